From an optimization exercise on the open Yosys and OpenROAD flow, aimed at small area, a short achievable clock period and few clock cycles per item; shortcuts taken in it are not production practice.
At most, simulation tests tie the RTL to the original design; equivalence was not proved.
Runs are listed by start time; runs that overlapped did not see each other's results, and the first one shown may already differ from the original design.
The series may have gaps, and a smaller design here may also do less where the tests do not look.
For runs 2 to 6 and 9, only the layout was checked, not whether the RTL still works.

===== flow/run.sh =====
#!/bin/bash
# synth_recipe.tcl (not shown) runs the flow's synth.tcl, then flattens the netlist and writes it again
# the make line also repeats each setting of config.mk as NAME=value (left out here)
make -C /OpenROAD-flow-scripts/flow DESIGN_CONFIG=/design/flow/config.mk WORK_HOME=/design/flow/orfs CLKGATE_MAP_FILE= SYNTH_SCRIPT=/design/flow/synth_recipe.tcl finish

===== flow/config.mk =====
export PLATFORM = sky130hd
export DESIGN_NAME = triangle_strip_tessellator
export DESIGN_NICKNAME = triangle_strip_tessellator
export VERILOG_FILES = /design/flow/design.v
export SDC_FILE = /design/flow/constraint.sdc
export NUM_CORES = 4
export LEC_CHECK = 0
export CAP_MARGIN = 20
export CORE_MARGIN = 2
export CORE_UTILIZATION = 40
export SLEW_MARGIN = 20

===== flow/constraint.sdc =====
create_clock -name core_clock -period 6.0 [get_ports {clk}]
set_input_delay 1.2000 -clock core_clock [delete_from_list [all_inputs] [get_ports {clk}]]
set_output_delay 1.2000 -clock core_clock [all_outputs]
set_load 0.01 [all_outputs]

===== flow/design.v =====
package tst_pkg;
    localparam int MAX_STRIPS_DEF = 10;
    localparam int COORD_BITS_DEF = 16;
    localparam int VEC_BITS    = 48;
    localparam int STRIP_BITS  = 4;
    localparam int SLOT_BITS   = 3;
    localparam int REM_BITS    = 4;
    localparam int LANES       = 3;
    localparam int LEG_LANES   = 6;
    localparam int QUEUE_DEPTH = 2;
    localparam logic [SLOT_BITS-1:0] SLOT_STRIP_END = 3'd5;
    localparam logic [SLOT_BITS-1:0] SLOT_TOP_END   = 3'd2;
    typedef enum logic [1:0] {
        F_IDLE,
        F_DIV,
        F_PUSH
    } front_state_t;
    typedef enum logic [1:0] {
        B_IDLE,
        B_STRIP,
        B_TOP
    } back_state_t;
    localparam int JOB_BITS_DEF = 6 * LANES * COORD_BITS_DEF + STRIP_BITS
                                + LEG_LANES * (COORD_BITS_DEF + REM_BITS + 1);
endpackage
import tst_pkg::*;
module tst_front
#(
    parameter int MAX_STRIPS = MAX_STRIPS_DEF,
    parameter int COORD_BITS = COORD_BITS_DEF
)
(
    input  logic                            clk,
    input  logic                            rst_n,
    input  logic                            start,
    output logic                            busy,
    input  logic [VEC_BITS-1:0]             corner_bottom_left,
    input  logic [VEC_BITS-1:0]             corner_bottom_right,
    input  logic [VEC_BITS-1:0]             corner_top,
    input  logic [VEC_BITS-1:0]             normal_left,
    input  logic [VEC_BITS-1:0]             normal_right,
    input  logic [VEC_BITS-1:0]             normal_top,
    input  logic [STRIP_BITS-1:0]           subdivision_count,
    input  logic                            queue_full,
    output logic                            push,
    output logic [(6 * LANES * COORD_BITS + STRIP_BITS + LEG_LANES * (COORD_BITS + REM_BITS + 1))-1:0] job
);
    localparam int CB    = COORD_BITS;
    localparam int VW    = LANES * CB;
    localparam int CNT_W = $clog2(CB + 1);
    tst_pkg::front_state_t state_reg, state_next;
    logic                  accept;
    logic                  div_step;
    logic [CNT_W-1:0]      cnt_reg;
    logic [VW-1:0]         bl_reg, br_reg, tp_reg, nl_reg, nr_reg, nt_reg;
    logic [STRIP_BITS-1:0] n_reg, n_sat;
    logic [CB-1:0]         dq_reg  [LEG_LANES];
    logic [REM_BITS-1:0]   dr_reg  [LEG_LANES];
    logic                  sg_reg  [LEG_LANES];
    logic [LEG_LANES*CB-1:0]       q_flat;
    logic [LEG_LANES*REM_BITS-1:0] r_flat;
    logic [LEG_LANES-1:0]          s_flat;
    always_comb
    begin
        if (subdivision_count == '0)
            n_sat = STRIP_BITS'(1);
        else if (subdivision_count > STRIP_BITS'(MAX_STRIPS))
            n_sat = STRIP_BITS'(MAX_STRIPS);
        else
            n_sat = subdivision_count;
    end
    always_comb
    begin
        state_next = state_reg;
        case (state_reg)
            F_IDLE:
            begin
                if (start)
                    state_next = F_DIV;
            end
            F_DIV:
            begin
                if (cnt_reg == CNT_W'(CB - 1))
                    state_next = F_PUSH;
            end
            F_PUSH:
            begin
                if (!queue_full)
                    state_next = F_IDLE;
            end
            default:
            begin
                state_next = F_IDLE;
            end
        endcase
    end
    always_comb
    begin
        busy     = (state_reg != F_IDLE);
        accept   = start && (state_reg == F_IDLE);
        div_step = (state_reg == F_DIV);
        push     = (state_reg == F_PUSH) && !queue_full;
    end
    always_ff @(posedge clk or negedge rst_n)
    begin
        if (!rst_n)
        begin
            state_reg <= F_IDLE;
            cnt_reg   <= '0;
        end
        else
        begin
            state_reg <= state_next;
            if (accept)
                cnt_reg <= '0;
            else if (div_step)
                cnt_reg <= cnt_reg + CNT_W'(1);
        end
    end
    always_ff @(posedge clk)
    begin
        if (accept)
        begin
            bl_reg <= corner_bottom_left[VW-1:0];
            br_reg <= corner_bottom_right[VW-1:0];
            tp_reg <= corner_top[VW-1:0];
            nl_reg <= normal_left[VW-1:0];
            nr_reg <= normal_right[VW-1:0];
            nt_reg <= normal_top[VW-1:0];
            n_reg  <= n_sat;
        end
    end
    for (genvar j = 0; j < LEG_LANES; j++)
    begin : g_div
        localparam int LANE = j % LANES;
        logic [CB-1:0]         base_lane, top_lane;
        logic [CB:0]           diff, mag;
        logic [REM_BITS:0]     trial;
        logic                  fits;
        assign base_lane = (j < LANES) ? corner_bottom_left[LANE*CB +: CB]
                                       : corner_bottom_right[LANE*CB +: CB];
        assign top_lane  = corner_top[LANE*CB +: CB];
        assign diff      = {top_lane[CB-1], top_lane} - {base_lane[CB-1], base_lane};
        assign mag       = diff[CB] ? (CB+1)'(-diff) : diff;
        assign trial     = {dr_reg[j], dq_reg[j][CB-1]};
        assign fits      = (trial >= {1'b0, n_reg});
        always_ff @(posedge clk)
        begin
            if (accept)
            begin
                dq_reg[j] <= mag[CB-1:0];
                dr_reg[j] <= '0;
                sg_reg[j] <= diff[CB];
            end
            else if (div_step)
            begin
                dq_reg[j] <= {dq_reg[j][CB-2:0], fits};
                dr_reg[j] <= fits ? REM_BITS'(trial - {1'b0, n_reg}) : trial[REM_BITS-1:0];
            end
        end
        assign q_flat[j*CB +: CB]             = dq_reg[j];
        assign r_flat[j*REM_BITS +: REM_BITS] = dr_reg[j];
        assign s_flat[j]                      = sg_reg[j];
    end
    assign job = {s_flat, r_flat, q_flat, n_reg, nt_reg, nr_reg, nl_reg, tp_reg, br_reg, bl_reg};
endmodule
import tst_pkg::*;
module tst_queue
#(
    parameter int DATA_W = JOB_BITS_DEF
)
(
    input  logic              clk,
    input  logic              rst_n,
    input  logic              push,
    input  logic [DATA_W-1:0] wr_data,
    output logic              full,
    input  logic              pop,
    output logic [DATA_W-1:0] rd_data,
    output logic              empty
);
    localparam int PTR_W = (QUEUE_DEPTH > 1) ? $clog2(QUEUE_DEPTH) : 1;
    localparam int CNT_W = $clog2(QUEUE_DEPTH + 1);
    logic [DATA_W-1:0] entry_reg [QUEUE_DEPTH];
    logic [PTR_W-1:0]  wr_ptr_reg, rd_ptr_reg;
    logic [CNT_W-1:0]  count_reg;
    assign full    = (count_reg == CNT_W'(QUEUE_DEPTH));
    assign empty   = (count_reg == '0);
    assign rd_data = entry_reg[rd_ptr_reg];
    always_ff @(posedge clk)
    begin
        if (push)
            entry_reg[wr_ptr_reg] <= wr_data;
    end
    always_ff @(posedge clk or negedge rst_n)
    begin
        if (!rst_n)
        begin
            wr_ptr_reg <= '0;
            rd_ptr_reg <= '0;
            count_reg  <= '0;
        end
        else
        begin
            if (push)
                wr_ptr_reg <= wr_ptr_reg + PTR_W'(1);
            if (pop)
                rd_ptr_reg <= rd_ptr_reg + PTR_W'(1);
            if (push && !pop)
                count_reg <= count_reg + CNT_W'(1);
            else if (pop && !push)
                count_reg <= count_reg - CNT_W'(1);
        end
    end
endmodule
import tst_pkg::*;
module tst_back
#(
    parameter int COORD_BITS = COORD_BITS_DEF
)
(
    input  logic                            clk,
    input  logic                            rst_n,
    input  logic                            empty,
    input  logic [(6 * LANES * COORD_BITS + STRIP_BITS + LEG_LANES * (COORD_BITS + REM_BITS + 1))-1:0] rd_data,
    output logic                            pop,
    output logic                            vertex_valid,
    output logic [VEC_BITS-1:0]             vertex_position,
    output logic [VEC_BITS-1:0]             vertex_normal,
    output logic                            last_vertex
);
    localparam int CB  = COORD_BITS;
    localparam int VW  = LANES * CB;
    localparam int O_N = 6 * VW;
    localparam int O_Q = O_N + STRIP_BITS;
    localparam int O_R = O_Q + LEG_LANES * CB;
    localparam int O_S = O_R + LEG_LANES * REM_BITS;
    tst_pkg::back_state_t state_reg, state_next;
    logic [VW-1:0]         bl_reg, br_reg, tp_reg, nl_reg, nr_reg, nt_reg;
    logic [STRIP_BITS-1:0] n_reg, job_n;
    logic [STRIP_BITS-1:0] strip_index_reg;
    logic [SLOT_BITS-1:0]  vertex_slot_reg;
    logic [CB-1:0]         step_q_reg [LEG_LANES];
    logic [REM_BITS-1:0]   step_r_reg [LEG_LANES];
    logic                  sg_reg     [LEG_LANES];
    logic [CB-1:0]         cur_q_reg  [LEG_LANES];
    logic [REM_BITS-1:0]   cur_r_reg  [LEG_LANES];
    logic [CB-1:0]         nxt_q_reg  [LEG_LANES];
    logic [REM_BITS-1:0]   nxt_r_reg  [LEG_LANES];
    logic [VW-1:0]         l_cur, r_cur, l_nxt, r_nxt;
    logic [VW-1:0]         pos_sel, nrm_sel;
    logic                  emit, advance, finish, last_strip;
    logic                  vertex_valid_reg, last_vertex_reg;
    logic [VEC_BITS-1:0]   vertex_position_reg, vertex_normal_reg;
    assign job_n      = rd_data[O_N +: STRIP_BITS];
    assign last_strip = (strip_index_reg + STRIP_BITS'(1)) == (n_reg - STRIP_BITS'(1));
    always_comb
    begin
        state_next = state_reg;
        case (state_reg)
            B_IDLE:
            begin
                if (!empty)
                    state_next = (job_n > STRIP_BITS'(1)) ? B_STRIP : B_TOP;
            end
            B_STRIP:
            begin
                if (vertex_slot_reg == SLOT_STRIP_END && last_strip)
                    state_next = B_TOP;
            end
            B_TOP:
            begin
                if (vertex_slot_reg == SLOT_TOP_END)
                    state_next = B_IDLE;
            end
            default:
            begin
                state_next = B_IDLE;
            end
        endcase
    end
    always_comb
    begin
        pop     = 1'b0;
        emit    = 1'b0;
        advance = 1'b0;
        finish  = 1'b0;
        pos_sel = l_cur;
        nrm_sel = nl_reg;
        case (state_reg)
            B_IDLE:
            begin
                pop = !empty;
            end
            B_STRIP:
            begin
                emit    = 1'b1;
                advance = (vertex_slot_reg == SLOT_STRIP_END);
                case (vertex_slot_reg)
                    3'd1:
                    begin
                        pos_sel = r_cur;
                        nrm_sel = nr_reg;
                    end
                    3'd2, 3'd4:
                    begin
                        pos_sel = r_nxt;
                        nrm_sel = nr_reg;
                    end
                    3'd5:
                    begin
                        pos_sel = l_nxt;
                        nrm_sel = nl_reg;
                    end
                    default:
                    begin
                        pos_sel = l_cur;
                        nrm_sel = nl_reg;
                    end
                endcase
            end
            B_TOP:
            begin
                emit   = 1'b1;
                finish = (vertex_slot_reg == SLOT_TOP_END);
                case (vertex_slot_reg)
                    3'd0:
                    begin
                        pos_sel = l_cur;
                        nrm_sel = nl_reg;
                    end
                    3'd1:
                    begin
                        pos_sel = r_cur;
                        nrm_sel = nr_reg;
                    end
                    default:
                    begin
                        pos_sel = tp_reg;
                        nrm_sel = nt_reg;
                    end
                endcase
            end
            default:
            begin
                pop = 1'b0;
            end
        endcase
    end
    always_ff @(posedge clk or negedge rst_n)
    begin
        if (!rst_n)
        begin
            state_reg       <= B_IDLE;
            strip_index_reg <= '0;
            vertex_slot_reg <= '0;
        end
        else
        begin
            state_reg <= state_next;
            if (pop)
            begin
                strip_index_reg <= '0;
                vertex_slot_reg <= '0;
            end
            else if (emit)
            begin
                if (advance || finish)
                    vertex_slot_reg <= '0;
                else
                    vertex_slot_reg <= vertex_slot_reg + SLOT_BITS'(1);
                if (advance)
                    strip_index_reg <= strip_index_reg + STRIP_BITS'(1);
                else if (finish)
                    strip_index_reg <= '0;
            end
        end
    end
    always_ff @(posedge clk)
    begin
        if (pop)
        begin
            bl_reg <= rd_data[0*VW +: VW];
            br_reg <= rd_data[1*VW +: VW];
            tp_reg <= rd_data[2*VW +: VW];
            nl_reg <= rd_data[3*VW +: VW];
            nr_reg <= rd_data[4*VW +: VW];
            nt_reg <= rd_data[5*VW +: VW];
            n_reg  <= job_n;
        end
    end
    for (genvar j = 0; j < LEG_LANES; j++)
    begin : g_leg
        localparam int LANE = j % LANES;
        logic [REM_BITS:0]   sum_r;
        logic                wrap;
        logic [CB-1:0]       new_q;
        logic [REM_BITS-1:0] new_r;
        logic [CB-1:0]       base_lane, cur_pt, nxt_pt;
        assign sum_r = {1'b0, nxt_r_reg[j]} + {1'b0, step_r_reg[j]};
        assign wrap  = (sum_r >= {1'b0, n_reg});
        assign new_r = wrap ? REM_BITS'(sum_r - {1'b0, n_reg}) : sum_r[REM_BITS-1:0];
        assign new_q = nxt_q_reg[j] + step_q_reg[j] + CB'(wrap);
        assign base_lane = (j < LANES) ? bl_reg[LANE*CB +: CB] : br_reg[LANE*CB +: CB];
        assign cur_pt    = sg_reg[j] ? base_lane - cur_q_reg[j] : base_lane + cur_q_reg[j];
        assign nxt_pt    = sg_reg[j] ? base_lane - nxt_q_reg[j] : base_lane + nxt_q_reg[j];
        if (j < LANES)
        begin : g_left
            assign l_cur[LANE*CB +: CB] = cur_pt;
            assign l_nxt[LANE*CB +: CB] = nxt_pt;
        end
        else
        begin : g_right
            assign r_cur[LANE*CB +: CB] = cur_pt;
            assign r_nxt[LANE*CB +: CB] = nxt_pt;
        end
        always_ff @(posedge clk)
        begin
            if (pop)
            begin
                step_q_reg[j] <= rd_data[O_Q + j*CB +: CB];
                step_r_reg[j] <= rd_data[O_R + j*REM_BITS +: REM_BITS];
                sg_reg[j]     <= rd_data[O_S + j];
                cur_q_reg[j]  <= '0;
                cur_r_reg[j]  <= '0;
                nxt_q_reg[j]  <= rd_data[O_Q + j*CB +: CB];
                nxt_r_reg[j]  <= rd_data[O_R + j*REM_BITS +: REM_BITS];
            end
            else if (advance)
            begin
                cur_q_reg[j] <= nxt_q_reg[j];
                cur_r_reg[j] <= nxt_r_reg[j];
                nxt_q_reg[j] <= new_q;
                nxt_r_reg[j] <= new_r;
            end
        end
    end
    always_ff @(posedge clk or negedge rst_n)
    begin
        if (!rst_n)
        begin
            vertex_valid_reg <= 1'b0;
            last_vertex_reg  <= 1'b0;
        end
        else
        begin
            vertex_valid_reg <= emit;
            last_vertex_reg  <= finish;
        end
    end
    always_ff @(posedge clk)
    begin
        if (emit)
        begin
            vertex_position_reg <= VEC_BITS'(pos_sel);
            vertex_normal_reg   <= VEC_BITS'(nrm_sel);
        end
    end
    assign vertex_valid    = vertex_valid_reg;
    assign last_vertex     = last_vertex_reg;
    assign vertex_position = vertex_position_reg;
    assign vertex_normal   = vertex_normal_reg;
endmodule
import tst_pkg::*;
module triangle_strip_tessellator
#(
    parameter int MAX_STRIPS = MAX_STRIPS_DEF,
    parameter int COORD_BITS = COORD_BITS_DEF
)
(
    input  logic                  clk,
    input  logic                  rst_n,
    input  logic                  start,
    output logic                  busy,
    input  logic [VEC_BITS-1:0]   corner_bottom_left,
    input  logic [VEC_BITS-1:0]   corner_bottom_right,
    input  logic [VEC_BITS-1:0]   corner_top,
    input  logic [VEC_BITS-1:0]   normal_left,
    input  logic [VEC_BITS-1:0]   normal_right,
    input  logic [VEC_BITS-1:0]   normal_top,
    input  logic                  cfg_wr_en,
    input  logic [STRIP_BITS-1:0] cfg_wr_data,
    output logic                  vertex_valid,
    output logic [VEC_BITS-1:0]   vertex_position,
    output logic [VEC_BITS-1:0]   vertex_normal,
    output logic                  last_vertex
);
    localparam int JOB_W = (6 * LANES * COORD_BITS + STRIP_BITS + LEG_LANES * (COORD_BITS + REM_BITS + 1));
    logic [STRIP_BITS-1:0] subdivision_count_reg;
    logic                  push, pop, full, empty;
    logic [JOB_W-1:0]      wr_job, rd_job;
    always_ff @(posedge clk or negedge rst_n)
    begin
        if (!rst_n)
            subdivision_count_reg <= STRIP_BITS'(1);
        else if (cfg_wr_en)
            subdivision_count_reg <= cfg_wr_data;
    end
    tst_front #(
        .MAX_STRIPS (MAX_STRIPS),
        .COORD_BITS (COORD_BITS)
    ) u_front (
        .clk                 (clk),
        .rst_n               (rst_n),
        .start               (start),
        .busy                (busy),
        .corner_bottom_left  (corner_bottom_left),
        .corner_bottom_right (corner_bottom_right),
        .corner_top          (corner_top),
        .normal_left         (normal_left),
        .normal_right        (normal_right),
        .normal_top          (normal_top),
        .subdivision_count   (subdivision_count_reg),
        .queue_full          (full),
        .push                (push),
        .job                 (wr_job)
    );
    tst_queue #(
        .DATA_W (JOB_W)
    ) u_queue (
        .clk     (clk),
        .rst_n   (rst_n),
        .push    (push),
        .wr_data (wr_job),
        .full    (full),
        .pop     (pop),
        .rd_data (rd_job),
        .empty   (empty)
    );
    tst_back #(
        .COORD_BITS (COORD_BITS)
    ) u_back (
        .clk             (clk),
        .rst_n           (rst_n),
        .empty           (empty),
        .rd_data         (rd_job),
        .pop             (pop),
        .vertex_valid    (vertex_valid),
        .vertex_position (vertex_position),
        .vertex_normal   (vertex_normal),
        .last_vertex     (last_vertex)
    );
endmodule

==> metrics.cfg, run 1 <==
[critical_path]
critPathRequiredTime_ns=6.60
arrival_ns=6.15
cp_max_fo=5
startpoint_type=flop
critPathKind=flop to flop
end_kind=flop

[final_layout]
largest_register_ffs=836
multi_input_area_um2=35500
regArea_um2=59000
area_growth_pct=15.6
final_area_um2=112000
finalNetCount=8892
fillCellCount=21241
drive_above_1_share_pct=10.9

[yosys]
synthMuxAreaShare_pct=5.42
synth_xor_area_share_pct=5.01
synthTopCellsByArea=edfxtp_1 (58%), ha_1 (6.0%), mux2_2 (5.1%)
synth_compound_area_share_pct=11.1
yosysSeqAreaShare_pct=61.1
ys_async_sr_fraction_pct=1.29
synth_top_area_share_pct=58.0
synth_fa_ha_area_share_pct=6.98
synth.distinct_cells=90
synth_comb_area_leader=compound AO/OA/AOI/OAI gates
avgSynthCellArea_um2=12.7
yosys-top-cells-count=edfxtp_1 (1864), nand2_1 (665), a21oi_1 (601), nor2_1 (539), ha_1 (462)
synthCells=7626
ys_ff_latch=2010
synth_fp_nets=8432
netlist.top_cell.by_area=edfxtp_1
yosysWarnings=14
synth_edf_count=1864
dominantRegCellSynth=edfxtp_1
yosys.area_share.simple_pct=8.12
yosysMostFrequentCell=edfxtp_1
netlist_area_um2=96600

[clock_network]
insertion_delay_ns=0.89
cts_root_buf=clkbuf_16
holdBufCountCts=0
cts_max_level=4
clk_path_buf_depth=3
cts.sinks=2010
post-cts-setup-buffers=0
postCtsResizedCells=0
numCtsBuffers=213
cts.reportedPaths.clkPinSlew_ns=0.06
cts_tree=done

[timing]
skew_ns=0.0764
fin_crit_sh_pct=92.5
period_needed_ns=5.55
slew_headroom_pct=14.7
final_max_slew_viol_count=0
finalSetupViolCount=0
rsz0062_at_grt=no
setup_ws_ns=0.451
hold_viol=0
worst_slew_pin_slew_ns=1.28
fmax_mhz=180

[grt]
grt_antenna_before_repair=30
grt_max_degree=144
grt_use_total_pct=20.9
grt_pass1_vias=61659
grt_pass1_wl_um=387000
grt_overflow=0

[floorplanning]
die_h_um=495
io_pins=395
initial_utilization_pct=40.2
dieArea_um2=245000
fp-row-count=180
die_x_um=495
core_um2=240000

[flow_run]
cap_violations=0

[route]
met3_length_um=16400
firstDrtPassIters=6
wl_um=263000
drc_errors=0
top_layer=met5
routed_via_density=5.47
wl_per_cell_um=22.9
antenna_left=0
drtIter0Drc=5034
met1Wirelength_um=118000
wl_met2_um=119000
vias=62764

[place]
dpl.hpwl_um=183000
dpl-instance-area_um2=105000
io_buffers=394
place_ws_ns=0.495
place_congestion=0.895

[min_path]
worstHoldPathType=input port to async pin

[run_status]
outcome=timing/DRC/antenna clean

==> critical path, cell delays in order (launching register included) <==
cell	delay, ns
edfxtp_1	0.36
ha_1	0.23
fa_1	0.42
xor2_1	0.21
ha_1	0.37
a21o_1	0.19
a31o_2	0.12
a21oi_1	0.06
buf_4	0.18
fa_1	0.42
fa_1	0.43
nor2b_1	0.13
o21ai_0	0.11
a21boi_0	0.26
o21ai_0	0.20
a21boi_0	0.35
o21ai_0	0.20
a21oi_1	0.29
nor3_1	0.10
o41ai_1	0.41
xnor2_1	0.16
o21ai_0	0.08
==> cells by family after synthesis <==
| group | Yosys count |
|---|---|
| DFF | 2010 |
| muxes | 469 |
| AOI/OAI and AO/OA | 1741 |
| and+or+nand+nor | 1759 |
| adders and majority gates | 510 |
| xor gates and xnor gates | 553 |
| buffers and inverters | 584 |
==> worst paths after layout <==
check,depth (start not counted),end,from,slack [ns]
min,1,subdivision_count_reg[2]$_DFFE_PN0P_,rst_n,0.38
max in group asynchronous,1,u_queue.rd_ptr_reg$_DFFE_PN0P_,rst_n,5.02
max reg2reg,21,u_back.nxt_q_reg[5][14]$_DFFE_PP_,u_back.nxt_r_reg[5][0]$_DFFE_PP_,0.45
min in group core_clock,0,u_queue.entry_reg[0][136]$_DFFE_PP_,u_front.tp_reg[40]$_DFFE_PP_,0.41
max,21,u_back.nxt_q_reg[5][14]$_DFFE_PP_,u_back.nxt_r_reg[5][0]$_DFFE_PP_,0.45
min reg2reg,0,u_queue.entry_reg[0][136]$_DFFE_PP_,u_front.tp_reg[40]$_DFFE_PP_,0.41
==> placed cells by master (no fill, tap or decap), types with 57 or more instances in the layout <==
master	synthesis	final
mux2_2	435	435
clkdlybuf4s50_1	0	393
inv_1	334	330
o21a_1	64	64
nand2_1	665	661
nor3_1	145	144
clkbuf_1	219	57
a21o_1	110	110
ha_1	462	461
nand3_1	90	90
clkbuf_16	0	214
nor2_1	539	535
o21ai_0	422	422
nor2b_1	71	67
buf_4	0	76
a22oi_1	132	132
a21oi_1	601	599
xor2_1	166	166
xnor2_1	387	387
edfxtp_1	1864	1864
dfxtp_1	120	120
==> area by class of cell <==
type                    count  area share [%]
flip-flops and latches   2010            52.8
clock buffers             278            5.07
multi-input cells        5032            31.8
inverters                 338            1.15
diodes                     17          0.0381
well taps                3185            3.57
repair buffers            491            4.41
clock inverters           124            1.12
==> layer usage <==
layer | vias to the layer above | GRT usage, %
met1 | 31092 | 29.2
li1 | 29339 | -
met2 | 1838 | 32.9
met3 | 453 | 3.70
met4 | 42 | 7.33
met5 | - | 0
==> metrics by stage <==
step	hold slack [ns]	utilization (%)	cells	setup TNS [ns]
global placement	0.422	43.6	11056	0
CTS	0.316	46.5	11458	0
detailed placement	0.430	43.6	11056	0
finish	0.378	46.5	11475	0
global route	0.368	46.5	11459	0
floorplan	0.421	-	7626	-885.10
Testbench counts, summed over its fixed seeds: cycles 10,358, vertices 9,852.
Power of run 1 is not shown: the default activity estimate is doubtful for this run.
==> run 2, diff against run 1 <==
==> flow/design.v (replaced) <==
module triangle_strip_tessellator (
    input  logic        clk,
    input  logic        rst_n,
    input  logic        start,
    output logic        busy,
    input  logic [47:0] corner_bottom_left,
    input  logic [47:0] corner_bottom_right,
    input  logic [47:0] corner_top,
    input  logic [47:0] normal_left,
    input  logic [47:0] normal_right,
    input  logic [47:0] normal_top,
    input  logic        cfg_wr_en,
    input  logic [3:0]  cfg_wr_data,
    output logic        vertex_valid,
    output logic [47:0] vertex_position,
    output logic [47:0] vertex_normal,
    output logic        last_vertex
);
    localparam int K1      = 1;
    localparam int K       = 5;
    localparam int DIV_CYC = (16 - K1) / K;
    logic [3:0] cfg_q;
    logic [3:0] n_sat;
    always_ff @(posedge clk or negedge rst_n)
    begin
        if (!rst_n)
            cfg_q <= 4'd1;
        else if (cfg_wr_en)
            cfg_q <= cfg_wr_data;
    end
    assign n_sat = (cfg_q == 4'd0) ? 4'd1 : (cfg_q > 4'd10) ? 4'd10 : cfg_q;
    logic       busy_q, v_q, pend_q, top_q, last_q;
    logic       sel_l_q, sel_r_q, sel_t_q;
    logic [2:0] slot_q;
    logic [3:0] kleft_q;
    logic       first_q, run_q, done_q;
    logic [1:0] dcnt_q;
    logic       v_n, pend_n, top_n, last_n, busy_n;
    logic [2:0] slot_n;
    logic [3:0] kleft_n;
    logic       accept, upd_l, upd_r;
    assign accept = start && !busy_q;
    always_comb
    begin
        v_n     = v_q;
        pend_n  = pend_q;
        slot_n  = slot_q;
        top_n   = top_q;
        kleft_n = kleft_q;
        if (!busy_q)
        begin
            v_n     = start;
            pend_n  = 1'b0;
            slot_n  = 3'd0;
            top_n   = (n_sat == 4'd1);
            kleft_n = n_sat - 4'd2;
        end
        else if (pend_q)
        begin
            if (done_q)
            begin
                v_n    = 1'b1;
                pend_n = 1'b0;
            end
        end
        else if (top_q)
            slot_n = slot_q + 3'd1;
        else if (slot_q == 3'd5)
        begin
            slot_n = 3'd0;
            if (kleft_q == 4'd0)
                top_n = 1'b1;
            else
                kleft_n = kleft_q - 4'd1;
        end
        else if (slot_q == 3'd1 && !done_q)
        begin
            v_n    = 1'b0;
            pend_n = 1'b1;
            slot_n = 3'd2;
        end
        else
            slot_n = slot_q + 3'd1;
        last_n = v_n && top_n && (slot_n == 3'd2);
        busy_n = (v_n || pend_n) && !last_n;
    end
    assign upd_r = done_q && !top_q && ((v_q && slot_q == 3'd1) || pend_q);
    assign upd_l = v_q && !top_q && (slot_q == 3'd3);
    always_ff @(posedge clk or negedge rst_n)
    begin
        if (!rst_n)
        begin
            busy_q  <= 1'b0;
            v_q     <= 1'b0;
            pend_q  <= 1'b0;
            top_q   <= 1'b0;
            last_q  <= 1'b0;
            slot_q  <= 3'd0;
            kleft_q <= 4'd0;
            sel_l_q <= 1'b0;
            sel_r_q <= 1'b0;
            sel_t_q <= 1'b0;
            first_q <= 1'b0;
            run_q   <= 1'b0;
            done_q  <= 1'b0;
            dcnt_q  <= 2'd0;
        end
        else
        begin
            busy_q  <= busy_n;
            v_q     <= v_n;
            pend_q  <= pend_n;
            top_q   <= top_n;
            last_q  <= last_n;
            slot_q  <= slot_n;
            kleft_q <= kleft_n;
            sel_t_q <= top_n && (slot_n == 3'd2);
            sel_r_q <= top_n ? (slot_n == 3'd1)
                             : (slot_n == 3'd1 || slot_n == 3'd2 || slot_n == 3'd4);
            sel_l_q <= top_n ? (slot_n == 3'd0)
                             : (slot_n == 3'd0 || slot_n == 3'd3 || slot_n == 3'd5);
            first_q <= accept;
            if (accept)
            begin
                run_q  <= 1'b0;
                done_q <= 1'b0;
            end
            else if (first_q)
            begin
                run_q  <= !p2;
                done_q <= p2;
                dcnt_q <= 2'd0;
            end
            else if (run_q)
            begin
                dcnt_q <= dcnt_q + 2'd1;
                if (dcnt_q == 2'(DIV_CYC - 1))
                begin
                    run_q  <= 1'b0;
                    done_q <= 1'b1;
                end
            end
        end
    end
    logic [15:0] pt_q  [6];      
    logic [15:0] tp_q  [3];
    logic [47:0] nl_q, nr_q, nt_q;
    logic [3:0]  n_q;
    logic        p2;             
    logic [1:0]  sh;
    always_ff @(posedge clk)
    begin
        if (!busy_q)
        begin
            nl_q <= normal_left;
            nr_q <= normal_right;
            nt_q <= normal_top;
            n_q  <= n_sat;
        end
    end
    for (genvar l = 0; l < 3; l++)
    begin : g_tp
        always_ff @(posedge clk)
        begin
            if (!busy_q)
                tp_q[l] <= corner_top[16*l +: 16];
        end
    end
    always_comb
    begin
        p2 = 1'b1;
        sh = 2'd0;
        case (n_q)
            4'd1: sh = 2'd0;
            4'd2: sh = 2'd1;
            4'd4: sh = 2'd2;
            4'd8: sh = 2'd3;
            default: p2 = 1'b0;
        endcase
    end
    for (genvar j = 0; j < 6; j++)
    begin : g_lane
        localparam int L = j % 3;
        logic [15:0] q_q;        
        logic [3:0]  r_q;        
        logic [3:0]  e_q;        
        logic        ng_q;       
        logic [16:0] d;
        logic [15:0] q_it1, q_itk, q_sh;
        logic [3:0]  r_it1, r_itk, r_sh;
        logic [4:0]  es;
        logic        w, cin, upd;
        logic [3:0]  e_nx;
        assign d = {tp_q[L][15], tp_q[L]} - {pt_q[j][15], pt_q[j]};
        always_comb
        begin
            logic [4:0] t;
            q_it1 = d[15:0];
            r_it1 = d[16] ? (n_q - 4'd1) : 4'd0;
            for (int i = 0; i < K1; i++)
            begin
                t     = {r_it1, q_it1[15]};
                q_it1 = {q_it1[14:0], (t >= {1'b0, n_q})};
                r_it1 = (t >= {1'b0, n_q}) ? 4'(t - {1'b0, n_q}) : t[3:0];
            end
            q_itk = q_q;
            r_itk = r_q;
            for (int i = 0; i < K; i++)
            begin
                t     = {r_itk, q_itk[15]};
                q_itk = {q_itk[14:0], (t >= {1'b0, n_q})};
                r_itk = (t >= {1'b0, n_q}) ? 4'(t - {1'b0, n_q}) : t[3:0];
            end
        end
        always_comb
        begin
            case (sh)
                2'd1:    begin q_sh = d[16:1];                r_sh = {3'd0, d[0]};   end
                2'd2:    begin q_sh = {d[16], d[16:2]};       r_sh = {2'd0, d[1:0]}; end
                2'd3:    begin q_sh = {{2{d[16]}}, d[16:3]};  r_sh = {1'b0, d[2:0]}; end
                default: begin q_sh = d[15:0];                r_sh = 4'd0;           end
            endcase
        end
        assign es   = {1'b0, e_q} + {1'b0, r_q};
        assign w    = (es >= {1'b0, n_q});
        assign e_nx = w ? 4'(es - {1'b0, n_q}) : es[3:0];
        assign cin  = ng_q ? (w ^ (e_nx != 4'd0) ^ (e_q != 4'd0)) : w;
        assign upd  = (j < 3) ? upd_l : upd_r;
        always_ff @(posedge clk)
        begin
            if (first_q)
            begin
                q_q  <= p2 ? q_sh : q_it1;
                r_q  <= p2 ? r_sh : r_it1;
                ng_q <= d[16];
                e_q  <= 4'd0;
            end
            else if (run_q)
            begin
                q_q <= q_itk;
                r_q <= r_itk;
            end
            else if (upd)
                e_q <= e_nx;
        end
        always_ff @(posedge clk)
        begin
            if (!busy_q)
                pt_q[j] <= (j < 3) ? corner_bottom_left[16*L +: 16]
                                   : corner_bottom_right[16*L +: 16];
            else if (upd)
                pt_q[j] <= pt_q[j] + q_q + 16'(cin);
        end
    end
    logic [47:0] pl, pr, pt;
    assign pl = {pt_q[2], pt_q[1], pt_q[0]};
    assign pr = {pt_q[5], pt_q[4], pt_q[3]};
    assign pt = {tp_q[2], tp_q[1], tp_q[0]};
    assign busy            = busy_q;
    assign vertex_valid    = v_q;
    assign last_vertex     = last_q;
    assign vertex_position = ({48{sel_l_q}} & pl) | ({48{sel_r_q}} & pr) | ({48{sel_t_q}} & pt);
    assign vertex_normal   = ({48{sel_l_q}} & nl_q) | ({48{sel_r_q}} & nr_q) | ({48{sel_t_q}} & nt_q);
endmodule
==> run 2 against run 1 <==
Now fails the layout checks on setup timing; highest routed layer unchanged; design area shrank 53%; critical path depth is 20 higher; sequential cell count decreased by 1544; non-clock buffer count rose by 482; worst setup slack got worse by 2.0 ns; largest cell class is now multi-input combinational cells; fmax down 27%; final cell count decreased by 47%; wire length down 48%; critical endpoint is now g_lane[1].r_q[2]$_DFFE_PN_; sequential share of layout area fell by 27 points; clock skew shrank 0.049 ns; hold slack improved by 0.13 ns.
==> metrics.cfg, run 2 <==
[clock_network]
cts_max_level=2  ; -2
cts_root_buf=clkbuf_16
cts.sinks=466  ; -77%
holdBufCountCts=0  ; unchanged
cts.reportedPaths.clkPinSlew_ns=0.07  ; about the same
numCtsBuffers=57  ; -73%
clk_path_buf_depth=3  ; unchanged
cts_tree=done
insertion_delay_ns=0.66  ; -0.23 ns

[route]
wl_per_cell_um=22.3  ; -2.8%
drtIter0Drc=3428  ; -32%
antenna_left=0  ; unchanged
firstDrtPassIters=7  ; +1
wl_um=136000  ; -48%
vias=34970  ; -44%
drc_errors=0  ; unchanged
routed_via_density=5.73  ; +4.7%

[grt]
busiest_layer=met2
grt_pass1_wl_um=204000  ; -47%
grtUsageMet3_pct=5.63  ; +1.9 points
grt_max_degree=118  ; -18%
grt_overflow=0  ; unchanged
grt_pass1_vias=34371  ; -44%
grt_use_total_pct=26.7  ; +5.7 points
grt_antenna_before_repair=3  ; -90%
grtUsageMet1_pct=35.1  ; +5.9 points
use_met2_pct=44.5  ; +12 points

[final_layout]
area_growth_pct=36.5
drive_above_1_share_pct=24.6  ; +14 points
stdcell_count=6106  ; -47%
reg.largest.list=g_lane.q_q (96), pt_q (96)
final_cell_mix=buf_4 (526), edfxtp_1 (418), clkdlybuf4s50_1 (394)
finalNetCount=5538  ; -38%
final_common_cell=buf_4

[critical_path]
end_kind=flop
critPathRequiredTime_ns=6.36  ; -0.24 ns
cpPeakStageDelay_ns=0.51  ; +0.08 ns
startpoint_type=flop
worst_path_max_delay_cell=or4b_4
arrival_ns=7.95  ; +1.80 ns
cp_max_fo=5  ; unchanged
critPathKind=flop to flop
path_common_cell=a21o_1

[yosys]
synthCells=3905  ; -49%
yosysMostFrequentCell=edfxtp_1
netlist.top_cell.by_area=edfxtp_1
yosysWarnings=3  ; -11
avgSynthCellArea_um2=9.83  ; -22%
synth_edf_count=418  ; -78%
dominantRegCellSynth=edfxtp_1
yosys-top-cells-count=edfxtp_1 (418), ha_1 (382), inv_1 (351), a21oi_1 (315), nor2_1 (275)
yosysSeqAreaShare_pct=35.5  ; -26 points
synth_top_area_share_pct=32.7  ; -25 points
ys_ff_latch=466  ; -77%
synth.distinct_cells=89  ; -1.1%
netlist_area_um2=38400  ; -60%
synth_fp_nets=4649  ; -45%
ys_async_sr_fraction_pct=5.15  ; +3.9 points
synthTopCellsByArea=edfxtp_1 (33%), ha_1 (12%), a21oi_1 (4.1%)

[floorplanning]
die_h_um=314  ; -37%
dieArea_um2=98500  ; -60%
io_pins=395  ; unchanged
core_um2=95000  ; -60%
die_x_um=314  ; -37%
initial_utilization_pct=40.4  ; +0.21 points
fp-row-count=113  ; -37%

[timing]
finalSetupViolCount=51  ; +51
whs_ns=0.511  ; +0.132 ns
skew_ns=0.0279  ; -0.0485 ns
hold_viol=0  ; unchanged
setup_ws_ns=-1.58  ; -2.03 ns
fmax_mhz=132  ; -27%
final_max_slew_viol_count=0  ; unchanged
fin_crit_sh_pct=126  ; +34 points
slew_headroom_pct=18.5  ; +3.8 points
rsz0062_at_grt=yes
worst_slew_pin_slew_ns=1.22  ; -0.0563 ns
period_needed_ns=7.58  ; +2.03 ns

[place]
placedCellCount=5864  ; -47%
place_congestion=0.911  ; +1.8%
dpl.hpwl_um=99800  ; -46%
io_buffers=394  ; unchanged

[run_status]
outcome=complete, but fails checks
violations=setup timing

[flow_run]
cap_violations=0  ; unchanged

[min_path]
worstHoldPathType=flop to flop

## run 2: cell count changes after synthesis, sizes merged, moves of 239 or more
cell,before,now
xnor2,387,148
nor2,539,275
mux2,435,117
a21oi,601,315
nand2,665,208
edfxtp,1864,418
## run 2: worst paths after layout
path	cells after the start	startpoint	endpoint	slack, ns
worst min-delay path	2	g_lane[1].e_q[2]$_SDFFE_PP0P_	g_lane[1].e_q[2]$_SDFFE_PP0P_	0.51
min in group asynchronous	2	rst_n	sel_r_q$_DFF_PN0_	0.91
worst max-delay path	41	n_q[1]$_DFFE_PN_	g_lane[1].r_q[2]$_DFFE_PN_	-1.58
worst min register to register	2	g_lane[1].e_q[2]$_SDFFE_PP0P_	g_lane[1].e_q[2]$_SDFFE_PP0P_	0.51
max in group asynchronous	2	rst_n	cfg_q[0]$_DFFE_PN1P_	4.80
worst max register to register	41	n_q[1]$_DFFE_PN_	g_lane[1].r_q[2]$_DFFE_PN_	-1.58
## run 2: cell type report
class	count	area, um2
Antenna cell	1	2.50
Clock buffer	68	1520
Clock inverter	37	468
Fill cell	8497	42600
Inverter	353	1340
Multi-Input combinational cell	2943	25300
Sequential cell	466	13700
Tap cell	1265	1580
Timing Repair Buffer	973	8540
## run 2: metal layers
layer / vias to the layer above / wire (um)
met5: - / 27
met4: 4 / 3860
met3: 245 / 11100
met2: 1369 / 64100
met1: 16868 / 57100
li1: 16484 / -
## run 2: metrics by stage
stage / instance area [um2] / utilization (%) / TNS (ns) / worst slack [ns]
2_1_floorplan: 39300 / - / -238.53 / -4.33
3_3_place_gp: 47700 / 50.2 / -41.35 / -1.42
3_5_place_dp: 47700 / 50.2 / -46.93 / -1.68
4_1_cts: 51100 / 53.8 / -41.44 / -1.43
5_1_grt: 52400 / 55.1 / -59.54 / -1.83
6_report: 52400 / 55.1 / -43.66 / -1.58
## run 2: worst max-delay path, delay by kind of cell (launching register included)
kind	cells	cell delay, ns
AOI/OAI and AO/OA	21	3.38
adders and majority gates	5	1.06
buffers and inverters	9	0.99
and+or+nand+nor	3	0.70
muxes	3	0.70
DFF	1	0.40
## run 2: timing repair
item	4_1_cts	5_1_grt
hold endpoints to repair	0	0
setup buffers	82	70
gates cloned	0	0
setup endpoints to repair	55	68
pin swaps	90	152
resized for setup	133	151
## run 2: logic make-up after synthesis
family | after synthesis | share of synthesized area (%)
muxes | 207 | 5.92
DFF | 466 | 35.5
buffers and inverters | 496 | 4.86
adders and majority gates | 449 | 15.9
AOI/OAI and AO/OA | 1197 | 21.5
and+or+nand+nor | 831 | 10.4
xor gates and xnor gates | 259 | 5.91
Power of run 2 is not shown: default switching activity piles up to over one toggle a cycle in this logic, so the estimate is an artifact.
==> run 3, diff against run 2 <==
--- a/flow/design.v
+++ b/flow/design.v
@@ -18,5 +18,40 @@
 );
-    localparam int K1      = 1;
-    localparam int K       = 5;
-    localparam int DIV_CYC = (16 - K1) / K;
+    localparam int K       = 2;
+    localparam int DIV_CYC = 16 / K;
+    localparam int DCW     = $clog2(DIV_CYC);
+    function automatic logic [16:0] add16(input logic [15:0] a, input logic [15:0] b, input logic ci);
+        logic [15:0] g, p, gg, pp, gn, pn;
+        logic [16:0] c;
+        g  = a & b;
+        p  = a ^ b;
+        gg = g;
+        pp = p;
+        for (int l = 1; l < 16; l = l * 2)
+        begin
+            gn = gg;
+            pn = pp;
+            for (int i = l; i < 16; i++)
+            begin
+                gn[i] = gg[i] | (pp[i] & gg[i-l]);
+                pn[i] = pp[i] & pp[i-l];
+            end
+            gg = gn;
+            pp = pn;
+        end
+        c[0] = ci;
+        for (int i = 1; i <= 16; i++)
+            c[i] = gg[i-1] | (pp[i-1] & ci);
+        add16 = {c[16], p ^ c[15:0]};
+    endfunction
+    function automatic logic [3:0] add4(input logic [3:0] x, input logic [3:0] y);
+        logic [3:0] g, p;
+        logic g10, g21, p21, g20;
+        g   = x & y;
+        p   = x ^ y;
+        g10 = g[1] | (p[1] & g[0]);
+        g21 = g[2] | (p[2] & g[1]);
+        p21 = p[2] & p[1];
+        g20 = g21 | (p21 & g[0]);
+        add4 = {p[3] ^ g20, p[2] ^ g10, p[1] ^ g[0], p[0]};
+    endfunction
     logic [3:0] cfg_q;
@@ -31,8 +66,8 @@
     assign n_sat = (cfg_q == 4'd0) ? 4'd1 : (cfg_q > 4'd10) ? 4'd10 : cfg_q;
-    logic       busy_q, v_q, pend_q, top_q, last_q;
-    logic       sel_l_q, sel_r_q, sel_t_q;
-    logic [2:0] slot_q;
-    logic [3:0] kleft_q;
-    logic       first_q, run_q, done_q;
-    logic [1:0] dcnt_q;
+    logic           busy_q, v_q, pend_q, top_q, last_q;
+    logic           sel_l_q, sel_r_q, sel_t_q;
+    logic [2:0]     slot_q;
+    logic [3:0]     kleft_q;
+    logic           first_q, run_q, done_q;
+    logic [DCW-1:0] dcnt_q;
     logic       v_n, pend_n, top_n, last_n, busy_n;
@@ -105,3 +140,3 @@
             done_q  <= 1'b0;
-            dcnt_q  <= 2'd0;
+            dcnt_q  <= '0;
         end
@@ -125,3 +160,3 @@
                 run_q  <= 1'b0;
-                done_q <= 1'b0;
+                done_q <= (n_sat == 4'd1);
             end
@@ -129,5 +164,4 @@
             begin
-                run_q  <= !p2;
-                done_q <= p2;
-                dcnt_q <= 2'd0;
+                run_q  <= !done_q;
+                dcnt_q <= '0;
             end
@@ -135,4 +169,4 @@
             begin
-                dcnt_q <= dcnt_q + 2'd1;
-                if (dcnt_q == 2'(DIV_CYC - 1))
+                dcnt_q <= dcnt_q + DCW'(1);
+                if (dcnt_q == DCW'(DIV_CYC - 1))
                 begin
@@ -147,5 +181,5 @@
     logic [47:0] nl_q, nr_q, nt_q;
-    logic [3:0]  n_q;
-    logic        p2;             
-    logic [1:0]  sh;
+    logic        odd_q;          
+    logic [2:0]  hl_q;           
+    logic [3:0]  c0_q, c1_q;     
     always_ff @(posedge clk)
@@ -154,6 +188,9 @@
         begin
-            nl_q <= normal_left;
-            nr_q <= normal_right;
-            nt_q <= normal_top;
-            n_q  <= n_sat;
+            nl_q  <= normal_left;
+            nr_q  <= normal_right;
+            nt_q  <= normal_top;
+            odd_q <= n_sat[0];
+            hl_q  <= n_sat[3:1];
+            c0_q  <= {1'b0, n_sat[3:1]} + {3'd0, n_sat[0]};
+            c1_q  <= -{1'b0, n_sat[3:1]};
         end
@@ -167,14 +204,2 @@
         end
-    end
-    always_comb
-    begin
-        p2 = 1'b1;
-        sh = 2'd0;
-        case (n_q)
-            4'd1: sh = 2'd0;
-            4'd2: sh = 2'd1;
-            4'd4: sh = 2'd2;
-            4'd8: sh = 2'd3;
-            default: p2 = 1'b0;
-        endcase
     end
@@ -184,45 +209,30 @@
         logic [15:0] q_q;        
-        logic [3:0]  r_q;        
+        logic [3:0]  u_q;        
         logic [3:0]  e_q;        
         logic        ng_q;       
-        logic [16:0] d;
-        logic [15:0] q_it1, q_itk, q_sh;
-        logic [3:0]  r_it1, r_itk, r_sh;
-        logic [4:0]  es;
-        logic        w, cin, upd;
+        logic [16:0] sum;
+        logic [15:0] q_it;
+        logic [3:0]  u_it;
+        logic [4:0]  s5;
+        logic        w, cst, cst_q, upd;
         logic [3:0]  e_nx;
-        assign d = {tp_q[L][15], tp_q[L]} - {pt_q[j][15], pt_q[j]};
+        assign sum = add16(pt_q[j], q_q, first_q | ~cst);
         always_comb
         begin
-            logic [4:0] t;
-            q_it1 = d[15:0];
-            r_it1 = d[16] ? (n_q - 4'd1) : 4'd0;
-            for (int i = 0; i < K1; i++)
-            begin
-                t     = {r_it1, q_it1[15]};
-                q_it1 = {q_it1[14:0], (t >= {1'b0, n_q})};
-                r_it1 = (t >= {1'b0, n_q}) ? 4'(t - {1'b0, n_q}) : t[3:0];
-            end
-            q_itk = q_q;
-            r_itk = r_q;
+            logic f;
+            q_it = q_q;
+            u_it = u_q;
             for (int i = 0; i < K; i++)
             begin
-                t     = {r_itk, q_itk[15]};
-                q_itk = {q_itk[14:0], (t >= {1'b0, n_q})};
-                r_itk = (t >= {1'b0, n_q}) ? 4'(t - {1'b0, n_q}) : t[3:0];
-            end
-        end
-        always_comb
-        begin
-            case (sh)
-                2'd1:    begin q_sh = d[16:1];                r_sh = {3'd0, d[0]};   end
-                2'd2:    begin q_sh = {d[16], d[16:2]};       r_sh = {2'd0, d[1:0]}; end
-                2'd3:    begin q_sh = {{2{d[16]}}, d[16:3]};  r_sh = {1'b0, d[2:0]}; end
-                default: begin q_sh = d[15:0];                r_sh = 4'd0;           end
-            endcase
-        end
-        assign es   = {1'b0, e_q} + {1'b0, r_q};
-        assign w    = (es >= {1'b0, n_q});
-        assign e_nx = w ? 4'(es - {1'b0, n_q}) : es[3:0];
-        assign cin  = ng_q ? (w ^ (e_nx != 4'd0) ^ (e_q != 4'd0)) : w;
+                f    = ~u_it[3] | (q_it[15] & odd_q & (&u_it));
+                u_it = add4({u_it[2:0], q_it[15]}, f ? c1_q : c0_q);
+                q_it = {q_it[14:0], ~f};
+            end
+        end
+        assign s5   = {1'b0, e_q} + {u_q[3], u_q};
+        assign w    = ($signed(s5) >= $signed({2'b00, hl_q}));
+        assign e_nx = w ? 4'(s5 - {2'b00, hl_q}) : 4'(s5 + {1'b0, c0_q});
+        assign cst  = (e_q == 4'd0) ? (ng_q && (u_q != -c0_q)) : cst_q;
+        always_ff @(posedge clk)
+            cst_q <= ng_q ? (w ^ (e_nx != 4'd0) ^ (e_q != 4'd0)) : w;
         assign upd  = (j < 3) ? upd_l : upd_r;
@@ -230,7 +240,9 @@
         begin
-            if (first_q)
-            begin
-                q_q  <= p2 ? q_sh : q_it1;
-                r_q  <= p2 ? r_sh : r_it1;
-                ng_q <= d[16];
+            if (!busy_q)
+                q_q <= ~corner_top[16*L +: 16];
+            else if (first_q)
+            begin
+                q_q  <= sum[15:0];
+                ng_q <= pt_q[j][15] ^ q_q[15] ^ sum[16];
+                u_q  <= (pt_q[j][15] ^ q_q[15] ^ sum[16]) ? 4'({1'b0, hl_q} - 4'd1) : -c0_q;
                 e_q  <= 4'd0;
@@ -239,4 +251,4 @@
             begin
-                q_q <= q_itk;
-                r_q <= r_itk;
+                q_q <= q_it;
+                u_q <= u_it;
             end
@@ -251,3 +263,3 @@
             else if (upd)
-                pt_q[j] <= pt_q[j] + q_q + 16'(cin);
+                pt_q[j] <= sum[15:0];
         end
--- a/flow/config.mk
+++ b/flow/config.mk
@@ -10,2 +10,3 @@
 export CORE_UTILIZATION = 40
+export SETUP_SLACK_MARGIN = 2.5
 export SLEW_MARGIN = 20
==> run 3 against run 2 <==
Now clean on timing, DRC and antenna; utilization up 0.61 points; first-iteration DRC count decreased by 40%; synthesized area is 25% lower; highest routed layer unchanged.
==> metrics.cfg, run 3 <==
[grt]
use_met2_pct=42.2  ; -2.3 points
grtUsageMet3_pct=6.55  ; +0.92 points
grt_use_total_pct=25.9  ; -0.81 points
grt_pass1_wl_um=145000  ; -29%
busiest_layer=met2
grt_max_degree=130  ; +10%
grt_antenna_before_repair=13  ; +10
grtUsageMet1_pct=32.3  ; -2.8 points
grt_overflow=0  ; unchanged
grt_pass1_vias=23348  ; -32%

[final_layout]
reg.largest.list=g_lane.q_q (96), pt_q (96)
finalNetCount=3599  ; -35%
drive_above_1_share_pct=28.1  ; +3.5 points
final_cell_mix=edfxtp_1 (449), clkdlybuf4s50_1 (297), buf_4 (192)
final_common_cell=edfxtp_1
fillCellCount=5878  ; -31%
area_growth_pct=37.9

[clock_network]
cts.reportedPaths.clkPinSlew_ns=0.06  ; about the same
holdBufCountCts=0  ; unchanged
numCtsBuffers=54  ; -5.3%
cts_tree=done
clk_path_buf_depth=3  ; unchanged
cts_root_buf=clkbuf_16
cts_max_level=2  ; unchanged
cts.sinks=480  ; +3.0%
insertion_delay_ns=0.63  ; -0.03 ns

[route]
wl_per_cell_um=24.7  ; +11%
routed_via_density=5.62  ; -1.9%
vias=22831  ; -35%
wl_um=100000  ; -26%
drc_errors=0  ; unchanged
firstDrtPassIters=6  ; -1
drtIter0Drc=2072  ; -40%
antenna_left=0  ; unchanged

[yosys]
synth_edf_count=449  ; +7.4%
ys_ff_latch=480  ; +3.0%
synth.distinct_cells=83  ; -6.7%
yosysSeqAreaShare_pct=49.2  ; +14 points
dominantRegCellSynth=edfxtp_1
synthCells=2450  ; -37%
netlist.top_cell.by_area=edfxtp_1
yosys-top-cells-count=edfxtp_1 (449), ha_1 (206), inv_1 (193), a21oi_1 (152), nand2_1 (147)
synth_fp_nets=2982  ; -36%
yosysMostFrequentCell=edfxtp_1
avgSynthCellArea_um2=11.8  ; +20%
netlist_area_um2=28900  ; -25%
yosysWarnings=3  ; unchanged
synthTopCellsByArea=edfxtp_1 (47%), ha_1 (8.9%), mux2_2 (3.9%)
synth_top_area_share_pct=46.6  ; +14 points
ys_async_sr_fraction_pct=5.21  ; +0.058 points

[critical_path]
end_kind=flop
cp_max_fo=4  ; -1
arrival_ns=4.50  ; -3.45 ns
r2r_slack_ns=2.02  ; +3.60 ns
critPathKind=flop to flop
critPathRequiredTime_ns=6.51  ; +0.15 ns
startpoint_type=flop

[min_path]
worstHoldPathType=flop to flop

[timing]
fin_crit_sh_pct=66.3  ; -60 points
worst_slew_pin_slew_ns=1.07  ; -0.149 ns
slew_headroom_pct=28.2  ; +9.7 points
period_needed_ns=3.98  ; -3.60 ns
fin_tns_setup_ns=0  ; +43.66 ns
skew_ns=0.0213  ; -0.00657 ns
hold_viol=0  ; unchanged
fmax_mhz=251  ; +91%
final_max_slew_viol_count=0  ; unchanged
finalSetupViolCount=0  ; -100%
rsz0062_at_grt=yes

[flow_run]
cap_violations=0  ; unchanged

[floorplanning]
core_um2=71500  ; -25%
fp-row-count=98  ; -13%
die_x_um=273  ; -13%
io_pins=395  ; unchanged
initial_utilization_pct=40.4  ; about the same
die_h_um=273  ; -13%
dieArea_um2=74400  ; -24%

[place]
place_congestion=0.884  ; -3.0%
dpl.hpwl_um=66000  ; -34%
io_buffers=394  ; unchanged

[run_status]
outcome=timing/DRC/antenna clean

[run 3: changes by cell type in the layout (fill, tap and decap cells not counted), sizes merged, moves of 107 or more]
cell | previous run | this run
o21ai | 208 | 101
ha | 382 | 206
nor2 | 275 | 124
a21oi | 315 | 153
inv | 351 | 192
buf | 579 | 303
[run 3: repair_timing]
item | 4_1_cts | 5_1_grt
pin swaps | 150 | 215
endpoints found under the setup margin | 327 | 158
setup buffers | 130 | 105
hold endpoints to repair | 0 | 0
cloned | 4 | 4
gates resized for setup | 284 | 310
[run 3: final timing paths]
| check | startpoint | end | depth (start not counted) |
|---|---|---|---|
| worst max-delay path | g_lane[2].u_q[0]$_DFFE_PP_ | g_lane[2].cst_q$_DFF_P_ | 16 |
| worst min-delay path | dcnt_q[0]$_DFFE_PN0P_ | dcnt_q[0]$_DFFE_PN0P_ | 2 |
| worst max register to register | g_lane[2].u_q[0]$_DFFE_PP_ | g_lane[2].cst_q$_DFF_P_ | 16 |
| worst min register to register | dcnt_q[0]$_DFFE_PN0P_ | dcnt_q[0]$_DFFE_PN0P_ | 2 |
| max in group asynchronous | rst_n | first_q$_DFF_PN0_ | 1 |
| min in group asynchronous | rst_n | sel_l_q$_DFF_PN0_ | 1 |
[run 3: metal layers]
metal | part of all wire, % | up-vias
li1 | - | 10487
met1 | 39 | 11174
met2 | 47 | 925
met3 | 8.5 | 229
met4 | 5.1 | 16
met5 | 0.11 | -
[run 3: area by class of cell]
type                       instances  area (um2)  area share (%)
antenna                            2        5.00          0.0126
clock buffer                      61        1390            3.48
clock inverter                    41         533            1.34
inverter                         195         759            1.91
multi-input combinational       1663       15400            38.6
sequential                       480       14200            35.8
tap                              950        1190            2.98
timing repair buffer             673        6350            15.9
[run 3: cell families after synthesis]
family          share of synthesized area [%]
simple gates                             7.17
flops                                    49.2
xor+xnor                                 6.28
buf+inv                                  4.09
fa+ha+maj                                11.0
compound gates                           15.2
mux                                      7.01
other cells                            0.0130
[run 3: metrics by stage]
step           cells  util [%]  hold WS (ns)  area [um2]  worst slack [ns]
2_1_floorplan   2450         -         0.476       29700              2.20
4_1_cts         3954      53.4         0.544       38200              2.06
5_1_grt         4064      55.7         0.585       39800              1.84
3_5_place_dp    3718      48.5         0.531       34700              1.51
3_3_place_gp    3716      48.5         0.492       34700              1.61
6_report        4065      55.7         0.538       39900              2.02
[run 3: critical path, stage by stage, from the launching register on]
cell and delay (ns):
edfxtp_1 0.52, ha_4 0.23, fa_2 0.39, xor2_2 0.20
ha_1 0.29, nor2b_4 0.13, o31a_1 0.32, mux2i_4 0.22
ha_1 0.29, a21o_1 0.19, a21oi_2 0.14, xnor2_1 0.08
or3_1 0.34, a21oi_2 0.17, xnor2_1 0.15, nand2_1 0.09
xnor2_1 0.12
Power of run 3 is left out for the same reason.
==> run 4, diff against run 3 <==
--- a/flow/config.mk
+++ b/flow/config.mk
@@ -10,3 +10,2 @@
 export CORE_UTILIZATION = 40
-export SETUP_SLACK_MARGIN = 2.5
 export SLEW_MARGIN = 20
==> run 4 against run 3 <==
Wire length is 11% lower; critical path type unchanged; via count is 5.8% lower; critical path depth is 4 lower; design area is 11% lower; utilization is 6.0 points lower; largest cell class is now flip-flops and latches; final cell count is 6.3% lower; still clean.
==> metrics.cfg, run 4 <==
[grt]
grt_use_total_pct=23.7  ; -2.1 points
grt_overflow=0  ; unchanged
grt_antenna_before_repair=8  ; -5
grt_pass1_vias=22256  ; -4.7%
grt_max_degree=97  ; -25%
grt_pass1_wl_um=136000  ; -6.5%

[timing]
whs_ns=0.527  ; -0.0106 ns
period_needed_ns=4.78  ; +0.800 ns
slew_headroom_pct=32.5  ; +4.3 points
worst_slew_pin_slew_ns=1.01  ; -0.0637 ns
fin_tns_setup_ns=0  ; unchanged
final_max_slew_viol_count=0  ; unchanged
finalSetupViolCount=0  ; unchanged
skew_ns=0.0115  ; -0.00981 ns
fin_crit_sh_pct=79.7  ; +13 points
fmax_mhz=209  ; -17%
rsz0062_at_grt=no
hold_viol=0  ; unchanged

[route]
routed_via_density=5.65  ; +0.56%
antenna_left=0  ; unchanged
vias=21502  ; -5.8%
wl_um=89600  ; -11%
firstDrtPassIters=9  ; +3
wl_per_cell_um=23.5  ; -4.7%
drc_errors=0  ; unchanged
drtIter0Drc=1959  ; -5.5%

[critical_path]
arrival_ns=5.14  ; +0.64 ns
crit_cells=12  ; -4
startpoint_type=flop
cp_max_fo=9  ; +5
end_kind=flop
cp_num_buf_inv=2  ; +2
critPathKind=flop to flop
reg2reg_depth=12  ; -4
cp_cell_sequence=inv_1, ha_1, xor2_1, nor4_1, buf_4, nand3_1, o211ai_1, a211oi_1, o31ai_1, o31a_1, mux2i_1, mux2_2
critPathRequiredTime_ns=6.36  ; -0.15 ns
r2r_slack_ns=1.22  ; -0.80 ns
crit_family=compound AO/OA/AOI/OAI gates
worst_path_max_delay_cell=edfxtp_1
cpPeakStageDelay_ns=0.76  ; +0.24 ns

[floorplanning]
dieArea_um2=74400  ; unchanged
fp-row-count=98  ; unchanged
die_x_um=273  ; unchanged
die_h_um=273  ; unchanged
initial_utilization_pct=40.4  ; unchanged
io_pins=395  ; unchanged
core_um2=71500  ; unchanged

[clock_network]
clk_path_buf_depth=3  ; unchanged
postCtsResizedCells=0  ; -100%
cts_tree=done
cts.sinks=480  ; unchanged
cts.reportedPaths.clkPinSlew_ns=0.06  ; about the same
holdBufCountCts=0  ; unchanged
cts_root_buf=clkbuf_16
cts_max_level=2  ; unchanged
post-cts-setup-buffers=0  ; -100%
numCtsBuffers=53  ; -1.9%
insertion_delay_ns=0.61  ; -0.02 ns

[final_layout]
reg.largest.list=g_lane.q_q (96), pt_q (96)
final_cell_mix=edfxtp_1 (449), clkdlybuf4s50_1 (393), ha_1 (206)
area_growth_pct=23.1
final_common_cell=edfxtp_1
drive_above_1_share_pct=9.77  ; -18 points
finalNetCount=3348  ; -7.0%

[place]
place_congestion=0.859  ; -2.9%
io_buffers=394  ; unchanged
dpl.hpwl_um=63800  ; -3.4%

[yosys]
synthTopCellsByArea=edfxtp_1 (47%), ha_1 (8.9%), mux2_2 (3.9%)
dominantRegCellSynth=edfxtp_1
yosysWarnings=3  ; unchanged
yosys-top-cells-count=edfxtp_1 (449), ha_1 (206), inv_1 (193), a21oi_1 (152), nand2_1 (147)
synth.distinct_cells=83  ; unchanged
ys_ff_latch=480  ; unchanged
synth_edf_count=449  ; unchanged
yosysMostFrequentCell=edfxtp_1
netlist.top_cell.by_area=edfxtp_1
yosysSeqAreaShare_pct=49.2  ; unchanged
synth_top_area_share_pct=46.6  ; unchanged
synth_fp_nets=2982  ; unchanged
synthCells=2450  ; unchanged
avgSynthCellArea_um2=11.8  ; unchanged
ys_async_sr_fraction_pct=5.21  ; unchanged
netlist_area_um2=28900  ; unchanged

[run_status]
outcome=timing/DRC/antenna clean

[min_path]
hold_depth=2  ; unchanged
worstHoldPathType=flop to flop

[flow_run]
cap_violations=0  ; unchanged

[run 4: cell counts after synthesis]
Identical to the previous run, type by type.
[run 4: cell type report]
class                           instances  area [um2]
Antenna cell                            2        5.00
Clock buffer                           59        1350
Clock inverter                         35         330
Fill cell                            6288       35900
Inverter                              195         739
Multi-Input combinational cell       1663       13500
Sequential cell                       480       14200
Tap cell                              950        1190
Timing Repair Buffer                  423        4180
[run 4: per-layer routing]
| metal | wire, um | track usage [%] |
|---|---|---|
| met4 | 1830 | 5.38 |
| met2 | 43500 | 40.4 |
| met3 | 6250 | 4.97 |
| met5 | 93 | 0 |
| met1 | 37900 | 31.0 |
[run 4: worst paths after layout]
path | from | end
max | c0_q[1]$_DFFE_PN_ | g_lane[2].u_q[0]$_DFFE_PP_
min | dcnt_q[1]$_DFFE_PN0P_ | dcnt_q[1]$_DFFE_PN0P_
max reg2reg | c0_q[1]$_DFFE_PN_ | g_lane[2].u_q[0]$_DFFE_PP_
min reg2reg | dcnt_q[1]$_DFFE_PN0P_ | dcnt_q[1]$_DFFE_PN0P_
max in group asynchronous | rst_n | sel_t_q$_DFF_PN0_
min in group asynchronous | rst_n | last_q$_DFF_PN0_
[run 4: through the flow]
step | util [%] | cell area (um2) | setup slack, ns | cells
CTS | 49.8 | 35600 | 1.17 | 3805
floorplan | - | 28900 | 0.194 | 2450
global placement | 47.4 | 33900 | 1.34 | 3711
detailed placement | 47.4 | 33900 | 1.27 | 3711
finish | 49.8 | 35600 | 1.22 | 3807
global route | 49.8 | 35600 | 0.865 | 3806
[run 4: logic make-up (layout without fill, tap and decap cells)]
logic type,count (synthesis),in the layout,share of synthesized area (%)
AOI/OAI and AO/OA,604,604,15.2
xor gates and xnor gates,192,192,6.28
adders and majority gates,237,237,11.0
buffers and inverters,307,712,4.09
DFF,480,480,49.2
muxes,190,190,7.01
other,1,3,0.0130
and+or+nand+nor,439,439,7.17
[run 4: tightest hold or removal path, stage by stage, from the launching register on]
cell	delay, ns
dfrtp_1	0.37
nand2_1	0.05
o21ai_0	0.07
Power of run 4 is not shown: the default activity estimate is doubtful for this run.
==> run 5, diff against run 4 <==
--- a/flow/design.v
+++ b/flow/design.v
@@ -56,2 +56,14 @@
     endfunction
+    function automatic logic [4:0] add5(input logic [4:0] x, input logic [4:0] y, input logic ci);
+        logic [4:0] g, p, c;
+        g    = x & y;
+        p    = x ^ y;
+        c[0] = ci;
+        c[1] = g[0] | (p[0] & ci);
+        c[2] = g[1] | (p[1] & g[0]) | (p[1] & p[0] & ci);
+        c[3] = g[2] | (p[2] & g[1]) | (p[2] & p[1] & g[0]) | (p[2] & p[1] & p[0] & ci);
+        c[4] = g[3] | (p[3] & g[2]) | (p[3] & p[2] & g[1]) | (p[3] & p[2] & p[1] & g[0])
+             | (p[3] & p[2] & p[1] & p[0] & ci);
+        add5 = p ^ c;
+    endfunction
     logic [3:0] cfg_q;
@@ -70,3 +82,3 @@
     logic [3:0]     kleft_q;
-    logic           first_q, run_q, done_q;
+    logic           first_q, run_q, done_q, conv_q;
     logic [DCW-1:0] dcnt_q;
@@ -140,2 +152,3 @@
             done_q  <= 1'b0;
+            conv_q  <= 1'b0;
             dcnt_q  <= '0;
@@ -157,2 +170,3 @@
             first_q <= accept;
+            conv_q  <= run_q && (dcnt_q == DCW'(DIV_CYC - 1));
             if (accept)
@@ -184,2 +198,3 @@
     logic [3:0]  c0_q, c1_q;     
+    logic [3:0]  up_q;           
     always_ff @(posedge clk)
@@ -195,2 +210,3 @@
             c1_q  <= -{1'b0, n_sat[3:1]};
+            up_q  <= -({1'b0, n_sat[3:1]} + {3'd0, n_sat[0]});
         end
@@ -215,3 +231,3 @@
         logic [3:0]  u_it;
-        logic [4:0]  s5;
+        logic [4:0]  d5;
         logic        w, cst, cst_q, upd;
@@ -222,2 +238,3 @@
             logic f;
+            logic [3:0] a0, a1;
             q_it = q_q;
@@ -227,3 +244,5 @@
                 f    = ~u_it[3] | (q_it[15] & odd_q & (&u_it));
-                u_it = add4({u_it[2:0], q_it[15]}, f ? c1_q : c0_q);
+                a0   = add4({u_it[2:0], q_it[15]}, c0_q);
+                a1   = add4({u_it[2:0], q_it[15]}, c1_q);
+                u_it = f ? a1 : a0;
                 q_it = {q_it[14:0], ~f};
@@ -231,8 +250,12 @@
         end
-        assign s5   = {1'b0, e_q} + {u_q[3], u_q};
-        assign w    = ($signed(s5) >= $signed({2'b00, hl_q}));
-        assign e_nx = w ? 4'(s5 - {2'b00, hl_q}) : 4'(s5 + {1'b0, c0_q});
-        assign cst  = (e_q == 4'd0) ? (ng_q && (u_q != -c0_q)) : cst_q;
-        always_ff @(posedge clk)
-            cst_q <= ng_q ? (w ^ (e_nx != 4'd0) ^ (e_q != 4'd0)) : w;
+        assign d5   = add5({1'b0, e_q}, {1'b1, ~u_q}, 1'b1);
+        assign w    = ~d5[4];
+        assign e_nx = conv_q ? add4(u_q, c0_q) : (w ? d5[3:0] : add4(d5[3:0], {hl_q, odd_q}));
+        assign cst  = conv_q ? (ng_q && (u_q != up_q)) : cst_q;
+        always_ff @(posedge clk)
+        begin
+            logic nz_nx;
+            nz_nx = w ? (e_q != u_q) : ((e_q != 4'd0) || (u_q != {hl_q, odd_q}));
+            cst_q <= ng_q ? (w ^ nz_nx ^ (e_q != 4'd0)) : w;
+        end
         assign upd  = (j < 3) ? upd_l : upd_r;
@@ -246,4 +269,3 @@
                 ng_q <= pt_q[j][15] ^ q_q[15] ^ sum[16];
-                u_q  <= (pt_q[j][15] ^ q_q[15] ^ sum[16]) ? 4'({1'b0, hl_q} - 4'd1) : -c0_q;
-                e_q  <= 4'd0;
+                u_q  <= (pt_q[j][15] ^ q_q[15] ^ sum[16]) ? 4'({1'b0, hl_q} - 4'd1) : up_q;
             end
@@ -254,2 +276,9 @@
             end
+            else if (conv_q)
+                u_q <= 4'({1'b0, hl_q} - u_q);
+        end
+        always_ff @(posedge clk)
+        begin
+            if (first_q)
+                e_q <= 4'd0;
             else if (upd)
--- a/flow/config.mk
+++ b/flow/config.mk
@@ -10,2 +10,3 @@
 export CORE_UTILIZATION = 40
+export SETUP_SLACK_MARGIN = 2.7
 export SLEW_MARGIN = 20
==> run 5 against run 4 <==
Synthesized area rose by 10%; utilization rose by 1.2 points; first-iteration DRC count rose by 33%; die area rose by 9.9%; synthesized cell count rose by 17%; global-route usage rose by 2.4 points.
==> metrics.cfg, run 5 <==
[yosys]
dominantRegCellSynth=edfxtp_1
synthTopCellsByArea=edfxtp_1 (40%), ha_1 (10%), xnor2_1 (4.0%)
yosysSeqAreaShare_pct=44.3  ; -4.9 points
yosys-top-cells-count=edfxtp_1 (428), ha_1 (264), inv_1 (211), a21oi_1 (202), nand2_1 (167)
yosysWarnings=3  ; unchanged
synth_top_area_share_pct=40.4  ; -6.2 points
avgSynthCellArea_um2=11.1  ; -6.3%
synth_edf_count=428  ; -4.7%
yosysMostFrequentCell=edfxtp_1
synthCells=2877  ; +17%
netlist_area_um2=31800  ; +10%
synth_fp_nets=3485  ; +17%
netlist.top_cell.by_area=edfxtp_1
ys_ff_latch=484  ; +0.83%
synth.distinct_cells=86  ; +3.6%
ys_async_sr_fraction_pct=5.37  ; +0.16 points

[place]
placedCellCount=4225  ; +14%
place_congestion=0.895  ; +4.2%
place_ws_ns=2.26  ; +0.993 ns
dpl.hpwl_um=74900  ; +18%
io_buffers=394  ; unchanged

[clock_network]
insertion_delay_ns=0.64  ; +0.03 ns
cts_tree=done
holdBufCountCts=0  ; unchanged
cts_root_buf=clkbuf_16
numCtsBuffers=58  ; +9.4%
cts_max_level=2  ; unchanged
cts.reportedPaths.clkPinSlew_ns=0.06  ; about the same
cts.sinks=484  ; +0.83%
clk_path_buf_depth=3  ; unchanged

[floorplanning]
initial_utilization_pct=40.3  ; -0.10 points
dieArea_um2=81800  ; +9.9%
die_x_um=286  ; +4.8%
core_um2=78900  ; +10%
io_pins=395  ; unchanged
die_h_um=286  ; +4.8%
fp-row-count=103  ; +5.1%

[timing]
worst_slew_pin_slew_ns=1.11  ; +0.103 ns
setup_ws_ns=2.48  ; +1.26 ns
finalSetupViolCount=0  ; unchanged
final_max_slew_viol_count=0  ; unchanged
fmax_mhz=284  ; +36%
slew_headroom_pct=25.5  ; -6.9 points
fin_tns_setup_ns=0  ; unchanged
hold_viol=0  ; unchanged
skew_ns=0.0297  ; +0.0182 ns
fin_crit_sh_pct=58.6  ; -21 points
rsz0062_at_grt=yes
period_needed_ns=3.52  ; -1.26 ns

[final_layout]
drive_above_1_share_pct=16.5  ; +6.8 points
area_growth_pct=26.3
final_cell_mix=edfxtp_1 (428), clkdlybuf4s50_1 (298), ha_1 (254)
reg.largest.list=g_lane.q_q (96), pt_q (96)
finalNetCount=3935  ; +18%
stdcell_count=4430  ; +16%
final_common_cell=edfxtp_1

[route]
routed_via_density=5.82  ; +3.1%
antenna_left=0  ; unchanged
firstDrtPassIters=6  ; -3
drtIter0Drc=2600  ; +33%
drc_errors=0  ; unchanged
vias=25797  ; +20%
wl_per_cell_um=24.8  ; +5.6%
wl_um=110000  ; +23%

[min_path]
hold_end=g_lane[2].e_q[3]$_SDFFE_PP0P_
hold_depth=2  ; unchanged
worstHoldPathType=flop to flop
hold_start=g_lane[2].e_q[3]$_SDFFE_PP0P_

[critical_path]
end_kind=primary output
cp_max_fo=8  ; -1
r2r_slack_ns=2.66  ; +1.44 ns
critPathKind=flop to primary output
startpoint_type=flop
rr_startpoint=up_q[0]$_DFFE_PN_
r2r-end=g_lane[3].u_q[2]$_DFFE_PP_
arrival_ns=2.32  ; -2.82 ns
critPathRequiredTime_ns=4.80  ; -1.56 ns
reg2reg_depth=12  ; unchanged

[grt]
grt_pass1_wl_um=163000  ; +20%
grt_use_total_pct=26.1  ; +2.4 points
grt_max_degree=117  ; +21%
grt_antenna_before_repair=15  ; +7
grt_pass1_vias=25947  ; +17%
grt_overflow=0  ; unchanged

[flow_run]
cap_violations=0  ; unchanged

[run_status]
outcome=timing/DRC/antenna clean

run 5: kinds of logic (layout without fill, tap and decap cells):
kind of cell / Yosys count / count (layout) / share of synthesized area [%]
flops: 484 / 484 / 44.3
compound gates: 743 / 743 / 16.4
fa+ha+maj: 312 / 312 / 13.4
mux: 192 / 192 / 6.50
xor+xnor: 235 / 235 / 6.47
buf+inv: 346 / 841 / 4.15
simple gates: 564 / 564 / 8.76
other cells: 1 / 9 / 0.0118
run 5: repair_timing:
| item | 4_1_cts | 5_1_grt |
|---|---|---|
| endpoints found under the setup margin | 155 | 136 |
| setup buffers | 52 | 33 |
| resized for setup | 385 | 150 |
| cloned | 4 | 3 |
| pin swaps | 96 | 110 |
run 5: worst max path at each step:
stage | endpoint | slack, ns | start
6_report | vertex_position[38] | 2.48 | sel_l_q$_DFF_PN0_
5_1_grt | vertex_position[38] | 2.50 | sel_l_q$_DFF_PN0_
4_1_cts | vertex_position[38] | 2.53 | sel_l_q$_DFF_PN0_
3_5_place_dp | g_lane[3].u_q[2]$_DFFE_PP_ | 2.26 | c1_q[1]$_DFFE_PN_
3_3_place_gp | g_lane[3].u_q[2]$_DFFE_PP_ | 2.35 | c1_q[1]$_DFFE_PN_
2_1_floorplan | g_lane[3].u_q[2]$_DFFE_PP_ | 1.98 | c0_q[1]$_DFFE_PN_
run 5: through the flow:
stage	hold slack, ns	instance area (um2)	util [%]
floorplan	0.453	31900	-
global placement	0.471	36900	46.8
detailed placement	0.479	36900	46.8
CTS	0.488	39400	50.0
global route	0.512	40200	50.9
finish	0.486	40200	50.9
run 5: critical path: stages, from the launching register on:
cell and delay [ns]:
dfrtp_4 0.51, buf_12 0.17, a222oi_1 0.62, inv_1 0.16, buf_2 0.18
run 5: final cells by class:
type	instances	area, um2
Fill cell	7118	38700
Multi-Input combinational cell	2047	17000
Sequential cell	484	14100
Timing Repair Buffer	523	5050
Clock buffer	73	1540
Tap cell	1050	1310
Inverter	213	815
Clock inverter	32	265
Antenna cell	8	20.0
run 5: metal layers:
layer | part of all wire, % | global-route usage (%) | wire (um) | vias up
met5 | 0.042 | 0 | 46 | -
met1 | 42 | 34.8 | 46300 | 12784
met2 | 47 | 42.5 | 51700 | 1084
met3 | 7.9 | 4.89 | 8670 | 198
met4 | 3.1 | 9.01 | 3360 | 8
li1 | - | - | - | 11723
Power of run 5 is not shown: the default activity estimate is doubtful for this run.
==> run 6, diff against run 5 <==
--- a/flow/design.v
+++ b/flow/design.v
@@ -299,7 +299,27 @@
     assign pt = {tp_q[2], tp_q[1], tp_q[0]};
+    logic                v_o_q, last_o_q;
+    logic [47:0]         pos_o_q, nrm_o_q;
+    always_ff @(posedge clk or negedge rst_n)
+    begin
+        if (!rst_n)
+        begin
+            v_o_q    <= 1'b0;
+            last_o_q <= 1'b0;
+        end
+        else
+        begin
+            v_o_q    <= v_q;
+            last_o_q <= last_q;
+        end
+    end
+    always_ff @(posedge clk)
+    begin
+        pos_o_q <= ({48{sel_l_q}} & pl) | ({48{sel_r_q}} & pr) | ({48{sel_t_q}} & pt);
+        nrm_o_q <= ({48{sel_l_q}} & nl_q) | ({48{sel_r_q}} & nr_q) | ({48{sel_t_q}} & nt_q);
+    end
     assign busy            = busy_q;
-    assign vertex_valid    = v_q;
-    assign last_vertex     = last_q;
-    assign vertex_position = ({48{sel_l_q}} & pl) | ({48{sel_r_q}} & pr) | ({48{sel_t_q}} & pt);
-    assign vertex_normal   = ({48{sel_l_q}} & nl_q) | ({48{sel_r_q}} & nr_q) | ({48{sel_t_q}} & nt_q);
+    assign vertex_valid    = v_o_q;
+    assign last_vertex     = last_o_q;
+    assign vertex_position = pos_o_q;
+    assign vertex_normal   = nrm_o_q;
 endmodule
==> run 6 against run 5 <==
Non-clock buffer count shrank 41; worst setup slack gained 0.27 ns; clock skew grew 0.0071 ns; final cell count grew 5.8%; critical path depth grew 8; fmax grew 8.2%; synthesized area grew 8.0%; wire length shrank 0.82%; first-iteration DRC count shrank 18%; hold slack lost 0.14 ns; global-route usage shrank 2.1 points; sequential share of layout area grew 2.5 points.
==> metrics.cfg, run 6 <==
[timing]
skew_ns=0.0368  ; +0.00706 ns
final_max_slew_viol_count=0  ; unchanged
fmax_mhz=308  ; +8.2%
setup_ws_ns=2.75  ; +0.268 ns
period_needed_ns=3.25  ; -0.268 ns
finalSetupViolCount=0  ; unchanged
slew_headroom_pct=21.5  ; -4.1 points
worst_slew_pin_slew_ns=1.18  ; +0.0651 ns
rsz0062_at_grt=yes
fin_tns_setup_ns=0  ; unchanged
fin_crit_sh_pct=54.2  ; -4.5 points
hold_viol=0  ; unchanged

[floorplanning]
core_um2=85100  ; +8.0%
die_h_um=297  ; +3.9%
fp-row-count=107  ; +3.9%
dieArea_um2=88300  ; +7.9%
io_pins=395  ; unchanged
initial_utilization_pct=40.4  ; about the same
die_x_um=297  ; +3.9%

[grt]
use_met2_pct=39.6  ; -2.8 points
busiest_layer=met2
grt_overflow=0  ; unchanged
grtUsageMet1_pct=31.3  ; -3.5 points
grt_antenna_before_repair=15  ; unchanged
grt_use_total_pct=24.0  ; -2.1 points
grt_pass1_wl_um=163000  ; +0.30%
grt_max_degree=97  ; -17%
grt_pass1_vias=26160  ; +0.82%
grtUsageMet3_pct=5.46  ; +0.57 points

[yosys]
synth_edf_count=428  ; unchanged
synth_fp_nets=3668  ; +5.3%
netlist_area_um2=34400  ; +8.0%
ys_ff_latch=582  ; +20%
dominantRegCellSynth=edfxtp_1
ys_async_sr_fraction_pct=4.81  ; -0.56 points
yosysSeqAreaShare_pct=46.8  ; +2.5 points
yosys-top-cells-count=edfxtp_1 (428), ha_1 (264), a21oi_1 (257), inv_1 (215), xnor2_1 (159)
yosysMostFrequentCell=edfxtp_1
synthCells=3060  ; +6.4%
synth_top_area_share_pct=37.4  ; -3.0 points
synthTopCellsByArea=edfxtp_1 (37%), ha_1 (9.6%), dfxtp_1 (7.3%)
yosysWarnings=3  ; unchanged
avgSynthCellArea_um2=11.2  ; +1.5%
netlist.top_cell.by_area=edfxtp_1
synth.distinct_cells=89  ; +3.5%

[route]
wl_per_cell_um=23.3  ; -6.2%
firstDrtPassIters=6  ; unchanged
routed_via_density=5.56  ; -4.5%
vias=26063  ; +1.0%
drtIter0Drc=2135  ; -18%
wl_um=109000  ; -0.82%
antenna_left=0  ; unchanged
drc_errors=0  ; unchanged

[min_path]
hold_start=last_q$_DFF_PN0_
hold_end=last_o_q$_DFF_PN0_
hold_depth=0  ; -2
worstHoldPathType=flop to flop

[critical_path]
critPathKind=flop to flop
end_kind=flop
cp_max_fo=10  ; +2
arrival_ns=3.59  ; +1.27 ns
critPathRequiredTime_ns=6.34  ; +1.54 ns
reg2reg_depth=12  ; unchanged
r2r-end=g_lane[0].u_q[3]$_DFFE_PP_
startpoint_type=flop
r2r_slack_ns=2.75  ; +0.09 ns
rr_startpoint=c1_q[0]$_DFFE_PN_

[final_layout]
finalNetCount=4085  ; +3.8%
reg.largest.list=g_lane.q_q (96), pt_q (96)
final_cell_mix=edfxtp_1 (428), clkdlybuf4s50_1 (394), ha_1 (261)
final_common_cell=edfxtp_1
area_growth_pct=24.3
drive_above_1_share_pct=11.7  ; -4.8 points

[place]
dpl.hpwl_um=76900  ; +2.6%
io_buffers=394  ; unchanged
place_ws_ns=2.28  ; +0.0198 ns
place_congestion=0.904  ; +1.1%

[clock_network]
numCtsBuffers=72  ; +24%
clk_path_buf_depth=3  ; unchanged
holdBufCountCts=0  ; unchanged
insertion_delay_ns=0.64  ; about the same
cts_root_buf=clkbuf_16
cts.reportedPaths.clkPinSlew_ns=0.06  ; about the same
cts_tree=done
cts.sinks=582  ; +20%
cts_max_level=3  ; +1

[run_status]
outcome=timing/DRC/antenna clean

[flow_run]
cap_violations=0  ; unchanged

run 6: worst max-delay path by stage:
stage / slack [ns] / end / depth (start not counted) / startpoint
finish: 2.75 / g_lane[0].u_q[3]$_DFFE_PP_ / 12 / c1_q[0]$_DFFE_PN_
global route: 2.63 / g_lane[0].u_q[3]$_DFFE_PP_ / 12 / c1_q[0]$_DFFE_PN_
CTS: 2.68 / g_lane[1].u_q[1]$_DFFE_PP_ / 10 / up_q[0]$_DFFE_PN_
detailed placement: 2.28 / g_lane[3].u_q[1]$_DFFE_PP_ / 10 / up_q[0]$_DFFE_PN_
global placement: 2.31 / g_lane[3].u_q[0]$_DFFE_PP_ / 10 / up_q[0]$_DFFE_PN_
floorplan: 2.14 / g_lane[3].u_q[0]$_DFFE_PP_ / 8 / c0_q[1]$_DFFE_PN_
run 6: cell families (layout without fill, tap and decap cells):
kind of cell / after synthesis / count (layout) / share of synthesized area [%]
AOI/OAI and AO/OA: 805 / 805 / 16.6
xor gates and xnor gates: 229 / 229 / 5.84
adders and majority gates: 312 / 312 / 12.4
buffers and inverters: 359 / 836 / 4.02
DFF: 582 / 582 / 46.8
muxes: 194 / 194 / 6.19
other: 1 / 5 / 0.0109
and+or+nand+nor: 578 / 578 / 8.10
run 6: final cells by class:
cell class | instances | area, um2
sequential | 582 | 16100
tap | 1144 | 1430
clock buffer | 98 | 2010
antenna | 4 | 10.0
timing repair buffer | 482 | 4730
multi-input combinational | 2119 | 17100
clock inverter | 36 | 482
inverter | 220 | 841
fill | 7713 | 42400
run 6: worst max-delay path: stages, from the launching register on:
cell and delay, ns:
edfxtp_1 0.44, buf_6 0.14, buf_12 0.13, ha_2 0.19, inv_2 0.04, fa_1 0.49
nand2b_4 0.16, o311a_1 0.33, mux4_2 0.57, mux2i_2 0.19, xnor2_1 0.13, nor2_1 0.13
a211oi_2 0.05
run 6: timing repair:
item                                    in CTS  in global routing
setup buffers                               13                 35
resized for setup                            5                 55
cloned                                       0                  1
pin swaps                                    1                 12
endpoints found under the setup margin      33                 53
run 6: per-stage QoR:
| step | cells | utilization (%) | hold slack, ns | cell area (um2) |
|---|---|---|---|---|
| 3_3_place_gp | 4498 | 46.4 | 0.333 | 39500 |
| 6_report | 4685 | 50.2 | 0.347 | 42700 |
| 3_5_place_dp | 4498 | 46.4 | 0.338 | 39500 |
| 2_1_floorplan | 3060 | - | 0.331 | 34400 |
| 5_1_grt | 4683 | 50.2 | 0.364 | 42700 |
| 4_1_cts | 4645 | 49.5 | 0.350 | 42200 |
run 6: per-layer routing:
metal,up-vias,wire length (um)
met4,20,2950
met3,193,7820
met1,12687,47100
met2,867,51100
li1,12296,-
met5,-,134
Power of run 6 is not shown: the default activity estimate is doubtful for this run.
==> run 7, diff against run 6 <==
--- a/flow/design.v
+++ b/flow/design.v
@@ -18,4 +18,4 @@
 );
-    localparam int K       = 2;
-    localparam int DIV_CYC = 16 / K;
+    localparam int R4      = 1;
+    localparam int DIV_CYC = 8 / R4;
     localparam int DCW     = $clog2(DIV_CYC);
@@ -56,2 +56,15 @@
     endfunction
+    function automatic logic [5:0] add6(input logic [5:0] x, input logic [5:0] y);
+        logic [5:0] g, p, c;
+        g    = x & y;
+        p    = x ^ y;
+        c[0] = 1'b0;
+        c[1] = g[0];
+        c[2] = g[1] | (p[1] & g[0]);
+        c[3] = g[2] | (p[2] & g[1]) | (p[2] & p[1] & g[0]);
+        c[4] = g[3] | (p[3] & g[2]) | (p[3] & p[2] & g[1]) | (p[3] & p[2] & p[1] & g[0]);
+        c[5] = g[4] | (p[4] & g[3]) | (p[4] & p[3] & g[2]) | (p[4] & p[3] & p[2] & g[1])
+             | (p[4] & p[3] & p[2] & p[1] & g[0]);
+        add6 = p ^ c;
+    endfunction
     function automatic logic [4:0] add5(input logic [4:0] x, input logic [4:0] y, input logic ci);
@@ -195,6 +208,4 @@
     logic [47:0] nl_q, nr_q, nt_q;
-    logic        odd_q;          
-    logic [2:0]  hl_q;           
-    logic [3:0]  c0_q, c1_q;     
-    logic [3:0]  up_q;           
+    logic [3:0]  n_q;
+    logic [5:0]  nm1_q, nm2_q, nm3_q;    
     always_ff @(posedge clk)
@@ -206,7 +217,6 @@
             nt_q  <= normal_top;
-            odd_q <= n_sat[0];
-            hl_q  <= n_sat[3:1];
-            c0_q  <= {1'b0, n_sat[3:1]} + {3'd0, n_sat[0]};
-            c1_q  <= -{1'b0, n_sat[3:1]};
-            up_q  <= -({1'b0, n_sat[3:1]} + {3'd0, n_sat[0]});
+            n_q   <= n_sat;
+            nm1_q <= -{2'b00, n_sat};
+            nm2_q <= -{1'b0, n_sat, 1'b0};
+            nm3_q <= -({2'b00, n_sat} + {1'b0, n_sat, 1'b0});
         end
@@ -237,13 +247,31 @@
         begin
-            logic f;
-            logic [3:0] a0, a1;
+            logic [5:0] t, d1, d2, d3;
             q_it = q_q;
             u_it = u_q;
-            for (int i = 0; i < K; i++)
+            for (int i = 0; i < R4; i++)
             begin
-                f    = ~u_it[3] | (q_it[15] & odd_q & (&u_it));
-                a0   = add4({u_it[2:0], q_it[15]}, c0_q);
-                a1   = add4({u_it[2:0], q_it[15]}, c1_q);
-                u_it = f ? a1 : a0;
-                q_it = {q_it[14:0], ~f};
+                t  = {u_it, q_it[15:14]};
+                d1 = add6(t, nm1_q);
+                d2 = add6(t, nm2_q);
+                d3 = add6(t, nm3_q);
+                if (!d3[5])
+                begin
+                    u_it = d3[3:0];
+                    q_it = {q_it[13:0], 2'b00};
+                end
+                else if (!d2[5])
+                begin
+                    u_it = d2[3:0];
+                    q_it = {q_it[13:0], 2'b01};
+                end
+                else if (!d1[5])
+                begin
+                    u_it = d1[3:0];
+                    q_it = {q_it[13:0], 2'b10};
+                end
+                else
+                begin
+                    u_it = t[3:0];
+                    q_it = {q_it[13:0], 2'b11};
+                end
             end
@@ -252,4 +280,4 @@
         assign w    = ~d5[4];
-        assign e_nx = conv_q ? add4(u_q, c0_q) : (w ? d5[3:0] : add4(d5[3:0], {hl_q, odd_q}));
-        assign cst  = conv_q ? (ng_q && (u_q != up_q)) : cst_q;
+        assign e_nx = conv_q ? u_q : (w ? d5[3:0] : add4(d5[3:0], n_q));
+        assign cst  = conv_q ? (ng_q && (u_q != 4'd0)) : cst_q;
         always_ff @(posedge clk)
@@ -257,3 +285,3 @@
             logic nz_nx;
-            nz_nx = w ? (e_q != u_q) : ((e_q != 4'd0) || (u_q != {hl_q, odd_q}));
+            nz_nx = w ? (e_q != u_q) : ((e_q != 4'd0) || (u_q != n_q));
             cst_q <= ng_q ? (w ^ nz_nx ^ (e_q != 4'd0)) : w;
@@ -263,3 +291,8 @@
         begin
-            if (!busy_q)
+            if (run_q)
+            begin
+                q_q <= q_it;
+                u_q <= u_it;
+            end
+            else if (!busy_q)
                 q_q <= ~corner_top[16*L +: 16];
@@ -269,11 +302,6 @@
                 ng_q <= pt_q[j][15] ^ q_q[15] ^ sum[16];
-                u_q  <= (pt_q[j][15] ^ q_q[15] ^ sum[16]) ? 4'({1'b0, hl_q} - 4'd1) : up_q;
-            end
-            else if (run_q)
-            begin
-                q_q <= q_it;
-                u_q <= u_it;
+                u_q  <= (pt_q[j][15] ^ q_q[15] ^ sum[16]) ? (n_q - 4'd1) : 4'd0;
             end
             else if (conv_q)
-                u_q <= 4'({1'b0, hl_q} - u_q);
+                u_q <= n_q - u_q;
         end
--- a/flow/config.mk
+++ b/flow/config.mk
@@ -10,3 +10,3 @@
 export CORE_UTILIZATION = 40
-export SETUP_SLACK_MARGIN = 2.7
+export SETUP_SLACK_MARGIN = 3.0
 export SLEW_MARGIN = 20
==> run 7 against run 6 <==
Clock skew shrank 0.0045 ns; global-route usage grew 1.2 points; design area shrank 2.7%; die area shrank 3.6%; critical path depth shrank 6; fmax grew 3.4%; via count grew 2.6%; sequential share of layout area grew 0.97 points; non-clock buffer count grew 8; utilization grew 0.54 points; synthesized cell count grew 0.23%; wire length grew 0.73%.
==> metrics.cfg, run 7 <==
[place]
dpl.hpwl_um=77000  ; +0.13%
place_congestion=0.925  ; +2.2%
placedCellCount=4432  ; -1.5%
io_buffers=394  ; unchanged

[timing]
rsz0062_at_grt=yes
fin_tns_setup_ns=0  ; unchanged
fmax_mhz=318  ; +3.4%
skew_ns=0.0323  ; -0.00447 ns
worst_slew_pin_slew_ns=1.17  ; -0.0102 ns
hold_viol=0  ; unchanged
fin_crit_sh_pct=52.4  ; -1.8 points
slew_headroom_pct=22.0  ; +0.59 points
period_needed_ns=3.15  ; -0.105 ns
final_max_slew_viol_count=0  ; unchanged
finalSetupViolCount=0  ; unchanged

[grt]
grt_use_total_pct=25.2  ; +1.2 points
grt_antenna_before_repair=6  ; -9
grt_overflow=0  ; unchanged
grt_max_degree=160  ; +65%
grt_pass1_vias=26386  ; +0.86%
grt_pass1_wl_um=164000  ; +0.68%

[clock_network]
clk_path_buf_depth=3  ; unchanged
cts.reportedPaths.clkPinSlew_ns=0.06  ; about the same
cts.sinks=581  ; -0.17%
cts_max_level=3  ; unchanged
cts_tree=done
insertion_delay_ns=0.64  ; about the same
cts_root_buf=clkbuf_16
numCtsBuffers=67  ; -6.9%

[critical_path]
critPathRequiredTime_ns=6.49  ; +0.15 ns
critPathKind=flop to flop
startpoint_type=flop
rr_startpoint=run_q$_DFF_PN0_
cpPeakStageDelay_ns=0.83  ; +0.26 ns
worst_path_max_delay_cell=nor2_1
crit_start=run_q$_DFF_PN0_
end_kind=flop
cp_cell_sequence=inv_2, buf_4, nand2_1, nor2_1, o211ai_1, or4b_1
cp_max_fo=39  ; +29
arrival_ns=3.64  ; +0.05 ns

[floorplanning]
io_pins=395  ; unchanged
die_x_um=292  ; -1.8%
fp-row-count=105  ; -1.9%
die_h_um=292  ; -1.8%
dieArea_um2=85100  ; -3.6%
initial_utilization_pct=40.4  ; about the same
core_um2=82000  ; -3.7%

[yosys]
synth_edf_count=427  ; -0.23%
synth_top_area_share_pct=38.7  ; +1.3 points
yosysSeqAreaShare_pct=48.5  ; +1.7 points
yosysWarnings=3  ; unchanged
synth_fp_nets=3656  ; -0.33%
synthTopCellsByArea=edfxtp_1 (39%), ha_1 (9.7%), dfxtp_1 (7.6%)
netlist.top_cell.by_area=edfxtp_1
dominantRegCellSynth=edfxtp_1
yosysMostFrequentCell=edfxtp_1
synth.distinct_cells=90  ; +1.1%
synthCells=3067  ; +0.23%
netlist_area_um2=33100  ; -3.7%
yosys-top-cells-count=edfxtp_1 (427), inv_1 (269), ha_1 (257), nand2_1 (220), a21oi_1 (185)
ys_async_sr_fraction_pct=4.82  ; +0.0083 points
ys_ff_latch=581  ; -0.17%
avgSynthCellArea_um2=10.8  ; -3.9%

[run_status]
outcome=timing/DRC/antenna clean

[final_layout]
finalNetCount=4090  ; +0.12%
final_cell_mix=edfxtp_1 (427), clkdlybuf4s50_1 (394), inv_1 (264)
fillCellCount=7465  ; -3.2%
stdcell_count=4630  ; -1.2%
drive_above_1_share_pct=9.87  ; -1.9 points
final_common_cell=edfxtp_1
area_growth_pct=25.6
reg.largest.list=g_lane.q_q (96), pt_q (96)

[route]
drc_errors=0  ; unchanged
antenna_left=0  ; unchanged
top_layer=met4
routed_via_density=5.77  ; +3.8%
wl_per_cell_um=23.7  ; +1.9%
met1Wirelength_um=46500  ; -1.3%
met3_length_um=7880  ; +0.68%
firstDrtPassIters=6  ; unchanged
vias=26738  ; +2.6%
wl_met2_um=52500  ; +2.8%
drtIter0Drc=2493  ; +17%
wl_um=110000  ; +0.73%

[flow_run]
cap_violations=0  ; unchanged

[min_path]
hold_start=last_q$_DFF_PN0_
worstHoldPathType=flop to flop

## run 7: changes by cell type after synthesis, moves of 20 or more
cell / previous run / this run
a21oi_1: 257 / 185
a2bb2oi_1: 2 / 34
inv_1: 215 / 269
mux2_2: 103 / 40
mux2i_1: 83 / 27
nand2_1: 153 / 220
nand2b_1: 44 / 24
nand3_1: 32 / 55
nor2_1: 153 / 180
nor2b_1: 38 / 12
o21ai_0: 91 / 174
xnor2_1: 159 / 106
## run 7: worst paths after layout
path | end | slack [ns] | cells past startpoint
worst max-delay path | g_lane[2].u_q[1]$_DFFE_PP_ | 2.85 | 6
worst min-delay path | last_o_q$_DFF_PN0_ | 0.36 | 0
worst max register to register | g_lane[2].u_q[1]$_DFFE_PP_ | 2.85 | 6
worst min register to register | last_o_q$_DFF_PN0_ | 0.36 | 0
max in group asynchronous | conv_q$_DFF_PN0_ | 4.71 | 2
min in group asynchronous | kleft_q[3]$_DFFE_PN0P_ | 0.95 | 2
## run 7: timing repair
item,CTS,global route
hold buffers,0,0
endpoints found under the setup margin,155,77
setup buffers,45,25
endpoints found under the hold margin,0,0
resized for setup,35,66
pin swaps,15,13
## run 7: cell families (layout without fill, tap and decap cells)
| logic type | count (synthesis) | count (layout) | synth area share [%] |
|---|---|---|---|
| compound gates | 868 | 868 | 18.5 |
| buf+inv | 396 | 884 | 4.55 |
| other cells | 0 | 5 | 0 |
| flops | 581 | 581 | 48.5 |
| fa+ha+maj | 293 | 293 | 11.9 |
| simple gates | 694 | 694 | 10.0 |
| mux | 67 | 67 | 2.18 |
| xor+xnor | 168 | 168 | 4.45 |
## run 7: per-stage QoR
step,instance area (um2),hold slack (ns),setup WS [ns],utilization (%)
final,41600,0.359,2.85,50.7
after floorplan,33200,0.331,2.88,-
after global placement,38300,0.356,2.49,46.7
after global routing,41600,0.372,2.85,50.7
after detailed placement,38300,0.338,2.47,46.7
after CTS,41100,0.362,2.83,50.1
## run 7: layer usage
layer | vias to the layer above | GRT usage [%]
met5 | - | 0
met4 | 0 | 7.39
met3 | 162 | 4.06
met2 | 1066 | 42.2
met1 | 13125 | 33.7
li1 | 12385 | -
## run 7: critical path, delay by kind of cell (launching register included)
kind	cells	cell delay, ns
compound gates	1	0.22
buf+inv	2	0.59
flops	1	0.69
simple gates	3	1.46
## run 7: layout make-up
class | instances | area, um2 | share of cell area (%)
antenna | 5 | 12.5 | 0.0301
clock buffer | 90 | 1840 | 4.44
clock inverter | 33 | 390 | 0.939
inverter | 271 | 1040 | 2.50
multi-input combinational | 2090 | 16100 | 38.7
sequential | 581 | 16100 | 38.7
tap | 1070 | 1340 | 3.22
timing repair buffer | 490 | 4780 | 11.5
Testbench counts for the RTL of run 7, summed over its fixed seeds: cycles 12,172, vertices 9,852.
Power of run 7 is not shown: the default activity estimate is doubtful for this run.
==> run 8, diff against run 7 <==
--- a/flow/config.mk
+++ b/flow/config.mk
@@ -10,3 +10,3 @@
 export CORE_UTILIZATION = 40
-export SETUP_SLACK_MARGIN = 3.0
+export SETUP_SLACK_MARGIN = 3.4
 export SLEW_MARGIN = 20
==> run 8 against run 7 <==
First-iteration DRC count grew 15%; die area unchanged; clock skew grew 0.0052 ns; final cell count up 3.8%; critical path depth grew 1; hold slack worse by 0.0035 ns; sequential cell count did not move; via count grew 4.7%; synthesized cell count stayed put; still clean on timing, DRC and antenna.
==> metrics.cfg, run 8 <==
[min_path]
hold_start=last_q$_DFF_PN0_
worstHoldPathType=flop to flop

[floorplanning]
initial_utilization_pct=40.4  ; unchanged
dieArea_um2=85100  ; unchanged
core_um2=82000  ; unchanged
die_x_um=292  ; unchanged
die_h_um=292  ; unchanged
io_pins=395  ; unchanged
fp-row-count=105  ; unchanged

[flow_run]
cap_violations=0  ; unchanged

[final_layout]
area_growth_pct=38.9
final_common_cell=edfxtp_1
reg.largest.list=g_lane.q_q (96), pt_q (96)
final_cell_mix=edfxtp_1 (427), clkdlybuf4s50_1 (295), inv_1 (251)
finalNetCount=4268  ; +4.4%
fillCellCount=6983  ; -6.5%
drive_above_1_share_pct=23.1  ; +13 points

[place]
io_buffers=394  ; unchanged
place_congestion=0.901  ; -2.6%
dpl.hpwl_um=76700  ; -0.36%

[route]
antenna_left=0  ; unchanged
drtIter0Drc=2866  ; +15%
drc_errors=0  ; unchanged
wl_um=117000  ; +6.4%
routed_via_density=5.83  ; +0.87%
vias=27990  ; +4.7%
wl_per_cell_um=24.3  ; +2.5%
firstDrtPassIters=8  ; +2

[timing]
worst_slew_pin_slew_ns=1.18  ; +0.0126 ns
skew_ns=0.0376  ; +0.00523 ns
fin_crit_sh_pct=50.5  ; -2.0 points
fin_tns_setup_ns=0  ; unchanged
period_needed_ns=3.03  ; -0.117 ns
final_max_slew_viol_count=0  ; unchanged
slew_headroom_pct=21.2  ; -0.84 points
rsz0062_at_grt=yes
finalSetupViolCount=0  ; unchanged
fmax_mhz=330  ; +3.9%
hold_viol=0  ; unchanged

[yosys]
dominantRegCellSynth=edfxtp_1
ys_async_sr_fraction_pct=4.82  ; unchanged
yosys-top-cells-count=edfxtp_1 (427), inv_1 (269), ha_1 (257), nand2_1 (220), a21oi_1 (185)
avgSynthCellArea_um2=10.8  ; unchanged
synth_fp_nets=3656  ; unchanged
netlist.top_cell.by_area=edfxtp_1
yosysSeqAreaShare_pct=48.5  ; unchanged
synthCells=3067  ; unchanged
synth.distinct_cells=90  ; unchanged
yosysWarnings=3  ; unchanged
yosysMostFrequentCell=edfxtp_1
synthTopCellsByArea=edfxtp_1 (39%), ha_1 (9.7%), dfxtp_1 (7.6%)
synth_edf_count=427  ; unchanged
ys_ff_latch=581  ; unchanged
synth_top_area_share_pct=38.7  ; unchanged
netlist_area_um2=33100  ; unchanged

[clock_network]
holdBufCountCts=0  ; unchanged
clk_path_buf_depth=3  ; unchanged
cts_max_level=3  ; unchanged
insertion_delay_ns=0.64  ; about the same
cts_tree=done
numCtsBuffers=66  ; -1.5%
cts.reportedPaths.clkPinSlew_ns=0.06  ; about the same
cts_root_buf=clkbuf_16
cts.sinks=581  ; unchanged

[critical_path]
cp_max_fo=4  ; -90%
critPathKind=flop to flop
critPathCapture=g_lane[0].u_q[3]$_DFFE_PP_
startpoint_type=flop
r2r-end=g_lane[0].u_q[3]$_DFFE_PP_
rr_startpoint=g_lane[0].u_q[1]$_DFFE_PP_
reg2reg_depth=7  ; +1
crit_start=g_lane[0].u_q[1]$_DFFE_PP_
r2r_slack_ns=2.97  ; +0.12 ns
arrival_ns=3.39  ; -0.25 ns
end_kind=flop
critPathRequiredTime_ns=6.36  ; -0.13 ns

[grt]
grt_pass1_wl_um=173000  ; +5.1%
grt_pass1_vias=27786  ; +5.3%
grt_use_total_pct=26.4  ; +1.2 points
grt_antenna_before_repair=2  ; -4
grt_max_degree=162  ; +1.3%
grt_overflow=0  ; unchanged

[run_status]
outcome=timing/DRC/antenna clean

==> run 8: critical path, stage by stage (launching register included) <==
cell and delay, ns:
edfxtp_1 0.40, or4_4 0.58, a311oi_4 0.35, a311o_2 0.31
a211oi_4 0.10, o311ai_4 0.37, a21oi_2 0.10, or4_4 0.55
==> run 8: cells by family (layout without fill, tap and decap cells) <==
family | after synthesis | after routing | share of synthesized area [%]
AOI/OAI and AO/OA | 868 | 868 | 18.5
muxes | 67 | 67 | 2.18
other | 0 | 2 | 0
adders and majority gates | 293 | 293 | 11.9
buffers and inverters | 396 | 1062 | 4.55
and+or+nand+nor | 694 | 694 | 10.0
xor gates and xnor gates | 168 | 168 | 4.45
DFF | 581 | 581 | 48.5
==> run 8: worst min path at each step <==
| stage | endpoint | depth (start not counted) |
|---|---|---|
| after floorplan | last_o_q$_DFF_PN0_ | 0 |
| after global placement | last_o_q$_DFF_PN0_ | 0 |
| after detailed placement | last_o_q$_DFF_PN0_ | 0 |
| after CTS | last_o_q$_DFF_PN0_ | 0 |
| after global routing | last_o_q$_DFF_PN0_ | 0 |
| final | last_o_q$_DFF_PN0_ | 0 |
==> run 8: layout make-up <==
| type | count | area [um2] | share of cell area [%] |
|---|---|---|---|
| multi-input combinational | 2090 | 18700 | 40.6 |
| sequential | 581 | 16100 | 34.9 |
| timing repair buffer | 669 | 6540 | 14.2 |
| clock buffer | 86 | 1830 | 3.97 |
| tap | 1070 | 1340 | 2.91 |
| inverter | 271 | 1070 | 2.32 |
| clock inverter | 36 | 460 | 1.00 |
| antenna | 2 | 5.00 | 0.0109 |
==> run 8: stage by stage <==
| stage | hold WS [ns] | util [%] | std cells | cell area (um2) | setup WS, ns |
|---|---|---|---|---|---|
| 2_1_floorplan | 0.331 | - | 3067 | 33400 | 2.77 |
| 3_3_place_gp | 0.349 | 47.0 | 4435 | 38500 | 2.56 |
| 3_5_place_dp | 0.342 | 47.0 | 4435 | 38500 | 2.56 |
| 4_1_cts | 0.359 | 53.4 | 4723 | 43800 | 3.01 |
| 5_1_grt | 0.367 | 56.1 | 4804 | 46000 | 2.94 |
| 6_report | 0.356 | 56.1 | 4805 | 46000 | 2.97 |
==> run 8: timing repair <==
| action | in CTS | in global routing |
|---|---|---|
| setup buffers | 164 | 80 |
| cloned | 2 | 0 |
| setup endpoints to repair | 547 | 217 |
| gates resized for setup | 450 | 348 |
| pin swaps | 154 | 209 |
==> run 8: per-layer routing <==
metal | track usage [%] | wire (um) | share of wire, % | vias up
met5 | 0 | 0 | 0 | -
met4 | 8.25 | 3890 | 3.3 | 0
met3 | 4.00 | 8030 | 6.9 | 239
met2 | 44.8 | 56100 | 48 | 1172
met1 | 34.7 | 48900 | 42 | 13822
li1 | - | - | - | 12757
Power of run 8 is not shown: the default activity estimate is doubtful for this run.
==> run 9, diff against run 8 <==
--- a/flow/design.v
+++ b/flow/design.v
@@ -32,7 +32,8 @@
             pn = pp;
-            for (int i = l; i < 16; i++)
-            begin
-                gn[i] = gg[i] | (pp[i] & gg[i-l]);
-                pn[i] = pp[i] & pp[i-l];
-            end
+            for (int i = 0; i < 16; i++)
+                if ((i / l) % 2 == 1)
+                begin
+                    gn[i] = gg[i] | (pp[i] & gg[(i / l) * l - 1]);
+                    pn[i] = pp[i] & pp[(i / l) * l - 1];
+                end
             gg = gn;
==> flow/flow/run.sh (new file) <==
#!/bin/bash
# Layout: the standard flow (standard.sh, all ORFS steps), except that the
# port buffers are the smallest buffer cell instead of ORFS's default choice.
set -euo pipefail
export BUFFER_PORTS_ARGS="-buffer_cell sky130_fd_sc_hd__buf_1"
bash standard.sh > standard_flow.log 2>&1
==> flow/standard.sh (new file) <==
#!/bin/bash
# synth_recipe.tcl (not shown) runs the flow's synth.tcl, then flattens the netlist and writes it again
# the make line also repeats each setting of config.mk as NAME=value (left out here)
make -C /OpenROAD-flow-scripts/flow DESIGN_CONFIG=/design/flow/config.mk WORK_HOME=/design/flow/orfs CLKGATE_MAP_FILE= SYNTH_SCRIPT=/design/flow/synth_recipe.tcl "${@:-finish}"
--- a/flow/config.mk
+++ b/flow/config.mk
@@ -10,3 +10,3 @@
 export CORE_UTILIZATION = 40
-export SETUP_SLACK_MARGIN = 3.4
+export SETUP_SLACK_MARGIN = 3.0
 export SLEW_MARGIN = 20
removed: flow/run.sh
==> run 9 against run 8 <==
Clock skew down 0.0094 ns; utilization down 8.4 points; first-iteration DRC count down 7.5%; synthesized cell count is 4.3% lower; critical path depth rose by 3; sequential share of layout area up 7.0 points; via count fell by 10%; hold slack improved by 0.010 ns; register-to-register slack got worse by 0.05 ns; fmax decreased by 1.5%; final cell count shrank 6.3%; largest cell class is now flip-flops and latches; highest routed layer is now met5.
==> metrics.cfg, run 9 <==
[yosys]
netlist.top_cell.by_area=edfxtp_1
synth.distinct_cells=88  ; -2.2%
yosysMostFrequentCell=edfxtp_1
synthCells=2936  ; -4.3%
synth_fp_nets=3525  ; -3.6%
synthTopCellsByArea=edfxtp_1 (40%), ha_1 (9.9%), dfxtp_1 (7.8%)
dominantRegCellSynth=edfxtp_1
ys_async_sr_fraction_pct=4.82  ; unchanged
avgSynthCellArea_um2=11.0  ; +2.0%
ys_ff_latch=581  ; unchanged
netlist_area_um2=32300  ; -2.3%
synth_top_area_share_pct=39.7  ; +0.93 points
yosysSeqAreaShare_pct=49.6  ; +1.2 points
yosys-top-cells-count=edfxtp_1 (427), inv_1 (260), ha_1 (257), nand2_1 (229), a21oi_1 (202)
yosysWarnings=3  ; unchanged
synth_edf_count=427  ; unchanged

[final_layout]
final_cell_mix=edfxtp_1 (427), buf_1 (393), inv_1 (256)
area_growth_pct=18.5
drive_above_1_share_pct=10.8  ; -12 points
final_common_cell=edfxtp_1
stdcell_count=4502  ; -6.3%
reg.largest.list=g_lane.q_q (96), pt_q (96)
final_area_um2=38300  ; -17%
finalNetCount=3970  ; -7.0%

[critical_path]
startpoint_type=flop
rr_startpoint=g_lane[2].q_q[1]$_DFFE_PP_
arrival_ns=3.44  ; +0.05 ns
cp_max_fo=5  ; +1
crit_start=g_lane[2].q_q[1]$_DFFE_PP_
r2r_slack_ns=2.93  ; -0.05 ns
critPathRequiredTime_ns=6.36  ; about the same
critPathKind=flop to flop
end_kind=flop

[floorplanning]
fp-row-count=104  ; -0.95%
dieArea_um2=83100  ; -2.3%
core_um2=80300  ; -2.1%
die_h_um=288  ; -1.2%
die_x_um=288  ; -1.2%
initial_utilization_pct=40.3  ; -0.11 points
io_pins=395  ; unchanged

[timing]
final_max_slew_viol_count=0  ; unchanged
fin_crit_sh_pct=51.2  ; +0.78 points
slew_headroom_pct=27.8  ; +6.6 points
skew_ns=0.0282  ; -0.00942 ns
rsz0062_at_grt=yes
fin_tns_setup_ns=0  ; unchanged
fmax_mhz=325  ; -1.5%
worst_slew_pin_slew_ns=1.08  ; -0.101 ns
hold_viol=0  ; unchanged
finalSetupViolCount=0  ; unchanged
period_needed_ns=3.07  ; +0.0467 ns

[place]
placedCellCount=4295  ; -3.2%
place_congestion=0.907  ; +0.69%
io_buffers=394  ; unchanged
dpl-instance-area_um2=35000  ; -9.2%
dpl.hpwl_um=69700  ; -9.1%

[clock_network]
holdBufCountCts=0  ; unchanged
cts_max_level=3  ; unchanged
cts_root_buf=clkbuf_16
insertion_delay_ns=0.63  ; about the same
cts.sinks=581  ; unchanged
clk_path_buf_depth=3  ; unchanged
cts_tree=done
cts.reportedPaths.clkPinSlew_ns=0.06  ; about the same
numCtsBuffers=69  ; +4.5%

[route]
vias=25082  ; -10%
wl_um=101000  ; -13%
firstDrtPassIters=8  ; unchanged
wl_per_cell_um=22.5  ; -7.5%
routed_via_density=5.57  ; -4.4%
drc_errors=0  ; unchanged
drtIter0Drc=2652  ; -7.5%
antenna_left=0  ; unchanged

[grt]
grt_pass1_wl_um=149000  ; -14%
grt_antenna_before_repair=7  ; +5
grt_use_total_pct=23.8  ; -2.6 points
grt_overflow=0  ; unchanged
grt_pass1_vias=23961  ; -14%
grt_max_degree=90  ; -44%

[min_path]
hold_start=last_q$_DFF_PN0_
worstHoldPathType=flop to flop

[flow_run]
cap_violations=0  ; unchanged

[run_status]
outcome=timing/DRC/antenna clean

[run 9: final cells by class]
class	instances	area, um2
fill	7325	42000
sequential	581	16100
multi-input combinational	1968	15200
timing repair buffer	499	2330
clock buffer	91	1900
tap	1060	1330
inverter	262	995
clock inverter	37	435
antenna	4	10.0
[run 9: metal layers]
| layer | vias up | track usage, % | routed length (um) |
|---|---|---|---|
| met2 | 1004 | 37.2 | 46600 |
| met5 | - | 0 | 13 |
| met1 | 12145 | 32.8 | 43800 |
| li1 | 11759 | - | - |
| met4 | 2 | 8.32 | 3130 |
| met3 | 172 | 4.72 | 7820 |
[run 9: kinds of logic after synthesis]
group / Yosys count / synth area share [%]
AOI/OAI and AO/OA: 795 / 17.1
xor gates and xnor gates: 201 / 5.45
adders and majority gates: 293 / 12.2
buffers and inverters: 387 / 4.57
DFF: 581 / 49.6
muxes: 79 / 2.66
and+or+nand+nor: 600 / 8.40
[run 9: through the flow]
| step | utilization, % | hold WS, ns | worst slack (ns) |
|---|---|---|---|
| 5_1_grt | 47.7 | 0.372 | 2.85 |
| 3_3_place_gp | 43.5 | 0.336 | 2.64 |
| 2_1_floorplan | - | 0.331 | 3.02 |
| 6_report | 47.7 | 0.366 | 2.93 |
| 3_5_place_dp | 43.5 | 0.336 | 2.59 |
| 4_1_cts | 46.9 | 0.375 | 2.94 |
[run 9: final timing paths]
path	endpoint	cells after the start
hold reg to reg	last_o_q$_DFF_PN0_	0
max in group asynchronous	run_q$_DFF_PN0_	1
hold / removal	last_o_q$_DFF_PN0_	0
min in group asynchronous	cfg_q[1]$_DFFE_PN0P_	1
setup / recovery	pt_q[2][15]$_DFFE_PP_	10
setup reg to reg	pt_q[2][15]$_DFFE_PP_	10
[run 9: what timing repair did]
action	CTS	global route
gates resized for setup	24	53
pin swaps	9	12
setup buffers	29	45
gates cloned	0	0
setup endpoints to repair	57	59
[run 9: critical path, stage by stage, from the launching register on]
cell	delay, ns
edfxtp_1	0.44
ha_4	0.28
a21o_1	0.18
a221oi_4	0.33
a21oi_2	0.11
o21a_1	0.22
or4_4	0.52
a221oi_4	0.24
buf_6	0.17
xnor2_1	0.06
mux2_2	0.26
Power of run 9 is not shown: the default activity estimate is doubtful for this run.
==> run 10, diff against run 9 <==
--- a/flow/design.v
+++ b/flow/design.v
@@ -243,3 +243,5 @@
         logic [4:0]  d5;
+        logic        ng;
         logic        w, cst, cst_q, upd;
+        logic [3:0]  enx_q;      
         logic [3:0]  e_nx;
@@ -281,3 +283,3 @@
         assign w    = ~d5[4];
-        assign e_nx = conv_q ? u_q : (w ? d5[3:0] : add4(d5[3:0], n_q));
+        assign e_nx = conv_q ? u_q : enx_q;
         assign cst  = conv_q ? (ng_q && (u_q != 4'd0)) : cst_q;
@@ -288,2 +290,3 @@
             cst_q <= ng_q ? (w ^ nz_nx ^ (e_q != 4'd0)) : w;
+            enx_q <= w ? d5[3:0] : add4(d5[3:0], n_q);
         end
@@ -302,4 +305,3 @@
                 q_q  <= sum[15:0];
-                ng_q <= pt_q[j][15] ^ q_q[15] ^ sum[16];
-                u_q  <= (pt_q[j][15] ^ q_q[15] ^ sum[16]) ? (n_q - 4'd1) : 4'd0;
+                u_q  <= ng ? (n_q - 4'd1) : 4'd0;
             end
@@ -308,2 +310,8 @@
         end
+        assign ng = pt_q[j][15] ^ q_q[15] ^ sum[16];
+        always_ff @(posedge clk)
+        begin
+            if (first_q)
+                ng_q <= ng;
+        end
         always_ff @(posedge clk)
==> run 10 against run 9 <==
Die area is 0.94% higher; design area is 0.28% higher; fmax is 2.3% higher; via count is 1.5% lower.
==> metrics.cfg, run 10 <==
[run_status]
outcome=timing/DRC/antenna clean

[yosys]
yosysMostFrequentCell=edfxtp_1
netlist_area_um2=32600  ; +0.95%
synth_xor_area_share_pct=5.05  ; -0.40 points
yosys.area_share.simple_pct=7.77  ; -0.62 points
synth_fp_nets=3520  ; -0.14%
synth_fa_ha_area_share_pct=12.1  ; -0.11 points
yosys-top-cells-count=edfxtp_1 (427), inv_1 (269), ha_1 (257), a21oi_1 (212), nor2_1 (204)
ys_ff_latch=605  ; +4.1%
synthTopCellsByArea=edfxtp_1 (39%), ha_1 (9.9%), dfxtp_1 (9.2%)
synth.distinct_cells=83  ; -5.7%
yosysSeqAreaShare_pct=50.6  ; +1.0 points
avgSynthCellArea_um2=11.1  ; +1.1%
ys_async_sr_fraction_pct=4.63  ; -0.19 points
netlist.top_cell.by_area=edfxtp_1
dominantRegCellSynth=edfxtp_1
synth_edf_count=427  ; unchanged
synth_top_area_share_pct=39.3  ; -0.37 points
synthMuxAreaShare_pct=3.25  ; +0.58 points
synth_compound_area_share_pct=16.7  ; -0.38 points
synth_comb_area_leader=compound AO/OA/AOI/OAI gates
synthCells=2931  ; -0.17%
yosysWarnings=3  ; unchanged

[critical_path]
worst_path_max_delay_cell=edfxtp_1
rr_startpoint=nm3_q[2]$_DFFE_PN_
cpPeakStageDelay_ns=0.66  ; +0.14 ns
r2r_slack_ns=2.99  ; +0.07 ns
reg2reg_depth=8  ; -2
r2r-end=g_lane[4].u_q[3]$_DFFE_PP_
path_common_cell=a21oi_2
cp_max_fo=7  ; +2
crit_family=compound AO/OA/AOI/OAI gates
critPathRequiredTime_ns=6.35  ; about the same
end_kind=flop
cp_cell_sequence=ha_1, a21oi_2, o21bai_1, a21oi_2, xnor2_2, nand2_1, o311a_1, a221o_1
startpoint_type=flop
arrival_ns=3.36  ; -0.08 ns
cp_num_buf_inv=0  ; -1
critPathKind=flop to flop

[final_layout]
multi_input_area_um2=15100  ; -0.58%
area_growth_pct=17.7
drive_above_1_share_pct=9.29  ; -1.6 points
fillCellCount=7571  ; +3.4%
finalNetCount=3935  ; -0.88%
regArea_um2=16500  ; +3.0%
reg.largest.list=g_lane.q_q (96), pt_q (96)
final_area_um2=38400  ; +0.28%
utilization_pct=47.6  ; -0.099 points
stdcell_count=4464  ; -0.84%
final_cell_mix=edfxtp_1 (427), buf_1 (394), inv_1 (266)
final_common_cell=edfxtp_1

[clock_network]
cts.sinks=605  ; +4.1%
cts_max_level=3  ; unchanged
clk_path_buf_depth=3  ; unchanged
insertion_delay_ns=0.63  ; about the same
cts.reportedPaths.clkPinSlew_ns=0.06  ; about the same
cts_root_buf=clkbuf_16
holdBufCountCts=0  ; unchanged
cts_tree=done
numCtsBuffers=67  ; -2.9%

[route]
wl_met2_um=46300  ; -0.63%
drtIter0Drc=2220  ; -16%
wl_um=97600  ; -3.7%
wl_per_cell_um=21.9  ; -2.9%
drc_errors=0  ; unchanged
met1Wirelength_um=40300  ; -8.0%
antenna_left=0  ; unchanged
routed_via_density=5.53  ; -0.70%
vias=24697  ; -1.5%
firstDrtPassIters=6  ; -2
top_layer=met5
met3_length_um=7980  ; +2.1%

[grt]
grt_pass1_vias=24413  ; +1.9%
grt_max_degree=165  ; +83%
grt_use_total_pct=22.9  ; -0.82 points
grt_antenna_before_repair=10  ; +3
grt_pass1_wl_um=146000  ; -1.8%
grt_overflow=0  ; unchanged

[timing]
finalSetupViolCount=0  ; unchanged
fin_tns_setup_ns=0  ; unchanged
rsz0062_at_grt=yes
worst_slew_pin_slew_ns=1.05  ; -0.0277 ns
final_max_slew_viol_count=0  ; unchanged
hold_viol=0  ; unchanged
skew_ns=0.0358  ; +0.00763 ns
fmax_mhz=333  ; +2.3%
period_needed_ns=3.01  ; -0.0682 ns
fin_crit_sh_pct=50.1  ; -1.1 points
slew_headroom_pct=29.6  ; +1.8 points

[floorplanning]
die_x_um=290  ; +0.47%
core_um2=80700  ; +0.49%
io_pins=395  ; unchanged
dieArea_um2=83900  ; +0.94%
die_h_um=290  ; +0.47%
initial_utilization_pct=40.4  ; +0.19 points
fp-row-count=104  ; unchanged

[min_path]
worstHoldPathType=flop to flop
hold_end=last_o_q$_DFF_PN0_
hold_start=last_q$_DFF_PN0_
hold_depth=0  ; unchanged

[place]
dpl.hpwl_um=67700  ; -2.9%
place_congestion=0.881  ; -2.9%
dpl-instance-area_um2=35300  ; +1.0%
placedCellCount=4297  ; +0.047%
io_buffers=394  ; unchanged

[flow_run]
cap_violations=0  ; unchanged

run 10: cell count changes after synthesis, moves of 11 or more:
cell and change:
a211oi_1 +29, dfxtp_1 +24, mux2i_1 +30, nand2_1 -62, nor2_1 +30, o211ai_1 -19, o221ai_1 -11, xor2_1 -12
run 10: area by class of cell:
type / count / share of cell area [%]
Sequential cell: 605 / 43.1
Antenna cell: 3 / 0.0195
Clock buffer: 89 / 4.81
Tap cell: 1060 / 3.45
Timing Repair Buffer: 462 / 5.35
Clock inverter: 35 / 1.18
Inverter: 271 / 2.68
Multi-Input combinational cell: 1939 / 39.4
run 10: how the worst max path moves through the flow:
stage	from	to	slack (ns)	cells after the start
6_report	nm3_q[2]$_DFFE_PN_	g_lane[4].u_q[3]$_DFFE_PP_	2.99	8
3_5_place_dp	nm2_q[2]$_DFFE_PN_	g_lane[2].u_q[0]$_DFFE_PP_	2.39	8
5_1_grt	nm3_q[2]$_DFFE_PN_	g_lane[4].u_q[3]$_DFFE_PP_	2.89	8
3_3_place_gp	nm2_q[2]$_DFFE_PN_	g_lane[2].u_q[0]$_DFFE_PP_	2.47	8
2_1_floorplan	n_q[1]$_DFFE_PN_	g_lane[0].u_q[3]$_DFFE_PP_	3.00	9
4_1_cts	nm3_q[0]$_DFFE_PN_	g_lane[2].u_q[0]$_DFFE_PP_	2.98	9
run 10: what timing repair did:
item | 4_1_cts | 5_1_grt
resized for setup | 33 | 59
pin swaps | 5 | 11
setup buffers | 31 | 9
setup endpoints to repair | 120 | 100
run 10: routing by layer:
metal | vias up | global-route usage (%)
li1 | 11677 | -
met1 | 11940 | 29.6
met2 | 896 | 38.4
met3 | 172 | 5.11
met4 | 12 | 7.13
met5 | - | 0
run 10: cell families (layout without fill, tap and decap cells):
kind of cell	count (synthesis)	count (layout)
AO/OA/AOI/OAI	796	796
flip-flops	605	605
AND/OR/NAND/NOR	562	562
buffers and inverters	387	857
adder cells (fa/ha/maj)	293	293
XOR/XNOR	188	188
multiplexers	100	100
other	0	3
run 10: through the flow:
stage	hold slack [ns]	setup WS [ns]
after floorplan	0.331	3.00
after global placement	0.354	2.47
after detailed placement	0.340	2.39
after CTS	0.363	2.98
after global routing	0.372	2.89
final	0.360	2.99
Testbench counts for the RTL of run 10, summed over its fixed seeds: cycles 12,172, vertices 9,852.
Power of run 10 is not shown: the default activity estimate is doubtful for this run.
==> run 11, diff against run 10 <==
--- a/flow/config.mk
+++ b/flow/config.mk
@@ -10,2 +10,4 @@
 export CORE_UTILIZATION = 40
+export CTS_CLUSTER_DIAMETER = 80
+export CTS_CLUSTER_SIZE = 25
 export SETUP_SLACK_MARGIN = 3.0
==> run 11 against run 10 <==
Global-route usage down 0.42 points; first-iteration DRC count increased by 2.5%; die area unchanged; sequential share of layout area is 1.2 points higher; critical endpoint is now g_lane[3].u_q[2]$_DFFE_PP_; largest cell class unchanged.
==> metrics.cfg, run 11 <==
[run_status]
outcome=timing/DRC/antenna clean

[yosys]
dominantRegCellSynth=edfxtp_1
synth_edf_count=427  ; unchanged
synthTopCellsByArea=edfxtp_1 (39%), ha_1 (9.9%), dfxtp_1 (9.2%)
yosysWarnings=3  ; unchanged
yosys-top-cells-count=edfxtp_1 (427), inv_1 (269), ha_1 (257), a21oi_1 (212), nor2_1 (204)
netlist_area_um2=32600  ; unchanged
ys_async_sr_fraction_pct=4.63  ; unchanged
synth.distinct_cells=83  ; unchanged
synthCells=2931  ; unchanged
netlist.top_cell.by_area=edfxtp_1
yosysSeqAreaShare_pct=50.6  ; unchanged
ys_ff_latch=605  ; unchanged
synth_top_area_share_pct=39.3  ; unchanged
avgSynthCellArea_um2=11.1  ; unchanged
synth_fp_nets=3520  ; unchanged
yosysMostFrequentCell=edfxtp_1

[critical_path]
r2r_slack_ns=2.98  ; about the same
critPathRequiredTime_ns=6.31  ; -0.04 ns
r2r-end=g_lane[3].u_q[2]$_DFFE_PP_
worst_path_max_delay_cell=o41a_1
arrival_ns=3.33  ; -0.03 ns
cp_cell_sequence=o41a_1, a221o_1, a32oi_4, nand4_4, a211oi_4, o41ai_4, buf_6, a221oi_2, a21oi_1
rr_startpoint=g_lane[3].u_q[0]$_DFFE_PP_
critPathCapture=g_lane[3].u_q[2]$_DFFE_PP_
cpPeakStageDelay_ns=0.46  ; -0.20 ns
cp_max_fo=5  ; -2
reg2reg_depth=9  ; +1
end_kind=flop
startpoint_type=flop
crit_start=g_lane[3].u_q[0]$_DFFE_PP_
critPathKind=flop to flop

[clock_network]
cts_tree=done
cts_max_level=2  ; -1
cts.sinks=605  ; unchanged
insertion_delay_ns=0.61  ; -0.02 ns
cts_root_buf=clkbuf_16
numCtsBuffers=36  ; -46%
cts.reportedPaths.clkPinSlew_ns=0.09  ; +0.03 ns
clk_path_buf_depth=3  ; unchanged

[timing]
fin_crit_sh_pct=50.3  ; +0.23 points
skew_ns=0.0439  ; +0.00810 ns
finalSetupViolCount=0  ; unchanged
hold_viol=0  ; unchanged
rsz0062_at_grt=yes
slew_headroom_pct=29.4  ; -0.21 points
fmax_mhz=331  ; -0.46%
worst_slew_pin_slew_ns=1.05  ; +0.00319 ns
final_max_slew_viol_count=0  ; unchanged
fin_tns_setup_ns=0  ; unchanged
period_needed_ns=3.02  ; +0.0140 ns

[grt]
grtUsageMet3_pct=4.29  ; -0.82 points
grtUsageMet1_pct=29.4  ; -0.15 points
grt_overflow=0  ; unchanged
busiest_layer=met2
grt_pass1_vias=24068  ; -1.4%
grt_use_total_pct=22.5  ; -0.42 points
grt_antenna_before_repair=10  ; unchanged
grt_max_degree=165  ; unchanged
use_met2_pct=37.9  ; -0.48 points
grt_pass1_wl_um=144000  ; -1.3%

[final_layout]
area_growth_pct=14.6
fillCellCount=7636  ; +0.86%
reg.largest.list=g_lane.q_q (96), pt_q (96)
finalNetCount=3909  ; -0.66%
regArea_um2=16500  ; unchanged
drive_above_1_share_pct=8.12  ; -1.2 points
final_common_cell=edfxtp_1
multi_input_area_um2=15200  ; +0.12%
final_cell_mix=edfxtp_1 (427), buf_1 (394), inv_1 (266)

[route]
wl_per_cell_um=21.8  ; -0.29%
wl_um=96100  ; -1.5%
antenna_left=0  ; unchanged
drc_errors=0  ; unchanged
drtIter0Drc=2275  ; +2.5%
firstDrtPassIters=8  ; +2
vias=24400  ; -1.2%
routed_via_density=5.53  ; about the same

[floorplanning]
die_h_um=290  ; unchanged
core_um2=80700  ; unchanged
dieArea_um2=83900  ; unchanged
initial_utilization_pct=40.4  ; unchanged
fp-row-count=104  ; unchanged
io_pins=395  ; unchanged
die_x_um=290  ; unchanged

[place]
dpl.hpwl_um=67700  ; unchanged
io_buffers=394  ; unchanged
place_congestion=0.881  ; unchanged

[min_path]
worstHoldPathType=flop to flop

[flow_run]
cap_violations=0  ; unchanged

-- run 11: cell counts after synthesis --
Identical to the previous run, type by type.
-- run 11: through the flow --
step | utilization (%) | hold slack (ns) | area (um2) | worst slack [ns] | instances
detailed placement | 43.8 | 0.340 | 35300 | 2.39 | 4297
global placement | 43.8 | 0.354 | 35300 | 2.47 | 4297
global route | 46.3 | 0.387 | 37400 | 2.91 | 4409
CTS | 45.8 | 0.375 | 37000 | 2.97 | 4397
floorplan | - | 0.331 | 32700 | 3.00 | 2931
finish | 46.3 | 0.375 | 37400 | 2.98 | 4411
-- run 11: logic make-up (layout without fill, tap and decap cells) --
kind of cell | count (synthesis) | count (layout) | synth area share [%]
other | 0 | 3 | 0
buffers and inverters | 387 | 804 | 4.49
flip-flops | 605 | 605 | 50.6
AO/OA/AOI/OAI | 796 | 796 | 16.7
XOR/XNOR | 188 | 188 | 5.05
adder cells (fa/ha/maj) | 293 | 293 | 12.1
AND/OR/NAND/NOR | 562 | 562 | 7.77
multiplexers | 100 | 100 | 3.25
-- run 11: layer usage --
metal | vias to the layer above | routed length (um)
met1 | 11792 | 40100
met2 | 850 | 45600
met3 | 141 | 7720
met4 | 12 | 2630
li1 | 11605 | -
met5 | - | 84
-- run 11: cell type report --
cell class / instances / area share (%)
well taps: 1060 / 3.55
diodes: 3 / 0.0201
clock buffers: 47 / 2.55
multi-input cells: 1939 / 40.5
inverters: 271 / 2.76
flip-flops and latches: 605 / 44.3
clock inverters: 19 / 0.656
repair buffers: 467 / 5.66
-- run 11: how the worst min path moves through the flow --
stage / startpoint / endpoint / cells after the start
floorplan: last_q$_DFF_PN0_ / last_o_q$_DFF_PN0_ / 0
global route: last_q$_DFF_PN0_ / last_o_q$_DFF_PN0_ / 0
global placement: last_q$_DFF_PN0_ / last_o_q$_DFF_PN0_ / 0
detailed placement: last_q$_DFF_PN0_ / last_o_q$_DFF_PN0_ / 0
CTS: last_q$_DFF_PN0_ / last_o_q$_DFF_PN0_ / 0
finish: last_q$_DFF_PN0_ / last_o_q$_DFF_PN0_ / 0
-- run 11: worst max-delay path: cells and delay by family, from the launching register on --
| family | cells | cell delay [ns] |
|---|---|---|
| DFF | 1 | 0.45 |
| AOI/OAI and AO/OA | 7 | 2.00 |
| buffers and inverters | 1 | 0.14 |
| and+or+nand+nor | 1 | 0.15 |
-- run 11: what timing repair did --
item / in CTS / in global routing
endpoints found under the setup margin: 122 / 103
setup buffers: 34 / 11
pin swaps: 3 / 13
endpoints found under the hold margin: 0 / 0
gates resized for setup: 34 / 62
hold buffers: 0 / 0
Power of run 11 is not shown: the default activity estimate is doubtful for this run.
==> run 12, diff against run 11 <==
--- a/flow/config.mk
+++ b/flow/config.mk
@@ -9,3 +9,3 @@
 export CORE_MARGIN = 2
-export CORE_UTILIZATION = 40
+export CORE_UTILIZATION = 60
 export CTS_CLUSTER_DIAMETER = 80
==> run 12 against run 11 <==
Non-clock buffer count increased by 15; first-iteration DRC count increased by 16%; fmax up 1.2%; wire length hardly changed; worst setup slack improved by 0.036 ns; synthesized cell count unchanged; still clean; final cell count shrank 7.8%; register-to-register slack better by 0.04 ns; synthesized area stayed put; sequential cell count unchanged; critical path depth increased by 2.
==> metrics.cfg, run 12 <==
[route]
top_layer=met5
routed_via_density=6.20  ; +12%
firstDrtPassIters=9  ; +1
vias=25244  ; +3.5%
drc_errors=0  ; unchanged
wl_per_cell_um=23.6  ; +8.4%
wl_met2_um=45600  ; +0.11%
antenna_left=0  ; unchanged
met3_length_um=8510  ; +10%
wl_um=96200  ; about the same
drtIter0Drc=2646  ; +16%
met1Wirelength_um=38600  ; -4.0%

[grt]
grt_pass1_vias=25251  ; +4.9%
grt_antenna_before_repair=14  ; +4
grt_max_degree=216  ; +31%
grt_use_total_pct=33.8  ; +11 points
grt_pass1_wl_um=146000  ; +1.2%
grt_overflow=0  ; unchanged

[timing]
whs_ns=0.370  ; -0.00473 ns
rsz0062_at_grt=yes
worst_slew_pin_slew_ns=1.11  ; +0.0547 ns
setup_ws_ns=3.02  ; +0.0362 ns
fmax_mhz=335  ; +1.2%
fin_crit_sh_pct=49.7  ; -0.60 points
skew_ns=0.0327  ; -0.0112 ns
finalSetupViolCount=0  ; unchanged
hold_viol=0  ; unchanged
slew_headroom_pct=26.0  ; -3.4 points
period_needed_ns=2.98  ; -0.0362 ns
final_max_slew_viol_count=0  ; unchanged
fin_tns_setup_ns=0  ; unchanged

[place]
io_buffers=394  ; unchanged
place_congestion=0.933  ; +5.9%
dpl.hpwl_um=66100  ; -2.3%
place_ws_ns=2.27  ; -0.112 ns

[clock_network]
insertion_delay_ns=0.61  ; about the same
holdBufCountCts=0  ; unchanged
clk_path_buf_depth=3  ; unchanged
cts_max_level=2  ; unchanged
cts_root_buf=clkbuf_16
cts_tree=done
numCtsBuffers=36  ; unchanged
cts.sinks=605  ; unchanged
cts.reportedPaths.clkPinSlew_ns=0.09  ; about the same

[critical_path]
r2r_slack_ns=3.02  ; +0.04 ns
cp_cell_sequence=buf_12, buf_4, ha_1, a211oi_2, o21bai_1, a21oi_1, xnor2_1, mux2i_1, mux2i_1, a21oi_1, a21oi_1
arrival_ns=3.28  ; -0.05 ns
critPathKind=flop to flop
cp_max_fo=8  ; +3
path_common_cell=a21oi_1
cpPeakStageDelay_ns=0.42  ; -0.04 ns
critPathCapture=g_lane[4].u_q[2]$_DFFE_PP_
r2r-end=g_lane[4].u_q[2]$_DFFE_PP_
critPathRequiredTime_ns=6.30  ; about the same
reg2reg_depth=11  ; +2
end_kind=flop
crit_start=nm2_q[2]$_DFFE_PN_
worst_path_max_delay_cell=edfxtp_1
startpoint_type=flop
rr_startpoint=nm2_q[2]$_DFFE_PN_

[yosys]
yosysWarnings=3  ; unchanged
yosys-top-cells-count=edfxtp_1 (427), inv_1 (269), ha_1 (257), a21oi_1 (212), nor2_1 (204)
netlist.top_cell.by_area=edfxtp_1
synth_fp_nets=3520  ; unchanged
yosysSeqAreaShare_pct=50.6  ; unchanged
synth_top_area_share_pct=39.3  ; unchanged
ys_ff_latch=605  ; unchanged
synthTopCellsByArea=edfxtp_1 (39%), ha_1 (9.9%), dfxtp_1 (9.2%)
dominantRegCellSynth=edfxtp_1
ys_async_sr_fraction_pct=4.63  ; unchanged
yosysMostFrequentCell=edfxtp_1
avgSynthCellArea_um2=11.1  ; unchanged
synth.distinct_cells=83  ; unchanged
netlist_area_um2=32600  ; unchanged
synthCells=2931  ; unchanged
synth_edf_count=427  ; unchanged

[floorplanning]
initial_utilization_pct=60.6  ; +20 points
dieArea_um2=56300  ; -33%
core_um2=53800  ; -33%
die_x_um=237  ; -18%
fp-row-count=85  ; -18%
io_pins=395  ; unchanged
die_h_um=237  ; -18%

[min_path]
worstHoldPathType=flop to flop

[final_layout]
area_growth_pct=13.4
reg.largest.list=g_lane.q_q (96), pt_q (96)
finalNetCount=3924  ; +0.38%
final_common_cell=edfxtp_1
final_cell_mix=edfxtp_1 (427), buf_1 (394), inv_1 (266)
drive_above_1_share_pct=8.56  ; +0.44 points

[flow_run]
cap_violations=0  ; unchanged

[run_status]
outcome=timing/DRC/antenna clean

==> run 12: cell counts after synthesis <==
Identical to the previous run, type by type.
==> run 12: critical path, delay by kind of cell, from the launching register on <==
| kind | cells | cell delay [ns] |
|---|---|---|
| adder cells (fa/ha/maj) | 1 | 0.35 |
| XOR/XNOR | 1 | 0.29 |
| multiplexers | 2 | 0.39 |
| AO/OA/AOI/OAI | 5 | 0.91 |
| flip-flops | 1 | 0.42 |
| buffers and inverters | 2 | 0.36 |
==> run 12: worst min-delay path by stage <==
| stage | startpoint | end | cells after the start |
|---|---|---|---|
| final | last_q$_DFF_PN0_ | last_o_q$_DFF_PN0_ | 0 |
| after global routing | last_q$_DFF_PN0_ | last_o_q$_DFF_PN0_ | 0 |
| after CTS | last_q$_DFF_PN0_ | last_o_q$_DFF_PN0_ | 0 |
| after detailed placement | last_q$_DFF_PN0_ | last_o_q$_DFF_PN0_ | 0 |
| after global placement | last_q$_DFF_PN0_ | last_o_q$_DFF_PN0_ | 0 |
| after floorplan | last_q$_DFF_PN0_ | last_o_q$_DFF_PN0_ | 0 |
==> run 12: timing repair <==
item	in CTS	in global routing
endpoints found under the setup margin	186	57
setup buffers	32	32
pin swaps	3	11
gates resized for setup	46	43
==> run 12: area by class of cell <==
class | count | area (um2)
multi-input combinational | 1939 | 15100
clock inverter | 21 | 209
tap | 696 | 871
antenna | 10 | 25.0
sequential | 605 | 16600
timing repair buffer | 482 | 2240
fill | 4162 | 16800
clock buffer | 45 | 966
inverter | 271 | 1030
==> run 12: cell families after synthesis <==
group                    Yosys count  share of synthesized area, %
multiplexers                     100                          3.25
AND/OR/NAND/NOR                  562                          7.77
AO/OA/AOI/OAI                    796                          16.7
flip-flops                       605                          50.6
XOR/XNOR                         188                          5.05
buffers and inverters            387                          4.49
adder cells (fa/ha/maj)          293                          12.1
==> run 12: layer usage <==
layer | GRT usage (%) | vias to the layer above
li1 | - | 11665
met1 | 44.3 | 12243
met2 | 55.5 | 1126
met3 | 6.82 | 202
met4 | 13.1 | 8
met5 | 0 | -
==> run 12: per-stage QoR <==
| stage | util, % | cells | cell area (um2) |
|---|---|---|---|
| floorplan | - | 2931 | 32700 |
| global placement | 64.7 | 3929 | 34800 |
| detailed placement | 64.7 | 3929 | 34800 |
| CTS | 67.8 | 4027 | 36500 |
| global route | 68.7 | 4066 | 37000 |
| finish | 68.8 | 4069 | 37000 |
Power of run 12 is not shown: the default activity estimate is doubtful for this run.
==> run 13, diff against run 12 <==
--- a/flow/config.mk
+++ b/flow/config.mk
@@ -9,6 +9,6 @@
 export CORE_MARGIN = 2
-export CORE_UTILIZATION = 60
+export CORE_UTILIZATION = 40
 export CTS_CLUSTER_DIAMETER = 80
 export CTS_CLUSTER_SIZE = 25
-export SETUP_SLACK_MARGIN = 3.0
+export SETUP_SLACK_MARGIN = 2.8
 export SLEW_MARGIN = 20
==> run 13 against run 12 <==
First-iteration DRC count decreased by 23%; still clean; register-to-register slack got worse by 0.12 ns; wire length increased by 1.3%; sequential share of layout area decreased by 0.13 points; clock skew increased by 0.0051 ns; largest cell class unchanged; via count decreased by 3.2%; final cell count increased by 8.4%; synthesized area unchanged; non-clock buffer count decreased by 24; fmax decreased by 3.9%; critical path type unchanged.
==> metrics.cfg, run 13 <==
[clock_network]
cts_root_buf=clkbuf_16
insertion_delay_ns=0.61  ; about the same
cts.reportedPaths.clkPinSlew_ns=0.10  ; about the same
clk_path_buf_depth=3  ; unchanged
cts.sinks=605  ; unchanged
numCtsBuffers=38  ; +5.6%
cts_max_level=2  ; unchanged
cts_tree=done

[timing]
rsz0062_at_grt=yes
final_max_slew_viol_count=0  ; unchanged
period_needed_ns=3.11  ; +0.122 ns
skew_ns=0.0378  ; +0.00512 ns
fmax_mhz=322  ; -3.9%
hold_viol=0  ; unchanged
finalSetupViolCount=0  ; unchanged
fin_crit_sh_pct=51.8  ; +2.0 points
worst_slew_pin_slew_ns=1.04  ; -0.0693 ns
fin_tns_setup_ns=0  ; unchanged
slew_headroom_pct=30.4  ; +4.4 points

[final_layout]
area_growth_pct=13.7
reg.largest.list=g_lane.q_q (96), pt_q (96)
final_common_cell=edfxtp_1
finalNetCount=3902  ; -0.56%
final_cell_mix=edfxtp_1 (427), buf_1 (394), inv_1 (267)
drive_above_1_share_pct=6.64  ; -1.9 points

[route]
antenna_left=0  ; unchanged
firstDrtPassIters=8  ; -1
drc_errors=0  ; unchanged
wl_um=97400  ; +1.3%
routed_via_density=5.54  ; -11%
drtIter0Drc=2036  ; -23%
vias=24437  ; -3.2%
wl_per_cell_um=22.1  ; -6.5%

[critical_path]
arrival_ns=3.45  ; +0.17 ns
rr_startpoint=g_lane[5].u_q[2]$_DFFE_PP_
critPathRequiredTime_ns=6.34  ; +0.04 ns
cp_max_fo=6  ; -2
reg2reg_depth=8  ; -3
critPathKind=flop to flop
startpoint_type=flop
end_kind=flop
r2r_slack_ns=2.89  ; -0.12 ns
r2r-end=g_lane[5].u_q[3]$_DFFE_PP_
crit_start=g_lane[5].u_q[2]$_DFFE_PP_

[yosys]
ys_ff_latch=605  ; unchanged
synth_fp_nets=3520  ; unchanged
synth.distinct_cells=83  ; unchanged
synthTopCellsByArea=edfxtp_1 (39%), ha_1 (9.9%), dfxtp_1 (9.2%)
netlist.top_cell.by_area=edfxtp_1
ys_async_sr_fraction_pct=4.63  ; unchanged
avgSynthCellArea_um2=11.1  ; unchanged
synth_edf_count=427  ; unchanged
yosys-top-cells-count=edfxtp_1 (427), inv_1 (269), ha_1 (257), a21oi_1 (212), nor2_1 (204)
yosysMostFrequentCell=edfxtp_1
synth_top_area_share_pct=39.3  ; unchanged
yosysSeqAreaShare_pct=50.6  ; unchanged
netlist_area_um2=32600  ; unchanged
dominantRegCellSynth=edfxtp_1
yosysWarnings=3  ; unchanged
synthCells=2931  ; unchanged

[min_path]
hold_end=last_o_q$_DFF_PN0_
worstHoldPathType=flop to flop
hold_depth=0  ; unchanged
hold_start=last_q$_DFF_PN0_

[grt]
grt_pass1_vias=24111  ; -4.5%
grt_overflow=0  ; unchanged
grt_antenna_before_repair=11  ; -3
grt_max_degree=195  ; -9.7%
grt_use_total_pct=22.7  ; -11 points
grt_pass1_wl_um=145000  ; -0.73%

[run_status]
outcome=timing/DRC/antenna clean

[floorplanning]
dieArea_um2=83900  ; +49%
initial_utilization_pct=40.4  ; -20 points
fp-row-count=104  ; +22%
die_h_um=290  ; +22%
die_x_um=290  ; +22%
core_um2=80700  ; +50%
io_pins=395  ; unchanged

[place]
io_buffers=394  ; unchanged
place_congestion=0.916  ; -1.7%
dpl.hpwl_um=68300  ; +3.3%

[flow_run]
cap_violations=0  ; unchanged

[run 13: cell counts after synthesis]
Identical to the previous run, type by type.
[run 13: logic make-up after synthesis]
logic type / after synthesis / share of synthesized area [%]
muxes: 100 / 3.25
xor gates and xnor gates: 188 / 5.05
DFF: 605 / 50.6
AOI/OAI and AO/OA: 796 / 16.7
and+or+nand+nor: 562 / 7.77
adders and majority gates: 293 / 12.1
buffers and inverters: 387 / 4.49
[run 13: area by class of cell]
cell class,instances,area [um2]
repair buffers,458,2020
fillers,7598,43600
clock inverters,18,263
diodes,7,17.5
flip-flops and latches,605,16500
inverters,271,1020
multi-input cells,1939,14800
clock buffers,52,1110
well taps,1060,1330
[run 13: timing repair]
item	CTS	global route
hold buffers	0	0
endpoints found under the setup margin	29	33
gates resized for setup	7	17
setup buffers	18	11
pin swaps	1	1
[run 13: how the worst max path moves through the flow]
stage                                            end  slack (ns)  depth (start not counted)
after global placement    g_lane[4].u_q[2]$_DFFE_PP_        2.53                          8
after detailed placement  g_lane[4].u_q[2]$_DFFE_PP_        2.41                          8
after floorplan           g_lane[0].u_q[0]$_DFFE_PP_        2.87                          4
after CTS                 g_lane[4].u_q[2]$_DFFE_PP_        2.79                          8
final                     g_lane[5].u_q[3]$_DFFE_PP_        2.89                          8
after global routing      g_lane[5].u_q[3]$_DFFE_PP_        2.70                          8
[run 13: critical path: stages, from the launching register on]
cell and delay, ns:
edfxtp_1 0.52, o41a_1 0.39, a221oi_1 0.38, a41o_1 0.36, a41oi_1 0.25, o21ai_1 0.29, a21oi_1 0.19, or2_1 0.26
a22o_1 0.21
[run 13: layer usage]
layer / up-vias / part of all wire [%] / GRT usage [%] / routed length [um]
met5: - / 0.035 / 0 / 34
met4: 6 / 2.7 / 7.03 / 2630
met3: 134 / 7.8 / 4.21 / 7640
met2: 861 / 47 / 38.1 / 45900
met1: 11813 / 42 / 29.7 / 41200
li1: 11623 / - / - / -
[run 13: per-stage QoR]
stage | util [%] | area, um2 | setup WS (ns) | instances | hold WS (ns)
after global routing | 46.0 | 37100 | 2.70 | 4407 | 0.377
final | 46.0 | 37100 | 2.89 | 4410 | 0.365
after floorplan | - | 32600 | 2.87 | 2931 | 0.331
after detailed placement | 43.8 | 35300 | 2.41 | 4304 | 0.343
after CTS | 45.7 | 36900 | 2.79 | 4392 | 0.368
after global placement | 43.8 | 35300 | 2.53 | 4304 | 0.340
Power of run 13 is not shown: the default activity estimate is doubtful for this run.
==> run 14, diff against run 13 <==
--- a/flow/config.mk
+++ b/flow/config.mk
@@ -12,3 +12,4 @@
 export CTS_CLUSTER_SIZE = 25
-export SETUP_SLACK_MARGIN = 2.8
+export PLACE_DENSITY = 0.7
+export SETUP_SLACK_MARGIN = 3.0
 export SLEW_MARGIN = 20
==> run 14 against run 13 <==
Still clean on timing, DRC and antenna; design area increased by 0.12%; hold slack improved by 0.0082 ns; register-to-register slack improved by 0.12 ns; synthesized area unchanged; global-route usage decreased by 1.2 points; non-clock buffer count increased by 9; synthesized cell count unchanged; count of clock-buffer cells in the layout decreased by 7; critical path type unchanged; critical endpoint is now g_lane[3].u_q[2]$_DFFE_PP_.
==> metrics.cfg, run 14 <==
[run_status]
outcome=timing/DRC/antenna clean

[clock_network]
cts.reportedPaths.clkPinSlew_ns=0.10  ; about the same
holdBufCountCts=0  ; unchanged
cts.sinks=605  ; unchanged
cts_root_buf=clkbuf_16
numCtsBuffers=34  ; -11%
insertion_delay_ns=0.59  ; -0.02 ns
clk_path_buf_depth=3  ; unchanged
cts_tree=done
cts_max_level=2  ; unchanged

[floorplanning]
initial_utilization_pct=40.4  ; unchanged
core_um2=80700  ; unchanged
die_h_um=290  ; unchanged
dieArea_um2=83900  ; unchanged
io_pins=395  ; unchanged
die_x_um=290  ; unchanged
fp-row-count=104  ; unchanged

[route]
wl_um=93900  ; -3.7%
firstDrtPassIters=9  ; +1
drc_errors=0  ; unchanged
vias=24840  ; +1.6%
wl_per_cell_um=21.3  ; -3.5%
routed_via_density=5.64  ; +1.8%
drtIter0Drc=2336  ; +15%
antenna_left=0  ; unchanged

[grt]
grt_overflow=0  ; unchanged
grt_antenna_before_repair=8  ; -3
grt_use_total_pct=21.5  ; -1.2 points
grt_max_degree=185  ; -5.1%
grt_pass1_vias=24423  ; +1.3%
grt_pass1_wl_um=140000  ; -3.3%

[yosys]
synthCells=2931  ; unchanged
avgSynthCellArea_um2=11.1  ; unchanged
synthTopCellsByArea=edfxtp_1 (39%), ha_1 (9.9%), dfxtp_1 (9.2%)
dominantRegCellSynth=edfxtp_1
ys_ff_latch=605  ; unchanged
synth_edf_count=427  ; unchanged
netlist.top_cell.by_area=edfxtp_1
synth_top_area_share_pct=39.3  ; unchanged
netlist_area_um2=32600  ; unchanged
yosysMostFrequentCell=edfxtp_1
synth_fp_nets=3520  ; unchanged
synth.distinct_cells=83  ; unchanged
ys_async_sr_fraction_pct=4.63  ; unchanged
yosysWarnings=3  ; unchanged
yosysSeqAreaShare_pct=50.6  ; unchanged
yosys-top-cells-count=edfxtp_1 (427), inv_1 (269), ha_1 (257), a21oi_1 (212), nor2_1 (204)

[timing]
fin_crit_sh_pct=49.8  ; -2.0 points
skew_ns=0.0196  ; -0.0182 ns
fmax_mhz=335  ; +3.9%
hold_viol=0  ; unchanged
setup_ws_ns=3.01  ; +0.118 ns
worst_slew_pin_slew_ns=1.19  ; +0.145 ns
final_max_slew_viol_count=0  ; unchanged
rsz0062_at_grt=yes
period_needed_ns=2.99  ; -0.118 ns
slew_headroom_pct=20.7  ; -9.7 points
fin_tns_setup_ns=0  ; unchanged
finalSetupViolCount=0  ; unchanged

[final_layout]
utilization_pct=46.0  ; +0.056 points
area_growth_pct=13.8
finalNetCount=3907  ; +0.13%
stdcell_count=4404  ; -0.14%
drive_above_1_share_pct=7.54  ; +0.90 points
final_common_cell=edfxtp_1
final_cell_mix=edfxtp_1 (427), buf_1 (394), inv_1 (266)
reg.largest.list=g_lane.q_q (96), pt_q (96)

[critical_path]
startpoint_type=flop
end_kind=flop
cp_max_fo=5  ; -1
rr_startpoint=g_lane[3].u_q[2]$_DFFE_PP_
arrival_ns=3.30  ; -0.15 ns
critPathKind=flop to flop
r2r_slack_ns=3.01  ; +0.12 ns
worst_path_max_delay_cell=o41a_1
crit_family=compound AO/OA/AOI/OAI gates
critPathRequiredTime_ns=6.31  ; -0.03 ns
reg2reg_depth=8  ; unchanged
r2r-end=g_lane[3].u_q[2]$_DFFE_PP_
cp_cell_sequence=o41a_1, a221o_1, a32oi_4, nand4_4, a211oi_4, o41ai_4, a221oi_2, a21oi_1
cp_num_buf_inv=0  ; unchanged
cpPeakStageDelay_ns=0.47  ; -0.05 ns
crit_start=g_lane[3].u_q[2]$_DFFE_PP_

[min_path]
hold_start=last_q$_DFF_PN0_
worstHoldPathType=flop to flop
hold_end=last_o_q$_DFF_PN0_
hold_depth=0  ; unchanged

[place]
dpl.hpwl_um=65500  ; -4.1%
place_congestion=0.914  ; -0.22%
place_ws_ns=2.56  ; +0.148 ns
io_buffers=394  ; unchanged
placedCellCount=4296  ; -0.19%

[flow_run]
cap_violations=0  ; unchanged

## run 14: per-stage QoR
| step | hold WS [ns] | instance area, um2 |
|---|---|---|
| finish | 0.373 | 37100 |
| global route | 0.384 | 37100 |
| CTS | 0.374 | 36700 |
| detailed placement | 0.342 | 35300 |
| global placement | 0.352 | 35300 |
| floorplan | 0.331 | 32700 |
## run 14: kinds of logic (layout without fill, tap and decap cells)
logic type | Yosys count | after routing | share of synthesized area (%)
compound gates | 796 | 796 | 16.7
flops | 605 | 605 | 50.6
simple gates | 562 | 562 | 7.77
buf+inv | 387 | 799 | 4.49
fa+ha+maj | 293 | 293 | 12.1
xor+xnor | 188 | 188 | 5.05
mux | 100 | 100 | 3.25
other cells | 0 | 1 | 0
## run 14: worst max path at each step
stage / depth (start not counted) / slack [ns] / to
floorplan: 9 / 3.00 / g_lane[0].u_q[3]$_DFFE_PP_
global placement: 8 / 2.68 / g_lane[4].u_q[2]$_DFFE_PP_
detailed placement: 9 / 2.56 / g_lane[2].u_q[0]$_DFFE_PP_
CTS: 9 / 3.00 / g_lane[0].q_q[11]$_DFFE_PP_
global route: 10 / 2.92 / g_lane[3].u_q[2]$_DFFE_PP_
finish: 8 / 3.01 / g_lane[3].u_q[2]$_DFFE_PP_
## run 14: area by class of cell
class	count	area, um2
fillers	7467	43500
flip-flops and latches	605	16500
multi-input cells	1939	15100
repair buffers	467	2100
well taps	1060	1330
inverters	271	1020
clock buffers	45	902
clock inverters	16	181
diodes	1	2.50
## run 14: what timing repair did
action | in CTS | in global routing
resized for setup | 22 | 54
pin swaps | 3 | 14
setup endpoints to repair | 82 | 47
cloned | 0 | 0
setup buffers | 26 | 20
## run 14: worst reg2reg max path: cells and delay by family, from the launching register on
kind               cells  cell delay, ns
DFF                    1            0.43
AOI/OAI and AO/OA      7            2.15
and+or+nand+nor        1            0.15
## run 14: routing by layer
metal | global-route usage [%] | up-vias | wire length (um)
met5 | 0 | - | 57
met4 | 6.06 | 10 | 2480
met3 | 3.26 | 153 | 7730
met2 | 36.9 | 1029 | 44600
met1 | 28.3 | 12062 | 39000
li1 | - | 11586 | -
Power of run 14 is not shown: the default activity estimate is doubtful for this run.
==> run 15, diff against run 14 <==
--- a/flow/config.mk
+++ b/flow/config.mk
@@ -12,4 +12,3 @@
 export CTS_CLUSTER_SIZE = 25
-export PLACE_DENSITY = 0.7
-export SETUP_SLACK_MARGIN = 3.0
+export SETUP_SLACK_MARGIN = 3.15
 export SLEW_MARGIN = 20
==> run 15 against run 14 <==
Die area unchanged; critical path depth is the same; critical path type unchanged; register-to-register slack better by 0.06 ns; synthesized cell count is the same; design area is 2.7% higher; sequential cell count unchanged; clock skew grew 0.018 ns.
==> metrics.cfg, run 15 <==
[place]
place_congestion=0.891  ; -2.5%
dpl.hpwl_um=68200  ; +4.1%
place_ws_ns=2.36  ; -0.196 ns
io_buffers=394  ; unchanged

[critical_path]
cpPeakStageDelay_ns=0.51  ; +0.04 ns
cp_num_buf_inv=0  ; unchanged
end_kind=flop
cp_cell_sequence=o41a_1, a221o_1, a32oi_4, nand4_4, a211oi_4, nor3_2, xnor2_1, mux2_4
startpoint_type=flop
cp_max_fo=4  ; -1
critPathRequiredTime_ns=6.35  ; +0.04 ns
critPathKind=flop to flop
crit_family=compound AO/OA/AOI/OAI gates
worst_path_max_delay_cell=o41a_1
arrival_ns=3.27  ; -0.03 ns

[yosys]
synthTopCellsByArea=edfxtp_1 (39%), ha_1 (9.9%), dfxtp_1 (9.2%)
yosysWarnings=3  ; unchanged
yosysSeqAreaShare_pct=50.6  ; unchanged
ys_ff_latch=605  ; unchanged
avgSynthCellArea_um2=11.1  ; unchanged
yosys-top-cells-count=edfxtp_1 (427), inv_1 (269), ha_1 (257), a21oi_1 (212), nor2_1 (204)
synth.distinct_cells=83  ; unchanged
synth_edf_count=427  ; unchanged
ys_async_sr_fraction_pct=4.63  ; unchanged
dominantRegCellSynth=edfxtp_1
synth_fp_nets=3520  ; unchanged
netlist_area_um2=32600  ; unchanged
synthCells=2931  ; unchanged
synth_top_area_share_pct=39.3  ; unchanged
yosysMostFrequentCell=edfxtp_1
netlist.top_cell.by_area=edfxtp_1

[clock_network]
cts_max_level=2  ; unchanged
cts.reportedPaths.clkPinSlew_ns=0.10  ; about the same
clk_path_buf_depth=3  ; unchanged
cts.sinks=605  ; unchanged
cts_root_buf=clkbuf_16
insertion_delay_ns=0.61  ; +0.02 ns
cts_tree=done
holdBufCountCts=0  ; unchanged
numCtsBuffers=37  ; +8.8%

[timing]
skew_ns=0.0380  ; +0.0184 ns
period_needed_ns=2.93  ; -0.0609 ns
final_max_slew_viol_count=0  ; unchanged
finalSetupViolCount=0  ; unchanged
whs_ns=0.368  ; -0.00520 ns
slew_headroom_pct=32.5  ; +12 points
fmax_mhz=342  ; +2.1%
worst_slew_pin_slew_ns=1.01  ; -0.177 ns
fin_crit_sh_pct=48.8  ; -1.0 points
fin_tns_setup_ns=0  ; unchanged
setup_ws_ns=3.07  ; +0.0609 ns
hold_viol=0  ; unchanged
rsz0062_at_grt=yes

[floorplanning]
io_pins=395  ; unchanged
dieArea_um2=83900  ; unchanged
fp-row-count=104  ; unchanged
die_h_um=290  ; unchanged
core_um2=80700  ; unchanged
die_x_um=290  ; unchanged
initial_utilization_pct=40.4  ; unchanged

[final_layout]
finalNetCount=3952  ; +1.2%
utilization_pct=47.3  ; +1.3 points
final_cell_mix=edfxtp_1 (427), buf_1 (394), inv_1 (266)
drive_above_1_share_pct=10.8  ; +3.2 points
area_growth_pct=16.9
final_common_cell=edfxtp_1
reg.largest.list=g_lane.q_q (96), pt_q (96)

[route]
vias=24759  ; -0.33%
drtIter0Drc=2119  ; -9.3%
antenna_left=0  ; unchanged
firstDrtPassIters=7  ; -2
drc_errors=0  ; unchanged
wl_per_cell_um=22.0  ; +3.1%
wl_um=97900  ; +4.3%
routed_via_density=5.56  ; -1.5%

[min_path]
worstHoldPathType=flop to flop

[grt]
grt_antenna_before_repair=8  ; unchanged
grt_max_degree=166  ; -10%
grt_pass1_vias=24047  ; -1.5%
grt_overflow=0  ; unchanged
grt_pass1_wl_um=144000  ; +2.6%
grt_use_total_pct=22.5  ; +1.0 points

[flow_run]
cap_violations=0  ; unchanged

[run_status]
outcome=timing/DRC/antenna clean

[run 15: cell count changes in the layout (fill, tap and decap cells not counted), sizes merged]
| cell | change |
|---|---|
| buf | +45 |
| diode | +4 |
| clkinv | +1 |
| inv | +3 |
[run 15: worst paths after layout]
kind	cells past startpoint	to	startpoint	slack (ns)
setup / recovery	8	pt_q[3][15]$_DFFE_PP_	g_lane[3].u_q[0]$_DFFE_PP_	3.07
hold / removal	0	last_o_q$_DFF_PN0_	last_q$_DFF_PN0_	0.37
setup reg to reg	8	pt_q[3][15]$_DFFE_PP_	g_lane[3].u_q[0]$_DFFE_PP_	3.07
hold reg to reg	0	last_o_q$_DFF_PN0_	last_q$_DFF_PN0_	0.37
max in group asynchronous	2	conv_q$_DFF_PN0_	rst_n	5.07
min in group asynchronous	2	slot_q[1]$_DFF_PN0_	rst_n	0.61
[run 15: timing repair]
| action | 4_1_cts | 5_1_grt |
|---|---|---|
| pin swaps | 16 | 35 |
| resized for setup | 62 | 82 |
| setup buffers | 49 | 36 |
| setup endpoints to repair | 174 | 84 |
[run 15: logic make-up after synthesis]
logic type	synth area share (%)
buf+inv	4.49
compound gates	16.7
mux	3.25
simple gates	7.77
flops	50.6
fa+ha+maj	12.1
xor+xnor	5.05
[run 15: metrics by stage]
stage,instance area (um2),cells
2_1_floorplan,32700,2931
3_3_place_gp,35300,4298
3_5_place_dp,35300,4298
4_1_cts,37400,4415
5_1_grt,38200,4456
6_report,38200,4457
[run 15: metal layers]
| layer | share of wire (%) | up-vias | global-route usage, % |
|---|---|---|---|
| met3 | 7.9 | 163 | 3.76 |
| met1 | 41 | 11991 | 29.4 |
| met5 | 0.026 | - | 0 |
| met2 | 47 | 903 | 37.9 |
| met4 | 3.2 | 4 | 7.90 |
| li1 | - | 11698 | - |
[run 15: layout make-up]
cell class,instances,area [um2]
timing repair buffer,509,2480
clock inverter,20,246
multi-input combinational,1939,15500
inverter,271,1030
clock buffer,48,1010
tap,1060,1330
sequential,605,16500
fill,7534,42500
antenna,5,12.5
Power of run 15 is not shown: the default activity estimate is doubtful for this run.
==> run 16, diff against run 15 <==
--- a/flow/config.mk
+++ b/flow/config.mk
@@ -12,2 +12,3 @@
 export CTS_CLUSTER_SIZE = 25
+export PLACE_DENSITY = 0.7
 export SETUP_SLACK_MARGIN = 3.15
==> run 16 against run 15 <==
Register-to-register slack hardly changed; still clean on timing, DRC and antenna; utilization is 0.17 points lower; die area stayed put; synthesized area stayed put; final cell count hardly changed; worst setup slack better by 0.013 ns; highest routed layer unchanged.
==> metrics.cfg, run 16 <==
[yosys]
netlist.top_cell.by_area=edfxtp_1
synthCells=2931  ; unchanged
ys_ff_latch=605  ; unchanged
dominantRegCellSynth=edfxtp_1
yosys-top-cells-count=edfxtp_1 (427), inv_1 (269), ha_1 (257), a21oi_1 (212), nor2_1 (204)
netlist_area_um2=32600  ; unchanged
synth_edf_count=427  ; unchanged
yosysSeqAreaShare_pct=50.6  ; unchanged
synth_top_area_share_pct=39.3  ; unchanged
synthTopCellsByArea=edfxtp_1 (39%), ha_1 (9.9%), dfxtp_1 (9.2%)
synth.distinct_cells=83  ; unchanged
yosysWarnings=3  ; unchanged
synth_fp_nets=3520  ; unchanged
ys_async_sr_fraction_pct=4.63  ; unchanged
yosysMostFrequentCell=edfxtp_1
avgSynthCellArea_um2=11.1  ; unchanged

[floorplanning]
die_x_um=290  ; unchanged
fp-row-count=104  ; unchanged
dieArea_um2=83900  ; unchanged
initial_utilization_pct=40.4  ; unchanged
io_pins=395  ; unchanged
die_h_um=290  ; unchanged
core_um2=80700  ; unchanged

[grt]
grt_pass1_wl_um=142000  ; -1.7%
grt_antenna_before_repair=12  ; +4
grt_overflow=0  ; unchanged
grt_max_degree=174  ; +4.8%
grt_use_total_pct=21.8  ; -0.70 points
grt_pass1_vias=24226  ; +0.74%

[timing]
fmax_mhz=343  ; +0.43%
slew_headroom_pct=23.4  ; -9.1 points
hold_viol=0  ; unchanged
skew_ns=0.0386  ; +0.000561 ns
worst_slew_pin_slew_ns=1.15  ; +0.140 ns
final_max_slew_viol_count=0  ; unchanged
finalSetupViolCount=0  ; unchanged
fin_tns_setup_ns=0  ; unchanged
period_needed_ns=2.91  ; -0.0125 ns
fin_crit_sh_pct=48.6  ; -0.21 points
rsz0062_at_grt=yes

[route]
met3_length_um=9280  ; +19%
top_layer=met5
met1Wirelength_um=38600  ; -4.6%
vias=24988  ; +0.92%
routed_via_density=5.61  ; +0.97%
antenna_left=0  ; unchanged
wl_met2_um=44900  ; -3.5%
wl_um=96100  ; -1.9%
drc_errors=0  ; unchanged
wl_per_cell_um=21.6  ; -1.8%
firstDrtPassIters=7  ; unchanged
drtIter0Drc=2710  ; +28%

[min_path]
hold_depth=0  ; unchanged
hold_end=last_o_q$_DFF_PN0_
worstHoldPathType=flop to flop
hold_start=last_q$_DFF_PN0_

[critical_path]
crit_start=g_lane[3].u_q[0]$_DFFE_PP_
r2r-end=pt_q[3][15]$_DFFE_PP_
critPathRequiredTime_ns=6.36  ; about the same
rr_startpoint=g_lane[3].u_q[0]$_DFFE_PP_
startpoint_type=flop
r2r_slack_ns=3.09  ; about the same
arrival_ns=3.27  ; about the same
critPathKind=flop to flop
end_kind=flop
reg2reg_depth=8  ; unchanged
cp_max_fo=3  ; -1

[clock_network]
cts.sinks=605  ; unchanged
cts_tree=done
cts_max_level=2  ; unchanged
cts.reportedPaths.clkPinSlew_ns=0.10  ; about the same
insertion_delay_ns=0.60  ; about the same
numCtsBuffers=34  ; -8.1%
cts_root_buf=clkbuf_16
clk_path_buf_depth=3  ; unchanged
holdBufCountCts=0  ; unchanged

[run_status]
outcome=timing/DRC/antenna clean

[final_layout]
final_cell_mix=edfxtp_1 (427), buf_1 (394), inv_1 (266)
finalNetCount=3953  ; +0.025%
regArea_um2=16600  ; about the same
multi_input_area_um2=15500  ; -0.19%
drive_above_1_share_pct=10.6  ; -0.11 points
final_area_um2=38000  ; -0.36%
final_common_cell=edfxtp_1
fillCellCount=7395  ; -1.8%
reg.largest.list=g_lane.q_q (96), pt_q (96)
area_growth_pct=16.5

[place]
place_congestion=0.919  ; +3.2%
dpl-instance-area_um2=35300  ; about the same
dpl.hpwl_um=66500  ; -2.5%
io_buffers=394  ; unchanged

[flow_run]
cap_violations=0  ; unchanged

run 16: kinds of logic (layout without fill, tap and decap cells):
group	Yosys count	in the layout	share of synthesized area, %
multiplexers	100	100	3.25
AND/OR/NAND/NOR	562	562	7.77
AO/OA/AOI/OAI	796	796	16.7
other	0	5	0
adder cells (fa/ha/maj)	293	293	12.1
buffers and inverters	387	846	4.49
flip-flops	605	605	50.6
XOR/XNOR	188	188	5.05
run 16: cell type report:
type | count | share of cell area (%)
Antenna cell | 5 | 0.0329
Multi-Input combinational cell | 1939 | 40.7
Inverter | 271 | 2.69
Clock buffer | 46 | 2.38
Timing Repair Buffer | 513 | 6.58
Tap cell | 1060 | 3.49
Clock inverter | 16 | 0.592
Sequential cell | 605 | 43.5
run 16: what timing repair did:
| item | CTS | global route |
|---|---|---|
| setup buffers | 48 | 44 |
| pin swaps | 8 | 40 |
| setup endpoints to repair | 161 | 131 |
| resized for setup | 56 | 88 |
run 16: worst max-delay path by stage:
| stage | to | slack, ns | cells after the start |
|---|---|---|---|
| after floorplan | g_lane[1].u_q[2]$_DFFE_PP_ | 3.06 | 6 |
| after global placement | g_lane[2].u_q[0]$_DFFE_PP_ | 2.67 | 8 |
| after detailed placement | g_lane[4].u_q[2]$_DFFE_PP_ | 2.56 | 9 |
| after CTS | g_lane[0].u_q[2]$_DFFE_PP_ | 3.13 | 8 |
| after global routing | g_lane[5].u_q[1]$_DFFE_PP_ | 3.04 | 6 |
| final | pt_q[3][15]$_DFFE_PP_ | 3.09 | 8 |
run 16: stage by stage:
stage | utilization [%] | hold slack, ns | setup WS, ns | std cells
after global routing | 47.1 | 0.385 | 3.04 | 4453
after global placement | 43.8 | 0.347 | 2.67 | 4296
after CTS | 46.1 | 0.370 | 3.13 | 4406
after detailed placement | 43.8 | 0.338 | 2.56 | 4296
after floorplan | - | 0.331 | 3.06 | 2931
final | 47.1 | 0.370 | 3.09 | 4455
run 16: metal layers:
metal / global-route usage, % / vias to the layer above
met5: 0 / -
li1: - / 11694
met4: 7.62 / 10
met2: 36.1 / 1086
met1: 27.8 / 12005
met3: 5.43 / 193
run 16: critical path, stage by stage (launching register included):
cell and delay (ns):
edfxtp_1 0.45, o41a_1 0.49, a221o_2 0.44, a32oi_4 0.26, nand4_4 0.15, a211oi_4 0.37
nor3_2 0.11, xnor2_1 0.14, mux2_2 0.26
Power of run 16 is not shown: the default activity estimate is doubtful for this run.
==> run 17, diff against run 16 <==
--- a/flow/design.v
+++ b/flow/design.v
@@ -148,3 +148,3 @@
     assign upd_r = done_q && !top_q && ((v_q && slot_q == 3'd1) || pend_q);
-    assign upd_l = v_q && !top_q && (slot_q == 3'd3);
+    assign upd_l = v_q && (top_q ? (slot_q == 3'd1 && !one_q) : (slot_q == 3'd3));
     always_ff @(posedge clk or negedge rst_n)
@@ -207,3 +207,4 @@
     logic [15:0] pt_q  [6];      
-    logic [15:0] tp_q  [3];
+    logic [15:0] tq_q  [3];      
+    logic        one_q;          
     logic [47:0] nl_q, nr_q, nt_q;
@@ -219,2 +220,3 @@
             n_q   <= n_sat;
+            one_q <= (n_sat == 4'd1);
             nm1_q <= -{2'b00, n_sat};
@@ -224,10 +226,2 @@
     end
-    for (genvar l = 0; l < 3; l++)
-    begin : g_tp
-        always_ff @(posedge clk)
-        begin
-            if (!busy_q)
-                tp_q[l] <= corner_top[16*l +: 16];
-        end
-    end
     for (genvar j = 0; j < 6; j++)
@@ -293,2 +287,6 @@
         assign upd  = (j < 3) ? upd_l : upd_r;
+        if (j < 3)
+        begin : g_tq
+            assign tq_q[L] = q_q;
+        end
         always_ff @(posedge clk)
@@ -302,3 +300,3 @@
                 q_q <= ~corner_top[16*L +: 16];
-            else if (first_q)
+            else if (first_q && !one_q)
             begin
@@ -333,5 +331,8 @@
     logic [47:0] pl, pr, pt;
+    logic        sp_l, sp_t;
     assign pl = {pt_q[2], pt_q[1], pt_q[0]};
     assign pr = {pt_q[5], pt_q[4], pt_q[3]};
-    assign pt = {tp_q[2], tp_q[1], tp_q[0]};
+    assign pt = ~{tq_q[2], tq_q[1], tq_q[0]};
+    assign sp_l = sel_l_q | (sel_t_q & ~one_q);
+    assign sp_t = sel_t_q & one_q;
     logic                v_o_q, last_o_q;
@@ -353,3 +354,3 @@
     begin
-        pos_o_q <= ({48{sel_l_q}} & pl) | ({48{sel_r_q}} & pr) | ({48{sel_t_q}} & pt);
+        pos_o_q <= ({48{sp_l}} & pl) | ({48{sel_r_q}} & pr) | ({48{sp_t}} & pt);
         nrm_o_q <= ({48{sel_l_q}} & nl_q) | ({48{sel_r_q}} & nr_q) | ({48{sel_t_q}} & nt_q);
--- a/flow/config.mk
+++ b/flow/config.mk
@@ -12,4 +12,3 @@
 export CTS_CLUSTER_SIZE = 25
-export PLACE_DENSITY = 0.7
-export SETUP_SLACK_MARGIN = 3.15
+export SETUP_SLACK_MARGIN = 3.0
 export SLEW_MARGIN = 20
==> run 17 against run 16 <==
Still clean on timing, DRC and antenna; sequential cell count is 47 lower; clock skew is 0.024 ns higher; wire length shrank 2.7%; synthesized area is 3.4% lower; non-clock buffer count is 42 lower.
==> metrics.cfg, run 17 <==
[run_status]
outcome=timing/DRC/antenna clean

[yosys]
netlist_area_um2=31500  ; -3.4%
synth_fp_nets=3448  ; -2.0%
synthTopCellsByArea=edfxtp_1 (36%), ha_1 (10%), dfxtp_1 (9.5%)
yosysWarnings=3  ; unchanged
synth_edf_count=380  ; -11%
yosysSeqAreaShare_pct=48.0  ; -2.7 points
synthCells=2859  ; -2.5%
synth.distinct_cells=81  ; -2.4%
ys_ff_latch=558  ; -7.8%
avgSynthCellArea_um2=11.0  ; -1.0%
synth_top_area_share_pct=36.2  ; -3.1 points
ys_async_sr_fraction_pct=5.02  ; +0.39 points
netlist.top_cell.by_area=edfxtp_1
dominantRegCellSynth=edfxtp_1
yosysMostFrequentCell=edfxtp_1
yosys-top-cells-count=edfxtp_1 (380), ha_1 (257), nor2_1 (243), a21oi_1 (206), inv_1 (202)

[timing]
rsz0062_at_grt=yes
final_max_slew_viol_count=0  ; unchanged
skew_ns=0.0623  ; +0.0237 ns
finalSetupViolCount=0  ; unchanged
fin_crit_sh_pct=50.0  ; +1.4 points
worst_slew_pin_slew_ns=1.04  ; -0.111 ns
period_needed_ns=3.00  ; +0.0826 ns
fin_tns_setup_ns=0  ; unchanged
hold_viol=0  ; unchanged
fmax_mhz=334  ; -2.8%
slew_headroom_pct=30.6  ; +7.2 points

[clock_network]
cts.sinks=558  ; -7.8%
cts_root_buf=clkbuf_16
cts.reportedPaths.clkPinSlew_ns=0.09  ; about the same
cts_max_level=2  ; unchanged
insertion_delay_ns=0.63  ; +0.03 ns
numCtsBuffers=39  ; +15%
clk_path_buf_depth=3  ; unchanged
holdBufCountCts=0  ; unchanged
cts_tree=done

[floorplanning]
die_x_um=285  ; -1.7%
dieArea_um2=81000  ; -3.4%
initial_utilization_pct=40.5  ; +0.096 points
core_um2=77700  ; -3.7%
io_pins=395  ; unchanged
die_h_um=285  ; -1.7%
fp-row-count=102  ; -1.9%

[grt]
grt_overflow=0  ; unchanged
grt_pass1_wl_um=142000  ; about the same
grt_pass1_vias=23773  ; -1.9%
grt_use_total_pct=22.5  ; +0.67 points
grt_antenna_before_repair=3  ; -9
grt_max_degree=167  ; -4.0%

[critical_path]
end_kind=flop
arrival_ns=3.29  ; +0.02 ns
reg2reg_depth=8  ; unchanged
startpoint_type=flop
critPathRequiredTime_ns=6.30  ; -0.06 ns
cpPeakStageDelay_ns=0.53  ; +0.04 ns
r2r-end=g_lane[4].u_q[3]$_DFFE_PP_
worst_path_max_delay_cell=o41a_1
r2r_slack_ns=3.00  ; -0.08 ns
critPathKind=flop to flop
cp_max_fo=5  ; +2
cp_cell_sequence=o41a_1, a2111o_1, a211oi_2, o211ai_2, a31oi_4, o21ai_4, a221oi_2, a31oi_1
rr_startpoint=g_lane[4].u_q[1]$_DFFE_PP_

[place]
place_congestion=0.851  ; -7.4%
io_buffers=394  ; unchanged
dpl.hpwl_um=64600  ; -2.8%

[final_layout]
finalNetCount=3843  ; -2.8%
final_common_cell=buf_1
final_cell_mix=buf_1 (393), edfxtp_1 (380), ha_1 (250)
reg.largest.list=g_lane.q_q (96), pt_q (96)
drive_above_1_share_pct=9.65  ; -1.0 points
area_growth_pct=15.2

[route]
wl_um=93500  ; -2.7%
wl_per_cell_um=21.6  ; +0.26%
vias=23964  ; -4.1%
antenna_left=0  ; unchanged
routed_via_density=5.54  ; -1.2%
drc_errors=0  ; unchanged
firstDrtPassIters=6  ; -1
drtIter0Drc=1835  ; -32%

[min_path]
hold_start=last_q$_DFF_PN0_
worstHoldPathType=flop to flop
hold_depth=0  ; unchanged
hold_end=last_o_q$_DFF_PN0_

[flow_run]
cap_violations=0  ; unchanged

-- run 17: cell count changes after synthesis, moves of 33 or more --
cell | before | now
a2bb2oi_1 | 36 | 3
edfxtp_1 | 427 | 380
a221o_1 | 4 | 50
a222oi_1 | 96 | 48
inv_1 | 269 | 202
a21o_1 | 70 | 103
nor2_1 | 204 | 243
-- run 17: logic make-up (layout without fill, tap and decap cells) --
group	Yosys count	in the layout	share of synthesized area [%]
buf+inv	321	745	4.13
mux	139	139	4.74
flops	558	558	48.0
fa+ha+maj	293	293	12.5
compound gates	763	763	16.8
other cells	0	1	0
simple gates	597	598	8.64
xor+xnor	188	188	5.23
-- run 17: repair_timing --
action                                  4_1_cts  5_1_grt
setup buffers                                28       22
gates cloned                                  0        1
endpoints found under the setup margin      193       51
pin swaps                                     2       17
gates resized for setup                      22       52
-- run 17: critical path: cells and delay by family, from the launching register on --
kind | cells | cell delay (ns)
flip-flops | 1 | 0.42
AO/OA/AOI/OAI | 8 | 2.28
-- run 17: worst max path at each step --
stage                                     from                    endpoint  slack (ns)  cells after the start
finish              g_lane[4].u_q[1]$_DFFE_PP_  g_lane[4].u_q[3]$_DFFE_PP_        3.00                      8
global route        g_lane[4].u_q[1]$_DFFE_PP_  g_lane[4].u_q[3]$_DFFE_PP_        2.91                      8
CTS                           conv_q$_DFF_PN0_  g_lane[2].u_q[2]$_DFFE_PP_        2.99                     10
detailed placement          nm3_q[1]$_DFFE_PN_  g_lane[3].u_q[0]$_DFFE_PP_        2.39                     10
global placement            nm3_q[1]$_DFFE_PN_  g_lane[5].u_q[0]$_DFFE_PP_        2.48                     10
floorplan                   nm3_q[1]$_DFFE_PN_  g_lane[1].u_q[0]$_DFFE_PP_        3.14                      9
-- run 17: stage by stage --
step	worst slack (ns)	hold slack (ns)	utilization, %	cells	cell area (um2)
2_1_floorplan	3.14	0.331	-	2859	31500
3_3_place_gp	2.48	0.399	43.8	4202	34000
3_5_place_dp	2.39	0.394	43.8	4202	34000
4_1_cts	2.99	0.422	46.0	4301	35800
5_1_grt	2.91	0.421	46.7	4324	36300
6_report	3.00	0.403	46.7	4325	36300
-- run 17: area by class of cell --
class                   count  area [um2]
well taps                1040        1300
fillers                  7271       41400
repair buffers            471        2140
flip-flops and latches    558       15100
clock inverters            27         370
inverters                 203         773
clock buffers              44        1030
diodes                      1        2.50
multi-input cells        1981       15500
-- run 17: per-layer routing --
layer | wire length [um] | vias up | GRT usage (%) | part of all wire (%)
met5 | 13 | - | 0 | 0.014
met4 | 2470 | 2 | 6.29 | 2.6
met3 | 6700 | 136 | 3.56 | 7.2
met2 | 43700 | 832 | 37.3 | 47
met1 | 40600 | 11674 | 30.5 | 43
li1 | - | 11320 | - | -
Testbench counts for the RTL of run 17, summed over its fixed seeds: cycles 12,172, vertices 9,852.
Power of run 17 is not shown: the default activity estimate is doubtful for this run.
==> run 18, diff against run 17 <==
--- a/flow/config.mk
+++ b/flow/config.mk
@@ -12,3 +12,4 @@
 export CTS_CLUSTER_SIZE = 25
-export SETUP_SLACK_MARGIN = 3.0
+export PLACE_DENSITY = 0.7
+export SETUP_SLACK_MARGIN = 3.15
 export SLEW_MARGIN = 20
==> run 18 against run 17 <==
Count of clock-buffer cells in the layout decreased by 7; critical path depth up 1; critical path type unchanged; wire length increased by 1.2%; hold slack got worse by 0.030 ns; non-clock buffer count increased by 31; synthesized area is the same; still clean on timing, DRC and antenna.
==> metrics.cfg, run 18 <==
[critical_path]
critPathKind=flop to flop
arrival_ns=3.26  ; -0.03 ns
cp_num_buf_inv=0  ; unchanged
rr_startpoint=g_lane[0].q_q[1]$_DFFE_PP_
cp_max_fo=5  ; unchanged
critPathRequiredTime_ns=6.34  ; +0.04 ns
cp_cell_sequence=ha_4, nand4_1, a221oi_4, nor3_4, o31ai_4, a31oi_4, a21o_4, a221oi_2, a31oi_1
cpPeakStageDelay_ns=0.50  ; -0.03 ns
crit_start=g_lane[0].q_q[1]$_DFFE_PP_
end_kind=flop
worst_path_max_delay_cell=edfxtp_1
startpoint_type=flop
r2r_slack_ns=3.08  ; +0.08 ns
crit_family=compound AO/OA/AOI/OAI gates

[yosys]
ys_async_sr_fraction_pct=5.02  ; unchanged
yosysSeqAreaShare_pct=48.0  ; unchanged
synthTopCellsByArea=edfxtp_1 (36%), ha_1 (10%), dfxtp_1 (9.5%)
synth_top_area_share_pct=36.2  ; unchanged
yosys-top-cells-count=edfxtp_1 (380), ha_1 (257), nor2_1 (243), a21oi_1 (206), inv_1 (202)
ys_ff_latch=558  ; unchanged
yosysMostFrequentCell=edfxtp_1
synth.distinct_cells=81  ; unchanged
synth_edf_count=380  ; unchanged
avgSynthCellArea_um2=11.0  ; unchanged
yosysWarnings=3  ; unchanged
netlist_area_um2=31500  ; unchanged
synth_fp_nets=3448  ; unchanged
netlist.top_cell.by_area=edfxtp_1
dominantRegCellSynth=edfxtp_1
synthCells=2859  ; unchanged

[timing]
hold_viol=0  ; unchanged
period_needed_ns=2.92  ; -0.0768 ns
fmax_mhz=342  ; +2.6%
slew_headroom_pct=23.1  ; -7.5 points
finalSetupViolCount=0  ; unchanged
fin_tns_setup_ns=0  ; unchanged
final_max_slew_viol_count=0  ; unchanged
worst_slew_pin_slew_ns=1.15  ; +0.113 ns
skew_ns=0.0517  ; -0.0106 ns
rsz0062_at_grt=yes
fin_crit_sh_pct=48.7  ; -1.3 points

[grt]
grt_antenna_before_repair=3  ; unchanged
grt_overflow=0  ; unchanged
grt_use_total_pct=22.1  ; -0.39 points
grt_max_degree=156  ; -6.6%
grt_pass1_wl_um=140000  ; -1.3%
grt_pass1_vias=23600  ; -0.73%

[route]
wl_per_cell_um=21.8  ; +0.73%
wl_um=94600  ; +1.2%
vias=24540  ; +2.4%
drtIter0Drc=1973  ; +7.5%
firstDrtPassIters=6  ; unchanged
drc_errors=0  ; unchanged
antenna_left=0  ; unchanged
routed_via_density=5.65  ; +1.9%

[clock_network]
cts_tree=done
cts_max_level=2  ; unchanged
numCtsBuffers=35  ; -10%
holdBufCountCts=0  ; unchanged
cts.reportedPaths.clkPinSlew_ns=0.10  ; about the same
insertion_delay_ns=0.62  ; about the same
cts_root_buf=clkbuf_16
clk_path_buf_depth=3  ; unchanged
cts.sinks=558  ; unchanged

[floorplanning]
die_h_um=285  ; unchanged
io_pins=395  ; unchanged
fp-row-count=102  ; unchanged
initial_utilization_pct=40.5  ; unchanged
die_x_um=285  ; unchanged
dieArea_um2=81000  ; unchanged
core_um2=77700  ; unchanged

[final_layout]
reg.largest.list=g_lane.q_q (96), pt_q (96)
finalNetCount=3869  ; +0.68%
area_growth_pct=16.9
drive_above_1_share_pct=11.7  ; +2.1 points
fillCellCount=7063  ; -2.9%
final_cell_mix=buf_1 (393), edfxtp_1 (380), ha_1 (244)
final_common_cell=buf_1

[run_status]
outcome=timing/DRC/antenna clean

[place]
place_congestion=0.886  ; +4.1%
io_buffers=394  ; unchanged
dpl.hpwl_um=65000  ; +0.50%

[min_path]
hold_start=last_q$_DFF_PN0_
worstHoldPathType=flop to flop

[flow_run]
cap_violations=0  ; unchanged

[run 18: layout make-up]
| cell class | instances | area (um2) | area share (%) |
|---|---|---|---|
| Antenna cell | 1 | 2.50 | 0.00679 |
| Clock buffer | 37 | 883 | 2.40 |
| Clock inverter | 25 | 322 | 0.873 |
| Inverter | 203 | 773 | 2.10 |
| Multi-Input combinational cell | 1980 | 15900 | 43.3 |
| Sequential cell | 558 | 15100 | 41.1 |
| Tap cell | 1040 | 1300 | 3.53 |
| Timing Repair Buffer | 502 | 2490 | 6.75 |
[run 18: what timing repair did]
action | CTS | global route
resized for setup | 58 | 89
endpoints found under the hold margin | 0 | 0
endpoints found under the setup margin | 235 | 171
pin swaps | 21 | 54
gates cloned | 1 | 1
setup buffers | 50 | 31
[run 18: cell families (layout without fill, tap and decap cells)]
group	count (synthesis)	after routing	share of synthesized area, %
XOR/XNOR	188	188	5.23
other	0	1	0
buffers and inverters	321	767	4.13
AND/OR/NAND/NOR	597	597	8.64
multiplexers	139	139	4.74
AO/OA/AOI/OAI	763	763	16.8
flip-flops	558	558	48.0
adder cells (fa/ha/maj)	293	293	12.5
[run 18: layer usage]
| layer | wire (um) | up-vias | global-route usage (%) |
|---|---|---|---|
| met5 | 30 | - | 0 |
| met1 | 38400 | 11893 | 29.0 |
| met2 | 44900 | 1098 | 37.4 |
| li1 | - | 11354 | - |
| met4 | 3060 | 4 | 6.33 |
| met3 | 8300 | 191 | 3.84 |
[run 18: final timing paths]
kind | to | cells past startpoint
setup / recovery | g_lane[0].u_q[3]$_DFFE_PP_ | 9
hold / removal | last_o_q$_DFF_PN0_ | 0
setup reg to reg | g_lane[0].u_q[3]$_DFFE_PP_ | 9
hold reg to reg | last_o_q$_DFF_PN0_ | 0
max in group asynchronous | run_q$_DFF_PN0_ | 1
min in group asynchronous | conv_q$_DFF_PN0_ | 1
[run 18: metrics by stage]
stage          worst slack, ns  cell area (um2)  hold slack [ns]  utilization (%)  cells
6_report                  3.08            36800            0.374             47.4   4346
5_1_grt                   2.99            36800            0.398             47.4   4345
4_1_cts                   3.07            36100            0.377             46.4   4313
3_5_place_dp              2.51            34100            0.339             43.8   4200
3_3_place_gp              2.55            34100            0.341             43.8   4200
2_1_floorplan             3.16            31600            0.331                -   2859
Power of run 18 is not shown: the default activity estimate is doubtful for this run.

## static timing again, ports no longer ideal
No port has a modelled driver above. Below, the same layouts with a new extraction and two added sets of constraints. Step 1, drivers: a clkbuf_16 drives clk and a buf_2 each remaining input, both assumed. Step 2 times the ports against the registers' clock, not the clock port: input delays grow and output delays shrink by t, the midpoint of the rising clock arrivals with the driver on. a / b / c = no drivers / after step 1 / after step 2; a / b = the first two.
run	t (ns)	slack for setup (ns)	worst setup path at the end	slew at the worst register clock pin (ns)
run 1	0.960	0.451 / 0.451 / 0.374	input to register	0.07 / 0.07
run 2	0.716	-1.584 / -1.584 / -1.584	register to register	0.07 / 0.07
run 3	0.679	2.019 / 2.019 / 2.019	register to register	0.07 / 0.07
run 4	0.663	1.219 / 1.219 / 1.219	register to register	0.07 / 0.07
run 5	0.691	2.481 / 2.415 / 2.663	register to register	0.07 / 0.07
run 6	0.688	2.749 / 2.749 / 2.749	register to register	0.06 / 0.06
run 7	0.683	2.854 / 2.854 / 2.854	register to register	0.07 / 0.07
run 8	0.678	2.972 / 2.972 / 2.972	register to register	0.07 / 0.07
run 9	0.683	2.925 / 2.925 / 2.925	register to register	0.06 / 0.06
run 10	0.676	2.993 / 2.993 / 2.993	register to register	0.07 / 0.07
run 11	0.655	2.979 / 2.979 / 2.979	register to register	0.10 / 0.10
run 12	0.651	3.016 / 3.016 / 3.016	register to register	0.10 / 0.10
run 13	0.655	2.894 / 2.894 / 2.894	register to register	0.10 / 0.10
run 14	0.655	3.012 / 3.012 / 3.012	register to register	0.11 / 0.11
run 15	0.649	3.073 / 3.073 / 3.073	register to register	0.10 / 0.10
run 16	0.655	3.085 / 3.085 / 3.085	register to register	0.12 / 0.12
run 17	0.665	3.003 / 3.003 / 3.003	register to register	0.11 / 0.11
run 18	0.658	3.079 / 3.079 / 3.079	register to register	0.10 / 0.10
The setup slack of run 1, which loses most, moves by 0.000 ns with the drivers and by -0.077 ns with both steps.
